From an optimization exercise on the open Yosys and OpenROAD flow, aimed at a short achievable clock period and few clock cycles; shortcuts taken in it are not production practice. Function was checked by simulation only, so behaviour that the tests miss may differ from the original. The runs stand in the order in which they began. Some may have run side by side, so a run need not build on the results above it, and the first need not be the original design. Some runs may be left out. An edit can pass the tests and still lose a function that they never use. The flow treats the clock pin as an ideal source, which a real chip does not have.

[design/flow/config.mk]
export PLATFORM = sky130hd
export DESIGN_NAME = core_mc
export DESIGN_NICKNAME = core_mc
export VERILOG_FILES = /design/flow/design.v
export SDC_FILE = /design/flow/constraint.sdc
export NUM_CORES = 8
export LEC_CHECK = 0
export CAP_MARGIN = 20
export CORE_MARGIN = 2
export CORE_UTILIZATION = 30
export PLACE_DENSITY = 0.45
export SLEW_MARGIN = 20
[design/flow/constraint.sdc]
create_clock -name core_clock -period 10.0 [get_ports {clk}]
set_input_delay 2.0000 -clock core_clock [delete_from_list [all_inputs] [get_ports {clk}]]
set_output_delay 2.0000 -clock core_clock [all_outputs]
set_load 0.01 [all_outputs]
[design/flow/design.v]
module core_mc #(
  parameter int              XLEN     = 32,
  parameter int              NREGS    = 32,
  parameter logic [XLEN-1:0] RESET_PC = '0
) (
  input  logic                     clk,
  input  logic                     reset,
  output logic                     mem_req,
  output logic                     mem_we,
  output logic [XLEN-1:0]          mem_addr,
  output logic [XLEN-1:0]          mem_wdata,
  input  logic [XLEN-1:0]          mem_rdata,
  input  logic                     mem_ready,
  output logic [XLEN-1:0]          pc_o,
  output logic                     retire,
  output logic                     halted,
  input  logic [$clog2(NREGS)-1:0] dbg_sel,
  output logic [XLEN-1:0]          dbg_data
);
  localparam int RW = $clog2(NREGS);
  typedef enum logic [2:0] {S_FETCH, S_DECODE, S_EXEC, S_MEM, S_WB, S_HALT} state_e;
  typedef enum logic [3:0] {
    OP_ADD, OP_SUB, OP_AND, OP_OR, OP_XOR, OP_SLT,
    OP_ADDI, OP_LW, OP_SW, OP_BEQ, OP_BNE, OP_JAL, OP_ILL
  } op_e;
  state_e          r_state, w_next;
  logic [31:0]     r_ir;
  logic [XLEN-1:0] r_pc, r_a, r_b, r_imm, r_alu_out, r_mdr;
  logic [XLEN-1:0] r_regs [NREGS];
  op_e             w_op;
  logic [6:0]      w_opcode, w_f7;
  logic [2:0]      w_f3;
  logic [RW-1:0]   w_rd, w_rs1, w_rs2;
  logic            w_uses_rd, w_uses_rs1, w_uses_rs2;
  logic [31:0]     w_imm32;
  logic [XLEN-1:0] w_alu, w_pc_plus4, w_target;
  logic            w_taken, w_misaligned;
  logic            w_req, w_we, w_retire;
  logic [XLEN-1:0] w_addr, w_wdata;
  assign w_opcode   = r_ir[6:0];
  assign w_f3       = r_ir[14:12];
  assign w_f7       = r_ir[31:25];
  assign w_rd       = r_ir[7 +: RW];
  assign w_rs1      = r_ir[15 +: RW];
  assign w_rs2      = r_ir[20 +: RW];
  assign w_pc_plus4 = r_pc + XLEN'(4);
  assign w_target   = r_pc + r_imm;
  always_comb begin
    w_op       = OP_ILL;
    w_uses_rd  = 1'b0;
    w_uses_rs1 = 1'b0;
    w_uses_rs2 = 1'b0;
    w_imm32    = '0;
    case (w_opcode)
      7'b0110011: begin
        {w_uses_rd, w_uses_rs1, w_uses_rs2} = 3'b111;
        case ({w_f7, w_f3})
          {7'h00, 3'b000}: w_op = OP_ADD;
          {7'h20, 3'b000}: w_op = OP_SUB;
          {7'h00, 3'b111}: w_op = OP_AND;
          {7'h00, 3'b110}: w_op = OP_OR;
          {7'h00, 3'b100}: w_op = OP_XOR;
          {7'h00, 3'b010}: w_op = OP_SLT;
          default:         w_op = OP_ILL;
        endcase
      end
      7'b0010011, 7'b0000011: begin
        {w_uses_rd, w_uses_rs1} = 2'b11;
        w_imm32 = {{20{r_ir[31]}}, r_ir[31:20]};
        if (w_opcode[4] && w_f3 == 3'b000)  w_op = OP_ADDI;
        if (!w_opcode[4] && w_f3 == 3'b010) w_op = OP_LW;
      end
      7'b0100011: begin
        {w_uses_rs1, w_uses_rs2} = 2'b11;
        w_imm32 = {{20{r_ir[31]}}, r_ir[31:25], r_ir[11:7]};
        if (w_f3 == 3'b010) w_op = OP_SW;
      end
      7'b1100011: begin
        {w_uses_rs1, w_uses_rs2} = 2'b11;
        w_imm32 = {{20{r_ir[31]}}, r_ir[7], r_ir[30:25], r_ir[11:8], 1'b0};
        if (w_f3 == 3'b000) w_op = OP_BEQ;
        if (w_f3 == 3'b001) w_op = OP_BNE;
      end
      7'b1101111: begin
        w_uses_rd = 1'b1;
        w_imm32   = {{12{r_ir[31]}}, r_ir[19:12], r_ir[20], r_ir[30:21], 1'b0};
        w_op      = OP_JAL;
      end
      default: ;
    endcase
    if (NREGS < 32 && ((w_uses_rd && r_ir[11]) || (w_uses_rs1 && r_ir[19]) || (w_uses_rs2 && r_ir[24])))
      w_op = OP_ILL;
  end
  always_comb begin
    w_alu = '0;
    case (w_op)
      OP_ADD:                 w_alu = r_a + r_b;
      OP_SUB:                 w_alu = r_a - r_b;
      OP_AND:                 w_alu = r_a & r_b;
      OP_OR:                  w_alu = r_a | r_b;
      OP_XOR:                 w_alu = r_a ^ r_b;
      OP_SLT:                 w_alu = XLEN'($signed(r_a) < $signed(r_b));
      OP_ADDI, OP_LW, OP_SW:  w_alu = r_a + r_imm;
      OP_JAL:                 w_alu = w_pc_plus4;
      default:                w_alu = '0;
    endcase
  end
  assign w_taken      = (w_op == OP_JAL) || (w_op == OP_BEQ && r_a == r_b) || (w_op == OP_BNE && r_a != r_b);
  assign w_misaligned = w_taken && (w_target[1:0] != 2'b00);
  always_ff @(posedge clk or posedge reset) begin
    if (reset) r_state <= S_FETCH;
    else       r_state <= w_next;
  end
  always_comb begin
    w_next   = r_state;
    w_req    = 1'b0;
    w_we     = 1'b0;
    w_addr   = '0;
    w_wdata  = '0;
    w_retire = 1'b0;
    case (r_state)
      S_FETCH: begin
        w_req  = 1'b1;
        w_addr = r_pc;
        if (mem_ready) w_next = S_DECODE;
      end
      S_DECODE: w_next = (w_op == OP_ILL) ? S_HALT : S_EXEC;
      S_EXEC: begin
        if (w_misaligned) w_next = S_HALT;
        else case (w_op)
          OP_LW, OP_SW:   w_next = S_MEM;
          OP_BEQ, OP_BNE: begin w_next = S_FETCH; w_retire = 1'b1; end
          default:        w_next = S_WB;
        endcase
      end
      S_MEM: begin
        w_req  = 1'b1;
        w_addr = r_alu_out;
        if (w_op == OP_SW) begin
          w_we    = 1'b1;
          w_wdata = r_b;
        end
        if (mem_ready) begin
          w_next   = (w_op == OP_SW) ? S_FETCH : S_WB;
          w_retire = (w_op == OP_SW);
        end
      end
      S_WB: begin
        w_retire = 1'b1;
        w_next   = S_FETCH;
      end
      S_HALT:  ;
      default: w_next = S_HALT;
    endcase
  end
  assign mem_req   = w_req & ~reset;
  assign mem_we    = w_we & ~reset;
  assign mem_addr  = reset ? '0 : w_addr;
  assign mem_wdata = reset ? '0 : w_wdata;
  assign retire    = w_retire;
  assign halted    = (r_state == S_HALT);
  assign pc_o      = r_pc;
  assign dbg_data  = (dbg_sel == '0) ? '0 : r_regs[dbg_sel];
  always_ff @(posedge clk or posedge reset) begin
    if (reset) begin
      r_pc      <= RESET_PC;
      r_ir      <= '0;
      r_a       <= '0;
      r_b       <= '0;
      r_imm     <= '0;
      r_alu_out <= '0;
      r_mdr     <= '0;
      for (int i = 0; i < NREGS; i++) r_regs[i] <= '0;
    end else begin
      case (r_state)
        S_FETCH: if (mem_ready) r_ir <= mem_rdata[31:0];
        S_DECODE: begin
          r_a   <= r_regs[w_rs1];
          r_b   <= r_regs[w_rs2];
          r_imm <= XLEN'($signed(w_imm32));
        end
        S_EXEC: if (!w_misaligned) begin
          r_alu_out <= w_alu;
          if (w_op == OP_BEQ || w_op == OP_BNE) r_pc <= w_taken ? w_target : w_pc_plus4;
          else if (w_op == OP_JAL)              r_pc <= w_target;
        end
        S_MEM: if (mem_ready) begin
          if (w_op == OP_LW) r_mdr <= XLEN'($signed(mem_rdata[31:0]));
          if (w_op == OP_SW) r_pc  <= w_pc_plus4;
        end
        S_WB: begin
          if (w_rd != '0)      r_regs[w_rd] <= (w_op == OP_LW) ? r_mdr : r_alu_out;
          if (w_op != OP_JAL)  r_pc <= w_pc_plus4;
        end
        default: ;
      endcase
    end
  end
endmodule
[design/flow/run.sh]
#!/bin/bash
# synth_recipe.tcl (not shown) runs the flow's synth.tcl, then flattens the netlist and writes it again
# the make line also repeats each setting of config.mk as NAME=value (left out here)
make -C /OpenROAD-flow-scripts/flow DESIGN_CONFIG=/design/flow/config.mk WORK_HOME=/design/flow/orfs CLKGATE_MAP_FILE= SYNTH_SCRIPT=/design/flow/synth_recipe.tcl finish
==> impl_metrics.csv, run 1 <==
group,metric,value,unit
cts,postCtsSetupBuffers,0,
sta,timing.final.max_slew_violations,0,
worst_setup_path,worstSetupEndpointType,"output port",
sta,slew-limit-headroom,0.0900,
synth,synth_ff_type,"dfrtp_1",
hold_path,worstHoldEndpoint,"r_regs[0][14]$_DFFE_PP0P_",
synth,synth_top_cell_area_share,0.442,
sta,fin_crit_sh,0.881,
final_layout,stdcell_count,10900,
drt,drc_errors,0,
cts,cts_resized,0,
sta,fin_tns_setup,0,ps
cts,cts_hold_buffers,0,
floorplanning,initial_core_util,0.302,
worst_setup_path,start_kind,"primary input",
synth,synth_cell_types,85,
cts,cts_htree_levels,4,
floorplanning,die_w,488,um
synth,synth_top_cell_by_area,"dfrtp_1",
sta,setup_viol,0,
place,port_buffers,171,
cts,cts_root_buffer,"clkbuf_16",
synth,synth_fp_nets,8087,
cts,clkTransAtPathRegs,60,ps
cts,cts.sinks,1240,
global_route,antenna_found_initial,37,
synth,synth_area,70200,um2
sta,worst_slew_pin_slew,1360,ps
hold_path,worstHoldPathType,"register to register",
final_layout,finalNetCount,7930,
worst_setup_path,r2r_cells,20,
floorplanning,die_h,488,um
synth,syn_inst,7878,
sta,rsz0062_at_grt,"no",
floorplanning,num_rows,177,
worst_setup_path,slowest_delay,1190,ps
synth,synth_seq_cells,1240,
cts,cts_tree,"built",
hold_path,hold_start,"r_regs[0][14]$_DFFE_PP0P_",
synth,ys_seq_area_frac,0.442,
worst_setup_path,reg2reg_slack,2820,ps
worst_setup_path,crit_top_cell,"clkdlybuf4s50_1",
cts,cts_buffers,151,
global_route,grt_overflow,0,
sta,timing.fmax,114,MHz
global_route,grt_use_total,0.391,
synth,synth_edf_count,0,
status,outcome,"finished clean",
drt,vias_per_cell,7.08,
global_route,grt_max_degree,160,
final_layout,syn_to_final_growth,16.5,%
run,maxCapViolations,0,
place,dp.cells,10600,
worst_setup_path,crit_type,"primary input to output port",
synth,synth_area_leaders,"dfrtp_1, o21ai_0, a22o_1, a22oi_1, a221oi_1",
synth,syn_avg_cell_area,8.91,um2
floorplanning,core,233000,um2
drt,dr.first_iter.drc_count,14400,
global_route,grt_pass1_vias,70900,
sta,hold_violations,0,
synth,yosys_warnings,2,
global_route,grt_pass1_wl,640,mm
drt,route.vias.total,77500,
floorplanning,dieArea,238000,um2
drt,first_pass_iters,14,
place,dpl.hpwl,294,mm
drt,wl_per_cell,43.8,um
final_layout,drive_gt1_frac,0.105,
worst_setup_path,crit-reg2reg-launch,"r_ir[31]$_DFFE_PP0P_",
worst_setup_path,worstPathCellList,"clkdlybuf4s50_1 > nand2b_1 > nor2_4 > buf_4 > a221oi_1 > nand4_1 > nor3_1 > nor2_1 > clkdlybuf4s50_1",
worst_setup_path,cp.arrival,6810,ps
place,gp_congestion,1.03,
drt,detail_route.wirelength,480,mm
sta,period_needed,8810,ps
cts,insertion_delay,880,ps
worst_setup_path,r2r_end,"r_alu_out[30]$_DFFE_PP0P_",
hold_path,whs_path_depth,0,
sta,clock_skew,35.4,ps
worst_setup_path,slowest_stage,"nor2_4",
synth,synthArstFlopShare,1.00,
worst_setup_path,cp_max_fo,19,
floorplanning,io_pins,172,
worst_setup_path,critPathRequiredTime,8000,ps
drt,ant_nets,0,
cts,clock_path_buffers,3,
==> worst max-delay path: cells and delay by family <==
kind / cells / cell delay [ps]
AOI/OAI and AO/OA: 1 / 160
buffers and inverters: 3 / 2060
and+or+nand+nor: 5 / 2550
==> worst max-delay path by stage <==
stage / startpoint / end / slack (ps) / cells after the start
6_report: dbg_sel[4] / dbg_data[29] / 1190 / 9
5_1_grt: dbg_sel[4] / dbg_data[14] / 1430 / 10
4_1_cts: dbg_sel[4] / dbg_data[14] / 1440 / 9
3_5_place_dp: dbg_sel[4] / dbg_data[14] / 1460 / 9
3_3_place_gp: dbg_sel[4] / dbg_data[14] / 1550 / 9
2_1_floorplan: reset / r_a[0]$_DFFE_PP0P_ / -9450 / 3
==> registers in the layout, summed over array words and instances, names as in the netlist <==
name       flops
r_mdr         32
r_b           32
r_alu_out     32
r_ir          32
r_state        3
r_pc          32
r_imm         21
r_a           32
r_regs      1024
==> through the flow <==
stage / util / hold WS (ps) / worst slack [ps] / instance area [um2]
after floorplan: - / 452 / -9450 / 70200
after global placement: 0.328 / 390 / 1550 / 76200
after detailed placement: 0.329 / 394 / 1460 / 76400
after CTS: 0.350 / 408 / 1440 / 81500
after global routing: 0.351 / 417 / 1430 / 81700
final: 0.352 / 409 / 1190 / 81800
==> cell usage after synthesis, drive strengths merged, types with 21 or more instances <==
library cell,count
nor3,88
nand4,210
mux2i,38
o21ai,843
nand3,142
nor4,51
inv,105
a221oi,454
buf,56
a211oi,22
a22oi,531
and3,21
mux2,81
a21oi,640
o32ai,68
xor2,38
a222oi,43
nor2,690
a21o,38
nor2b,22
nand2,814
dfrtp,1240
a22o,463
xnor2,51
ha,166
nand2b,26
clkbuf,705
==> cell usage in the layout, fill, tap and decap left out, types with 166 or more instances in the layout <==
cell type | netlist | routed
dfrtp_1 | 1240 | 1240
o21ai_0 | 838 | 838
nand2_1 | 813 | 795
a21oi_1 | 640 | 640
nor2_1 | 689 | 589
a22oi_1 | 531 | 531
a22o_1 | 463 | 463
a221oi_1 | 454 | 454
buf_4 | 0 | 261
nand4_1 | 210 | 210
clkdlybuf4s50_1 | 0 | 170
ha_1 | 166 | 166
==> per-layer routing <==
layer,share of wire,vias up,global-route usage,routed length (um)
met4,0.076,22,0.228,36500
met1,0.38,38200,0.487,183000
li1,-,29600,-,-
met2,0.40,7244,0.547,191000
met5,0.0010,-,0.0310,487
met3,0.14,2385,0.182,68600
==> layout make-up <==
type / count / area (um2)
fill: 23600 / 151000
multi-input combinational: 5772 / 37300
sequential: 1240 / 31000
clock buffer: 216 / 4320
timing repair buffer: 451 / 4060
tap: 3043 / 3810
clock inverter: 59 / 754
inverter: 105 / 398
antenna: 56 / 140
==> cells by family after synthesis <==
logic type,share of synthesized area
AOI/OAI and AO/OA,0.314
and+or+nand+nor,0.137
DFF,0.442
buffers and inverters,0.0469
adders and majority gates,0.0304
muxes,0.0184
xor gates and xnor gates,0.0111
Testbench counts, summed over its fixed seeds: cycles 195,557.
Power of run 1 is not shown: the default activity estimate is doubtful for this run.
==> inputs of run 2 (changes only) <==
==> design/flow/design.v (replaced) <==
module core_mc (
  input  logic        clk,
  input  logic        reset,
  output logic        mem_req,
  output logic        mem_we,
  output logic [31:0] mem_addr,
  output logic [31:0] mem_wdata,
  input  logic [31:0] mem_rdata,
  input  logic        mem_ready,
  output logic [31:0] pc_o,
  output logic        retire,
  output logic        halted,
  input  logic [4:0]  dbg_sel,
  output logic [31:0] dbg_data
);
  function automatic logic [31:0] add32(input logic [31:0] x, input logic [31:0] y,
                                        input logic ci);
    logic [31:0] g, p, gg, pp;
    g     = x & y;
    p     = x ^ y;
    gg    = g;
    pp    = p;
    gg[0] = g[0] | (p[0] & ci);
    for (int d = 1; d < 32; d = d * 2) begin
      for (int i = 31; i >= d; i--) begin
        gg[i] = gg[i] | (pp[i] & gg[i-d]);
        pp[i] = pp[i] & pp[i-d];
      end
    end
    add32 = p ^ {gg[30:0], ci};
  endfunction
  localparam int CW = 6;     
  localparam int PW = 40;    
  logic [31:0] r_regs [1:31];
  logic [31:0] r_ir;       
  logic [31:0] r_pc;       
  logic [31:0] r_pc4;      
  logic [31:0] r_pc8;      
  logic [31:0] r_tgt;      
  logic [31:0] r_a, r_b;   
  logic [31:0] r_b2;       
  logic        r_cin;      
  logic [31:0] r_ma;       
  logic        r_mav;
  logic        r_ev;       
  logic        r_halt;
  logic        r_mem;      
  logic        r_lw, r_sw, r_jal;
  logic        r_tk;       
  logic        r_hn;       
  logic        r_pcj;      
  logic        r_spf;      
  logic        r_wra;      
  logic        r_wrl;      
  logic        r_fand, r_for, r_fxor, r_fslt;
  logic [31:0]        c_data [1<<CW];
  logic [10-CW:0]     c_tag  [1<<CW];
  logic [(1<<CW)-1:0] c_val;
  logic [31:0]        c_next;   
  logic               c_nhit;
  logic        r_fv;       
  logic [10:2] r_fa;
  logic [31:0] r_fd;
  logic [31:0] r_pf;       
  logic        r_pfw;      
  logic [4:0] rd;
  assign rd = r_ir[11:7];
  logic [31:0] sum, alu;
  logic        slt;
  assign sum = add32(r_a, r_b2, r_cin);
  assign slt = (r_a[31] ^ r_b[31]) ? r_a[31] : sum[31];
  always_comb begin
    if (r_jal)        alu = r_pc4;
    else if (r_fand)  alu = r_a & r_b;
    else if (r_for)   alu = r_a | r_b;
    else if (r_fxor)  alu = r_a ^ r_b;
    else if (r_fslt)  alu = {31'd0, slt};
    else              alu = sum;
  end
  logic        halt_now, stop, ex_mem, mem_go, use_c, w_wr, c_clr;
  logic [31:0] nf, nf4, wval, tgt4;
  assign halt_now = r_ev & ~r_pfw & r_hn;
  assign stop     = r_halt | halt_now;
  assign ex_mem   = r_ev & r_mem;
  assign mem_go   = ex_mem & r_mav & ~r_pfw;
  assign use_c    = r_ev & r_spf & ~r_pfw;
  assign tgt4     = add32(r_tgt, 32'd4, 1'b0);
  assign nf       = ~r_ev ? r_pc  : (r_tk ? r_tgt : r_pc4);
  assign nf4      = ~r_ev ? r_pc4 : (r_tk ? tgt4  : r_pc8);
  assign wval     = r_lw ? mem_rdata : alu;
  assign w_wr     = ~r_pfw & ((r_ev & r_wra) | (mem_go & mem_ready & r_wrl));
  assign c_clr    = mem_go & r_sw & mem_ready & (r_ma[31:11] == 21'd0);
  logic q_pf, q_pc, q_ma, q_tg, q_p4;   
  assign q_pf = r_pfw | use_c;
  assign q_pc = ~r_pfw & ~r_ev;
  assign q_ma = ~r_pfw & r_ev & r_mem;
  assign q_tg = ~r_pfw & r_ev & r_tk;
  assign q_p4 = ~r_pfw & r_ev & ~r_mem & ~r_tk & ~r_spf;
  assign mem_req   = ~reset & (r_pfw | (~stop & ~(ex_mem & ~r_mav)));
  assign mem_we    = ~reset & mem_go & r_sw;
  assign mem_addr  = ({32{q_pf}} & r_pf) | ({32{q_pc}} & r_pc) | ({32{q_ma}} & r_ma) |
                     ({32{q_tg}} & r_tgt) | ({32{q_p4}} & r_pc4);
  assign mem_wdata = r_b;
  assign retire    = ~r_pfw & (ex_mem ? (r_mav & mem_ready) : (r_ev & ~stop));
  assign halted    = stop;
  assign pc_o      = (r_ev & r_pcj) ? r_tgt : r_pc;
  always_comb begin
    dbg_data = 32'd0;
    for (int i = 1; i < 32; i++)
      dbg_data = dbg_data | (r_regs[i] & {32{dbg_sel == 5'(i)}});
  end
  logic       pf_ok, pf_req, pf_done, f_done, p_cached;
  logic [8:0] pf_dist, pf_ahead;
  assign pf_dist  = r_pf[10:2] - r_pc[10:2];
  assign pf_ok    = (r_pf[31:11] == 21'd0) && (pf_dist != 9'd0) && (pf_dist <= 9'(PW));
  assign pf_req   = r_pfw | (use_c & ~stop);
  assign pf_done  = pf_req & mem_ready;
  assign f_done   = ~r_pfw & ~stop & ~ex_mem & ~use_c & mem_ready;
  assign p_cached = c_val[r_pf[CW+1:2]] && (c_tag[r_pf[CW+1:2]] == r_pf[10:CW+2]);
  assign pf_ahead = r_pf[10:2] - nf[10:2];
  always_ff @(posedge clk) begin
    if (r_fv) begin
      c_data[r_fa[CW+1:2]] <= r_fd;
      c_tag[r_fa[CW+1:2]]  <= r_fa[10:CW+2];
    end
  end
  always_ff @(posedge clk or posedge reset) begin
    if (reset)      c_val <= '0;
    else if (c_clr) c_val <= '0;
    else if (r_fv)  c_val[r_fa[CW+1:2]] <= 1'b1;
  end
  always_ff @(posedge clk or posedge reset) begin
    if (reset) begin
      r_fv  <= 1'b0;
      r_fa  <= '0;
      r_fd  <= 32'd0;
      r_pf  <= 32'd0;
      r_pfw <= 1'b0;
    end else begin
      r_fv  <= 1'b0;
      r_pfw <= pf_req & ~mem_ready;
      if (pf_done) begin
        if (pf_ok) begin
          r_fv <= 1'b1;
          r_fa <= r_pf[10:2];
          r_fd <= mem_rdata;
          r_pf <= r_pf + 32'd4;
        end
      end else if (f_done) begin
        r_fv <= (nf[31:11] == 21'd0);
        r_fa <= nf[10:2];
        r_fd <= mem_rdata;
        if (!((r_pf[31:11] == 21'd0) && (nf[31:11] == 21'd0) &&
              (pf_ahead != 9'd0) && (pf_ahead <= 9'(PW))))
          r_pf <= nf4;
      end else if (!pf_req && p_cached && pf_ok) begin
        r_pf <= r_pf + 32'd4;
      end
    end
  end
  logic        advance, load_next, sel_c;
  logic [31:0] ni;
  assign advance   = ~stop & ~r_pfw & (ex_mem ? (r_mav & mem_ready) : 1'b1);
  assign sel_c     = ex_mem | use_c;
  assign load_next = ex_mem ? (c_nhit & ~c_clr) : (use_c | mem_ready);
  assign ni        = sel_c ? c_next : mem_rdata;
  logic [6:0] n_opc, n_f7;
  logic [2:0] n_f3;
  logic [4:0] n_rd, n_rs1, n_rs2;
  assign n_opc = ni[6:0];
  assign n_f3  = ni[14:12];
  assign n_f7  = ni[31:25];
  assign n_rd  = ni[11:7];
  assign n_rs1 = ni[19:15];
  assign n_rs2 = ni[24:20];
  logic n_r, n_sub, n_addi, n_lw, n_sw, n_beq, n_bne, n_jal, n_ill;
  assign n_sub  = (n_f7 == 7'h20) && (n_f3 == 3'b000);
  assign n_r    = (n_opc == 7'b0110011) &&
                  (((n_f7 == 7'h00) && (n_f3 == 3'b000 || n_f3 == 3'b111 || n_f3 == 3'b110 ||
                                        n_f3 == 3'b100 || n_f3 == 3'b010)) || n_sub);
  assign n_addi = (n_opc == 7'b0010011) && (n_f3 == 3'b000);
  assign n_lw   = (n_opc == 7'b0000011) && (n_f3 == 3'b010);
  assign n_sw   = (n_opc == 7'b0100011) && (n_f3 == 3'b010);
  assign n_beq  = (n_opc == 7'b1100011) && (n_f3 == 3'b000);
  assign n_bne  = (n_opc == 7'b1100011) && (n_f3 == 3'b001);
  assign n_jal  = (n_opc == 7'b1101111);
  assign n_ill  = ~(n_r | n_addi | n_lw | n_sw | n_beq | n_bne | n_jal);
  logic [31:0] fa, fb, ra, rb;
  always_comb begin
    fa = 32'd0;
    fb = 32'd0;
    for (int i = 1; i < 32; i++) begin
      fa = fa | (r_regs[i] & {32{n_rs1 == 5'(i)}});
      fb = fb | (r_regs[i] & {32{n_rs2 == 5'(i)}});
    end
  end
  logic byp_a, byp_b;
  assign byp_a = w_wr && (rd == n_rs1);
  assign byp_b = w_wr && (rd == n_rs2);
  assign ra    = byp_a ? wval : fa;
  assign rb    = byp_b ? wval : fb;
  logic [31:0] imm_i, imm_ls, boff;
  assign imm_i  = {{20{ni[31]}}, ni[31:20]};
  assign imm_ls = ni[5] ? {{20{ni[31]}}, ni[31:25], ni[11:7]} : imm_i;
  assign boff   = ni[2] ? {{12{ni[31]}}, ni[19:12], ni[20], ni[30:21], 1'b0}
                        : {{20{ni[31]}}, ni[7], ni[30:25], ni[11:8], 1'b0};
  logic n_eq, n_tk, n_subslt;
  assign n_eq     = (ra == rb);
  assign n_tk     = n_jal | (n_beq & n_eq) | (n_bne & ~n_eq);
  assign n_subslt = n_sub | (n_f3 == 3'b010);
  logic [CW-1:0] nidx;
  logic          nhit, n_pf, n_fill;
  logic [31:0]   nword;
  assign nidx   = nf4[CW+1:2];
  assign n_pf   = pf_done && pf_ok && (r_pf == nf4);
  assign n_fill = r_fv && (r_fa[CW+1:2] == nidx);
  assign nword  = n_pf ? mem_rdata : (n_fill ? r_fd : c_data[nidx]);
  assign nhit   = (nf4[31:11] == 21'd0) && ~c_clr &&
                  (n_pf || (n_fill ? (r_fa[10:CW+2] == nf4[10:CW+2])
                                   : (c_val[nidx] && (c_tag[nidx] == nf4[10:CW+2]))));
  always_ff @(posedge clk or posedge reset) begin
    if (reset) begin
      r_pc   <= 32'd0;
      r_pc4  <= 32'd4;
      r_pc8  <= 32'd8;
      r_tgt  <= 32'd0;
      r_ir   <= 32'd0;
      r_a    <= 32'd0;
      r_b    <= 32'd0;
      r_b2   <= 32'd0;
      r_cin  <= 1'b0;
      r_ma   <= 32'd0;
      r_mav  <= 1'b0;
      r_ev   <= 1'b0;
      r_halt <= 1'b0;
      r_mem  <= 1'b0;
      r_lw   <= 1'b0;
      r_sw   <= 1'b0;
      r_jal  <= 1'b0;
      r_tk   <= 1'b0;
      r_hn   <= 1'b0;
      r_pcj  <= 1'b0;
      r_spf  <= 1'b0;
      r_wra  <= 1'b0;
      r_wrl  <= 1'b0;
      r_fand <= 1'b0;
      r_for  <= 1'b0;
      r_fxor <= 1'b0;
      r_fslt <= 1'b0;
      c_next <= 32'd0;
      c_nhit <= 1'b0;
    end else begin
      if (c_clr) c_nhit <= 1'b0;
      if (halt_now) begin
        r_halt <= 1'b1;
      end else if (ex_mem && !r_mav && !r_pfw) begin
        r_ma  <= add32(r_a, r_ir[5] ? {{20{r_ir[31]}}, r_ir[31:25], r_ir[11:7]}
                                    : {{20{r_ir[31]}}, r_ir[31:20]}, 1'b0);
        r_mav <= 1'b1;
      end else if (advance) begin
        r_ev  <= load_next;
        r_pc  <= nf;
        r_pc4 <= nf4;
        r_pc8 <= add32(nf4, 32'd4, 1'b0);
        if (load_next) begin
          r_ir   <= ni;
          r_tgt  <= add32(nf, boff, 1'b0);
          r_a    <= ra;
          r_b    <= rb;
          r_b2   <= n_r ? (n_subslt ? ~rb : rb) : imm_i;
          r_cin  <= n_r & n_subslt;
          r_ma   <= add32(fa, imm_ls, 1'b0);
          r_mav  <= ~byp_a;
          r_mem  <= n_lw | n_sw;
          r_lw   <= n_lw;
          r_sw   <= n_sw;
          r_jal  <= n_jal;
          r_tk   <= n_tk;
          r_hn   <= n_ill | (n_tk & (n_jal ? ni[21] : ni[8]));
          r_pcj  <= n_jal & ~ni[21];
          r_spf  <= ~(n_lw | n_sw) & ~n_tk & nhit;
          r_wra  <= (n_r | n_addi | (n_jal & ~ni[21])) & (n_rd != 5'd0);
          r_wrl  <= n_lw & (n_rd != 5'd0);
          r_fand <= n_r & (n_f3 == 3'b111);
          r_for  <= n_r & (n_f3 == 3'b110);
          r_fxor <= n_r & (n_f3 == 3'b100);
          r_fslt <= n_r & (n_f3 == 3'b010);
          c_next <= nword;
          c_nhit <= nhit;
        end
      end
    end
  end
  always_ff @(posedge clk or posedge reset) begin
    if (reset) begin
      for (int i = 1; i < 32; i++) r_regs[i] <= 32'd0;
    end else if (w_wr) begin
      r_regs[rd] <= wval;
    end
  end
endmodule
--- a/design/flow/config.mk
+++ b/design/flow/config.mk
@@ -11,2 +11,3 @@
 export PLACE_DENSITY = 0.45
+export SETUP_SLACK_MARGIN = 4.5
 export SLEW_MARGIN = 20
==> run 2 against run 1 <==
Utilization is 1.2 points higher. Setup slack improved by 2300 ps. Global-route usage decreased by 8.4 points. Critical path depth grew 20. First-iteration DRC count is 57% higher. Final cell count is 140% higher. Critical path type is now primary input to register. Critical endpoint is now r_ma[29]$_DFFE_PP0P_.
==> impl_metrics.csv, run 2 <==
group,metric,value,unit
floorplanning,dieArea,606000,um2
place,port_buffers,171,
synth,synth_area_leaders,"edfxtp_1, dfrtp_1, nand2_1, o21ai_0, nand3_1",
worst_setup_path,worstSetupStartpoint,"mem_rdata[17]",
synth,synth.area.mux_share,0.0237,
worst_setup_path,crit_type,"primary input to register",
cts,cts_root_buffer,"clkbuf_16",
sta,rsz0062_at_grt,"yes",
place,dp_slack,320,ps
sta,hold_violations,0,
run,maxCapViolations,0,
synth,synth_area,180000,um2
sta,timing.final.max_slew_violations,0,
cts,cts_tree,"built",
final_layout,drive_gt1_frac,0.157,
worst_setup_path,worstSetupEndpointType,"register",
worst_setup_path,crit-reg2reg-launch,"r_pfw$_DFF_PP0_",
final_layout,final_cell_mix,"nand2_1, edfxtp_1, dfrtp_1",
synth,synth_comb_area_leader,"simple AND/OR/NAND/NOR gates",
global_route,grt_use_total,0.307,
synth,ys_seq_area_frac,0.576,
synth,synth_fp_nets,17800,
sta,fin_tns_setup,0,ps
synth,synth_top_cell_by_area,"edfxtp_1",
global_route,antenna_found_initial,67,
cts,cts_htree_levels,5,
drt,route.vias.total,159000,
synth,synth_seq_cells,3694,
worst_setup_path,critPathRequiredTime,10840,ps
worst_setup_path,cp.arrival,7400,ps
drt,ant_nets,0,
synth,synth_xor_area_frac,0.0131,
final_layout,fin_area,217000,um2
floorplanning,initial_core_util,0.301,
sta,period_needed,6560,ps
drt,dr.first_iter.drc_count,22600,
final_layout,post-route-util,0.363,
floorplanning,core,598000,um2
synth,synth_ff_type,"edfxtp_1",
floorplanning,num_rows,284,
drt,wl_per_cell,36.8,um
drt,drc_errors,0,
synth,synth-simple-area-share,0.178,
worst_setup_path,start_kind,"primary input",
synth,yosysMostFrequentCell,"nand2_1",
drt,first_pass_iters,12,
synth,syn_avg_cell_area,10.3,um2
cts,insertion_delay,1110,ps
place,gp_congestion,1.07,
drt,vias_per_cell,6.04,
final_layout,syn_to_final_growth,20.7,%
place,placed_cell_area,194000,um2
synth,synthArstFlopShare,0.394,
sta,slew-limit-headroom,0.194,
status,outcome,"finished clean",
sta,timing.fmax,153,MHz
worst_setup_path,cp_max_fo,20,
hold_path,worstHoldPathType,"register to register",
sta,worst_slew_pin_slew,1200,ps
global_route,grt_overflow,0,
sta,setup_viol,0,
floorplanning,die_h,778,um
cts,clock_path_buffers,4,
final_layout,finalNetCount,18200,
synth,syn_inst,17500,
floorplanning,io_pins,172,
synth,synth_fa_ha_area_frac,0.0151,
cts,cts_buffers,421,
drt,detail_route.wirelength,968,mm
cts,clkTransAtPathRegs,60,ps
sta,fin_crit_sh,0.656,
synth,synth_edf_count,2240,
sta,finalWorstSetupSlack,3440,ps
final_layout,final_common_cell,"nand2_1",
global_route,grt_pass1_wl,1300,mm
synth,synth_cell_types,118,
cts,cts_hold_buffers,0,
hold_path,hold_start,"r_pc8[3]$_DFFE_PP1P_",
worst_setup_path,slowest_stage,"nor4_4",
sta,clock_skew,156,ps
synth,yosys_warnings,2,
cts,cts.sinks,3694,
global_route,grt_pass1_vias,147000,
global_route,grt_max_degree,233,
floorplanning,die_w,778,um
synth,synth_compound_area_frac,0.158,
worst_setup_path,slowest_delay,540,ps
final_layout,largest_register_ffs,2048,
synth,synth_common_cells,"nand2_1, edfxtp_1, dfrtp_1",
place,dpl.hpwl,622,mm
synth,synth_top_cell_area_share,0.374,
==> run 2: cell types whose count changed after synthesis, sizes merged, moves of 179 or more <==
cell / delta
a221oi: -288
o21ai: +615
and3: +252
nand2: +3309
edfxtp: +2240
clkbuf: +448
nand3: +1264
a21oi: -179
buf: +227
a22oi: +390
a311oi: +364
nor2: -196
a22o: -276
dfrtp: +212
==> run 2: area by class of cell <==
| class | count | area (um2) |
|---|---|---|
| fillers | 59500 | 381000 |
| flip-flops and latches | 3694 | 104000 |
| multi-input cells | 12200 | 74300 |
| repair buffers | 1395 | 14700 |
| clock buffers | 562 | 11500 |
| well taps | 8008 | 10000 |
| clock inverters | 205 | 1940 |
| inverters | 189 | 753 |
| diodes | 43 | 108 |
==> run 2: stage by stage <==
step | instances | hold WS, ps
finish | 26300 | 466
global route | 26300 | 500
CTS | 26200 | 466
detailed placement | 25000 | 458
global placement | 25000 | 447
floorplan | 17500 | 439
==> run 2: worst paths after layout <==
check | endpoint | slack, ps | depth (start not counted)
setup / recovery | r_ma[29]$_DFFE_PP0P_ | 3440 | 29
hold / removal | r_pc8[3]$_DFFE_PP1P_ | 470 | 2
setup reg to reg | r_ma[29]$_DFFE_PP0P_ | 3600 | 27
hold reg to reg | r_pc8[3]$_DFFE_PP1P_ | 470 | 2
max in group asynchronous | r_regs[10][26]$_DFFE_PP0P_ | 6460 | 4
min in group asynchronous | r_fd[2]$_DFFE_PP0P_ | 1480 | 2
==> run 2: what timing repair did <==
item,in CTS,in global routing
gates resized for setup,1053,254
endpoints found under the setup margin,312,128
setup buffers,413,89
cloned,24,4
pin swaps,278,180
==> run 2: critical path, delay by kind of cell <==
kind            cells  cell delay, ps
compound gates     11            1850
fa+ha+maj           1             390
simple gates        7            1430
buf+inv            10            1690
==> run 2: cell families after synthesis <==
kind of cell / after synthesis
adder cells (fa/ha/maj): 214
buffers and inverters: 1625
AO/OA/AOI/OAI: 4239
XOR/XNOR: 269
flip-flops: 3694
multiplexers: 308
AND/OR/NAND/NOR: 7169
==> run 2: metal layers <==
| layer | share of wire | global-route usage | up-vias |
|---|---|---|---|
| li1 | - | - | 65700 |
| met5 | 0.00035 | 0.000862 | - |
| met1 | 0.41 | 0.409 | 80400 |
| met4 | 0.072 | 0.177 | 38 |
| met2 | 0.42 | 0.443 | 9758 |
| met3 | 0.10 | 0.0917 | 2976 |
Testbench counts for the RTL of run 2, summed over its fixed seeds: cycles 49,914.
Power of run 2 is not shown: the default activity estimate is doubtful for this run.
==> inputs of run 3 (changes only) <==
--- a/design/flow/design.v
+++ b/design/flow/design.v
@@ -65,2 +65,4 @@
   logic        r_pfw;      
+  logic q_stop, q_exm, q_req, q_we, q_pf, q_pc, q_ma, q_tg, q_p4, q_pcj, q_retm, q_retn;
+  logic q_usec, q_selc;
   logic [4:0] rd;
@@ -82,6 +84,6 @@
   assign halt_now = r_ev & ~r_pfw & r_hn;
-  assign stop     = r_halt | halt_now;
-  assign ex_mem   = r_ev & r_mem;
+  assign stop     = q_stop;    
+  assign ex_mem   = q_exm;     
   assign mem_go   = ex_mem & r_mav & ~r_pfw;
-  assign use_c    = r_ev & r_spf & ~r_pfw;
+  assign use_c    = q_usec;    
   assign tgt4     = add32(r_tgt, 32'd4, 1'b0);
@@ -92,10 +94,4 @@
   assign c_clr    = mem_go & r_sw & mem_ready & (r_ma[31:11] == 21'd0);
-  logic q_pf, q_pc, q_ma, q_tg, q_p4;   
-  assign q_pf = r_pfw | use_c;
-  assign q_pc = ~r_pfw & ~r_ev;
-  assign q_ma = ~r_pfw & r_ev & r_mem;
-  assign q_tg = ~r_pfw & r_ev & r_tk;
-  assign q_p4 = ~r_pfw & r_ev & ~r_mem & ~r_tk & ~r_spf;
-  assign mem_req   = ~reset & (r_pfw | (~stop & ~(ex_mem & ~r_mav)));
-  assign mem_we    = ~reset & mem_go & r_sw;
+  assign mem_req   = ~reset & q_req;
+  assign mem_we    = ~reset & q_we;
   assign mem_addr  = ({32{q_pf}} & r_pf) | ({32{q_pc}} & r_pc) | ({32{q_ma}} & r_ma) |
@@ -103,9 +99,15 @@
   assign mem_wdata = r_b;
-  assign retire    = ~r_pfw & (ex_mem ? (r_mav & mem_ready) : (r_ev & ~stop));
-  assign halted    = stop;
-  assign pc_o      = (r_ev & r_pcj) ? r_tgt : r_pc;
+  assign retire    = q_retn | (q_retm & mem_ready);
+  assign halted    = q_stop;
+  assign pc_o      = q_pcj ? r_tgt : r_pc;
+  logic [31:0] rf [32];
   always_comb begin
+    rf[0] = 32'd0;
+    for (int i = 1; i < 32; i++) rf[i] = r_regs[i];
+  end
+  logic [31:0] dg [8];
+  always_comb begin
+    for (int j = 0; j < 8; j++) dg[j] = rf[4*j + dbg_sel[1:0]];
     dbg_data = 32'd0;
-    for (int i = 1; i < 32; i++)
-      dbg_data = dbg_data | (r_regs[i] & {32{dbg_sel == 5'(i)}});
+    for (int j = 0; j < 8; j++) dbg_data = dbg_data | (dg[j] & {32{dbg_sel[4:2] == 3'(j)}});
   end
@@ -163,49 +165,122 @@
   assign advance   = ~stop & ~r_pfw & (ex_mem ? (r_mav & mem_ready) : 1'b1);
-  assign sel_c     = ex_mem | use_c;
+  assign sel_c     = q_selc;   
   assign load_next = ex_mem ? (c_nhit & ~c_clr) : (use_c | mem_ready);
   assign ni        = sel_c ? c_next : mem_rdata;
-  logic [6:0] n_opc, n_f7;
-  logic [2:0] n_f3;
-  logic [4:0] n_rd, n_rs1, n_rs2;
-  assign n_opc = ni[6:0];
-  assign n_f3  = ni[14:12];
-  assign n_f7  = ni[31:25];
-  assign n_rd  = ni[11:7];
-  assign n_rs1 = ni[19:15];
-  assign n_rs2 = ni[24:20];
-  logic n_r, n_sub, n_addi, n_lw, n_sw, n_beq, n_bne, n_jal, n_ill;
-  assign n_sub  = (n_f7 == 7'h20) && (n_f3 == 3'b000);
-  assign n_r    = (n_opc == 7'b0110011) &&
-                  (((n_f7 == 7'h00) && (n_f3 == 3'b000 || n_f3 == 3'b111 || n_f3 == 3'b110 ||
-                                        n_f3 == 3'b100 || n_f3 == 3'b010)) || n_sub);
-  assign n_addi = (n_opc == 7'b0010011) && (n_f3 == 3'b000);
-  assign n_lw   = (n_opc == 7'b0000011) && (n_f3 == 3'b010);
-  assign n_sw   = (n_opc == 7'b0100011) && (n_f3 == 3'b010);
-  assign n_beq  = (n_opc == 7'b1100011) && (n_f3 == 3'b000);
-  assign n_bne  = (n_opc == 7'b1100011) && (n_f3 == 3'b001);
-  assign n_jal  = (n_opc == 7'b1101111);
-  assign n_ill  = ~(n_r | n_addi | n_lw | n_sw | n_beq | n_bne | n_jal);
-  logic [31:0] fa, fb, ra, rb;
-  always_comb begin
-    fa = 32'd0;
-    fb = 32'd0;
-    for (int i = 1; i < 32; i++) begin
-      fa = fa | (r_regs[i] & {32{n_rs1 == 5'(i)}});
-      fb = fb | (r_regs[i] & {32{n_rs2 == 5'(i)}});
+  logic [31:0] x_w    [2];
+  logic [31:0] x_ra   [2], x_rb [2], x_b2 [2], x_ma [2], x_boff [2];
+  logic        x_cin  [2], x_mav [2], x_mem [2], x_lw [2], x_sw [2], x_jal [2], x_tk [2];
+  logic        x_hn   [2], x_pcj [2], x_seq [2], x_wra [2], x_wrl [2];
+  logic        x_fand [2], x_for [2], x_fxor [2], x_fslt [2];
+  assign x_w[0] = c_next;
+  assign x_w[1] = mem_rdata;
+  for (genvar s = 0; s < 2; s++) begin : g_src
+    logic [31:0] w;
+    assign w = x_w[s];
+    logic [6:0] n_opc, n_f7;
+    logic [2:0] n_f3;
+    logic [4:0] n_rd, n_rs1, n_rs2;
+    assign n_opc = w[6:0];
+    assign n_f3  = w[14:12];
+    assign n_f7  = w[31:25];
+    assign n_rd  = w[11:7];
+    assign n_rs1 = w[19:15];
+    assign n_rs2 = w[24:20];
+    logic n_r, n_sub, n_addi, n_lw, n_sw, n_beq, n_bne, n_jal, n_ill;
+    assign n_sub  = (n_f7 == 7'h20) && (n_f3 == 3'b000);
+    assign n_r    = (n_opc == 7'b0110011) &&
+                    (((n_f7 == 7'h00) && (n_f3 == 3'b000 || n_f3 == 3'b111 || n_f3 == 3'b110 ||
+                                          n_f3 == 3'b100 || n_f3 == 3'b010)) || n_sub);
+    assign n_addi = (n_opc == 7'b0010011) && (n_f3 == 3'b000);
+    assign n_lw   = (n_opc == 7'b0000011) && (n_f3 == 3'b010);
+    assign n_sw   = (n_opc == 7'b0100011) && (n_f3 == 3'b010);
+    assign n_beq  = (n_opc == 7'b1100011) && (n_f3 == 3'b000);
+    assign n_bne  = (n_opc == 7'b1100011) && (n_f3 == 3'b001);
+    assign n_jal  = (n_opc == 7'b1101111);
+    assign n_ill  = ~(n_r | n_addi | n_lw | n_sw | n_beq | n_bne | n_jal);
+    logic [31:0] imm_i, imm_ls;
+    assign imm_i     = {{20{w[31]}}, w[31:20]};
+    assign imm_ls    = w[5] ? {{20{w[31]}}, w[31:25], w[11:7]} : imm_i;
+    assign x_boff[s] = w[2] ? {{12{w[31]}}, w[19:12], w[20], w[30:21], 1'b0}
+                            : {{20{w[31]}}, w[7], w[30:25], w[11:8], 1'b0};
+    logic [31:0] fa, fb, ra, rb;
+    logic [31:0] ga [8], gb [8];
+    always_comb begin
+      for (int j = 0; j < 8; j++) begin
+        ga[j] = rf[4*j + n_rs1[1:0]];
+        gb[j] = rf[4*j + n_rs2[1:0]];
+      end
+      fa = 32'd0;
+      fb = 32'd0;
+      for (int j = 0; j < 8; j++) begin
+        fa = fa | (ga[j] & {32{n_rs1[4:2] == 3'(j)}});
+        fb = fb | (gb[j] & {32{n_rs2[4:2] == 3'(j)}});
+      end
     end
+    logic [31:12] fa_inc, fa_dec, ma_hi;
+    logic [31:0]  ma_lo, inc_t, dec_t;
+    assign inc_t  = add32({12'd0, fa[31:12]}, 32'd1, 1'b0);
+    assign dec_t  = add32({12'd0, fa[31:12]}, 32'hfffff, 1'b0);
+    assign fa_inc = inc_t[19:0];
+    assign fa_dec = dec_t[19:0];
+    assign ma_lo  = add32({20'd0, fa[11:0]}, {20'd0, imm_ls[11:0]}, 1'b0);
+    assign ma_hi = (ma_lo[12] == imm_ls[11]) ? fa[31:12] : (ma_lo[12] ? fa_inc : fa_dec);
+    logic byp_a, byp_b;
+    assign byp_a = w_wr && (rd == n_rs1);
+    assign byp_b = w_wr && (rd == n_rs2);
+    assign ra    = byp_a ? wval : fa;
+    assign rb    = byp_b ? wval : fb;
+    logic n_eq, n_tk, n_subslt, e_ff, e_wf, e_fw;
+    assign e_ff     = (fa == fb);
+    assign e_wf     = (wval == fb);
+    assign e_fw     = (fa == wval);
+    assign n_eq     = byp_a ? (byp_b | e_wf) : (byp_b ? e_fw : e_ff);
+    assign n_tk     = n_jal | (n_beq & n_eq) | (n_bne & ~n_eq);
+    assign n_subslt = n_sub | (n_f3 == 3'b010);
+    assign x_ra[s]   = ra;
+    assign x_rb[s]   = rb;
+    assign x_b2[s]   = n_r ? (n_subslt ? ~rb : rb) : imm_i;
+    assign x_cin[s]  = n_r & n_subslt;
+    assign x_ma[s]   = {ma_hi, ma_lo[11:0]};
+    assign x_mav[s]  = ~byp_a;
+    assign x_mem[s]  = n_lw | n_sw;
+    assign x_lw[s]   = n_lw;
+    assign x_sw[s]   = n_sw;
+    assign x_jal[s]  = n_jal;
+    assign x_tk[s]   = n_tk;
+    assign x_hn[s]   = n_ill | (n_tk & (n_jal ? w[21] : w[8]));
+    assign x_pcj[s]  = n_jal & ~w[21];
+    assign x_seq[s]  = ~(n_lw | n_sw) & ~n_tk;
+    assign x_wra[s]  = (n_r | n_addi | (n_jal & ~w[21])) & (n_rd != 5'd0);
+    assign x_wrl[s]  = n_lw & (n_rd != 5'd0);
+    assign x_fand[s] = n_r & (n_f3 == 3'b111);
+    assign x_for[s]  = n_r & (n_f3 == 3'b110);
+    assign x_fxor[s] = n_r & (n_f3 == 3'b100);
+    assign x_fslt[s] = n_r & (n_f3 == 3'b010);
   end
-  logic byp_a, byp_b;
-  assign byp_a = w_wr && (rd == n_rs1);
-  assign byp_b = w_wr && (rd == n_rs2);
-  assign ra    = byp_a ? wval : fa;
-  assign rb    = byp_b ? wval : fb;
-  logic [31:0] imm_i, imm_ls, boff;
-  assign imm_i  = {{20{ni[31]}}, ni[31:20]};
-  assign imm_ls = ni[5] ? {{20{ni[31]}}, ni[31:25], ni[11:7]} : imm_i;
-  assign boff   = ni[2] ? {{12{ni[31]}}, ni[19:12], ni[20], ni[30:21], 1'b0}
-                        : {{20{ni[31]}}, ni[7], ni[30:25], ni[11:8], 1'b0};
-  logic n_eq, n_tk, n_subslt;
-  assign n_eq     = (ra == rb);
-  assign n_tk     = n_jal | (n_beq & n_eq) | (n_bne & ~n_eq);
-  assign n_subslt = n_sub | (n_f3 == 3'b010);
+  logic        sx;
+  logic [31:0] n_ra, n_rb, n_b2, n_ma, boff;
+  logic        n_cin, n_mav, n_mem, n_lw, n_sw, n_jal, n_tk, n_hn, n_pcj, n_seq, n_wra, n_wrl;
+  logic        n_fand, n_for, n_fxor, n_fslt;
+  assign sx     = ~sel_c;
+  assign n_ra   = x_ra[sx];
+  assign n_rb   = x_rb[sx];
+  assign n_b2   = x_b2[sx];
+  assign n_ma   = x_ma[sx];
+  assign boff   = x_boff[sx];
+  assign n_cin  = x_cin[sx];
+  assign n_mav  = x_mav[sx];
+  assign n_mem  = x_mem[sx];
+  assign n_lw   = x_lw[sx];
+  assign n_sw   = x_sw[sx];
+  assign n_jal  = x_jal[sx];
+  assign n_tk   = x_tk[sx];
+  assign n_hn   = x_hn[sx];
+  assign n_pcj  = x_pcj[sx];
+  assign n_seq  = x_seq[sx];
+  assign n_wra  = x_wra[sx];
+  assign n_wrl  = x_wrl[sx];
+  assign n_fand = x_fand[sx];
+  assign n_for  = x_for[sx];
+  assign n_fxor = x_fxor[sx];
+  assign n_fslt = x_fslt[sx];
   logic [CW-1:0] nidx;
@@ -220,2 +295,49 @@
                                    : (c_val[nidx] && (c_tag[nidx] == nf4[10:CW+2]))));
+  logic ld;
+  logic d_ev, d_halt, d_pfw, d_hn, d_mem, d_mav, d_sw, d_tk, d_spf, d_pcj, d_stop;
+  assign ld     = advance & load_next;
+  assign d_halt = r_halt | halt_now;
+  assign d_pfw  = pf_req & ~mem_ready;
+  assign d_ev   = advance ? load_next : r_ev;
+  assign d_hn   = ld ? n_hn : r_hn;
+  assign d_mem  = ld ? n_mem : r_mem;
+  assign d_sw   = ld ? n_sw : r_sw;
+  assign d_tk   = ld ? n_tk : r_tk;
+  assign d_spf  = ld ? (n_seq & nhit) : r_spf;
+  assign d_pcj  = ld ? n_pcj : r_pcj;
+  assign d_mav  = (ex_mem & ~r_mav & ~r_pfw & ~halt_now) ? 1'b1 : (ld ? n_mav : r_mav);
+  assign d_stop = d_halt | (d_ev & ~d_pfw & d_hn);
+  always_ff @(posedge clk or posedge reset) begin
+    if (reset) begin
+      q_stop <= 1'b0;
+      q_exm  <= 1'b0;
+      q_req  <= 1'b1;
+      q_we   <= 1'b0;
+      q_pf   <= 1'b0;
+      q_pc   <= 1'b1;
+      q_ma   <= 1'b0;
+      q_tg   <= 1'b0;
+      q_p4   <= 1'b0;
+      q_pcj  <= 1'b0;
+      q_retm <= 1'b0;
+      q_retn <= 1'b0;
+      q_usec <= 1'b0;
+      q_selc <= 1'b0;
+    end else begin
+      q_stop <= d_stop;
+      q_exm  <= d_ev & d_mem;
+      q_req  <= d_pfw | (~d_stop & ~(d_ev & d_mem & ~d_mav));
+      q_we   <= ~d_pfw & d_ev & d_mem & d_mav & d_sw;
+      q_pf   <= d_pfw | (d_ev & d_spf);
+      q_pc   <= ~d_pfw & ~d_ev;
+      q_ma   <= ~d_pfw & d_ev & d_mem;
+      q_tg   <= ~d_pfw & d_ev & d_tk;
+      q_p4   <= ~d_pfw & d_ev & ~d_mem & ~d_tk & ~d_spf;
+      q_pcj  <= d_ev & d_pcj;
+      q_retm <= ~d_pfw & d_ev & d_mem & d_mav;
+      q_retn <= ~d_pfw & d_ev & ~d_mem & ~d_stop;
+      q_usec <= d_ev & d_spf & ~d_pfw;
+      q_selc <= (d_ev & d_mem) | (d_ev & d_spf & ~d_pfw);
+    end
+  end
   always_ff @(posedge clk or posedge reset) begin
@@ -267,9 +389,9 @@
           r_tgt  <= add32(nf, boff, 1'b0);
-          r_a    <= ra;
-          r_b    <= rb;
-          r_b2   <= n_r ? (n_subslt ? ~rb : rb) : imm_i;
-          r_cin  <= n_r & n_subslt;
-          r_ma   <= add32(fa, imm_ls, 1'b0);
-          r_mav  <= ~byp_a;
-          r_mem  <= n_lw | n_sw;
+          r_a    <= n_ra;
+          r_b    <= n_rb;
+          r_b2   <= n_b2;
+          r_cin  <= n_cin;
+          r_ma   <= n_ma;
+          r_mav  <= n_mav;
+          r_mem  <= n_mem;
           r_lw   <= n_lw;
@@ -278,11 +400,11 @@
           r_tk   <= n_tk;
-          r_hn   <= n_ill | (n_tk & (n_jal ? ni[21] : ni[8]));
-          r_pcj  <= n_jal & ~ni[21];
-          r_spf  <= ~(n_lw | n_sw) & ~n_tk & nhit;
-          r_wra  <= (n_r | n_addi | (n_jal & ~ni[21])) & (n_rd != 5'd0);
-          r_wrl  <= n_lw & (n_rd != 5'd0);
-          r_fand <= n_r & (n_f3 == 3'b111);
-          r_for  <= n_r & (n_f3 == 3'b110);
-          r_fxor <= n_r & (n_f3 == 3'b100);
-          r_fslt <= n_r & (n_f3 == 3'b010);
+          r_hn   <= n_hn;
+          r_pcj  <= n_pcj;
+          r_spf  <= n_seq & nhit;
+          r_wra  <= n_wra;
+          r_wrl  <= n_wrl;
+          r_fand <= n_fand;
+          r_for  <= n_for;
+          r_fxor <= n_fxor;
+          r_fslt <= n_fslt;
           c_next <= nword;
==> design/flow/flow/run.sh (new file) <==
#!/bin/bash
# Own layout flow: the standard ORFS flow (standard.sh), with two changes:
#  - synthesis leaves adders to ABC instead of mapping them to full/half-adder cells
#    (ADDER_MAP_FILE empty); registers are synthesized exactly as in the standard flow;
#  - at the end of the CTS step (ORFS hook POST_CTS_TCL), flow/post_cts.tcl resizes gates
#    on the worst setup paths (flow/size.tcl) and legalizes the placement again.
# Each ORFS step writes its full log under orfs/logs/; this script's output goes to
# flow_run.log.
set -euo pipefail
here=$(pwd)
bash standard.sh finish ADDER_MAP_FILE= POST_CTS_TCL="$here/flow/post_cts.tcl" \
  > "$here/flow_run.log" 2>&1
==> design/flow/flow/post_cts.tcl (new file) <==
# Runs at the end of ORFS's CTS step (POST_CTS_TCL): greedy gate sizing on the worst setup
# paths, then legalize the placement again.
source [file join [file dirname [info script]] size.tcl]
estimate_parasitics -placement
puts "post_cts: worst slack before sizing [format %.3f [expr {[sta::worst_slack_cmd max] * 1e9}]] ns"
set margin [expr {[info exists ::env(SETUP_SLACK_MARGIN)] ? $::env(SETUP_SLACK_MARGIN) : 0.0}]
size_batch 400 [expr {$margin * 1e-9}] 1200 8 8
detailed_placement
check_placement -verbose
estimate_parasitics -placement
puts "post_cts: worst slack after sizing [format %.3f [expr {[sta::worst_slack_cmd max] * 1e9}]] ns"
==> design/flow/flow/size.tcl (new file) <==
# Greedy gate sizing along the worst setup paths.
#
# Each round takes the k worst endpoints still open and, on each one's path, moves one
# combinational cell (the one of the slowest stage not yet tried for that endpoint) to the
# next drive strength of its own function; buffers and inverters may also become plain
# buf/inv cells. Parasitics are estimated again, and a change is kept only if its endpoint
# got better and the worst slack did not get worse. Only cell sizes change: the netlist's
# connections and its registers stay as they are.

proc size_variants {cell} {
  if {![regexp {^sky130_fd_sc_hd__(.+)_([0-9]+)$} $cell -> fn drive]} {
    return {}
  }
  if {[regexp {^(buf|clkbuf|clkdlybuf4s[0-9]+|dlygate4sd[0-9]|dlymetal6s[0-9]s|bufbuf)$} $fn]} {
    set fams {buf clkbuf}
  } elseif {[regexp {^(inv|clkinv|clkinvlp)$} $fn]} {
    set fams {inv clkinv}
  } else {
    set fams [list $fn]
  }
  set out {}
  foreach f $fams {
    foreach lc [get_lib_cells sky130_fd_sc_hd__${f}_*] {
      set n [get_name $lc]
      if {[regexp "^sky130_fd_sc_hd__${f}_\[0-9\]+\$" $n] && $n ne $cell} {
        lappend out $n
      }
    }
  }
  return $out
}

proc size_endpoint_slack {pin} {
  set pes [find_timing_paths -path_delay max -to $pin -group_path_count 1]
  if {[llength $pes] == 0} { return 1.0 }
  return [[lindex $pes 0] slack]
}

proc size_wns {} {
  return [sta::worst_slack_cmd max]
}

# the next drive strength up in a cell's own function, or "" at the largest
proc size_next_up {cell} {
  if {![regexp {^sky130_fd_sc_hd__(.+)_([0-9]+)$} $cell -> fn drive]} { return "" }
  set best ""
  set bd 1000
  foreach v [size_variants $cell] {
    regexp {_([0-9]+)$} $v -> d
    if {[regexp "^sky130_fd_sc_hd__${fn}_" $v] && $d > $drive && $d < $bd} {
      set best $v
      set bd $d
    }
  }
  if {$best eq "" && [regexp {^(clkdlybuf4s[0-9]+|dlygate4sd[0-9]|dlymetal6s[0-9]s|bufbuf)$} $fn]} {
    set best sky130_fd_sc_hd__buf_4
  }
  return $best
}

proc size_stages {pe} {
  set arr [dict create]
  foreach pin [[$pe path] pins] {
    set inst [$pin instance]
    if {$inst eq "NULL"} { continue }
    set iname [get_full_name $inst]
    if {$iname eq ""} { continue }
    set a [expr {max([get_property $pin arrival_max_rise], [get_property $pin arrival_max_fall])}]
    dict lappend arr $iname $a
  }
  set stages {}
  dict for {iname as} $arr {
    if {[llength $as] < 2} { continue }
    if {[catch {get_property [get_cells $iname] ref_name} cur]} { continue }
    # registers, latches and the clock tree keep their cells
    if {[regexp {__(df|edf|sdf|dl|sdl|sedf)} $cur] || [regexp {^clk} $iname]} { continue }
    set d [expr {abs([lindex $as 0] - [lindex $as 1])}]
    lappend stages [list $d $iname $cur]
  }
  return [lsort -real -decreasing -index 0 $stages]
}

proc size_batch {max_rounds target max_seconds {k 8} {n_try 4}} {
  set tried [dict create]
  set n_kept 0
  set t0 [clock seconds]
  for {set r 0} {$r < $max_rounds} {incr r} {
    if {[clock seconds] - $t0 > $max_seconds} { break }
    set w0 [size_wns]
    set changes {}
    set used [dict create]
    foreach pe [find_timing_paths -path_delay max -group_path_count 200 \
                  -endpoint_path_count 1 -sort_by_slack] {
      if {[$pe slack] >= $target || [llength $changes] >= $k} { break }
      set ep_pin [$pe pin]
      set ep [get_full_name $ep_pin]
      set nt [expr {[dict exists $tried $ep] ? [dict get $tried $ep] : 0}]
      if {$nt >= $n_try} { continue }
      set idx 0
      set pick {}
      foreach st [size_stages $pe] {
        lassign $st d iname cur
        if {[dict exists $used $iname]} { continue }
        set v [size_next_up $cur]
        if {$v eq ""} { continue }
        if {$idx == $nt} { set pick [list $iname $cur $v]; break }
        incr idx
      }
      if {[llength $pick] == 0} { dict set tried $ep $n_try; continue }
      dict set used [lindex $pick 0] 1
      lappend changes [list $ep_pin $ep [$pe slack] {*}$pick]
    }
    if {[llength $changes] == 0} { break }
    foreach c $changes { replace_cell [lindex $c 3] [lindex $c 5] }
    estimate_parasitics -placement
    set kept {}
    set reverted 0
    foreach c $changes {
      lassign $c ep_pin ep s0 iname cur v
      if {[size_endpoint_slack $ep_pin] <= $s0 + 1e-12} {
        replace_cell $iname $cur
        dict incr tried $ep
        incr reverted
      } else {
        lappend kept $c
      }
    }
    if {$reverted > 0} { estimate_parasitics -placement }
    if {[llength $kept] > 0 && [size_wns] < $w0 - 1e-12} {
      # the worst slack got worse: undo this round
      foreach c $kept {
        lassign $c ep_pin ep s0 iname cur v
        replace_cell $iname $cur
        dict incr tried $ep
      }
      estimate_parasitics -placement
      set kept {}
    }
    incr n_kept [llength $kept]
    set reverted [expr {[llength $changes] - [llength $kept]}]
    puts "size_batch: round $r, [llength $changes] tried, [expr {[llength $changes] - $reverted}] kept,\
          worst slack [format %.3f [expr {[size_wns] * 1e9}]] ns"
  }
  puts "size_batch: $n_kept cells resized in [expr {[clock seconds] - $t0}] s,\
        worst slack [format %.3f [expr {[size_wns] * 1e9}]] ns"
}
==> design/flow/standard.sh (new file) <==
#!/bin/bash
# synth_recipe.tcl (not shown) runs the flow's synth.tcl, then flattens the netlist and writes it again
# the make line also repeats each setting of config.mk as NAME=value (left out here)
make -C /OpenROAD-flow-scripts/flow DESIGN_CONFIG=/design/flow/config.mk WORK_HOME=/design/flow/orfs CLKGATE_MAP_FILE= SYNTH_SCRIPT=/design/flow/synth_recipe.tcl "${@:-finish}"
--- a/design/flow/config.mk
+++ b/design/flow/config.mk
@@ -9,4 +9,4 @@
 export CORE_MARGIN = 2
-export CORE_UTILIZATION = 30
-export PLACE_DENSITY = 0.45
+export CORE_UTILIZATION = 45
+export PLACE_DENSITY = 0.6
 export SETUP_SLACK_MARGIN = 4.5
removed: design/flow/run.sh
==> run 3 against run 2 <==
Highest routed layer unchanged. Flip-flop and latch count rose by 14. Critical path depth down 11. The layout now fails its checks (max-capacitance violations, max-slew violations). Final cell count fell by 3.2%. Wire length rose by 2.6%. Clock skew is 65 ps lower. Utilization grew 18 points. Global-route usage up 11 points. Critical path type unchanged.
==> impl_metrics.csv, run 3 <==
group,metric,value,unit
status,outcome,"complete, but fails checks",
status,so_faults,"max-capacitance violations, max-slew violations",
floorplanning,initial_core_util,0.452,
synth,syn_inst,18900,
final_layout,multi_input_area,98700,um2
synth,yosys_warnings,30,
cts,insertion_delay,1090,ps
sta,timing.final.max_slew_violations,6,
synth,synth_ff_type,"edfxtp_1",
sta,period_needed,6080,ps
global_route,use_met2,0.580,
sta,finalWorstSetupSlack,3920,ps
drt,route.vias.total,178000,
synth,yosysMostFrequentCell,"nand2_1",
final_layout,final_cell_mix,"nand2_1, edfxtp_1, dfrtp_1",
final_layout,drive_gt1_frac,0.217,
sta,setup_viol,0,
final_layout,largest_register_ffs,2048,
worst_setup_path,start_kind,"primary input",
drt,ant_nets,0,
global_route,grt_pass1_vias,162000,
synth,synth_area_leaders,"edfxtp_1, dfrtp_1, mux4_2, nand2_1, mux2i_1",
global_route,grt_util_met1,0.523,
worst_setup_path,cp_max_fo,20,
worst_setup_path,worstPathCellList,"clkbuf_16 > buf_4 > mux4_2 > a22oi_1 > and4_1 > xnor2_1 > nand4_1 > or4_1 > or4_4 > nor4_4 > a31oi_2 > o21ai_4 > buf_8 > xnor2_4 > nor2_4 > a31oi_4 > o31a_1 > a221o_1",
global_route,grt_pass1_wl,1340,mm
hold_path,hold_start,"r_pc8[12]$_DFFE_PP0P_",
drt,vias_per_cell,7.01,
hold_path,worstHoldPathType,"register to register",
place,port_buffers,171,
synth,synth_edf_count,2240,
drt,detail_route.wirelength,993,mm
sta,slew-limit-headroom,-0.414,
final_layout,regArea,104000,um2
sta,rsz0062_at_grt,"yes",
global_route,antenna_found_initial,73,
worst_setup_path,crit_type,"primary input to register",
synth,synth_top_cell_area_share,0.331,
drt,drc_errors,0,
floorplanning,dieArea,458000,um2
worst_setup_path,critPathRequiredTime,10950,ps
final_layout,finalNetCount,19100,
worst_setup_path,cp_num_buf_inv,3,
synth,syn_avg_cell_area,10.8,um2
floorplanning,io_pins,172,
global_route,grt_use_total,0.413,
synth,synthArstFlopShare,0.396,
synth,synth_area,203000,um2
final_layout,syn_to_final_growth,19.0,%
run,maxCapViolations,2,
worst_setup_path,worstSetupStartpoint,"mem_rdata[20]",
sta,fin_tns_setup,0,ps
floorplanning,die_w,676,um
drt,first_pass_iters,13,
global_route,use_met3,0.148,
place,dp_slack,1300,ps
floorplanning,num_rows,246,
synth,ys_seq_area_frac,0.511,
floorplanning,die_h,676,um
synth,synth_cell_types,109,
global_route,grt_max_degree,171,
sta,hold_violations,0,
cts,cts_tree,"built",
cts,clkTransAtPathRegs,60,ps
synth,synth_fp_nets,18900,
place,gp_congestion,1.04,
worst_setup_path,crit-reg2reg-launch,"c_next[20]$_DFFE_PP0P_",
synth,synth_seq_cells,3708,
global_route,top_usage_layer,"met2",
hold_path,whs_path_depth,2,
floorplanning,core,450000,um2
cts,cts.sinks,3708,
worst_setup_path,crit_family,"simple AND/OR/NAND/NOR gates",
worst_setup_path,cp.arrival,7030,ps
worst_setup_path,r2r_cells,22,
synth,synth_common_cells,"nand2_1, edfxtp_1, dfrtp_1",
drt,dr.first_iter.drc_count,28500,
drt,wl_per_cell,39.0,um
sta,worst_slew_pin_slew,2110,ps
worst_setup_path,worstSetupEndpointType,"register",
worst_setup_path,slowest_delay,570,ps
sta,clock_skew,91.4,ps
final_layout,fillCellCount,38600,
final_layout,final_common_cell,"nand2_1",
worst_setup_path,slowest_stage,"mux4_2",
worst_setup_path,worstSetupPathDepth,18,
sta,hold_slack,473,ps
sta,fin_crit_sh,0.608,
synth,synth_top_cell_by_area,"edfxtp_1",
sta,timing.fmax,165,MHz
global_route,grt_overflow,0,
place,dpl.hpwl,597,mm
## run 3: cell types whose count changed in the layout (fill, tap and decap cells not counted), moves of 198 or more
cell     delta
mux4_2    +840
nand3_1   -708
mux2i_1   +613
a22oi_1   -495
o22ai_1   +260
nor2_1    +254
ha_1      -198
## run 3: worst reg2reg max path, cell delays in order, from the launching register on
cell and delay, ps:
dfrtp_4 500, buf_12 170, buf_4 170, nand4b_1 260, buf_8 340, o22a_1 240, o21ai_0 110, nor3_1 330
nand3_2 570, buf_4 450, a21oi_1 150, a31oi_1 170, nor3_2 170, o2111ai_1 120, nor4_1 260, o211ai_1 200
nor4_4 470, a31oi_2 210, xor2_1 190, nor2_2 140, a21oi_1 120, o31a_1 320, a221o_1 310
## run 3: final cells by class
class	instances	share of cell area
antenna	69	0.000713
sequential	3708	0.430
multi-input combinational	13400	0.407
clock inverter	243	0.0112
clock buffer	496	0.0444
timing repair buffer	1504	0.0734
tap	5952	0.0308
inverter	111	0.00177
## run 3: path summary, 6_finish.rpt
| check | slack, ps | endpoint |
|---|---|---|
| min | 470 | r_pc8[12]$_DFFE_PP0P_ |
| max | 3920 | q_req$_DFF_PP1_ |
| max in group asynchronous | 5950 | r_regs[11][10]$_DFFE_PP0P_ |
| min in group asynchronous | 1630 | r_pc4[0]$_DFFE_PP0P_ |
| max reg2reg | 3930 | q_req$_DFF_PP1_ |
| min reg2reg | 470 | r_pc8[12]$_DFFE_PP0P_ |
## run 3: cells by family after synthesis
| family | synth area share |
|---|---|
| xor+xnor | 0.0230 |
| fa+ha+maj | 0.00205 |
| simple gates | 0.145 |
| buf+inv | 0.0352 |
| mux | 0.154 |
| compound gates | 0.129 |
| flops | 0.511 |
## run 3: metrics by stage
| step | instances | area, um2 | util |
|---|---|---|---|
| 6_report | 25500 | 242000 | 0.538 |
| 5_1_grt | 25400 | 242000 | 0.538 |
| 3_5_place_dp | 23900 | 213000 | 0.473 |
| 3_3_place_gp | 23900 | 213000 | 0.473 |
| 2_1_floorplan | 18900 | 203000 | - |
## run 3: routing by layer
layer	up-vias	wire length (um)
met5	-	669
met4	51	93700
met3	3910	135000
met2	14100	408000
met1	89000	356000
li1	71300	-
Testbench counts for the RTL of run 3, summed over its fixed seeds: cycles 49,914.
Power of run 3 is not shown: the default activity estimate is doubtful for this run.
==> inputs of run 4 (changes only) <==
--- a/design/flow/design.v
+++ b/design/flow/design.v
@@ -48,4 +48,7 @@
   logic        r_lw, r_sw, r_jal;
-  logic        r_tk;       
-  logic        r_hn;       
+  logic [31:0] r_x;        
+  logic        r_beq, r_bne;
+  logic        r_ill;      
+  logic        r_jmis;     
+  logic        r_bmis;     
   logic        r_pcj;      
@@ -65,4 +68,4 @@
   logic        r_pfw;      
-  logic q_stop, q_exm, q_req, q_we, q_pf, q_pc, q_ma, q_tg, q_p4, q_pcj, q_retm, q_retn;
-  logic q_usec, q_selc;
+  logic q_exm, q_we, q_pc, q_ma, q_pcj, q_retm;
+  logic a_nm, a_spf, a_nmx, a_hn0, a_bmis, a_blk;
   logic [4:0] rd;
@@ -81,12 +84,16 @@
   end
+  logic        eq, tkb, tk;
+  assign eq  = ~|r_x;
+  assign tkb = eq ? r_beq : r_bne;
+  assign tk  = r_jal | tkb;
   logic        halt_now, stop, ex_mem, mem_go, use_c, w_wr, c_clr;
   logic [31:0] nf, nf4, wval, tgt4;
-  assign halt_now = r_ev & ~r_pfw & r_hn;
-  assign stop     = q_stop;    
-  assign ex_mem   = q_exm;     
+  assign halt_now = a_hn0 | (a_bmis & tkb);   
+  assign stop     = r_halt | halt_now;
+  assign ex_mem   = q_exm;                    
   assign mem_go   = ex_mem & r_mav & ~r_pfw;
-  assign use_c    = q_usec;    
+  assign use_c    = a_spf & ~tk;              
   assign tgt4     = add32(r_tgt, 32'd4, 1'b0);
-  assign nf       = ~r_ev ? r_pc  : (r_tk ? r_tgt : r_pc4);
-  assign nf4      = ~r_ev ? r_pc4 : (r_tk ? tgt4  : r_pc8);
+  assign nf       = ~r_ev ? r_pc  : (tk ? r_tgt : r_pc4);
+  assign nf4      = ~r_ev ? r_pc4 : (tk ? tgt4  : r_pc8);
   assign wval     = r_lw ? mem_rdata : alu;
@@ -94,3 +101,7 @@
   assign c_clr    = mem_go & r_sw & mem_ready & (r_ma[31:11] == 21'd0);
-  assign mem_req   = ~reset & q_req;
+  logic q_pf, q_tg, q_p4;   
+  assign q_pf = r_pfw | use_c;
+  assign q_tg = a_nm & tk;
+  assign q_p4 = a_nmx & ~tk;
+  assign mem_req   = ~reset & (r_pfw | (~stop & ~a_blk));
   assign mem_we    = ~reset & q_we;
@@ -99,4 +110,4 @@
   assign mem_wdata = r_b;
-  assign retire    = q_retn | (q_retm & mem_ready);
-  assign halted    = q_stop;
+  assign retire    = (a_nm & ~stop) | (q_retm & mem_ready);
+  assign halted    = stop;
   assign pc_o      = q_pcj ? r_tgt : r_pc;
@@ -165,3 +176,3 @@
   assign advance   = ~stop & ~r_pfw & (ex_mem ? (r_mav & mem_ready) : 1'b1);
-  assign sel_c     = q_selc;   
+  assign sel_c     = ex_mem | use_c;
   assign load_next = ex_mem ? (c_nhit & ~c_clr) : (use_c | mem_ready);
@@ -170,4 +181,6 @@
   logic [31:0] x_ra   [2], x_rb [2], x_b2 [2], x_ma [2], x_boff [2];
-  logic        x_cin  [2], x_mav [2], x_mem [2], x_lw [2], x_sw [2], x_jal [2], x_tk [2];
-  logic        x_hn   [2], x_pcj [2], x_seq [2], x_wra [2], x_wrl [2];
+  logic [31:0] x_x    [2];
+  logic        x_cin  [2], x_mav [2], x_mem [2], x_lw [2], x_sw [2], x_jal [2];
+  logic        x_beq  [2], x_bne [2], x_ill [2], x_jmis [2], x_bmis [2];
+  logic        x_pcj  [2], x_wra [2], x_wrl [2];
   logic        x_fand [2], x_for [2], x_fxor [2], x_fslt [2];
@@ -231,8 +244,3 @@
     assign rb    = byp_b ? wval : fb;
-    logic n_eq, n_tk, n_subslt, e_ff, e_wf, e_fw;
-    assign e_ff     = (fa == fb);
-    assign e_wf     = (wval == fb);
-    assign e_fw     = (fa == wval);
-    assign n_eq     = byp_a ? (byp_b | e_wf) : (byp_b ? e_fw : e_ff);
-    assign n_tk     = n_jal | (n_beq & n_eq) | (n_bne & ~n_eq);
+    logic n_subslt;
     assign n_subslt = n_sub | (n_f3 == 3'b010);
@@ -248,6 +256,9 @@
     assign x_jal[s]  = n_jal;
-    assign x_tk[s]   = n_tk;
-    assign x_hn[s]   = n_ill | (n_tk & (n_jal ? w[21] : w[8]));
+    assign x_x[s]    = ra ^ rb;
+    assign x_beq[s]  = n_beq;
+    assign x_bne[s]  = n_bne;
+    assign x_ill[s]  = n_ill;
+    assign x_jmis[s] = n_jal & w[21];
+    assign x_bmis[s] = w[8];
     assign x_pcj[s]  = n_jal & ~w[21];
-    assign x_seq[s]  = ~(n_lw | n_sw) & ~n_tk;
     assign x_wra[s]  = (n_r | n_addi | (n_jal & ~w[21])) & (n_rd != 5'd0);
@@ -261,3 +272,5 @@
   logic [31:0] n_ra, n_rb, n_b2, n_ma, boff;
-  logic        n_cin, n_mav, n_mem, n_lw, n_sw, n_jal, n_tk, n_hn, n_pcj, n_seq, n_wra, n_wrl;
+  logic [31:0] n_x;
+  logic        n_cin, n_mav, n_mem, n_lw, n_sw, n_jal, n_pcj, n_wra, n_wrl;
+  logic        n_beq, n_bne, n_ill, n_jmis, n_bmis;
   logic        n_fand, n_for, n_fxor, n_fslt;
@@ -275,6 +288,9 @@
   assign n_jal  = x_jal[sx];
-  assign n_tk   = x_tk[sx];
-  assign n_hn   = x_hn[sx];
+  assign n_x    = x_x[sx];
+  assign n_beq  = x_beq[sx];
+  assign n_bne  = x_bne[sx];
+  assign n_ill  = x_ill[sx];
+  assign n_jmis = x_jmis[sx];
+  assign n_bmis = x_bmis[sx];
   assign n_pcj  = x_pcj[sx];
-  assign n_seq  = x_seq[sx];
   assign n_wra  = x_wra[sx];
@@ -296,46 +312,41 @@
   logic ld;
-  logic d_ev, d_halt, d_pfw, d_hn, d_mem, d_mav, d_sw, d_tk, d_spf, d_pcj, d_stop;
+  logic d_ev, d_pfw, d_mem, d_mav, d_sw, d_spf, d_pcj, d_ill, d_jmis, d_bmis;
   assign ld     = advance & load_next;
-  assign d_halt = r_halt | halt_now;
   assign d_pfw  = pf_req & ~mem_ready;
   assign d_ev   = advance ? load_next : r_ev;
-  assign d_hn   = ld ? n_hn : r_hn;
   assign d_mem  = ld ? n_mem : r_mem;
   assign d_sw   = ld ? n_sw : r_sw;
-  assign d_tk   = ld ? n_tk : r_tk;
-  assign d_spf  = ld ? (n_seq & nhit) : r_spf;
+  assign d_spf  = ld ? (~n_mem & nhit) : r_spf;
   assign d_pcj  = ld ? n_pcj : r_pcj;
+  assign d_ill  = ld ? n_ill : r_ill;
+  assign d_jmis = ld ? n_jmis : r_jmis;
+  assign d_bmis = ld ? (n_bmis & (n_beq | n_bne)) : r_bmis;
   assign d_mav  = (ex_mem & ~r_mav & ~r_pfw & ~halt_now) ? 1'b1 : (ld ? n_mav : r_mav);
-  assign d_stop = d_halt | (d_ev & ~d_pfw & d_hn);
   always_ff @(posedge clk or posedge reset) begin
     if (reset) begin
-      q_stop <= 1'b0;
       q_exm  <= 1'b0;
-      q_req  <= 1'b1;
       q_we   <= 1'b0;
-      q_pf   <= 1'b0;
       q_pc   <= 1'b1;
       q_ma   <= 1'b0;
-      q_tg   <= 1'b0;
-      q_p4   <= 1'b0;
       q_pcj  <= 1'b0;
       q_retm <= 1'b0;
-      q_retn <= 1'b0;
-      q_usec <= 1'b0;
-      q_selc <= 1'b0;
+      a_nm   <= 1'b0;
+      a_spf  <= 1'b0;
+      a_nmx  <= 1'b0;
+      a_hn0  <= 1'b0;
+      a_bmis <= 1'b0;
+      a_blk  <= 1'b0;
     end else begin
-      q_stop <= d_stop;
       q_exm  <= d_ev & d_mem;
-      q_req  <= d_pfw | (~d_stop & ~(d_ev & d_mem & ~d_mav));
       q_we   <= ~d_pfw & d_ev & d_mem & d_mav & d_sw;
-      q_pf   <= d_pfw | (d_ev & d_spf);
       q_pc   <= ~d_pfw & ~d_ev;
       q_ma   <= ~d_pfw & d_ev & d_mem;
-      q_tg   <= ~d_pfw & d_ev & d_tk;
-      q_p4   <= ~d_pfw & d_ev & ~d_mem & ~d_tk & ~d_spf;
       q_pcj  <= d_ev & d_pcj;
       q_retm <= ~d_pfw & d_ev & d_mem & d_mav;
-      q_retn <= ~d_pfw & d_ev & ~d_mem & ~d_stop;
-      q_usec <= d_ev & d_spf & ~d_pfw;
-      q_selc <= (d_ev & d_mem) | (d_ev & d_spf & ~d_pfw);
+      a_nm   <= ~d_pfw & d_ev & ~d_mem;
+      a_spf  <= ~d_pfw & d_ev & d_spf;
+      a_nmx  <= ~d_pfw & d_ev & ~d_mem & ~d_spf;
+      a_hn0  <= ~d_pfw & d_ev & (d_ill | d_jmis);
+      a_bmis <= ~d_pfw & d_ev & d_bmis;
+      a_blk  <= d_ev & d_mem & ~d_mav;
     end
@@ -361,4 +372,8 @@
       r_jal  <= 1'b0;
-      r_tk   <= 1'b0;
-      r_hn   <= 1'b0;
+      r_x    <= 32'd0;
+      r_beq  <= 1'b0;
+      r_bne  <= 1'b0;
+      r_ill  <= 1'b0;
+      r_jmis <= 1'b0;
+      r_bmis <= 1'b0;
       r_pcj  <= 1'b0;
@@ -399,6 +414,10 @@
           r_jal  <= n_jal;
-          r_tk   <= n_tk;
-          r_hn   <= n_hn;
+          r_x    <= n_x;
+          r_beq  <= n_beq;
+          r_bne  <= n_bne;
+          r_ill  <= n_ill;
+          r_jmis <= n_jmis;
+          r_bmis <= n_bmis & (n_beq | n_bne);
           r_pcj  <= n_pcj;
-          r_spf  <= n_seq & nhit;
+          r_spf  <= ~n_mem & nhit;
           r_wra  <= n_wra;
--- a/design/flow/flow/post_cts.tcl
+++ b/design/flow/flow/post_cts.tcl
@@ -6,3 +6,3 @@
 set margin [expr {[info exists ::env(SETUP_SLACK_MARGIN)] ? $::env(SETUP_SLACK_MARGIN) : 0.0}]
-size_batch 400 [expr {$margin * 1e-9}] 1200 8 8
+size_batch 400 [expr {$margin * 1e-9}] 900 8 8
 detailed_placement
--- a/design/flow/flow/size.tcl
+++ b/design/flow/flow/size.tcl
@@ -85,2 +85,5 @@
   set n_kept 0
+  # after a round that made the worst slack worse, changes go one at a time for a while
+  set k_cur $k
+  set solo 0
   set t0 [clock seconds]
@@ -89,2 +92,3 @@
     set w0 [size_wns]
+    if {$solo > 0} { incr solo -1; set k_cur 1 } else { set k_cur $k }
     set changes {}
@@ -93,3 +97,3 @@
                   -endpoint_path_count 1 -sort_by_slack] {
-      if {[$pe slack] >= $target || [llength $changes] >= $k} { break }
+      if {[$pe slack] >= $target || [llength $changes] >= $k_cur} { break }
       set ep_pin [$pe pin]
@@ -129,3 +133,4 @@
     if {[llength $kept] > 0 && [size_wns] < $w0 - 1e-12} {
-      # the worst slack got worse: undo this round
+      # the worst slack got worse: undo this round; a lone change is set aside for good,
+      # a round of several is tried again one change at a time
       foreach c $kept {
@@ -133,5 +138,6 @@
         replace_cell $iname $cur
-        dict incr tried $ep
+        if {[llength $kept] == 1} { dict incr tried $ep }
       }
       estimate_parasitics -placement
+      if {[llength $kept] > 1} { set solo [expr {2 * [llength $kept]}] }
       set kept {}
==> run 4 against run 3 <==
Now clean on timing, DRC and antenna. Non-clock buffer count is 348 lower. Via count is 14% lower. Worst hold slack worse by 3.8 ps. Critical path type is now register to register.
==> impl_metrics.csv, run 4 <==
group,metric,value,unit
place,port_buffers,171,
global_route,grt_overflow,0,
floorplanning,dieArea,448000,um2
final_layout,fin_area,235000,um2
final_layout,stdcell_count,21700,
sta,period_needed,6240,ps
final_layout,largest_register_ffs,2048,
synth,synth_top_cell_by_area,"edfxtp_1",
run,maxCapViolations,0,
worst_setup_path,crit_top_cell,"or4_4",
cts,cts.sinks,3741,
worst_setup_path,crit_type,"register to register",
sta,timing.fmax,160,MHz
drt,ant_nets,0,
global_route,grt_use_total,0.360,
final_layout,regArea,105000,um2
synth,synth_seq_cells,3741,
worst_setup_path,start_kind,"register",
synth,synth_ff_type,"edfxtp_1",
synth,syn_inst,15200,
drt,detail_route.wirelength,829,mm
synth,synth_cell_types,93,
global_route,grt_pass1_wl,1140,mm
global_route,grt_pass1_vias,142000,
synth,synth_top_cell_area_share,0.338,
drt,first_pass_iters,10,
floorplanning,io_pins,172,
synth,synth_edf_count,2240,
worst_setup_path,worstPathCellList,"nor4_4 > nand4_2 > buf_6 > buf_4 > buf_6 > o21ai_4 > clkbuf_16 > a21oi_1 > o31a_2 > or4_4 > or4_4 > nor4_4 > nor4b_4 > nor4b_4 > or4b_4 > nor3_4 > nand2_2 > or4_4 > or3_4 > xor2_1 > o21ai_1",
drt,route.vias.total,153000,
final_layout,final_common_cell,"edfxtp_1",
place,gp_congestion,0.968,
global_route,grt_max_degree,166,
hold_path,worstHoldPathType,"register to register",
sta,setup_viol,0,
cts,insertion_delay,1090,ps
global_route,antenna_found_initial,58,
sta,fin_crit_sh,0.624,
worst_setup_path,slowest_stage,"or4_4",
drt,vias_per_cell,7.04,
synth,synth_common_cells,"edfxtp_1, nand2_1, mux4_2",
synth,synth_fp_nets,15300,
floorplanning,die_h,669,um
sta,slew-limit-headroom,0.113,
final_layout,finalNetCount,15400,
floorplanning,die_w,669,um
final_layout,fillCellCount,36300,
worst_setup_path,crit_family,"simple AND/OR/NAND/NOR gates",
place,placed_cell_area,208000,um2
final_layout,syn_to_final_growth,17.8,%
final_layout,final_cell_mix,"edfxtp_1, nand2_1, mux4_2",
worst_setup_path,reg2reg_slack,3760,ps
place,dpl.hpwl,468,mm
synth,synth_area_leaders,"edfxtp_1, mux4_2, dfrtp_1, nand2_1, o21ai_0",
worst_setup_path,slowest_delay,560,ps
synth,yosysMostFrequentCell,"edfxtp_1",
worst_setup_path,cp.arrival,7220,ps
worst_setup_path,worstSetupEndpointType,"register",
floorplanning,core,441000,um2
final_layout,drive_gt1_frac,0.300,
sta,worst_slew_pin_slew,1330,ps
synth,yosys_warnings,33,
floorplanning,initial_core_util,0.451,
cts,cts_tree,"built",
worst_setup_path,cp_max_fo,5,
worst_setup_path,critPathRequiredTime,10980,ps
floorplanning,num_rows,244,
status,outcome,"finished clean",
sta,fin_tns_setup,0,ps
place,dp.cells,20400,
sta,hold_violations,0,
sta,rsz0062_at_grt,"yes",
cts,clkTransAtPathRegs,60,ps
sta,timing.final.max_slew_violations,0,
drt,drc_errors,0,
worst_setup_path,cp_num_buf_inv,4,
synth,ys_seq_area_frac,0.526,
drt,dr.first_iter.drc_count,25300,
sta,clock_skew,74.3,ps
drt,wl_per_cell,38.2,um
synth,synth_area,199000,um2
synth,syn_avg_cell_area,13.1,um2
synth,synthArstFlopShare,0.401,
final_layout,multi_input_area,94700,um2
run 4: cell types whose count changed in the layout (fill, tap and decap cells not counted), moves of 263 or more:
cell      delta
nand2_1   -2124
mux4_2     +827
nand3_1    -442
a311oi_1   -395
mux2i_1    -336
buf_4      -271
and3_1     -263
run 4: final cells by class:
| cell class | count | share of cell area |
|---|---|---|
| sequential | 3741 | 0.447 |
| multi-input combinational | 10000 | 0.403 |
| timing repair buffer | 1156 | 0.0609 |
| clock buffer | 524 | 0.0466 |
| tap | 5904 | 0.0315 |
| clock inverter | 191 | 0.00798 |
| inverter | 89 | 0.00146 |
| antenna | 75 | 0.000800 |
run 4: cells by family after synthesis:
group	share of synthesized area
buf+inv	0.0288
flops	0.526
mux	0.241
simple gates	0.0837
xor+xnor	0.0208
fa+ha+maj	0.00196
compound gates	0.0972
run 4: metal layers:
layer  vias up  GRT usage  part of all wire
li1      59700          -                 -
met1     77900      0.461              0.35
met2     12000      0.521              0.43
met3      3175      0.112              0.13
met4        32      0.252             0.089
met5         -    0.00215           0.00035
run 4: per-stage QoR:
stage / utilization / hold slack (ps) / worst slack (ps)
after floorplan: - / 432 / -12780
after global placement: 0.472 / 448 / 724
after detailed placement: 0.472 / 452 / 906
after global routing: 0.532 / 481 / 3700
final: 0.532 / 469 / 3760
run 4: worst paths after layout:
check / startpoint / endpoint / cells past startpoint
max: r_x[7]$_DFFE_PP0P_ / r_pc8[31]$_DFFE_PP0P_ / 21
min: r_pc8[10]$_DFFE_PP0P_ / r_pc8[10]$_DFFE_PP0P_ / 2
max reg2reg: r_x[7]$_DFFE_PP0P_ / r_pc8[31]$_DFFE_PP0P_ / 21
min reg2reg: r_pc8[10]$_DFFE_PP0P_ / r_pc8[10]$_DFFE_PP0P_ / 2
max in group asynchronous: reset / r_regs[13][17]$_DFFE_PP0P_ / 4
min in group asynchronous: reset / r_pf[1]$_DFFE_PP0P_ / 2
run 4: worst reg2reg max path: cells and delay by family (launching register included):
family / cells / cell delay, ps
buffers and inverters: 4 / 630
XOR/XNOR: 1 / 170
AND/OR/NAND/NOR: 12 / 4160
flip-flops: 1 / 410
AO/OA/AOI/OAI: 4 / 810
Testbench counts for the RTL of run 4, summed over its fixed seeds: cycles 49,914.
Power of run 4 is not shown: the default activity estimate is doubtful for this run.
==> inputs of run 5 (changes only) <==
--- a/design/flow/flow/run.sh
+++ b/design/flow/flow/run.sh
@@ -5,3 +5,4 @@
 #  - at the end of the CTS step (ORFS hook POST_CTS_TCL), flow/post_cts.tcl resizes gates
-#    on the worst setup paths (flow/size.tcl) and legalizes the placement again.
+#    on the worst setup paths (flow/size.tcl), runs ORFS's slew and load repair, and
+#    legalizes the placement again.
 # Each ORFS step writes its full log under orfs/logs/; this script's output goes to
==> design/flow/flow/post_cts.tcl (replaced) <==
# Runs at the end of ORFS's CTS step (POST_CTS_TCL): greedy gate sizing on the worst setup
# paths, then ORFS's own slew and load repair, then legalize the placement again.
source [file join [file dirname [info script]] size.tcl]
estimate_parasitics -placement
puts "post_cts: worst slack before sizing [format %.3f [expr {[sta::worst_slack_cmd max] * 1e9}]] ns,\
      slew/load violations [size_drv]"
set margin [expr {[info exists ::env(SETUP_SLACK_MARGIN)] ? $::env(SETUP_SLACK_MARGIN) : 0.0}]
size_batch 400 [expr {$margin * 1e-9}] 900 8 8
repair_design_helper
detailed_placement
check_placement -verbose
estimate_parasitics -placement
puts "post_cts: worst slack after sizing [format %.3f [expr {[sta::worst_slack_cmd max] * 1e9}]] ns,\
      slew/load violations [size_drv]"
--- a/design/flow/flow/size.tcl
+++ b/design/flow/flow/size.tcl
@@ -6,4 +6,4 @@
 # buf/inv cells. Parasitics are estimated again, and a change is kept only if its endpoint
-# got better and the worst slack did not get worse. Only cell sizes change: the netlist's
-# connections and its registers stay as they are.
+# got better, the worst slack did not get worse and no slew or load limit broke. Only cell
+# sizes change: the netlist's connections and its registers stay as they are.
 
@@ -40,2 +40,7 @@
   return [sta::worst_slack_cmd max]
+}
+
+# max slew plus max capacitance violations
+proc size_drv {} {
+  return [expr {[sta::max_slew_violation_count] + [sta::max_capacitance_violation_count]}]
 }
@@ -92,2 +97,3 @@
     set w0 [size_wns]
+    set v0 [size_drv]
     if {$solo > 0} { incr solo -1; set k_cur 1 } else { set k_cur $k }
@@ -132,5 +138,6 @@
     if {$reverted > 0} { estimate_parasitics -placement }
-    if {[llength $kept] > 0 && [size_wns] < $w0 - 1e-12} {
-      # the worst slack got worse: undo this round; a lone change is set aside for good,
-      # a round of several is tried again one change at a time
+    if {[llength $kept] > 0 && ([size_wns] < $w0 - 1e-12 || [size_drv] > $v0)} {
+      # the worst slack got worse, or a slew or load limit is now broken: undo this round;
+      # a lone change is set aside for good, a round of several is tried again one change
+      # at a time
       foreach c $kept {
==> run 5 against run 4 <==
Largest cell class unchanged. Area after synthesis stayed put. Worst hold slack hardly changed. Clock skew is 13 ps lower.
==> impl_metrics.csv, run 5 <==
group,metric,value,unit
status,outcome,"finished clean",
sta,timing.fmax,161,MHz
place,port_buffers,171,
synth,synthArstFlopShare,0.401,
sta,fin_tns_setup,0,ps
worst_setup_path,cp.arrival,4210,ps
worst_setup_path,crit-reg2reg-launch,"r_x[7]$_DFFE_PP0P_",
synth,syn_inst,15200,
synth,yosys_warnings,33,
worst_setup_path,crit_family,"simple AND/OR/NAND/NOR gates",
worst_setup_path,worstPathCellList,"nor4_4 > nand4_2 > buf_6 > or4_4 > buf_12 > buf_16 > nand2_8 > and2_4 > or2_4 > buf_6 > buf_6 > buf_6 > buf_6 > buf_6 > nand2_4 > nand3_4 > buf_6",
worst_setup_path,cp_num_buf_inv,9,
synth,synth_area_leaders,"edfxtp_1, mux4_2, dfrtp_1, nand2_1, o21ai_0",
sta,fin_crit_sh,0.621,
global_route,grt_use_total,0.360,
synth,synth_common_cells,"edfxtp_1, nand2_1, mux4_2",
drt,first_pass_iters,10,
worst_setup_path,slowest_delay,550,ps
cts,cts.sinks,3741,
sta,clock_skew,61.4,ps
final_layout,syn_to_final_growth,17.6,%
global_route,grt_pass1_vias,142000,
worst_setup_path,reg2reg_slack,3850,ps
sta,slew-limit-headroom,0.107,
global_route,grt_overflow,0,
sta,rsz0062_at_grt,"yes",
cts,clkTransAtPathRegs,60,ps
synth,synth_cell_types,93,
floorplanning,die_h,669,um
drt,dr.first_iter.drc_count,25100,
cts,cts_tree,"built",
synth,ys_seq_area_frac,0.526,
worst_setup_path,worstSetupEndpointType,"output port",
synth,synth_comb_area_leader,"multiplexers",
synth,synth_area,199000,um2
hold_path,hold_start,"r_pc8[10]$_DFFE_PP0P_",
floorplanning,core,441000,um2
synth,synth_top_cell_area_share,0.338,
worst_setup_path,critPathRequiredTime,8000,ps
run,maxCapViolations,0,
final_layout,final_common_cell,"edfxtp_1",
global_route,grt_pass1_wl,1140,mm
sta,timing.final.max_slew_violations,0,
final_layout,finalNetCount,15400,
drt,vias_per_cell,7.04,
floorplanning,die_w,669,um
sta,setup_viol,0,
place,gp_congestion,0.968,
sta,hold_violations,0,
floorplanning,initial_core_util,0.451,
hold_path,worstHoldEndpoint,"r_pc8[10]$_DFFE_PP0P_",
worst_setup_path,r2r_cells,18,
synth,synth_fp_nets,15300,
drt,drc_errors,0,
synth,synth_fa_ha_area_frac,0.00196,
final_layout,fillCellCount,36400,
synth,synth-simple-area-share,0.0837,
synth,synth_top_cell_by_area,"edfxtp_1",
worst_setup_path,crit_top_cell,"buf_6",
final_layout,final_cell_mix,"edfxtp_1, nand2_1, mux4_2",
hold_path,whs_path_depth,2,
synth,synth.area.mux_share,0.241,
synth,synth_seq_cells,3741,
worst_setup_path,cp_max_fo,5,
synth,yosysMostFrequentCell,"edfxtp_1",
synth,synth_compound_area_frac,0.0972,
final_layout,largest_register_ffs,2048,
final_layout,drive_gt1_frac,0.298,
sta,period_needed,6210,ps
global_route,grt_max_degree,166,
worst_setup_path,slowest_stage,"or4_4",
worst_setup_path,start_kind,"register",
synth,synth_ff_type,"edfxtp_1",
place,dpl.hpwl,468,mm
cts,insertion_delay,1080,ps
synth,synth_edf_count,2240,
floorplanning,num_rows,244,
synth,synth_xor_area_frac,0.0208,
synth,syn_avg_cell_area,13.1,um2
drt,route.vias.total,153000,
worst_setup_path,crit_type,"register to output port",
floorplanning,dieArea,448000,um2
global_route,antenna_found_initial,58,
floorplanning,io_pins,172,
drt,wl_per_cell,38.3,um
sta,worst_slew_pin_slew,1340,ps
drt,ant_nets,0,
worst_setup_path,r2r_end,"r_pc8[31]$_DFFE_PP0P_",
hold_path,worstHoldPathType,"register to register",
drt,detail_route.wirelength,829,mm
run 5: cell types whose count changed in the layout (fill, tap and decap cells not counted), moves of 6 or more:
cell	change
diode_2	-28
buf_4	-12
a21oi_1	+9
a21oi_2	-9
nand2_1	-8
nand2_2	+6
run 5: cell families (layout without fill, tap and decap cells):
group           Yosys count  count (layout)
fa+ha+maj                39              39
xor+xnor                472             472
simple gates           3784            3793
other cells               0              47
buf+inv                1502            1942
compound gates         3144            3149
mux                    2561            2561
flops                  3741            3741
run 5: how the worst max path moves through the flow:
stage | from | to | slack, ps | depth (start not counted)
2_1_floorplan | reset | a_blk$_DFF_PP0_ | -12780 | 1
3_3_place_gp | mem_rdata[15] | r_ma[30]$_DFFE_PP0P_ | 720 | 19
3_5_place_dp | mem_rdata[15] | r_ma[30]$_DFFE_PP0P_ | 910 | 19
5_1_grt | r_x[17]$_DFFE_PP0P_ | r_pc8[31]$_DFFE_PP0P_ | 3750 | 25
6_report | r_x[7]$_DFFE_PP0P_ | mem_addr[22] | 3790 | 17
run 5: cell type report:
cell class,instances,area (um2),share of cell area
Antenna cell,47,118,0.000502
Timing Repair Buffer,1138,14100,0.0601
Tap cell,5904,7390,0.0315
Multi-Input combinational cell,10000,94500,0.404
Inverter,89,342,0.00146
Sequential cell,3741,105000,0.448
Clock inverter,191,1870,0.00799
Clock buffer,524,10900,0.0467
run 5: per-layer routing:
metal | GRT usage | wire length (um) | up-vias
met2 | 0.521 | 358000 | 11900
met5 | 0.00226 | 382 | -
met3 | 0.112 | 109000 | 3264
met1 | 0.461 | 289000 | 77600
met4 | 0.251 | 73700 | 44
li1 | - | - | 59700
run 5: through the flow:
| stage | instances | hold slack [ps] | instance area (um2) | utilization | setup WS (ps) |
|---|---|---|---|---|---|
| 2_1_floorplan | 15200 | 432 | 199000 | - | -12780 |
| 3_3_place_gp | 20400 | 448 | 208000 | 0.472 | 724 |
| 3_5_place_dp | 20400 | 452 | 208000 | 0.472 | 906 |
| 5_1_grt | 21600 | 482 | 234000 | 0.531 | 3750 |
| 6_report | 21600 | 469 | 234000 | 0.531 | 3790 |
run 5: worst reg2reg max path: stages (launching register included):
cell and delay (ps):
dfrtp_1 410, nor4_4 400, nand4_2 130, buf_6 170, or4_4 550, and3_4 220, o31a_4 280, or4_4 560
or4_4 550, nor4_4 210, nor4b_4 310, nor4b_4 360, or4b_4 550, nor3_4 150, nand2_2 90, or4_4 470
or3_4 370, xor2_1 170, o21ai_1 140
Power of run 5 is not shown: the default activity estimate is doubtful for this run.
==> inputs of run 6 (changes only) <==
--- a/design/flow/design.v
+++ b/design/flow/design.v
@@ -48,3 +48,3 @@
   logic        r_lw, r_sw, r_jal;
-  logic [31:0] r_x;        
+  logic [3:0]  r_xg;       
   logic        r_beq, r_bne;
@@ -68,3 +68,3 @@
   logic        r_pfw;      
-  logic q_exm, q_we, q_pc, q_ma, q_pcj, q_retm;
+  logic q_exm, q_we, q_pc, q_ma, q_pcj, q_retm, q_pfn;
   logic a_nm, a_spf, a_nmx, a_hn0, a_bmis, a_blk;
@@ -85,3 +85,3 @@
   logic        eq, tkb, tk;
-  assign eq  = ~|r_x;
+  assign eq  = ~|r_xg;
   assign tkb = eq ? r_beq : r_bne;
@@ -89,3 +89,3 @@
   logic        halt_now, stop, ex_mem, mem_go, use_c, w_wr, c_clr;
-  logic [31:0] nf, nf4, wval, tgt4;
+  logic [31:0] nf, nf4, nf8, wval, tgt4, tgt8, pc12;
   assign halt_now = a_hn0 | (a_bmis & tkb);   
@@ -96,4 +96,7 @@
   assign tgt4     = add32(r_tgt, 32'd4, 1'b0);
+  assign tgt8     = add32(r_tgt, 32'd8, 1'b0);
+  assign pc12     = add32(r_pc8, 32'd4, 1'b0);
   assign nf       = ~r_ev ? r_pc  : (tk ? r_tgt : r_pc4);
   assign nf4      = ~r_ev ? r_pc4 : (tk ? tgt4  : r_pc8);
+  assign nf8      = ~r_ev ? r_pc8 : (tk ? tgt8  : pc12);
   assign wval     = r_lw ? mem_rdata : alu;
@@ -101,10 +104,10 @@
   assign c_clr    = mem_go & r_sw & mem_ready & (r_ma[31:11] == 21'd0);
-  logic q_pf, q_tg, q_p4;   
-  assign q_pf = r_pfw | use_c;
-  assign q_tg = a_nm & tk;
-  assign q_p4 = a_nmx & ~tk;
+  logic        q_tg;
+  logic [31:0] addr_n;
+  assign q_tg   = a_nm & tk;
+  assign addr_n = ({32{q_pfn}} & r_pf) | ({32{q_pc}} & r_pc) | ({32{q_ma}} & r_ma) |
+                  ({32{a_nmx}} & r_pc4);
   assign mem_req   = ~reset & (r_pfw | (~stop & ~a_blk));
   assign mem_we    = ~reset & q_we;
-  assign mem_addr  = ({32{q_pf}} & r_pf) | ({32{q_pc}} & r_pc) | ({32{q_ma}} & r_ma) |
-                     ({32{q_tg}} & r_tgt) | ({32{q_p4}} & r_pc4);
+  assign mem_addr  = q_tg ? r_tgt : addr_n;
   assign mem_wdata = r_b;
@@ -132,3 +135,7 @@
   assign p_cached = c_val[r_pf[CW+1:2]] && (c_tag[r_pf[CW+1:2]] == r_pf[10:CW+2]);
-  assign pf_ahead = r_pf[10:2] - nf[10:2];
+  logic [8:0] pa_pc, pa_tg, pa_p4;
+  assign pa_pc    = r_pf[10:2] - r_pc[10:2];
+  assign pa_tg    = r_pf[10:2] - r_tgt[10:2];
+  assign pa_p4    = r_pf[10:2] - r_pc4[10:2];
+  assign pf_ahead = ~r_ev ? pa_pc : (tk ? pa_tg : pa_p4);
   always_ff @(posedge clk) begin
@@ -181,3 +188,3 @@
   logic [31:0] x_ra   [2], x_rb [2], x_b2 [2], x_ma [2], x_boff [2];
-  logic [31:0] x_x    [2];
+  logic [3:0]  x_xg   [2];
   logic        x_cin  [2], x_mav [2], x_mem [2], x_lw [2], x_sw [2], x_jal [2];
@@ -256,3 +263,5 @@
     assign x_jal[s]  = n_jal;
-    assign x_x[s]    = ra ^ rb;
+    logic [31:0] xd;
+    assign xd        = ra ^ rb;
+    assign x_xg[s]   = {|xd[31:24], |xd[23:16], |xd[15:8], |xd[7:0]};
     assign x_beq[s]  = n_beq;
@@ -272,3 +281,3 @@
   logic [31:0] n_ra, n_rb, n_b2, n_ma, boff;
-  logic [31:0] n_x;
+  logic [3:0]  n_xg;
   logic        n_cin, n_mav, n_mem, n_lw, n_sw, n_jal, n_pcj, n_wra, n_wrl;
@@ -288,3 +297,3 @@
   assign n_jal  = x_jal[sx];
-  assign n_x    = x_x[sx];
+  assign n_xg   = x_xg[sx];
   assign n_beq  = x_beq[sx];
@@ -311,2 +320,8 @@
                                    : (c_val[nidx] && (c_tag[nidx] == nf4[10:CW+2]))));
+  logic [31:0] ntgt;
+  logic [31:0] tg_pc, tg_tg, tg_p4;
+  assign tg_pc = add32(r_pc, boff, 1'b0);
+  assign tg_tg = add32(r_tgt, boff, 1'b0);
+  assign tg_p4 = add32(r_pc4, boff, 1'b0);
+  assign ntgt  = ~r_ev ? tg_pc : (tk ? tg_tg : tg_p4);
   logic ld;
@@ -332,2 +347,3 @@
       q_retm <= 1'b0;
+      q_pfn  <= 1'b0;
       a_nm   <= 1'b0;
@@ -345,2 +361,3 @@
       q_retm <= ~d_pfw & d_ev & d_mem & d_mav;
+      q_pfn  <= d_pfw | (d_ev & d_spf);
       a_nm   <= ~d_pfw & d_ev & ~d_mem;
@@ -372,3 +389,3 @@
       r_jal  <= 1'b0;
-      r_x    <= 32'd0;
+      r_xg   <= 4'd0;
       r_beq  <= 1'b0;
@@ -400,6 +417,6 @@
         r_pc4 <= nf4;
-        r_pc8 <= add32(nf4, 32'd4, 1'b0);
+        r_pc8 <= nf8;
         if (load_next) begin
           r_ir   <= ni;
-          r_tgt  <= add32(nf, boff, 1'b0);
+          r_tgt  <= ntgt;
           r_a    <= n_ra;
@@ -414,3 +431,3 @@
           r_jal  <= n_jal;
-          r_x    <= n_x;
+          r_xg   <= n_xg;
           r_beq  <= n_beq;
--- a/design/flow/flow/run.sh
+++ b/design/flow/flow/run.sh
@@ -5,4 +5,4 @@
 #  - at the end of the CTS step (ORFS hook POST_CTS_TCL), flow/post_cts.tcl resizes gates
-#    on the worst setup paths (flow/size.tcl), runs ORFS's slew and load repair, and
-#    legalizes the placement again.
+#    on the port buffers and on the worst setup paths (flow/size.tcl), runs ORFS's slew
+#    and load repair, and legalizes the placement again.
 # Each ORFS step writes its full log under orfs/logs/; this script's output goes to
--- a/design/flow/flow/post_cts.tcl
+++ b/design/flow/flow/post_cts.tcl
@@ -7,3 +7,4 @@
 set margin [expr {[info exists ::env(SETUP_SLACK_MARGIN)] ? $::env(SETUP_SLACK_MARGIN) : 0.0}]
-size_batch 400 [expr {$margin * 1e-9}] 900 8 8
+size_ports sky130_fd_sc_hd__buf_8 sky130_fd_sc_hd__buf_12
+size_batch 400 [expr {$margin * 1e-9}] 900 8 12
 repair_design_helper
--- a/design/flow/flow/size.tcl
+++ b/design/flow/flow/size.tcl
@@ -1,2 +1,2 @@
-# Greedy gate sizing along the worst setup paths.
+# Greedy gate sizing of the port buffers and along the worst setup paths.
 #
@@ -159 +159,56 @@
 }
+
+# Port buffers: every buffer that drives an output port, or that an input port drives, and is
+# a delay cell or a weak buffer, is tried as a plain buffer of the given strength; a change
+# stays if the worst slack through its port got better and the overall worst slack and the
+# slew and load limits are no worse.
+proc size_ports {out_cell in_cell} {
+  set w0 [size_wns]
+  set v0 [size_drv]
+  set tries {}
+  foreach port [get_ports *] {
+    set pname [get_full_name $port]
+    if {[get_property $port direction] eq "output"} {
+      set want $out_cell
+      set pins [get_pins -quiet -of_objects [get_nets -quiet $pname] -filter "direction == output"]
+    } else {
+      set want $in_cell
+      set pins [get_pins -quiet -of_objects [get_nets -quiet $pname] -filter "direction == input"]
+    }
+    foreach pin $pins {
+      set inst [get_cells -of_objects $pin]
+      set iname [get_full_name $inst]
+      if {[regexp {^clk} $iname]} { continue }
+      set cur [get_property $inst ref_name]
+      if {![regexp {__(buf_[124]|dlygate4sd[0-9]_[0-9]|clkdlybuf4s[0-9]+_[0-9]|clkbuf_[124]|dlymetal6s[0-9]s_[0-9])$} $cur]} {
+        continue
+      }
+      set pes [find_timing_paths -path_delay max -through $port -group_path_count 1]
+      if {[llength $pes] == 0} { continue }
+      lappend tries [list $iname $cur $port [[lindex $pes 0] slack]]
+    }
+  }
+  foreach t $tries {
+    lassign $t iname cur port s0
+    replace_cell $iname [expr {[get_property $port direction] eq "output" ? $out_cell : $in_cell}]
+  }
+  estimate_parasitics -placement
+  set n 0
+  foreach t $tries {
+    lassign $t iname cur port s0
+    set pes [find_timing_paths -path_delay max -through $port -group_path_count 1]
+    if {[llength $pes] == 0 || [[lindex $pes 0] slack] < $s0} {
+      replace_cell $iname $cur
+    } else {
+      incr n
+    }
+  }
+  estimate_parasitics -placement
+  if {[size_wns] < $w0 - 1e-12 || [size_drv] > $v0} {
+    foreach t $tries { replace_cell [lindex $t 0] [lindex $t 1] }
+    estimate_parasitics -placement
+    set n 0
+  }
+  puts "size_ports: $n of [llength $tries] port buffers changed,\
+        worst slack [format %.3f [expr {[size_wns] * 1e9}]] ns"
+}
==> run 6 against run 5 <==
Flip-flop and latch count down 25. Clock skew up 40 ps. Via count is 12% higher. Still clean on timing, DRC and antenna. Final cell count is 14% higher. Non-clock buffer count fell by 53. Die area is 2.4% higher. Worst hold slack better by 14 ps. Critical path depth decreased by 9. Cell area grew 1.0%. Setup slack gained 390 ps. Register-to-register slack better by 400 ps. Utilization down 0.77 points.
==> impl_metrics.csv, run 6 <==
group,metric,value,unit
worst_setup_path,worstSetupStartpoint,"dbg_sel[1]",
floorplanning,num_rows,247,
global_route,grt_pass1_wl,1210,mm
floorplanning,io_pins,172,
worst_setup_path,crit_type,"primary input to output port",
global_route,antenna_found_initial,41,
cts,insertion_delay,1080,ps
global_route,grt_use_total,0.363,
final_layout,drive_gt1_frac,0.210,
place,placed_cell_area,212000,um2
synth,synth_ff_type,"edfxtp_1",
synth,synth_area_leaders,"edfxtp_1, dfrtp_1, mux4_2, nand2_1, o21ai_0",
hold_path,hold_start,"r_pcj$_DFFE_PP0P_",
sta,hold_violations,0,
drt,drc_errors,0,
final_layout,fillCellCount,38900,
cts,cts_tree,"built",
drt,first_pass_iters,12,
worst_setup_path,crit-reg2reg-launch,"c_next[19]$_DFFE_PP0P_",
worst_setup_path,cp.arrival,3820,ps
worst_setup_path,start_kind,"primary input",
final_layout,largest_register_ffs,2048,
sta,slew-limit-headroom,0.165,
final_layout,syn_to_final_growth,15.9,%
floorplanning,initial_core_util,0.451,
worst_setup_path,worstSetupEndpointType,"output port",
synth,synth_top_cell_by_area,"edfxtp_1",
sta,period_needed,5820,ps
final_layout,final_cell_mix,"nand2_1, edfxtp_1, dfrtp_1",
final_layout,fin_area,237000,um2
worst_setup_path,cp_max_fo,7,
synth,synth_fp_nets,18700,
sta,worst_slew_pin_slew,1250,ps
synth,syn_inst,18700,
run,maxCapViolations,0,
cts,cts.sinks,3716,
final_layout,multi_input_area,97400,um2
status,outcome,"finished clean",
synth,ys_seq_area_frac,0.511,
global_route,grt_overflow,0,
drt,detail_route.wirelength,865,mm
drt,ant_nets,0,
synth,synthArstFlopShare,0.397,
drt,vias_per_cell,6.92,
drt,dr.first_iter.drc_count,26600,
synth,synth_area,204000,um2
cts,clkTransAtPathRegs,50,ps
synth,syn_avg_cell_area,10.9,um2
synth,synth_cell_types,106,
drt,route.vias.total,171000,
sta,timing.final.max_slew_violations,0,
place,port_buffers,171,
floorplanning,dieArea,459000,um2
final_layout,regArea,104000,um2
synth,synth_common_cells,"nand2_1, edfxtp_1, dfrtp_1",
place,gp_congestion,0.982,
hold_path,worstHoldPathType,"register to register",
sta,clock_skew,101,ps
floorplanning,die_w,677,um
sta,setup_viol,0,
final_layout,finalNetCount,18500,
sta,rsz0062_at_grt,"yes",
floorplanning,core,452000,um2
global_route,grt_max_degree,154,
synth,synth_edf_count,2240,
synth,synth_seq_cells,3716,
sta,fin_crit_sh,0.582,
floorplanning,die_h,677,um
sta,fin_tns_setup,0,ps
synth,yosys_warnings,33,
synth,synth_top_cell_area_share,0.330,
worst_setup_path,critPathRequiredTime,8000,ps
final_layout,final_common_cell,"nand2_1",
drt,wl_per_cell,34.9,um
synth,yosysMostFrequentCell,"nand2_1",
sta,timing.fmax,172,MHz
global_route,grt_pass1_vias,158000,
place,dpl.hpwl,493,mm
[run 6: changes by cell type in the layout (fill, tap and decap cells not counted), sizes merged, moves of 128 or more]
cell and change:
a31oi +164, mux2 -128, a211oi +161, a311oi +396, mux2i -278, a21oi +179
nand3 +394, nand2 +2077, nor2 +191, mux4 -548, and3 +266
[run 6: worst paths after layout]
path,cells after the start,slack [ps],end
worst min-delay path,1,480,r_pcj$_DFFE_PP0P_
worst max-delay path,8,4180,dbg_data[28]
max in group asynchronous,4,6710,r_regs[21][1]$_DFFE_PP0P_
worst max register to register,14,4250,r_ma[31]$_DFFE_PP0P_
worst min register to register,1,480,r_pcj$_DFFE_PP0P_
min in group asynchronous,2,1100,r_pfw$_DFF_PP0_
[run 6: logic make-up after synthesis]
group | synth area share
muxes | 0.154
DFF | 0.511
and+or+nand+nor | 0.142
AOI/OAI and AO/OA | 0.130
buffers and inverters | 0.0360
xor gates and xnor gates | 0.0232
adders and majority gates | 0.00389
[run 6: cell type report]
| class | count | share of cell area |
|---|---|---|
| antenna | 33 | 0.000349 |
| clock buffer | 528 | 0.0459 |
| clock inverter | 198 | 0.00920 |
| inverter | 88 | 0.00148 |
| multi-input combinational | 13100 | 0.412 |
| sequential | 3716 | 0.441 |
| tap | 5976 | 0.0316 |
| timing repair buffer | 1085 | 0.0586 |
[run 6: metal layers]
metal,routed length [um],share of wire,track usage,vias to the layer above
met5,123,0.00014,0.000625,-
met4,79000,0.091,0.269,16
met3,112000,0.13,0.108,3418
met2,369000,0.43,0.526,13100
met1,305000,0.35,0.462,85000
li1,-,-,-,69600
[run 6: stage by stage]
| stage | util | hold WS (ps) | instances | setup slack (ps) |
|---|---|---|---|---|
| floorplan | - | 438 | 18700 | -12430 |
| global placement | 0.470 | 461 | 23600 | 1210 |
| detailed placement | 0.470 | 468 | 23600 | 1380 |
| global route | 0.523 | 514 | 24700 | 4200 |
| finish | 0.523 | 483 | 24800 | 4180 |
[run 6: worst max-delay path, cell delays in order]
cell	delay (ps)
buf_16	150
buf_12	140
buf_16	140
buf_16	160
mux4_2	510
a22oi_2	220
nand4_4	230
buf_6	210
Testbench counts for the RTL of run 6, summed over its fixed seeds: cycles 49,914.
Power of run 6 is not shown: the default activity estimate is doubtful for this run.
==> inputs of run 7 (changes only) <==
--- a/design/flow/design.v
+++ b/design/flow/design.v
@@ -34,2 +34,3 @@
   logic [31:0] r_regs [1:31];
+  logic [31:0] r_dbgn [1:31];   
   logic [31:0] r_ir;       
@@ -121,8 +122,13 @@
   end
+  logic [31:0] rfn [32];
   logic [31:0] dg [8];
+  logic [31:0] dbgn;
   always_comb begin
-    for (int j = 0; j < 8; j++) dg[j] = rf[4*j + dbg_sel[1:0]];
-    dbg_data = 32'd0;
-    for (int j = 0; j < 8; j++) dbg_data = dbg_data | (dg[j] & {32{dbg_sel[4:2] == 3'(j)}});
+    rfn[0] = 32'hffffffff;
+    for (int i = 1; i < 32; i++) rfn[i] = r_dbgn[i];
+    for (int j = 0; j < 8; j++) dg[j] = rfn[4*j + dbg_sel[1:0]];
+    dbgn = 32'd0;
+    for (int j = 0; j < 8; j++) dbgn = dbgn | (dg[j] & {32{dbg_sel[4:2] == 3'(j)}});
   end
+  assign dbg_data = ~dbgn;
   logic       pf_ok, pf_req, pf_done, f_done, p_cached;
@@ -453,5 +459,9 @@
     if (reset) begin
-      for (int i = 1; i < 32; i++) r_regs[i] <= 32'd0;
+      for (int i = 1; i < 32; i++) begin
+        r_regs[i] <= 32'd0;
+        r_dbgn[i] <= 32'hffffffff;
+      end
     end else if (w_wr) begin
       r_regs[rd] <= wval;
+      r_dbgn[rd] <= ~wval;
     end
==> run 7 against run 6 <==
Now fails the layout checks on max-capacitance violations, max-slew violations. Final cell count rose by 7.9%. Register-to-register slack hardly changed. Largest cell class unchanged. Area after synthesis up 16%. Highest routed layer unchanged. Synthesized cell count increased by 3.1%. Fmax is 0.48% higher. Die area grew 16%. Worst hold slack lost 4.8 ps.
==> impl_metrics.csv, run 7 <==
group,metric,value,unit
floorplanning,die_w,730,um
synth,synth_top_cell_by_area,"edfxtp_1",
global_route,grt_overflow,0,
floorplanning,initial_core_util,0.452,
cts,cts.sinks,4708,
drt,drc_errors,0,
floorplanning,num_rows,266,
cts,cts_tree,"built",
synth,synth_area,237000,um2
place,port_buffers,171,
place,dp.cells,25200,
status,outcome,"complete, but fails checks",
status,so_faults,"max-capacitance violations, max-slew violations",
synth,synth_xor_area_frac,0.0194,
hold_path,worstHoldPathType,"register to register",
worst_setup_path,crit-reg2reg-launch,"r_xg[2]$_DFFE_PP0P_",
floorplanning,io_pins,172,
place,gp_congestion,0.996,
synth,synth_compound_area_frac,0.118,
synth,ys_seq_area_frac,0.549,
drt,ant_nets,0,
floorplanning,core,525000,um2
synth,synth_cell_types,107,
drt,dr.first_iter.drc_count,27600,
worst_setup_path,start_kind,"register",
floorplanning,die_h,730,um
worst_setup_path,crit_end,"mem_addr[16]",
global_route,grt_use_total,0.352,
synth,synth_comb_area_leader,"multiplexers",
synth,synth_fa_ha_area_frac,0.00322,
worst_setup_path,worstSetupEndpointType,"output port",
synth,synth_edf_count,2240,
synth,synth_seq_cells,4708,
final_layout,fillCellCount,44000,
sta,timing.final.max_slew_violations,4,
global_route,grt_pass1_vias,171000,
final_layout,post-route-util,0.529,
sta,clock_skew,84.8,ps
worst_setup_path,critPathRequiredTime,8000,ps
global_route,grt_max_degree,187,
synth,synth_ff_type,"edfxtp_1",
synth,synth_area_leaders,"edfxtp_1, mux4_2, dfrtp_1, dfstp_2, nand2_1",
run,maxCapViolations,1,
synth,synthArstFlopShare,0.524,
synth,synth_fp_nets,19300,
synth,synth_top_cell_area_share,0.283,
worst_setup_path,r2r_cells,22,
cts,clkTransAtPathRegs,60,ps
synth,yosysMostFrequentCell,"edfxtp_1",
worst_setup_path,crit_type,"register to output port",
final_layout,stdcell_count,26700,
worst_setup_path,reg2reg_slack,4260,ps
final_layout,finalNetCount,19300,
sta,period_needed,5790,ps
final_layout,final_common_cell,"edfxtp_1",
synth,yosys_warnings,35,
floorplanning,dieArea,533000,um2
final_layout,syn_to_final_growth,17.0,%
global_route,antenna_found_initial,50,
synth,syn_avg_cell_area,12.3,um2
synth,syn_inst,19300,
drt,detail_route.wirelength,969,mm
sta,slew-limit-headroom,-0.190,
sta,timing.fmax,173,MHz
final_layout,drive_gt1_frac,0.297,
drt,first_pass_iters,9,
sta,worst_slew_pin_slew,1770,ps
cts,insertion_delay,1140,ps
final_layout,final_cell_mix,"edfxtp_1, nand2_1, nor2_1",
worst_setup_path,cp_max_fo,5,
synth,synth_common_cells,"edfxtp_1, nand2_1, nor2_1",
synth,synth-simple-area-share,0.0936,
place,placed_cell_area,248000,um2
worst_setup_path,worstSetupStartpoint,"r_xg[2]$_DFFE_PP0P_",
worst_setup_path,r2r_end,"r_tgt[25]$_DFFE_PP0P_",
drt,vias_per_cell,6.77,
final_layout,largest_register_ffs,2048,
final_layout,fin_area,278000,um2
sta,hold_violations,0,
synth,synth.area.mux_share,0.186,
sta,rsz0062_at_grt,"yes",
global_route,grt_pass1_wl,1340,mm
sta,fin_crit_sh,0.579,
drt,route.vias.total,181000,
worst_setup_path,cp.arrival,3790,ps
sta,fin_tns_setup,0,ps
drt,wl_per_cell,36.3,um
place,dpl.hpwl,566,mm
sta,setup_viol,0,
## run 7: how the worst min path moves through the flow
| stage | slack (ps) | startpoint | cells past startpoint | endpoint |
|---|---|---|---|---|
| after floorplan | 420 | r_halt$_DFFE_PP0P_ | 1 | r_halt$_DFFE_PP0P_ |
| after global placement | 440 | r_halt$_DFFE_PP0P_ | 1 | r_halt$_DFFE_PP0P_ |
| after detailed placement | 440 | r_halt$_DFFE_PP0P_ | 1 | r_halt$_DFFE_PP0P_ |
| after global routing | 490 | r_dbgn[8][20]$_DFFE_PP1P_ | 2 | r_dbgn[8][20]$_DFFE_PP1P_ |
| final | 480 | r_dbgn[20][24]$_DFFE_PP1P_ | 2 | r_dbgn[20][24]$_DFFE_PP1P_ |
## run 7: through the flow
| step | setup WS [ps] | hold WS [ps] |
|---|---|---|
| 2_1_floorplan | -25500 | 425 |
| 6_report | 4210 | 478 |
| 5_1_grt | 4130 | 488 |
| 3_3_place_gp | 1720 | 440 |
| 3_5_place_dp | 1770 | 444 |
## run 7: logic make-up (layout without fill, tap and decap cells)
family,Yosys count,count (layout)
multiplexers,2244,2249
flip-flops,4708,4708
adder cells (fa/ha/maj),76,76
buffers and inverters,1883,2296
AND/OR/NAND/NOR,5149,5157
XOR/XNOR,523,523
AO/OA/AOI/OAI,4701,4704
other,0,27
## run 7: final cells by class
cell class	count	area [um2]	area share
Clock inverter	223	2420	0.00871
Inverter	74	289	0.00104
Sequential cell	4708	130000	0.469
Multi-Input combinational cell	12700	105000	0.379
Tap cell	6968	8720	0.0314
Timing Repair Buffer	1263	15800	0.0569
Clock buffer	736	14900	0.0537
Antenna cell	27	67.6	0.000243
## run 7: critical path, stage by stage (launching register included)
cell and delay, ps:
dfrtp_2 540, nor4_4 300, buf_4 190, buf_4 130
buf_8 80, a21o_4 130, or2_4 170, nand2_8 80
buf_16 150, buf_12 120, buf_16 130, buf_16 140
buf_12 130, a31oi_4 230, buf_2 180
## run 7: per-layer routing
metal	share of wire	GRT usage	up-vias
li1	-	-	73000
met1	0.37	0.472	92400
met2	0.43	0.519	12300
met3	0.12	0.0927	3085
met4	0.075	0.206	52
met5	0.00037	0	-
Testbench counts for the RTL of run 7, summed over its fixed seeds: cycles 49,914.
Power of run 7 is not shown: the default activity estimate is doubtful for this run.
==> inputs of run 8 (changes only) <==
--- a/design/flow/design.v
+++ b/design/flow/design.v
@@ -34,3 +34,2 @@
   logic [31:0] r_regs [1:31];
-  logic [31:0] r_dbgn [1:31];   
   logic [31:0] r_ir;       
@@ -122,13 +121,8 @@
   end
-  logic [31:0] rfn [32];
   logic [31:0] dg [8];
-  logic [31:0] dbgn;
   always_comb begin
-    rfn[0] = 32'hffffffff;
-    for (int i = 1; i < 32; i++) rfn[i] = r_dbgn[i];
-    for (int j = 0; j < 8; j++) dg[j] = rfn[4*j + dbg_sel[1:0]];
-    dbgn = 32'd0;
-    for (int j = 0; j < 8; j++) dbgn = dbgn | (dg[j] & {32{dbg_sel[4:2] == 3'(j)}});
+    for (int j = 0; j < 8; j++) dg[j] = rf[4*j + dbg_sel[1:0]];
+    dbg_data = 32'd0;
+    for (int j = 0; j < 8; j++) dbg_data = dbg_data | (dg[j] & {32{dbg_sel[4:2] == 3'(j)}});
   end
-  assign dbg_data = ~dbgn;
   logic       pf_ok, pf_req, pf_done, f_done, p_cached;
@@ -459,9 +453,5 @@
     if (reset) begin
-      for (int i = 1; i < 32; i++) begin
-        r_regs[i] <= 32'd0;
-        r_dbgn[i] <= 32'hffffffff;
-      end
+      for (int i = 1; i < 32; i++) r_regs[i] <= 32'd0;
     end else if (w_wr) begin
       r_regs[rd] <= wval;
-      r_dbgn[rd] <= ~wval;
     end
--- a/design/flow/config.mk
+++ b/design/flow/config.mk
@@ -9,4 +9,4 @@
 export CORE_MARGIN = 2
-export CORE_UTILIZATION = 45
-export PLACE_DENSITY = 0.6
+export CORE_UTILIZATION = 55
+export PLACE_DENSITY = 0.7
 export SETUP_SLACK_MARGIN = 4.5
==> run 8 against run 7 <==
Utilization increased by 10 points. Sequential share of layout area decreased by 2.3 points. The run now finishes clean. Die area decreased by 30%. Global-route usage increased by 8.4 points. Highest routed layer unchanged.
==> impl_metrics.csv, run 8 <==
group,metric,value,unit
final_layout,largest_register_ffs,2048,
final_layout,drive_gt1_frac,0.202,
worst_setup_path,slowest_delay,880,ps
drt,detail_route.wirelength,842,mm
drt,ant_nets,0,
synth,synth_top_cell_area_share,0.330,
synth,synth_area,204000,um2
floorplanning,die_w,613,um
run,maxCapViolations,0,
worst_setup_path,critPathRequiredTime,10870,ps
synth,syn_avg_cell_area,10.9,um2
synth,synth_ff_type,"edfxtp_1",
global_route,antenna_found_initial,49,
drt,routed.top_layer,"met5",
worst_setup_path,slowest_stage,"dfrtp_4",
sta,slew-limit-headroom,0.117,
hold_path,worstHoldPathType,"register to register",
synth,yosysMostFrequentCell,"nand2_1",
synth,synth_comb_area_leader,"multiplexers",
sta,hold_violations,0,
worst_setup_path,cp_max_fo,77,
global_route,grt_use_total,0.436,
sta,timing.final.max_slew_violations,0,
worst_setup_path,cp.arrival,6720,ps
drt,dr.first_iter.drc_count,32600,
final_layout,post-route-util,0.634,
drt,drc_errors,0,
worst_setup_path,worstPathCellList,"buf_12 > buf_4 > mux4_2 > a22oi_1 > nand4_1 > nor2_1 > a21oi_2 > xor2_1 > nor4_1 > nand4_1 > o31a_1",
drt,wl_per_cell,35.5,um
cts,clkTransAtPathRegs,60,ps
place,gp_congestion,1.00,
sta,fin_crit_sh,0.585,
drt,route.vias.total,175000,
place,port_buffers,171,
global_route,grt_pass1_vias,161000,
final_layout,fin_area,234000,um2
floorplanning,core,369000,um2
synth,synth_fa_ha_area_frac,0.00389,
drt,vias_per_cell,7.38,
synth,synth_fp_nets,18700,
final_layout,stdcell_count,23700,
worst_setup_path,crit_type,"register to register",
drt,wl_met1,275,mm
sta,rsz0062_at_grt,"yes",
synth,synth_xor_area_frac,0.0232,
floorplanning,num_rows,223,
place,dpl.hpwl,471,mm
sta,period_needed,5850,ps
synth,synthArstFlopShare,0.397,
sta,timing.fmax,171,MHz
cts,insertion_delay,1030,ps
synth,ys_seq_area_frac,0.511,
synth,synth_area_leaders,"edfxtp_1, dfrtp_1, mux4_2, nand2_1, o21ai_0",
synth,synth_compound_area_frac,0.130,
final_layout,multi_input_area,96800,um2
cts,cts_tree,"built",
sta,clock_skew,71.6,ps
worst_setup_path,crit_top_cell,"nand4_1",
drt,wl_met2,346,mm
worst_setup_path,start_kind,"register",
final_layout,syn_to_final_growth,14.6,%
place,dp.cells,22500,
final_layout,fillCellCount,28000,
global_route,grt_overflow,0,
drt,wl_met3,133,mm
synth,synth_seq_cells,3716,
final_layout,final_common_cell,"nand2_1",
place,placed_cell_area,211000,um2
synth,synth.area.mux_share,0.154,
final_layout,final_cell_mix,"nand2_1, edfxtp_1, dfrtp_1",
synth,yosys_warnings,33,
final_layout,regArea,104000,um2
final_layout,finalNetCount,18400,
synth,syn_inst,18700,
floorplanning,initial_core_util,0.553,
sta,worst_slew_pin_slew,1320,ps
cts,cts.sinks,3716,
status,outcome,"finished clean",
floorplanning,dieArea,376000,um2
global_route,grt_pass1_wl,1180,mm
floorplanning,io_pins,172,
floorplanning,die_h,613,um
global_route,grt_max_degree,163,
synth,synth_edf_count,2240,
synth,synth_top_cell_by_area,"edfxtp_1",
worst_setup_path,worstSetupEndpointType,"register",
drt,first_pass_iters,14,
synth,synth_common_cells,"nand2_1, edfxtp_1, dfrtp_1",
synth,synth-simple-area-share,0.142,
sta,setup_viol,0,
synth,synth_cell_types,106,
sta,fin_tns_setup,0,ps
run 8: critical path, delay by kind of cell (launching register included):
family	cells	cell delay, ps
flops	1	880
simple gates	4	1890
xor+xnor	1	170
compound gates	3	650
mux	1	620
buf+inv	2	1330
run 8: layout make-up:
class                      count  share of cell area
clock inverter               198             0.00860
timing repair buffer        1056              0.0579
inverter                      88             0.00149
clock buffer                 523              0.0454
multi-input combinational  13100               0.414
antenna                       39            0.000417
sequential                  3716               0.446
tap                         4950              0.0265
run 8: cells by family after synthesis:
logic type               count (synthesis)
AND/OR/NAND/NOR                       6762
AO/OA/AOI/OAI                         4133
flip-flops                            3716
buffers and inverters                 1863
multiplexers                          1604
XOR/XNOR                               539
adder cells (fa/ha/maj)                 79
run 8: routing by layer:
layer | up-vias | GRT usage
met5 | - | 0.0101
met4 | 34 | 0.348
met3 | 4546 | 0.181
met2 | 15700 | 0.604
met1 | 85000 | 0.535
li1 | 69600 | -
run 8: per-stage QoR:
stage	hold slack [ps]	worst slack (ps)
3_5_place_dp	472	1620
5_1_grt	509	4170
2_1_floorplan	438	-12430
6_report	493	4150
3_3_place_gp	462	1550
run 8: final timing paths:
| check | startpoint | to | slack [ps] | cells past startpoint |
|---|---|---|---|---|
| worst min-delay path | c_next[22]$_DFFE_PP0P_ | c_next[22]$_DFFE_PP0P_ | 490 | 2 |
| min in group asynchronous | reset | r_tgt[8]$_DFFE_PP0P_ | 1190 | 2 |
| worst min register to register | c_next[22]$_DFFE_PP0P_ | c_next[22]$_DFFE_PP0P_ | 490 | 2 |
| worst max-delay path | c_next[21]$_DFFE_PP0P_ | r_xg[3]$_DFFE_PP0P_ | 4150 | 11 |
| worst max register to register | c_next[21]$_DFFE_PP0P_ | r_xg[3]$_DFFE_PP0P_ | 4150 | 11 |
| max in group asynchronous | reset | r_xg[2]$_DFFE_PP0P_ | 6580 | 4 |
Testbench counts for the RTL of run 8, summed over its fixed seeds: cycles 49,914.
Power of run 8 is not shown: the default activity estimate is doubtful for this run.
==> inputs of run 9 (changes only) <==
--- a/design/flow/design.v
+++ b/design/flow/design.v
@@ -42,3 +42,6 @@
   logic        r_cin;      
-  logic [31:0] r_ma;       
+  logic [11:0]  r_mlo;
+  logic [31:12] r_mhi, r_minc, r_mdec;
+  logic         r_mse, r_msi;   
+  logic [31:0]  r_ma;
   logic        r_mav;
@@ -49,2 +52,4 @@
   logic [3:0]  r_xg;       
+  logic [1:0]  r_xh;
+  logic        r_teq, r_tne;
   logic        r_beq, r_bne;
@@ -72,2 +77,3 @@
   assign rd = r_ir[11:7];
+  assign r_ma = {r_mse ? r_mhi : (r_msi ? r_minc : r_mdec), r_mlo};
   logic [31:0] sum, alu;
@@ -104,13 +110,14 @@
   assign c_clr    = mem_go & r_sw & mem_ready & (r_ma[31:11] == 21'd0);
-  logic        q_tg;
   logic [31:0] addr_n;
-  assign q_tg   = a_nm & tk;
   assign addr_n = ({32{q_pfn}} & r_pf) | ({32{q_pc}} & r_pc) | ({32{q_ma}} & r_ma) |
                   ({32{a_nmx}} & r_pc4);
-  assign mem_req   = ~reset & (r_pfw | (~stop & ~a_blk));
+  logic tk_o, stop_o;
+  assign tk_o   = ~|r_xh ? r_teq : r_tne;
+  assign stop_o = r_halt | a_hn0 | (a_bmis & tk_o);
+  assign mem_req   = ~reset & (r_pfw | (~stop_o & ~a_blk));
   assign mem_we    = ~reset & q_we;
-  assign mem_addr  = q_tg ? r_tgt : addr_n;
+  assign mem_addr  = (a_nm & tk_o) ? r_tgt : addr_n;
   assign mem_wdata = r_b;
-  assign retire    = (a_nm & ~stop) | (q_retm & mem_ready);
-  assign halted    = stop;
+  assign retire    = (a_nm & ~stop_o) | (q_retm & mem_ready);
+  assign halted    = stop_o;
   assign pc_o      = q_pcj ? r_tgt : r_pc;
@@ -188,3 +195,6 @@
   logic [31:0] x_ra   [2], x_rb [2], x_b2 [2], x_ma [2], x_boff [2];
+  logic [31:12] x_minc [2], x_mdec [2];
+  logic        x_mse  [2], x_msi [2];
   logic [3:0]  x_xg   [2];
+  logic [1:0]  x_xh   [2];
   logic        x_cin  [2], x_mav [2], x_mem [2], x_lw [2], x_sw [2], x_jal [2];
@@ -245,3 +255,3 @@
     assign ma_lo  = add32({20'd0, fa[11:0]}, {20'd0, imm_ls[11:0]}, 1'b0);
-    assign ma_hi = (ma_lo[12] == imm_ls[11]) ? fa[31:12] : (ma_lo[12] ? fa_inc : fa_dec);
+    assign ma_hi = fa[31:12];
     logic byp_a, byp_b;
@@ -258,2 +268,6 @@
     assign x_ma[s]   = {ma_hi, ma_lo[11:0]};
+    assign x_minc[s] = fa_inc;
+    assign x_mdec[s] = fa_dec;
+    assign x_mse[s]  = (ma_lo[12] == imm_ls[11]);
+    assign x_msi[s]  = ma_lo[12];
     assign x_mav[s]  = ~byp_a;
@@ -266,2 +280,3 @@
     assign x_xg[s]   = {|xd[31:24], |xd[23:16], |xd[15:8], |xd[7:0]};
+    assign x_xh[s]   = {|xd[31:16], |xd[15:0]};
     assign x_beq[s]  = n_beq;
@@ -281,3 +296,6 @@
   logic [31:0] n_ra, n_rb, n_b2, n_ma, boff;
+  logic [31:12] n_minc, n_mdec;
+  logic        n_mse, n_msi;
   logic [3:0]  n_xg;
+  logic [1:0]  n_xh;
   logic        n_cin, n_mav, n_mem, n_lw, n_sw, n_jal, n_pcj, n_wra, n_wrl;
@@ -290,2 +308,6 @@
   assign n_ma   = x_ma[sx];
+  assign n_minc = x_minc[sx];
+  assign n_mdec = x_mdec[sx];
+  assign n_mse  = x_mse[sx];
+  assign n_msi  = x_msi[sx];
   assign boff   = x_boff[sx];
@@ -298,2 +320,3 @@
   assign n_xg   = x_xg[sx];
+  assign n_xh   = x_xh[sx];
   assign n_beq  = x_beq[sx];
@@ -310,12 +333,23 @@
   assign n_fslt = x_fslt[sx];
-  logic [CW-1:0] nidx;
-  logic          nhit, n_pf, n_fill;
+  logic [31:0]   cand [3];
+  logic [31:0]   cword [3];
+  logic          chit [3];
+  logic          nhit;
   logic [31:0]   nword;
-  assign nidx   = nf4[CW+1:2];
-  assign n_pf   = pf_done && pf_ok && (r_pf == nf4);
-  assign n_fill = r_fv && (r_fa[CW+1:2] == nidx);
-  assign nword  = n_pf ? mem_rdata : (n_fill ? r_fd : c_data[nidx]);
-  assign nhit   = (nf4[31:11] == 21'd0) && ~c_clr &&
-                  (n_pf || (n_fill ? (r_fa[10:CW+2] == nf4[10:CW+2])
-                                   : (c_val[nidx] && (c_tag[nidx] == nf4[10:CW+2]))));
+  assign cand[0] = r_pc4;
+  assign cand[1] = tgt4;
+  assign cand[2] = r_pc8;
+  for (genvar k = 0; k < 3; k++) begin : g_look
+    logic [CW-1:0] idx;
+    logic          c_pf, c_fill;
+    assign idx      = cand[k][CW+1:2];
+    assign c_pf     = pf_done && pf_ok && (r_pf == cand[k]);
+    assign c_fill   = r_fv && (r_fa[CW+1:2] == idx);
+    assign cword[k] = c_pf ? mem_rdata : (c_fill ? r_fd : c_data[idx]);
+    assign chit[k]  = (cand[k][31:11] == 21'd0) &&
+                      (c_pf || (c_fill ? (r_fa[10:CW+2] == cand[k][10:CW+2])
+                                       : (c_val[idx] && (c_tag[idx] == cand[k][10:CW+2]))));
+  end
+  assign nword = ~r_ev ? cword[0] : (tk ? cword[1] : cword[2]);
+  assign nhit  = ~c_clr && (~r_ev ? chit[0] : (tk ? chit[1] : chit[2]));
   logic [31:0] ntgt;
@@ -381,3 +415,8 @@
       r_cin  <= 1'b0;
-      r_ma   <= 32'd0;
+      r_mlo  <= 12'd0;
+      r_mhi  <= 20'd0;
+      r_minc <= 20'd0;
+      r_mdec <= 20'd0;
+      r_mse  <= 1'b1;
+      r_msi  <= 1'b0;
       r_mav  <= 1'b0;
@@ -390,2 +429,5 @@
       r_xg   <= 4'd0;
+      r_xh   <= 2'd0;
+      r_teq  <= 1'b0;
+      r_tne  <= 1'b0;
       r_beq  <= 1'b0;
@@ -410,4 +452,5 @@
       end else if (ex_mem && !r_mav && !r_pfw) begin
-        r_ma  <= add32(r_a, r_ir[5] ? {{20{r_ir[31]}}, r_ir[31:25], r_ir[11:7]}
-                                    : {{20{r_ir[31]}}, r_ir[31:20]}, 1'b0);
+        {r_mhi, r_mlo} <= add32(r_a, r_ir[5] ? {{20{r_ir[31]}}, r_ir[31:25], r_ir[11:7]}
+                                             : {{20{r_ir[31]}}, r_ir[31:20]}, 1'b0);
+        r_mse <= 1'b1;
         r_mav <= 1'b1;
@@ -425,3 +468,8 @@
           r_cin  <= n_cin;
-          r_ma   <= n_ma;
+          r_mlo  <= n_ma[11:0];
+          r_mhi  <= n_ma[31:12];
+          r_minc <= n_minc;
+          r_mdec <= n_mdec;
+          r_mse  <= n_mse;
+          r_msi  <= n_msi;
           r_mav  <= n_mav;
@@ -432,2 +480,5 @@
           r_xg   <= n_xg;
+          r_xh   <= n_xh;
+          r_teq  <= n_jal | n_beq;
+          r_tne  <= n_jal | n_bne;
           r_beq  <= n_beq;
==> design/flow/flow/run.sh (replaced) <==
#!/bin/bash
# Own layout flow: the standard ORFS flow (standard.sh), with these changes:
#  - synthesis leaves adders to ABC instead of mapping them to full/half-adder cells
#    (ADDER_MAP_FILE empty); registers are synthesized exactly as in the standard flow;
#  - ORFS's timing repair does not clone gates (SKIP_GATE_CLONING=1);
#  - at the end of the CTS step (ORFS hook POST_CTS_TCL), flow/post_cts.tcl resizes gates
#    on the port buffers and on the worst setup paths (flow/size.tcl), runs ORFS's slew
#    and load repair, and legalizes the placement again;
#  - at the end of the global route step (ORFS hook POST_GLOBAL_ROUTE_TCL),
#    flow/post_grt.tcl runs ORFS's slew and load repair once more.
# Each ORFS step writes its full log under orfs/logs/; this script's output goes to
# flow_run.log.
set -euo pipefail
here=$(pwd)
bash standard.sh finish ADDER_MAP_FILE= SKIP_GATE_CLONING=1 \
  POST_CTS_TCL="$here/flow/post_cts.tcl" POST_GLOBAL_ROUTE_TCL="$here/flow/post_grt.tcl" \
  > "$here/flow_run.log" 2>&1
==> design/flow/flow/post_grt.tcl (new file) <==
# Runs at the end of ORFS's global route step (POST_GLOBAL_ROUTE_TCL): ORFS's slew and load
# repair once more, after the step's own timing repair, with the placement legalized and
# the changed nets routed again, and the route guides written again.
estimate_parasitics -global_routing
puts "post_grt: slew/load violations before [expr {[sta::max_slew_violation_count] + [sta::max_capacitance_violation_count]}]"
repair_design_helper
global_route -start_incremental
detailed_placement
global_route -end_incremental
estimate_parasitics -global_routing
puts "post_grt: slew/load violations after [expr {[sta::max_slew_violation_count] + [sta::max_capacitance_violation_count]}],\
      worst slack [format %.3f [expr {[sta::worst_slack_cmd max] * 1e9}]] ns"
write_guides $::env(RESULTS_DIR)/route.guide
--- a/design/flow/config.mk
+++ b/design/flow/config.mk
@@ -9,4 +9,4 @@
 export CORE_MARGIN = 2
-export CORE_UTILIZATION = 55
-export PLACE_DENSITY = 0.7
+export CORE_UTILIZATION = 45
+export PLACE_DENSITY = 0.6
 export SETUP_SLACK_MARGIN = 4.5
==> run 9 against run 8 <==
First-iteration DRC count is 5.4% higher. Final cell count is 6.5% higher. Still clean. Die area is 45% higher. Wire length is 25% higher. Highest routed layer unchanged. Worst hold slack worse by 15 ps. Via count is 9.1% higher. Area after synthesis is 19% higher. Non-clock buffer count is 228 higher. Fmax is 1.1% lower.
==> impl_metrics.csv, run 9 <==
group,metric,value,unit
final_layout,stdcell_count,25200,
synth,synth_area_leaders,"mux4_2, edfxtp_1, dfrtp_1, nand2_1, o21ai_0",
worst_setup_path,critPathRequiredTime,8000,ps
run,maxCapViolations,0,
synth,synthArstFlopShare,0.404,
hold_path,whs_path_depth,1,
place,dpl.hpwl,614,mm
synth,synth_common_cells,"mux4_2, edfxtp_1, nand2_1",
synth,ys_seq_area_frac,0.435,
final_layout,syn_to_final_growth,14.7,%
global_route,grt_use_total,0.377,
synth,synth-simple-area-share,0.0684,
status,outcome,"finished clean",
synth,synth_xor_area_frac,0.0240,
sta,fin_crit_sh,0.592,
final_layout,final_common_cell,"mux4_2",
sta,slew-limit-headroom,0.0724,
synth,synth_edf_count,2240,
worst_setup_path,cp_max_fo,8,
sta,clock_skew,129,ps
cts,clkTransAtPathRegs,60,ps
floorplanning,core,536000,um2
global_route,grt_pass1_vias,178000,
final_layout,largest_register_ffs,2048,
floorplanning,die_h,737,um
sta,fin_tns_setup,0,ps
synth,yosysMostFrequentCell,"mux4_2",
drt,route.vias.total,191000,
worst_setup_path,crit_type,"primary input to output port",
synth,synth_top_cell_by_area,"mux4_2",
final_layout,regArea,105000,um2
floorplanning,die_w,737,um
cts,cts_tree,"built",
synth,syn_inst,17800,
worst_setup_path,cp.arrival,3920,ps
synth,synth_compound_area_frac,0.0907,
synth,synth_ff_type,"edfxtp_1",
drt,detail_route.wirelength,1050,mm
sta,hold_slack,478,ps
floorplanning,dieArea,544000,um2
drt,first_pass_iters,11,
hold_path,worstHoldPathType,"register to register",
worst_setup_path,r2r_cells,16,
synth,synth.area.mux_share,0.345,
drt,dr.first_iter.drc_count,34300,
cts,cts.sinks,3761,
drt,wl_per_cell,41.7,um
sta,worst_slew_pin_slew,1380,ps
floorplanning,num_rows,269,
sta,timing.fmax,169,MHz
synth,synth_top_cell_area_share,0.323,
final_layout,finalNetCount,17700,
final_layout,post-route-util,0.518,
drt,drc_errors,0,
final_layout,final_cell_mix,"mux4_2, edfxtp_1, nand2_1",
worst_setup_path,worstSetupEndpointType,"output port",
place,dp.cells,23900,
global_route,antenna_found_initial,59,
drt,vias_per_cell,7.56,
synth,synth_area,242000,um2
global_route,grt_pass1_wl,1440,mm
synth,synth_cell_types,108,
place,gp_congestion,0.975,
drt,ant_nets,0,
place,port_buffers,171,
final_layout,multi_input_area,133000,um2
sta,hold_violations,0,
sta,setup_viol,0,
synth,synth_comb_area_leader,"multiplexers",
floorplanning,initial_core_util,0.451,
synth,syn_avg_cell_area,13.6,um2
sta,timing.final.max_slew_violations,0,
synth,synth_seq_cells,3761,
final_layout,drive_gt1_frac,0.353,
global_route,grt_overflow,0,
synth,synth_fa_ha_area_frac,0.00316,
global_route,grt_max_degree,165,
synth,synth_fp_nets,17900,
floorplanning,io_pins,172,
synth,yosys_warnings,41,
worst_setup_path,start_kind,"primary input",
final_layout,fillCellCount,44500,
cts,insertion_delay,1130,ps
sta,period_needed,5920,ps
-- run 9: cell types whose count changed in the layout (fill, tap and decap cells not counted), sizes merged, moves of 267 or more --
cell	before	now
buf	1011	1278
a311oi	445	12
nand3	686	155
and3	351	64
nand2	4100	2006
mux4	1204	3472
-- run 9: final cells by class --
class,count,share of cell area
repair buffers,1284,0.0553
clock buffers,550,0.0416
diodes,68,0.000613
inverters,115,0.00160
flip-flops and latches,3761,0.380
well taps,7181,0.0324
multi-input cells,12000,0.478
clock inverters,241,0.0109
-- run 9: cell families (layout without fill, tap and decap cells) --
| kind of cell | count (synthesis) | count (layout) |
|---|---|---|
| xor gates and xnor gates | 661 | 661 |
| and+or+nand+nor | 3755 | 3755 |
| AOI/OAI and AO/OA | 3569 | 3569 |
| DFF | 3761 | 3761 |
| adders and majority gates | 75 | 75 |
| muxes | 3978 | 3978 |
| buffers and inverters | 2011 | 2190 |
| other | 0 | 68 |
-- run 9: critical path, stage by stage --
cell     delay [ps]
buf_16          140
buf_12          140
buf_16          140
buf_12          150
buf_4           140
mux2_4          300
a22oi_2         150
nor2_1           90
a21oi_2         180
nand4_4         240
buf_6           210
-- run 9: stage by stage --
| stage | worst slack [ps] | instance area [um2] |
|---|---|---|
| after floorplan | -13060 | 242000 |
| after detailed placement | 1730 | 252000 |
| final | 4080 | 278000 |
| after global placement | 1720 | 252000 |
-- run 9: routing by layer --
metal  share of wire  GRT usage
met1            0.34      0.487
met2            0.42      0.519
met3            0.16      0.152
met4           0.085      0.261
met5         0.00050   0.000874
-- run 9: worst paths after layout --
kind                                         from                         to  slack (ps)
min in group asynchronous                   reset  r_regs[8][25]$_DFFE_PP0P_        1080
min reg2reg                 r_mhi[12]$_DFFE_PP0P_      r_mhi[12]$_DFFE_PP0P_         480
max in group asynchronous                   reset  r_regs[16][4]$_DFFE_PP0P_        6740
max reg2reg                c_next[21]$_DFFE_PP0P_        r_xh[1]$_DFFE_PP0P_        4330
min                         r_mhi[12]$_DFFE_PP0P_      r_mhi[12]$_DFFE_PP0P_         480
max                                    dbg_sel[1]                dbg_data[9]        4080
Testbench counts for the RTL of run 9, summed over its fixed seeds: cycles 49,914.
Power of run 9 is not shown: the default activity estimate is doubtful for this run.

## what the ideal ports hide
In the flow no input, the clock included, has a driving cell. The finished layouts below were timed again as built, in two steps. Step 1 assumes that a clkbuf_16 drives the clock port and a buf_2 every other input. Step 2, shift: input delay + t, output delay - t, t = (earliest + latest rising clock arrival at the registers) / 2. This alone moves slack from input paths to output paths. a / b / c = ideal ports / drivers / drivers and shift; a / b = the first two.
run | t (ns) | setup slack, ns | clock arrival spread, ns | worst data-port slew with drivers (ns) | cell pins on the clock port's net
run 1 | 0.962 | 1.193 / 1.168 / 1.168 | 0.040 / 0.040 | 0.20 | 1
run 2 | 1.156 | 3.444 / 3.519 / 2.363 | 0.156 / 0.156 | 0.30 | 1
run 3 | 1.165 | 3.923 / 3.316 / 2.151 | 0.094 / 0.093 | 0.90 | 1
run 4 | 1.160 | 3.760 / 3.572 / 2.741 | 0.077 / 0.076 | 0.73 | 1
run 5 | 1.168 | 3.788 / 3.576 / 2.728 | 0.068 / 0.067 | 0.75 | 1
run 6 | 1.141 | 4.181 / 3.818 / 3.015 | 0.104 / 0.104 | 0.44 | 1
run 7 | 1.196 | 4.208 / 3.761 / 3.119 | 0.087 / 0.087 | 0.56 | 1
run 8 | 1.117 | 4.146 / 3.516 / 3.063 | 0.073 / 0.074 | 0.79 | 1
run 9 | 1.188 | 4.084 / 4.024 / 3.068 | 0.129 / 0.129 | 0.21 | 1
The setup slack of run 3, which loses most, moves by -0.607 ns with the drivers and by -1.772 ns with both steps.
